What follows belongs to an exercise in optimizing a design on an open flow for small area, a short achievable clock period and few clock cycles per item; a production flow would make more cautious choices. RTL that was checked went through simulation tests only; none was proved equivalent to the original. Runs are listed by start time; runs that overlapped did not see each other's results, and the first one shown may already differ from the original design. The series may have gaps, and a smaller design here may also do less where the tests do not look. Only the layout flow was run in runs 2 and 3; the RTL was not checked for function there. Power and IR drop assume default switching activity.

[constraint.sdc]
create_clock -name core_clock -period 4.4 [get_ports {i_clk}]
set_input_delay 0.8800 -clock core_clock [delete_from_list [all_inputs] [get_ports {i_clk}]]
set_output_delay 0.8800 -clock core_clock [all_outputs]
set_load 0.01 [all_outputs]
[config.mk]
export PLATFORM = sky130hd
export DESIGN_NAME = sorted_priority_queue
export DESIGN_NICKNAME = sorted_priority_queue
export VERILOG_FILES = /design/flow/design.v
export SDC_FILE = /design/flow/constraint.sdc
export NUM_CORES = 4
export LEC_CHECK = 0
export CAP_MARGIN = 20
export CORE_MARGIN = 2
export CORE_UTILIZATION = 40
export SETUP_SLACK_MARGIN = 0.15
export SLEW_MARGIN = 20
[design.v]
package spq_pkg;
    localparam int ValueW  = 16;
    localparam int WeightW = 24;
    localparam int SlotW   = 1 + ValueW + WeightW;
    typedef enum logic [0:0] {
        CMD_ENQ = 1'b0,
        CMD_DEQ = 1'b1
    } t_cmd;
    typedef enum logic [1:0] {
        ST_OK    = 2'd0,
        ST_EMPTY = 2'd1,
        ST_FULL  = 2'd2
    } t_status;
    typedef struct packed {
        logic               valid;
        logic [ValueW-1:0]  value;
        logic [WeightW-1:0] weight;
    } t_slot;
    typedef struct packed {
        logic               enq;
        logic               deq;
        logic               head_ins;
        logic [ValueW-1:0]  value;
        logic [WeightW-1:0] weight;
    } t_op;
endpackage
module spq_cell (
    input  logic                        i_clk,
    input  logic                        i_rst_n,
    input  logic                        i_first,
    input  logic                        i_enq,
    input  logic                        i_deq,
    input  logic                        i_head_ins,
    input  logic [spq_pkg::ValueW-1:0]  i_value,
    input  logic [spq_pkg::WeightW-1:0] i_weight,
    input  logic [spq_pkg::SlotW-1:0]   i_left,
    input  logic                        i_left_shift,
    input  logic [spq_pkg::SlotW-1:0]   i_right,
    output logic [spq_pkg::SlotW-1:0]   o_slot,
    output logic                        o_shift
);
    localparam int ValidB = spq_pkg::SlotW - 1;
    localparam int WtW    = spq_pkg::WeightW;
    logic                        r_valid;
    logic [spq_pkg::ValueW-1:0]  r_value;
    logic [spq_pkg::WeightW-1:0] r_weight;
    assign o_shift = i_head_ins
                   || (!i_first && (!r_valid || r_weight >= i_weight));
    assign o_slot = {r_valid, r_value, r_weight};
    always_ff @(posedge i_clk) begin
        if (!i_rst_n) begin
            r_valid <= 1'b0;
        end else if (i_enq) begin
            if (i_left_shift) begin
                r_valid <= i_left[ValidB];
            end else if (o_shift) begin
                r_valid <= 1'b1;
            end
        end else if (i_deq) begin
            r_valid <= i_right[ValidB];
        end
    end
    always_ff @(posedge i_clk) begin
        if (i_enq) begin
            if (i_left_shift) begin
                r_value  <= i_left[ValidB-1:WtW];
                r_weight <= i_left[WtW-1:0];
            end else if (o_shift) begin
                r_value  <= i_value;
                r_weight <= i_weight;
            end
        end else if (i_deq) begin
            r_value  <= i_right[ValidB-1:WtW];
            r_weight <= i_right[WtW-1:0];
        end
    end
endmodule
module sorted_priority_queue #(
    parameter int DEPTH = 16
) (
    input  logic        i_clk,
    input  logic        i_rst_n,
    input  logic        s_axis_tvalid,
    output logic        s_axis_tready,
    input  logic [39:0] s_axis_tdata,   
    input  logic [0:0]  s_axis_tuser,   
    output logic        m_axis_tvalid,
    input  logic        m_axis_tready,
    output logic [23:0] m_axis_tdata,   
    output logic [1:0]  m_axis_tuser    
);
    localparam int CntW = $clog2(DEPTH + 1);
    logic [CntW-1:0]   r_count;
    logic [CntW-1:0]   n_count;
    logic              r_out_valid;
    logic [15:0]       r_out_value;
    logic [1:0]        r_out_status;
    logic              r_out_empty;
    logic [4:0]        r_out_count;
    logic              w_accept;
    logic              w_full;
    logic              w_empty;
    spq_pkg::t_op      w_op;
    logic [DEPTH-1:0][spq_pkg::SlotW-1:0] w_slot;
    spq_pkg::t_slot    w_head;
    logic [DEPTH-1:0]  w_shift;
    spq_pkg::t_status  w_status;
    logic [CntW+4:0]   w_cnt_ext;
    assign s_axis_tready = i_rst_n && (!r_out_valid || m_axis_tready);
    assign w_accept      = s_axis_tvalid && s_axis_tready;
    assign w_full        = (r_count == CntW'(DEPTH));
    assign w_empty       = (r_count == '0);
    assign w_head = w_slot[0];
    always_comb begin
        w_op.value    = s_axis_tdata[15:0];
        w_op.weight   = s_axis_tdata[39:16];
        w_op.enq      = w_accept && (s_axis_tuser[0] == spq_pkg::CMD_ENQ) && !w_full;
        w_op.deq      = w_accept && (s_axis_tuser[0] == spq_pkg::CMD_DEQ) && !w_empty;
        w_op.head_ins = !w_head.valid || (w_head.weight > w_op.weight);
    end
    always_comb begin
        n_count  = r_count;
        w_status = spq_pkg::ST_OK;
        if (s_axis_tuser[0] == spq_pkg::CMD_ENQ) begin
            if (w_full) begin
                w_status = spq_pkg::ST_FULL;
            end else begin
                n_count = r_count + CntW'(1);
            end
        end else begin
            if (w_empty) begin
                w_status = spq_pkg::ST_EMPTY;
            end else begin
                n_count = r_count - CntW'(1);
            end
        end
    end
    assign w_cnt_ext = {5'd0, n_count};
    for (genvar g = 0; g < DEPTH; g++) begin : g_cell
        logic [spq_pkg::SlotW-1:0] w_left;
        logic [spq_pkg::SlotW-1:0] w_right;
        logic           w_left_shift;
        if (g == 0) begin : g_head
            assign w_left       = '0;
            assign w_left_shift = 1'b0;
        end else begin : g_body
            assign w_left       = w_slot[g-1];
            assign w_left_shift = w_shift[g-1];
        end
        if (g == DEPTH - 1) begin : g_tail
            assign w_right = '0;
        end else begin : g_mid
            assign w_right = w_slot[g+1];
        end
        spq_cell u_cell (
            .i_clk        (i_clk),
            .i_rst_n      (i_rst_n),
            .i_first      (g == 0),
            .i_enq        (w_op.enq),
            .i_deq        (w_op.deq),
            .i_head_ins   (w_op.head_ins),
            .i_value      (w_op.value),
            .i_weight     (w_op.weight),
            .i_left       (w_left),
            .i_left_shift (w_left_shift),
            .i_right      (w_right),
            .o_slot       (w_slot[g]),
            .o_shift      (w_shift[g])
        );
    end
    always_ff @(posedge i_clk) begin
        if (!i_rst_n) begin
            r_count     <= '0;
            r_out_valid <= 1'b0;
        end else begin
            if (w_accept) begin
                r_count     <= n_count;
                r_out_valid <= 1'b1;
            end else if (m_axis_tready) begin
                r_out_valid <= 1'b0;
            end
        end
    end
    always_ff @(posedge i_clk) begin
        if (w_accept) begin
            r_out_value  <= w_op.deq ? w_head.value : 16'd0;
            r_out_status <= w_status;
            r_out_empty  <= (n_count == '0);
            r_out_count  <= w_cnt_ext[4:0];
        end
    end
    assign m_axis_tvalid = r_out_valid;
    assign m_axis_tdata  = {2'b00, r_out_count, r_out_empty, r_out_value};
    assign m_axis_tuser  = r_out_status;
endmodule
[run.sh]
#!/bin/bash
# synth_recipe.tcl (not shown) runs the flow's synth.tcl, then flattens the netlist and writes it again
# the make line also repeats each setting of config.mk as NAME=value (left out here)
make -C /OpenROAD-flow-scripts/flow DESIGN_CONFIG=/design/flow/config.mk WORK_HOME=/design/flow/orfs CLKGATE_MAP_FILE= SYNTH_SCRIPT=/design/flow/synth_recipe.tcl finish
==> results.py, run 1 <==
metrics = {
    "clocking": {
        "tritoncts.num_buffers": 78,
        "clock_sink_count": 686,
        "clk-insertion-delay-late_ns": 0.66,
        "clkSlewWorstSetupHoldPaths_ns": 0.06,
        "cts_tree": "built",
        "htree_num_levels": 3,
        "cts_hold_buf": 0,
        "max-clock-path-buffers": 3,
        "clock-root-buffer": "clkbuf_16",
    },
    "global_route": {
        "global_route.usage.total_pct": 30.5,
        "via_count_of_the_first_global_routing_pass": 34800,
        "initial_antenna_violation_count": 9,
        "grt_start_max_net_pins": 96,
        "grt-ovfl-total": 0,
        "grt_pass1_wl_um": 241000,
    },
    "power": {
        "leakage_nw": 19.4,
        "max-vdd-ir-drop_uv": 333,
        "internal_cell_power_mw": 12.5,
        "power.total_mw": 17.7,
        "p_sw_mw": 5.15,
        "seq_power_share_pct": 46.0,
        "power_per_cell_area_nw_per_um2": 355,
        "power_frac_comb_pct": 17.7,
        "power_switching_share_pct": 29.2,
        "share_of_total_power_in_the_clock_network_pct": 36.2,
    },
    "routing": {
        "viasPerCell": 6.62,
        "initialDrtViolationCount": 5101,
        "drt_pass1_iterations": 7,
        "drtAntennaViolNets": 0,
        "wl_per_cell_um": 30.4,
        "detailroute.via_count": 36300,
        "post-route-drc-count": 0,
        "postRouteWirelength_um": 167000,
    },
    "setup_path": {
        "cp.required_ns": 4.80,
        "criticalPathCategory": "in -> reg",
        "worstPathMaxFanout": 16,
        "crit_arrival_ns": 4.67,
        "end_kind": "flop",
        "critPathLaunchType": "primary input",
    },
    "sta": {
        "setup_violations": 0,
        "fin_setup_tns_ns": 0,
        "measured_slew_at_the_worst_slew_check_pin_ns": 1.02,
        "final_clock_period_utilization_by_the_worst_path_pct": 97.2,
        "fin_hold_ws_ns": 0.512,
        "report.final.slew_viol_count": 0,
        "min_period_ns": 4.28,
        "worst_clock_skew_ns": 0.0271,
        "final_hold_viol_count": 0,
        "rsz_0062_raised_after_global_routing": "true",
        "clock.fmax_mhz": 234,
        "max-slew-margin-rel_pct": 31.7,
    },
    "placed_design": {
        "place.detailed.hpwl_um": 118000,
        "gp_congestion": 0.994,
        "buffer_ports.inserted": 70,
        "placed_area_um2": 47300,
        "place_inst": 5331,
    },
    "worst_hold_path": {
        "timing.hold.worst.class": "reg -> reg",
    },
    "logic_synthesis": {
        "synthFlopType": "edfxtp_1",
        "synth_warnings": 2,
        "syn_inst_count": 3791,
        "syn_area_per_cell_um2": 11.0,
        "synth_seq_area_share_pct": 49.1,
        "ys_ff_latch": 686,
        "synth_area_um2": 41500,
        "count_of_unique_library_cells_instantiated_by_yosys": 63,
        "synth_enable_flop_cells": 664,
        "async_flop_share_pct": 0,
    },
    "flow_run": {
        "maxCapViolations": 0,
    },
    "layout": {
        "layout.cell_area.non_filler_um2": 49700,
        "commonest_cells_after_routing_fill_and_taps_aside": "664 x edfxtp_1, 456 x nand2_1, 386 x ha_1",
        "layoutNonFillerInstCount": 5473,
        "final_layout_size_suffix_gt1_share_pct": 13.6,
        "most_frequent_standard_cell_in_the_layout_excluding_fill_and_tap_cells": "edfxtp_1",
        "area.growth.synth_to_final_pct": 19.7,
        "final_net_count": 4464,
    },
    "floorplan": {
        "die-height_um": 326,
        "ios": 73,
        "fp.dieArea_um2": 106000,
        "rows": 118,
        "core_region_area_um2": 103000,
        "start_util_pct": 40.3,
        "floorplan.die.width_um": 326,
    },
    "outcome": {
        "outcome": "no timing/DRC/antenna violations",
    },
}
[worst max-delay path, stage by stage]
cell             delay (ns)
clkdlybuf4s50_1        0.65
inv_1                  0.08
buf_4                  0.18
buf_4                  0.17
ha_1                   0.31
a21oi_1                0.22
o21ai_0                0.30
a21oi_2                0.32
o31ai_4                0.20
a2111oi_4              0.37
buf_4                  0.22
and2_1                 0.34
a21oi_4                0.17
buf_12                 0.23
[layout make-up]
cell class,count,area (um2)
Multi-Input combinational cell,2751,20200
Fill cell,9230,53500
Clock buffer,100,2100
Inverter,51,191
Antenna cell,3,7.51
Timing Repair Buffer,465,4900
Tap cell,1380,1730
Sequential cell,686,20400
Clock inverter,37,282
[cell families after synthesis]
group           share of synthesized area (%)
compound gates                           20.3
xor+xnor                               0.0211
fa+ha+maj                                11.6
buf+inv                                  3.48
flops                                    49.1
mux                                      1.01
other cells                           0.00903
simple gates                             14.4
[final timing paths]
kind | from | end | slack, ns | depth (start not counted)
worst max-delay path | s_axis_tdata[31] | g_cell[11].u_cell.r_value[0] | 0.12 | 14
worst min register to register | r_out_valid | r_out_valid | 0.51 | 2
worst max register to register | g_cell[0].u_cell.r_weight[19] | g_cell[15].u_cell.r_weight[8] | 0.80 | 10
worst min-delay path | r_out_valid | r_out_valid | 0.51 | 2
[flip-flops by register name (all words and copies together) (netlist names)]
register and flops:
g_cell.u_cell.r_weight 384, r_out_status 2, g_cell.u_cell.r_valid 16, r_out_valid 1
r_out_count 5, r_count 5, r_out_empty 1, r_out_value 16
g_cell.u_cell.r_value 256
[per-stage QoR]
stage,utilization [%],worst slack (ns)
2_1_floorplan,-,-0.126
3_3_place_gp,45.9,-0.911
3_5_place_dp,45.9,-0.929
4_1_cts,48.2,0.198
5_1_grt,48.2,0.150
6_report,48.2,0.122
[power groups by stage]
stage,sequential (mW),clock (mW),combinational [mW]
2_1_floorplan,8.08,0,1.63
6_report,8.14,6.40,3.14
4_1_cts,8.12,6.42,3.07
3_3_place_gp,8.25,0,2.99
5_1_grt,8.17,6.65,3.35
3_5_place_dp,8.25,0,3.05
[cell usage after synthesis (5+ instances only)]
library cell    n  area, um2
edfxtp_1      664      19900
nand2_1       458       1720
ha_1          386       4830
a221o_1       363       3630
clkbuf_1      233        875
and3_1        219       1370
o211ai_1      213       1600
nor2_1        164        616
a21oi_1       132        661
and2_1        106        663
o21ai_0       106        531
nor3_1         99        495
a31oi_1        95        594
nand3_1        69        345
buf_2          52        260
inv_1          51        191
nand4_1        48        300
mux2i_1        41        410
o311ai_0       40        350
a21o_1         39        293
nor2b_1        23        144
dfxtp_1        22        440
nand2b_1       16        100
o21a_1         15        113
a211oi_1       12       90.1
buf_1          10       37.5
a311oi_1        9       78.8
a2111oi_0       7       61.3
and4_1          7       61.3
nor3b_1         7       52.6
o2111ai_1       6       52.6
a211o_1         5       43.8
buf_6           5       56.3
nor4_1          5       31.3
o22ai_1         5       31.3
o31a_1          5       43.8
[what timing repair did]
action | CTS | global route
resized for setup | 2 | 3
endpoints found under the setup margin | 120 | 106
pin swaps | 1 | 1
setup buffers | 2 | 0
[layer usage]
metal	part of all wire (%)	up-vias	global-route usage (%)	routed length (um)
met5	0.0078	-	0	13
met2	44	2278	46.2	73100
met1	40	18000	42.4	67300
met4	4.5	2	13.0	7530
li1	-	15600	-	-
met3	11	393	6.35	18600
Testbench counts, summed over its fixed seeds: cycles 16,008, items 16,000.
==> run 2: changes to the inputs <==
==> design.v (replaced) <==
package spq_pkg;
    localparam int ValueW  = 16;
    localparam int WeightW = 24;
    localparam int SlotW   = 1 + ValueW + WeightW;
    localparam logic       CMD_ENQ  = 1'b0;
    localparam logic       CMD_DEQ  = 1'b1;
    localparam logic [1:0] ST_OK    = 2'd0;
    localparam logic [1:0] ST_EMPTY = 2'd1;
    localparam logic [1:0] ST_FULL  = 2'd2;
endpackage
module spq_cell (
    input  logic                        i_clk,
    input  logic                        i_rst_n,
    input  logic                        i_load,        
    input  logic                        i_set,         
    input  logic                        i_write,       
    input  logic                        i_clear,       
    input  logic                        i_inc,         
    input  logic                        i_dec,         
    input  logic [3:0]                  i_rank,        
    input  logic [spq_pkg::SlotW-2:0]   i_new,         
    output logic                        o_valid,
    output logic [3:0]                  o_rank,
    output logic [spq_pkg::SlotW-2:0]   o_data,
    output logic                        o_gt,          
    output logic                        o_ge           
);
    localparam int WtW = spq_pkg::WeightW;
    function automatic logic [1:0] cmp_node(input logic [1:0] hi, input logic [1:0] lo);
        cmp_node = {hi[1] | (hi[0] & lo[1]), hi[0] & lo[0]};
    endfunction
    function automatic logic [1:0] cmp_w(input logic [WtW-1:0] a, input logic [WtW-1:0] b);
        logic [WtW-1:0]   g0, p0;
        logic [WtW/2-1:0] g1, p1;
        logic [WtW/4-1:0] g2, p2;
        logic [WtW/8-1:0] g3, p3;
        logic [1:0]       r;
        g0 = a & ~b;
        p0 = a | ~b;
        for (int i = 0; i < WtW/2; i++) {g1[i], p1[i]} = cmp_node({g0[2*i+1], p0[2*i+1]}, {g0[2*i], p0[2*i]});
        for (int i = 0; i < WtW/4; i++) {g2[i], p2[i]} = cmp_node({g1[2*i+1], p1[2*i+1]}, {g1[2*i], p1[2*i]});
        for (int i = 0; i < WtW/8; i++) {g3[i], p3[i]} = cmp_node({g2[2*i+1], p2[2*i+1]}, {g2[2*i], p2[2*i]});
        r = cmp_node({g3[2], p3[2]}, cmp_node({g3[1], p3[1]}, {g3[0], p3[0]}));
        cmp_w = {r[1], r[1] | r[0]};
    endfunction
    assign {o_gt, o_ge} = cmp_w(o_data[WtW-1:0], i_new[WtW-1:0]);
    always_ff @(posedge i_clk) begin
        if (!i_rst_n) begin
            o_valid <= 1'b0;
        end else if (i_set) begin
            o_valid <= 1'b1;
        end else if (i_clear) begin
            o_valid <= 1'b0;
        end
    end
    always_ff @(posedge i_clk) begin
        if (i_load) begin
            o_data <= i_new;
        end
    end
    always_ff @(posedge i_clk) begin
        if (i_write) begin
            o_rank <= i_rank;
        end else if (i_inc) begin
            o_rank <= o_rank + 4'd1;
        end else if (i_dec) begin
            o_rank <= o_rank - 4'd1;
        end
    end
endmodule
module sorted_priority_queue #(
    parameter int DEPTH = 16
) (
    input  logic        i_clk,
    input  logic        i_rst_n,
    input  logic        s_axis_tvalid,
    output logic        s_axis_tready,
    input  logic [39:0] s_axis_tdata,   
    input  logic [0:0]  s_axis_tuser,   
    output logic        m_axis_tvalid,
    input  logic        m_axis_tready,
    output logic [23:0] m_axis_tdata,   
    output logic [1:0]  m_axis_tuser    
);
    localparam int ValW  = spq_pkg::ValueW;
    localparam int WtW   = spq_pkg::WeightW;
    localparam int SlotW = spq_pkg::SlotW;
    localparam int CntW  = $clog2(DEPTH + 1);
    localparam int RkW   = 4;
    logic [DEPTH-1:0]                w_valid;
    logic [DEPTH-1:0][RkW-1:0]       w_rank;
    logic [DEPTH-1:0][SlotW-2:0]     w_data;      
    logic [DEPTH-1:0]                w_head;      
    logic [DEPTH-1:0]                w_second;    
    logic [DEPTH-1:0]                w_free;      
    logic [DEPTH-1:0]                w_valid_nx;  
    logic [DEPTH-1:0]                w_head_nx;   
    logic [DEPTH-1:0]                w_load;      
    logic [RkW-1:0]                  w_pos;       
    logic              r_p_ee;                    
    logic              r_p_de;                    
    logic [DEPTH-1:0]  r_p_c;                     
    logic [CntW-1:0]   r_count;                   
    logic [CntW-1:0]   w_count_n;
    logic              r_out_valid;
    logic [ValW-1:0]   r_out_value;
    logic [1:0]        r_out_status;
    logic              r_out_empty;
    logic [CntW-1:0]   r_out_count;
    logic [ValW-1:0]   w_head_val;
    logic [1:0]        w_status;
    logic              w_accept;
    logic              w_cmd_deq;
    logic              w_full, w_empty;
    logic [WtW-1:0]    w_wt;
    logic [DEPTH-1:0]  w_gt, w_ge;                
    logic [DEPTH-1:0]  w_c_nx;
    assign w_wt      = s_axis_tdata[39:16];
    assign w_cmd_deq = (s_axis_tuser[0] == spq_pkg::CMD_DEQ);
    for (genvar j = 0; j < DEPTH; j++) begin : g_nx
        assign w_valid_nx[j] = (r_p_ee && w_free[j]) || (w_valid[j] && !(r_p_de && w_head[j]));
        always_comb begin
            if (r_p_ee)      w_head_nx[j] = (r_p_c == '0) ? w_free[j] : w_head[j];
            else if (r_p_de) w_head_nx[j] = w_second[j];
            else             w_head_nx[j] = w_head[j];
        end
        assign w_c_nx[j] = w_valid_nx[j] && (w_head_nx[j] ? !w_gt[j] : !w_ge[j]);
    end
    assign s_axis_tready = i_rst_n && (!r_out_valid || m_axis_tready);
    assign w_accept      = s_axis_tvalid && s_axis_tready;
    assign w_full        = (r_count == CntW'(DEPTH));
    assign w_empty       = (r_count == '0);
    always_comb begin
        w_count_n = r_count;
        w_status  = spq_pkg::ST_OK;
        if (!w_cmd_deq) begin
            if (w_full) w_status  = spq_pkg::ST_FULL;
            else        w_count_n = r_count + CntW'(1);
        end else begin
            if (w_empty) w_status  = spq_pkg::ST_EMPTY;
            else         w_count_n = r_count - CntW'(1);
        end
    end
    always_ff @(posedge i_clk) begin
        if (!i_rst_n) begin
            r_p_ee      <= 1'b0;
            r_p_de      <= 1'b0;
            r_count     <= '0;
            r_out_valid <= 1'b0;
        end else begin
            r_p_ee <= w_accept && !w_cmd_deq && !w_full;
            r_p_de <= w_accept &&  w_cmd_deq && !w_empty;
            if (w_accept) begin
                r_count     <= w_count_n;
                r_out_valid <= 1'b1;
            end else if (m_axis_tready) begin
                r_out_valid <= 1'b0;
            end
        end
    end
    always_ff @(posedge i_clk) begin
        r_p_c <= w_c_nx;
    end
    always_comb begin
        w_head_val = '0;
        for (int j = 0; j < DEPTH; j++)
            w_head_val = w_head_val | (w_data[j][SlotW-2:WtW] & {ValW{w_head_nx[j]}});
    end
    always_ff @(posedge i_clk) begin
        if (w_accept) begin
            r_out_value  <= (w_cmd_deq && !w_empty) ? w_head_val : '0;
            r_out_status <= w_status;
            r_out_empty  <= (w_count_n == '0);
            r_out_count  <= w_count_n;
        end
    end
    assign m_axis_tvalid = r_out_valid;
    assign m_axis_tdata  = {2'b00, r_out_count, r_out_empty, r_out_value};
    assign m_axis_tuser  = r_out_status;
    function automatic logic [3:0] count8(input logic [7:0] v);
        logic [7:0] t, o;
        t = v;
        for (int p = 1; p < 8; p = p * 2)
            for (int k = p; k >= 1; k = k / 2)
                for (int j = k % p; j + k < 8; j = j + 2 * k)
                    for (int i = 0; i < k; i++)
                        if (i + j + k < 8 && ((i + j) / (p * 2)) == ((i + j + k) / (p * 2))) begin
                            o = t;
                            o[i+j]   = t[i+j] | t[i+j+k];
                            o[i+j+k] = t[i+j] & t[i+j+k];
                            t = o;
                        end
        count8 = {t[7], t[3] & !t[7], (t[1] & !t[3]) | (t[5] & !t[7]),
                  (t[0] & !t[1]) | (t[2] & !t[3]) | (t[4] & !t[5]) | (t[6] & !t[7])};
    endfunction
    logic              r_pd;                      
    logic [DEPTH-1:0]  r_pd_f;                    
    logic [3:0]        r_pd_lo, r_pd_hi;          
    logic              r_pd_h0, r_pd_h1;          
    logic              w_pd_behind;               
    always_ff @(posedge i_clk) begin
        if (!i_rst_n) begin
            r_pd <= 1'b0;
        end else begin
            r_pd <= r_p_ee;
        end
    end
    always_ff @(posedge i_clk) begin
        r_pd_f  <= w_free;
        r_pd_lo <= count8(r_p_c[7:0]);
        r_pd_hi <= count8(r_p_c[15:8]);
        r_pd_h0 <= (r_p_c == '0);
        r_pd_h1 <= (r_p_c != '0) && (r_p_c == w_head);
    end
    assign w_pd_behind = r_p_ee && ((r_p_c & r_pd_f) == '0);
    always_comb begin
        logic [3:0] w_sum;
        w_sum = r_pd_lo + r_pd_hi;
        if (r_p_de)           w_pos = w_sum - 4'd1;
        else if (w_pd_behind) w_pos = w_sum + 4'd1;
        else                  w_pos = w_sum;
    end
    for (genvar j = 0; j < DEPTH; j++) begin : g_sel
        assign w_head[j]   = w_valid[j] && ((r_pd && r_pd_f[j]) ? r_pd_h0 : (w_rank[j] == RkW'(0)));
        assign w_second[j] = w_valid[j] && ((r_pd && r_pd_f[j]) ? r_pd_h1 : (w_rank[j] == RkW'(1)));
        if (j == 0) begin : g_first
            assign w_free[j] = !w_valid[j];
            assign w_load[j] = !w_valid_nx[j];
        end else begin : g_rest
            assign w_free[j] = !w_valid[j] && (&w_valid[j-1:0]);
            assign w_load[j] = !w_valid_nx[j] && (&w_valid_nx[j-1:0]);
        end
    end
    for (genvar j = 0; j < DEPTH; j++) begin : g_cell
        spq_cell u_cell (
            .i_clk   (i_clk),
            .i_rst_n (i_rst_n),
            .i_load  (w_load[j]),
            .i_set   (r_p_ee && w_free[j]),
            .i_write (r_pd && r_pd_f[j]),
            .i_clear (r_p_de && w_head[j]),
            .i_inc   (r_p_ee && !r_p_c[j]),
            .i_dec   (r_p_de),
            .i_rank  (w_pos),
            .i_new   ({s_axis_tdata[15:0], w_wt}),
            .o_gt    (w_gt[j]),
            .o_ge    (w_ge[j]),
            .o_valid (w_valid[j]),
            .o_rank  (w_rank[j]),
            .o_data  (w_data[j])
        );
    end
endmodule
--- a/config.mk
+++ b/config.mk
@@ -8,5 +8,6 @@
 export CAP_MARGIN = 20
 export CORE_MARGIN = 2
-export CORE_UTILIZATION = 40
-export SETUP_SLACK_MARGIN = 0.15
+export CORE_UTILIZATION = 50
+export SETUP_SLACK_MARGIN = 1.8
 export SLEW_MARGIN = 20
+export SYNTH_HIERARCHICAL = 1
==> run 2 against run 1 <==
Against the previous run:
- register-to-register slack improved by 0.63 ns
- critical endpoint is now g_cell[15].u_cell.o_data[31]
- clock skew increased by 0.024 ns
- global-route usage decreased by 1.8 points
- largest power group unchanged
- clock power increased by 21%
- wire length decreased by 27%
- via count decreased by 17%
- synthesized cell count decreased by 12%
==> results.py, run 2 <==
metrics = {
    "placed_design": {
        "place.detailed.hpwl_um": 74400,
        "buffer_ports.inserted": 70,
        "gp_congestion": 0.902,
        "place_inst": 4499,
    },
    "setup_path": {
        "crit_arrival_ns": 3.34,
        "timing.critical_path.to": "g_cell[15].u_cell.o_data[31]",
        "cp.required_ns": 4.78,
        "end_kind": "flop",
        "critical_path.cell_chain": "buf_6, and2_4, o31ai_4, a22o_4, nand4b_1, buf_6, nand4b_4, nand4b_4, buf_6, nor4b_4, buf_6, buf_12, buf_12",
        "worstPathMaxFanout": 8,
        "rr_endpoint": "g_cell[15].u_cell.o_data[31]",
        "critical-path-top-cell-by-count": "buf_6",
        "critPathLaunchType": "flop",
        "critical_path.max_stage_delay_ns": 0.41,
        "critPathLaunch": "r_pd",
        "regToRegSetupSlack_ns": 1.43,
        "timing.critical_path.slowest_stage_cell": "dfxtp_4",
        "reg2reg_from": "r_pd",
        "worst_r2r_path_depth": 13,
        "criticalPathCategory": "reg -> reg",
    },
    "logic_synthesis": {
        "synth_area_um2": 40000,
        "synthSimpleGateAreaFrac_pct": 13.7,
        "synth_enable_flop_cells": 728,
        "synth_xor_xnor_area_share_pct": 1.86,
        "synth-compound-area-share_pct": 15.6,
        "synth_top_area_cell": "edfxtp_1",
        "yosys-top-cells-count": "728 x edfxtp_1, 364 x inv_1, 188 x nand2_1, 134 x nand2b_1, 134 x nor2b_1",
        "ys_ff_latch": 795,
        "share_of_synthesized_area_spent_on_multiplexers_pct": 1.06,
        "syn_area_per_cell_um2": 12.0,
        "synthFlopType": "edfxtp_1",
        "yosys.cell_count.top_type": "edfxtp_1",
        "async_flop_share_pct": 0,
        "synth_warnings": 8,
        "synth_seq_area_share_pct": 58.0,
        "synth_fa_ha_area_share_pct": 5.07,
        "count_of_unique_library_cells_instantiated_by_yosys": 101,
        "synth_top_cells_by_area": "edfxtp_1 55%, inv_1 3.4%, dfxtp_1 3.4%",
        "synth.top_cell.area_share_pct": 54.6,
        "syn_inst_count": 3326,
        "synth_comb_area_leader": "compound AO/OA/AOI/OAI gates",
    },
    "routing": {
        "wl_per_cell_um": 25.1,
        "viasPerCell": 6.18,
        "drtAntennaViolNets": 0,
        "initialDrtViolationCount": 3063,
        "drt_pass1_iterations": 9,
        "post-route-drc-count": 0,
        "postRouteWirelength_um": 122000,
        "detailroute.via_count": 30100,
    },
    "floorplan": {
        "rows": 103,
        "core_region_area_um2": 79100,
        "die-height_um": 287,
        "fp.dieArea_um2": 82300,
        "start_util_pct": 50.6,
        "floorplan.die.width_um": 287,
        "ios": 73,
    },
    "clocking": {
        "clk-insertion-delay-late_ns": 0.68,
        "clock-root-buffer": "clkbuf_16",
        "max-clock-path-buffers": 3,
        "tritoncts.num_buffers": 89,
        "clock_sink_count": 795,
        "cts_tree": "built",
        "htree_num_levels": 3,
        "clkSlewWorstSetupHoldPaths_ns": 0.06,
        "cts_hold_buf": 0,
    },
    "layout": {
        "final_layout_size_suffix_gt1_share_pct": 23.4,
        "flip_flop_count_of_the_largest_register_after_layout": 640,
        "commonest_cells_after_routing_fill_and_taps_aside": "728 x edfxtp_1, 362 x inv_1, 188 x buf_4",
        "biggestRegsByFlops": "g_cell.u_cell.o_data (640), g_cell.u_cell.o_rank (64)",
        "final_net_count": 3845,
        "layoutNonFillerInstCount": 4869,
        "multi_input_area_um2": 16600,
        "largest-register": "g_cell.u_cell.o_data",
        "seqCellArea_um2": 23200,
        "most_frequent_standard_cell_in_the_layout_excluding_fill_and_tap_cells": "edfxtp_1",
        "fillerInstances": 5957,
        "area.growth.synth_to_final_pct": 25.8,
    },
    "sta": {
        "report.final.slew_viol_count": 0,
        "worst_clock_skew_ns": 0.0509,
        "final_clock_period_utilization_by_the_worst_path_pct": 67.5,
        "max-slew-margin-rel_pct": 36.6,
        "min_period_ns": 2.97,
        "fin_setup_tns_ns": 0,
        "measured_slew_at_the_worst_slew_check_pin_ns": 0.948,
        "final_hold_viol_count": 0,
        "setup_violations": 0,
        "rsz_0062_raised_after_global_routing": "true",
        "clock.fmax_mhz": 337,
    },
    "global_route": {
        "via_count_of_the_first_global_routing_pass": 29700,
        "initial_antenna_violation_count": 1,
        "grt_start_max_net_pins": 41,
        "global_route.usage.total_pct": 28.8,
        "grt_pass1_wl_um": 181000,
        "grt-ovfl-total": 0,
    },
    "power": {
        "max-vdd-ir-drop_uv": 403,
        "leakage_nw": 18.5,
        "power_per_cell_area_nw_per_um2": 356,
    },
    "flow_run": {
        "maxCapViolations": 0,
    },
    "outcome": {
        "outcome": "no timing/DRC/antenna violations",
    },
    "worst_hold_path": {
        "timing.hold.worst.class": "reg -> reg",
    },
}
[run 2: cell types whose count changed in the layout (fill, tap and decap cells not counted), sizes merged, moves of 118 or more]
| cell | delta |
|---|---|
| inv | +330 |
| and3 | -196 |
| nand2 | -270 |
| nand2b | +118 |
| a221o | -356 |
| ha | -347 |
| o211ai | -187 |
[run 2: logic make-up (layout without fill, tap and decap cells)]
logic type               after synthesis  in the layout
multiplexers                          39             39
AO/OA/AOI/OAI                        812            815
XOR/XNOR                              85             85
AND/OR/NAND/NOR                      950            952
other                                  1              3
adder cells (fa/ha/maj)              170            170
buffers and inverters                474            960
flip-flops                           795            795
[run 2: worst max-delay path, delay by kind of cell, from the launching register on]
family,cells,cell delay [ns]
buffers and inverters,6,0.92
flip-flops,1,0.41
AND/OR/NAND/NOR,5,1.02
AO/OA/AOI/OAI,2,0.31
[run 2: final cells by class]
class / instances / area share (%)
Sequential cell: 795 / 46.2
Multi-Input combinational cell: 2063 / 32.9
Timing Repair Buffer: 398 / 9.25
Clock buffer: 104 / 4.60
Inverter: 397 / 2.98
Tap cell: 1050 / 2.61
Clock inverter: 61 / 1.47
Antenna cell: 1 / 0.00497
[run 2: how the worst min path moves through the flow]
stage / start / to / slack (ns) / cells after the start
after floorplan: r_count[1] / r_count[1] / 0.51 / 2
after detailed placement: r_out_valid / r_out_valid / 0.52 / 2
final: r_out_valid / r_out_valid / 0.53 / 2
after global placement: r_out_valid / r_out_valid / 0.48 / 2
after global routing: r_out_valid / r_out_valid / 0.55 / 2
after CTS: s_axis_tdata[37] / g_cell[3].u_cell.o_data[21] / 0.52 / 1
[run 2: report_power, final]
| part | switching (mW) | internal (mW) | leakage (nW) |
|---|---|---|---|
| Combinational | 0.973 | 0.672 | 9.79 |
| Clock | 3.22 | 4.52 | 1.48 |
| Sequential | 0.118 | 8.42 | 7.19 |
[run 2: routing by layer]
layer  global-route usage, %  wire length, um  vias to the layer above
met3                    4.88             9240                      297
met2                    47.0            57400                     1314
met1                    38.7            50500                    15000
li1                        -                -                    13500
met4                    10.6             5100                        0
met5                       0                0                        -
[run 2: repair_timing]
action | in CTS | in global routing
resized for setup | 299 | 212
setup buffers | 112 | 48
endpoints found under the hold margin | 0 | 0
gates cloned | 31 | 13
pin swaps | 65 | 73
setup endpoints to repair | 724 | 665
[run 2: per-module statistics from Yosys (local to each module, per instance)]
module / copies in the design / flip-flops and latches / cell area (um2) / cells
spq_cell: 16 / 45 / 2010 / 145
sorted_priority_queue: 1 / 75 / 7940 / 1006
[run 2: per-stage QoR]
stage               instance area (um2)  power [mW]  utilization, %  hold slack [ns]  worst slack (ns)
global placement                  42900        10.0            54.2            0.485             0.682
floorplan                         40300        9.48               -            0.508             0.335
global route                      50400        18.5            63.6            0.549              1.37
detailed placement                42900        10.1            54.2            0.522             0.588
finish                            50400        17.9            63.6            0.533              1.43
CTS                               48900        17.9            61.8            0.524              1.50
==> run 3: changes to the inputs <==
--- a/design.v
+++ b/design.v
@@ -59,11 +59,13 @@
         end
     end
-    always_ff @(posedge i_clk) begin
-        if (i_write) begin
+    logic [3:0] w_rank;
+    assign w_rank = i_write ? i_rank : o_rank;
+    always_ff @(posedge i_clk) begin
+        if (i_inc) begin
+            o_rank <= w_rank + 4'd1;
+        end else if (i_dec) begin
+            o_rank <= w_rank - 4'd1;
+        end else if (i_write) begin
             o_rank <= i_rank;
-        end else if (i_inc) begin
-            o_rank <= o_rank + 4'd1;
-        end else if (i_dec) begin
-            o_rank <= o_rank - 4'd1;
         end
     end
@@ -93,8 +95,10 @@
     logic [DEPTH-1:0]                w_head;      
     logic [DEPTH-1:0]                w_second;    
-    logic [DEPTH-1:0]                w_free;      
+    logic [DEPTH-1:0]                w_load;      
+    logic [DEPTH-1:0]                r_pf;        
+    logic [DEPTH-1:0]                w_first_a;   
+    logic [DEPTH-1:0]                w_first_b;   
     logic [DEPTH-1:0]                w_valid_nx;  
     logic [DEPTH-1:0]                w_head_nx;   
-    logic [DEPTH-1:0]                w_load;      
     logic [RkW-1:0]                  w_pos;       
     logic              r_p_ee;                    
@@ -109,4 +113,6 @@
     logic [CntW-1:0]   r_out_count;
     logic [ValW-1:0]   w_head_val;
+    logic [DEPTH-1:0]  w_head_old;                
+    logic [ValW-1:0]   r_p_val;                   
     logic [1:0]        w_status;
     logic              w_accept;
@@ -119,7 +125,7 @@
     assign w_cmd_deq = (s_axis_tuser[0] == spq_pkg::CMD_DEQ);
     for (genvar j = 0; j < DEPTH; j++) begin : g_nx
-        assign w_valid_nx[j] = (r_p_ee && w_free[j]) || (w_valid[j] && !(r_p_de && w_head[j]));
+        assign w_valid_nx[j] = (r_p_ee && r_pf[j]) || (w_valid[j] && !(r_p_de && w_head[j]));
         always_comb begin
-            if (r_p_ee)      w_head_nx[j] = (r_p_c == '0) ? w_free[j] : w_head[j];
+            if (r_p_ee)      w_head_nx[j] = (r_p_c == '0) ? r_pf[j] : w_head[j];
             else if (r_p_de) w_head_nx[j] = w_second[j];
             else             w_head_nx[j] = w_head[j];
@@ -163,7 +169,20 @@
     end
     always_comb begin
+        if (r_p_ee)                   w_load = w_first_b;
+        else if (r_p_de && &w_valid)  w_load = w_head;
+        else                          w_load = w_first_a;
+    end
+    always_ff @(posedge i_clk) begin
+        r_pf <= w_load;
+    end
+    assign w_head_old = r_p_de ? w_second : w_head;
+    always_comb begin
         w_head_val = '0;
         for (int j = 0; j < DEPTH; j++)
-            w_head_val = w_head_val | (w_data[j][SlotW-2:WtW] & {ValW{w_head_nx[j]}});
+            w_head_val = w_head_val | (w_data[j][SlotW-2:WtW] & {ValW{w_head_old[j]}});
+        if (r_p_ee && (r_p_c == '0)) w_head_val = r_p_val;
+    end
+    always_ff @(posedge i_clk) begin
+        r_p_val <= s_axis_tdata[15:0];
     end
     always_ff @(posedge i_clk) begin
@@ -198,5 +217,4 @@
     logic [3:0]        r_pd_lo, r_pd_hi;          
     logic              r_pd_h0, r_pd_h1;          
-    logic              w_pd_behind;               
     always_ff @(posedge i_clk) begin
         if (!i_rst_n) begin
@@ -207,5 +225,5 @@
     end
     always_ff @(posedge i_clk) begin
-        r_pd_f  <= w_free;
+        r_pd_f  <= r_pf;
         r_pd_lo <= count8(r_p_c[7:0]);
         r_pd_hi <= count8(r_p_c[15:8]);
@@ -213,21 +231,14 @@
         r_pd_h1 <= (r_p_c != '0) && (r_p_c == w_head);
     end
-    assign w_pd_behind = r_p_ee && ((r_p_c & r_pd_f) == '0);
-    always_comb begin
-        logic [3:0] w_sum;
-        w_sum = r_pd_lo + r_pd_hi;
-        if (r_p_de)           w_pos = w_sum - 4'd1;
-        else if (w_pd_behind) w_pos = w_sum + 4'd1;
-        else                  w_pos = w_sum;
-    end
+    assign w_pos = r_pd_lo + r_pd_hi;
     for (genvar j = 0; j < DEPTH; j++) begin : g_sel
         assign w_head[j]   = w_valid[j] && ((r_pd && r_pd_f[j]) ? r_pd_h0 : (w_rank[j] == RkW'(0)));
         assign w_second[j] = w_valid[j] && ((r_pd && r_pd_f[j]) ? r_pd_h1 : (w_rank[j] == RkW'(1)));
         if (j == 0) begin : g_first
-            assign w_free[j] = !w_valid[j];
-            assign w_load[j] = !w_valid_nx[j];
+            assign w_first_a[j] = !w_valid[j];
+            assign w_first_b[j] = !w_valid[j] && !r_pf[j];
         end else begin : g_rest
-            assign w_free[j] = !w_valid[j] && (&w_valid[j-1:0]);
-            assign w_load[j] = !w_valid_nx[j] && (&w_valid_nx[j-1:0]);
+            assign w_first_a[j] = !w_valid[j] && (&w_valid[j-1:0]);
+            assign w_first_b[j] = !w_valid[j] && !r_pf[j] && (&(w_valid[j-1:0] | r_pf[j-1:0]));
         end
     end
@@ -237,5 +248,5 @@
             .i_rst_n (i_rst_n),
             .i_load  (w_load[j]),
-            .i_set   (r_p_ee && w_free[j]),
+            .i_set   (r_p_ee && r_pf[j]),
             .i_write (r_pd && r_pd_f[j]),
             .i_clear (r_p_de && w_head[j]),
--- a/config.mk
+++ b/config.mk
@@ -8,6 +8,6 @@
 export CAP_MARGIN = 20
 export CORE_MARGIN = 2
-export CORE_UTILIZATION = 50
-export SETUP_SLACK_MARGIN = 1.8
+export CORE_UTILIZATION = 55
+export SETUP_SLACK_MARGIN = 1.9
 export SLEW_MARGIN = 20
 export SYNTH_HIERARCHICAL = 1
==> run 3 against run 2 <==
Against the previous run:
- still clean on timing, DRC and antenna
- combinational power up 95%
- first-iteration DRC count is 28% higher
- cell count shrank 0.66%
- sequential power increased by 7.9%
- synthesized area rose by 0.88%
- non-clock buffer count is 46 lower
- clock power down 4.5%
- count of clock-buffer cells in the layout rose by 12
- fmax up 12%
- largest power group unchanged
- highest routed layer unchanged
==> results.py, run 3 <==
metrics = {
    "routing": {
        "drt_pass1_iterations": 8,
        "post-route-drc-count": 0,
        "drtAntennaViolNets": 0,
        "postRouteWirelength_um": 130000,
        "initialDrtViolationCount": 3927,
        "viasPerCell": 6.43,
        "wl_per_cell_um": 26.8,
        "detailroute.via_count": 31100,
    },
    "layout": {
        "final_net_count": 3893,
        "final_layout_size_suffix_gt1_share_pct": 20.7,
        "flip_flop_count_of_the_largest_register_after_layout": 640,
        "area.growth.synth_to_final_pct": 22.0,
        "commonest_cells_after_routing_fill_and_taps_aside": "664 x edfxtp_1, 382 x inv_1, 186 x nand2_1",
        "fillerInstances": 5274,
        "largest-register": "g_cell.u_cell.o_data",
        "multi_input_area_um2": 16300,
        "seqCellArea_um2": 23200,
        "insertedDiodeCount": 0,
        "most_frequent_standard_cell_in_the_layout_excluding_fill_and_tap_cells": "edfxtp_1",
        "biggestRegsByFlops": "g_cell.u_cell.o_data (640), g_cell.u_cell.o_rank (64)",
        "layoutNonFillerInstCount": 4837,
    },
    "floorplan": {
        "floorplan.die.width_um": 275,
        "fp.dieArea_um2": 75600,
        "rows": 99,
        "start_util_pct": 55.4,
        "die-height_um": 275,
        "ios": 73,
        "core_region_area_um2": 72800,
    },
    "placed_design": {
        "gp_congestion": 0.917,
        "place_inst": 4511,
        "place.detailed.hpwl_um": 77600,
        "buffer_ports.inserted": 70,
        "post-place-ws_ns": 0.495,
    },
    "logic_synthesis": {
        "synth_area_um2": 40400,
        "count_of_unique_library_cells_instantiated_by_yosys": 90,
        "synth_top_area_cell": "edfxtp_1",
        "synth_enable_flop_cells": 664,
        "synth_seq_area_share_pct": 57.5,
        "syn_area_per_cell_um2": 11.7,
        "synth_warnings": 8,
        "ys_ff_latch": 827,
        "yosys-top-cells-count": "664 x edfxtp_1, 384 x inv_1, 187 x nand2_1, 163 x dfxtp_1, 151 x nor2b_1",
        "yosys.cell_count.top_type": "edfxtp_1",
        "synth_top_cells_by_area": "edfxtp_1 49%, dfxtp_1 8.1%, inv_1 3.6%",
        "async_flop_share_pct": 0,
        "synthFlopType": "edfxtp_1",
        "synth.top_cell.area_share_pct": 49.4,
        "syn_inst_count": 3456,
    },
    "setup_path": {
        "end_kind": "flop",
        "critical_path.cell_chain": "a2111o_1, o211ai_4, buf_12, and3_4, a222oi_1, nand4_1, o221a_1",
        "criticalPathCategory": "reg -> reg",
        "worstPathMaxFanout": 9,
        "path_buf_inv": 1,
        "crit_arrival_ns": 3.06,
        "cp.required_ns": 4.82,
        "critical_path.max_stage_delay_ns": 0.57,
        "critPathLaunchType": "flop",
        "timing.critical_path.max_delay_family": "compound AO/OA/AOI/OAI gates",
        "timing.critical_path.slowest_stage_cell": "dfxtp_1",
    },
    "power": {
        "power.total_mw": 19.8,
        "leakage_nw": 17.9,
        "power_per_cell_area_nw_per_um2": 402,
        "max-vdd-ir-drop_uv": 403,
    },
    "sta": {
        "final_clock_period_utilization_by_the_worst_path_pct": 60.1,
        "fin_setup_tns_ns": 0,
        "rsz_0062_raised_after_global_routing": "true",
        "min_period_ns": 2.65,
        "final_hold_viol_count": 0,
        "max-slew-margin-rel_pct": 42.4,
        "clock.fmax_mhz": 378,
        "measured_slew_at_the_worst_slew_check_pin_ns": 0.865,
        "worst_clock_skew_ns": 0.0438,
        "setup_violations": 0,
        "report.final.slew_viol_count": 0,
        "post-route-worst-setup-slack_ns": 1.75,
    },
    "global_route": {
        "global_route.usage.total_pct": 32.2,
        "via_count_of_the_first_global_routing_pass": 29600,
        "grt_start_max_net_pins": 49,
        "grt_pass1_wl_um": 182000,
        "initial_antenna_violation_count": 0,
        "grt-ovfl-total": 0,
    },
    "clocking": {
        "clock-root-buffer": "clkbuf_16",
        "htree_num_levels": 3,
        "max-clock-path-buffers": 3,
        "clkSlewWorstSetupHoldPaths_ns": 0.06,
        "cts_tree": "built",
        "tritoncts.num_buffers": 88,
        "clk-insertion-delay-late_ns": 0.68,
        "clock_sink_count": 827,
    },
    "flow_run": {
        "maxCapViolations": 0,
    },
    "worst_hold_path": {
        "timing.hold.worst.class": "reg -> reg",
    },
    "outcome": {
        "outcome": "no timing/DRC/antenna violations",
    },
}
-- run 3: timing repair --
action,CTS,global route
setup buffers,83,52
gates cloned,5,28
endpoints found under the setup margin,740,689
resized for setup,198,167
endpoints found under the hold margin,0,0
hold buffers,0,0
pin swaps,52,79
-- run 3: cell families (layout without fill, tap and decap cells) --
family | count (synthesis) | after routing | share of synthesized area, %
adder cells (fa/ha/maj) | 154 | 154 | 4.22
XOR/XNOR | 64 | 64 | 1.39
other | 1 | 2 | 0.00929
flip-flops | 827 | 827 | 57.5
buffers and inverters | 510 | 928 | 4.98
AND/OR/NAND/NOR | 949 | 950 | 13.2
multiplexers | 84 | 84 | 2.27
AO/OA/AOI/OAI | 867 | 869 | 16.4
-- run 3: worst paths after layout --
| path | slack (ns) | start | to | cells past startpoint |
|---|---|---|---|---|
| worst max-delay path | 1.75 | r_pd_f[9] | r_out_value[9] | 7 |
| worst min-delay path | 0.40 | r_pf[10] | r_pd_f[10] | 0 |
| worst max register to register | 1.75 | r_pd_f[9] | r_out_value[9] | 7 |
| worst min register to register | 0.40 | r_pf[10] | r_pd_f[10] | 0 |
-- run 3: layout make-up --
| cell class | count | area share (%) |
|---|---|---|
| inverter | 418 | 3.19 |
| multi-input combinational | 2123 | 33.1 |
| clock buffer | 116 | 4.83 |
| timing repair buffer | 352 | 8.28 |
| sequential | 827 | 47.2 |
| tap | 959 | 2.44 |
| clock inverter | 42 | 1.01 |
-- run 3: routing by layer --
metal	GRT usage, %	vias up	routed length (um)
met5	0	-	0
met4	14.6	0	6270
li1	-	13800	-
met3	4.56	311	12400
met1	45.6	15400	53100
met2	49.4	1602	57700
-- run 3: modules after synthesis (local to each module, per instance) --
module	copies in the design	cell area, um2
sorted_priority_queue	1	8390
spq_cell	16	2000
-- run 3: power breakdown --
group	internal, mW	total, mW	leakage, nW	switching [mW]
registers	8.86	9.20	7.40	0.346
clock network	4.20	7.40	1.39	3.20
logic	1.25	3.20	9.07	1.95
total	14.3	19.8	17.9	5.50
-- run 3: per-stage QoR --
stage	instance area, um2	utilization [%]	hold slack [ns]
3_3_place_gp	43100	59.1	0.387
2_1_floorplan	40700	-	0.357
3_5_place_dp	43100	59.1	0.381
5_1_grt	49300	67.7	0.404
6_report	49300	67.7	0.399
4_1_cts	47600	65.3	0.393
==> run 4: changes to the inputs <==
--- a/design.v
+++ b/design.v
@@ -20,4 +20,5 @@
     input  logic [3:0]                  i_rank,        
     input  logic [spq_pkg::SlotW-2:0]   i_new,         
+    input  logic [spq_pkg::WeightW-1:0] i_new_wt_n,    
     output logic                        o_valid,
     output logic [3:0]                  o_rank,
@@ -30,5 +31,5 @@
         cmp_node = {hi[1] | (hi[0] & lo[1]), hi[0] & lo[0]};
     endfunction
-    function automatic logic [1:0] cmp_w(input logic [WtW-1:0] a, input logic [WtW-1:0] b);
+    function automatic logic [1:0] cmp_w(input logic [WtW-1:0] a, input logic [WtW-1:0] nb);
         logic [WtW-1:0]   g0, p0;
         logic [WtW/2-1:0] g1, p1;
@@ -36,6 +37,6 @@
         logic [WtW/8-1:0] g3, p3;
         logic [1:0]       r;
-        g0 = a & ~b;
-        p0 = a | ~b;
+        g0 = a & nb;
+        p0 = a | nb;
         for (int i = 0; i < WtW/2; i++) {g1[i], p1[i]} = cmp_node({g0[2*i+1], p0[2*i+1]}, {g0[2*i], p0[2*i]});
         for (int i = 0; i < WtW/4; i++) {g2[i], p2[i]} = cmp_node({g1[2*i+1], p1[2*i+1]}, {g1[2*i], p1[2*i]});
@@ -44,5 +45,5 @@
         cmp_w = {r[1], r[1] | r[0]};
     endfunction
-    assign {o_gt, o_ge} = cmp_w(o_data[WtW-1:0], i_new[WtW-1:0]);
+    assign {o_gt, o_ge} = cmp_w(o_data[WtW-1:0], i_new_wt_n);
     always_ff @(posedge i_clk) begin
         if (!i_rst_n) begin
@@ -95,8 +96,6 @@
     logic [DEPTH-1:0]                w_head;      
     logic [DEPTH-1:0]                w_second;    
-    logic [DEPTH-1:0]                w_load;      
+    logic [DEPTH-1:0]                w_first;     
     logic [DEPTH-1:0]                r_pf;        
-    logic [DEPTH-1:0]                w_first_a;   
-    logic [DEPTH-1:0]                w_first_b;   
     logic [DEPTH-1:0]                w_valid_nx;  
     logic [DEPTH-1:0]                w_head_nx;   
@@ -168,11 +167,6 @@
         r_p_c <= w_c_nx;
     end
-    always_comb begin
-        if (r_p_ee)                   w_load = w_first_b;
-        else if (r_p_de && &w_valid)  w_load = w_head;
-        else                          w_load = w_first_a;
-    end
-    always_ff @(posedge i_clk) begin
-        r_pf <= w_load;
+    always_ff @(posedge i_clk) begin
+        r_pf <= w_first;
     end
     assign w_head_old = r_p_de ? w_second : w_head;
@@ -236,9 +230,7 @@
         assign w_second[j] = w_valid[j] && ((r_pd && r_pd_f[j]) ? r_pd_h1 : (w_rank[j] == RkW'(1)));
         if (j == 0) begin : g_first
-            assign w_first_a[j] = !w_valid[j];
-            assign w_first_b[j] = !w_valid[j] && !r_pf[j];
+            assign w_first[j] = !w_valid_nx[j];
         end else begin : g_rest
-            assign w_first_a[j] = !w_valid[j] && (&w_valid[j-1:0]);
-            assign w_first_b[j] = !w_valid[j] && !r_pf[j] && (&(w_valid[j-1:0] | r_pf[j-1:0]));
+            assign w_first[j] = !w_valid_nx[j] && (&w_valid_nx[j-1:0]);
         end
     end
@@ -247,5 +239,5 @@
             .i_clk   (i_clk),
             .i_rst_n (i_rst_n),
-            .i_load  (w_load[j]),
+            .i_load  (!w_valid_nx[j]),
             .i_set   (r_p_ee && r_pf[j]),
             .i_write (r_pd && r_pd_f[j]),
@@ -255,4 +247,5 @@
             .i_rank  (w_pos),
             .i_new   ({s_axis_tdata[15:0], w_wt}),
+            .i_new_wt_n (~w_wt),
             .o_gt    (w_gt[j]),
             .o_ge    (w_ge[j]),
--- a/config.mk
+++ b/config.mk
@@ -9,5 +9,7 @@
 export CORE_MARGIN = 2
 export CORE_UTILIZATION = 55
-export SETUP_SLACK_MARGIN = 1.9
+export CTS_BUF_LIST = sky130_fd_sc_hd__clkbuf_8
+export CTS_CLUSTER_SIZE = 20
+export SETUP_SLACK_MARGIN = 1.7
 export SLEW_MARGIN = 20
 export SYNTH_HIERARCHICAL = 1
==> run 4 against run 3 <==
Against the previous run:
- fmax down 3.8%
- sequential power grew 4.7%
- worst hold slack worse by 0.028 ns
- clock power decreased by 11%
- first-iteration DRC count is 21% lower
- combinational power down 5%
- core utilization decreased by 1.4 points
- setup slack worse by 0.11 ns
- register-to-register slack got worse by 0.11 ns
- sequential share of layout area up 4.1 points
- clock skew fell by 0.0055 ns
- critical endpoint is now r_pf[11]
==> results.py, run 4 <==
metrics = {
    "outcome": {
        "outcome": "no timing/DRC/antenna violations",
    },
    "power": {
        "power_frac_comb_pct": 15.7,
        "p_sw_mw": 5.43,
        "share_of_total_power_in_the_clock_network_pct": 34.3,
        "power_per_cell_area_nw_per_um2": 425,
        "max-vdd-ir-drop_uv": 269,
        "seq_power_share_pct": 50.0,
        "internal_cell_power_mw": 13.8,
        "leakage_nw": 16.3,
        "power_switching_share_pct": 28.2,
    },
    "logic_synthesis": {
        "synth_area_um2": 37900,
        "syn_inst_count": 3142,
        "yosys.cell_count.top_type": "edfxtp_1",
        "async_flop_share_pct": 0,
        "ys_ff_latch": 827,
        "synth_top_cells_by_area": "edfxtp_1 53%, dfxtp_1 8.6%, nor2_1 2.3%",
        "synth_seq_area_share_pct": 61.1,
        "syn_area_per_cell_um2": 12.1,
        "synth_top_area_cell": "edfxtp_1",
        "synth_warnings": 8,
        "synth_enable_flop_cells": 664,
        "synthFlopType": "edfxtp_1",
        "yosys-top-cells-count": "664 x edfxtp_1, 236 x nor2_1, 170 x o21ai_0, 166 x nand2_1, 163 x dfxtp_1",
        "count_of_unique_library_cells_instantiated_by_yosys": 90,
        "synth.top_cell.area_share_pct": 52.5,
    },
    "layout": {
        "flip_flop_count_of_the_largest_register_after_layout": 640,
        "final_core_utilization_pct": 66.2,
        "biggestRegsByFlops": "g_cell.u_cell.o_data (640), g_cell.u_cell.o_rank (64)",
        "final_net_count": 3596,
        "area.growth.synth_to_final_pct": 19.5,
        "largest-register": "g_cell.u_cell.o_data",
        "layoutNonFillerInstCount": 4504,
        "final_layout_size_suffix_gt1_share_pct": 19.9,
        "layout.cell_area.non_filler_um2": 45300,
        "commonest_cells_after_routing_fill_and_taps_aside": "664 x edfxtp_1, 230 x nor2_1, 174 x buf_4",
        "most_frequent_standard_cell_in_the_layout_excluding_fill_and_tap_cells": "edfxtp_1",
    },
    "sta": {
        "fin_hold_ws_ns": 0.371,
        "final_hold_viol_count": 0,
        "clock.fmax_mhz": 363,
        "measured_slew_at_the_worst_slew_check_pin_ns": 0.883,
        "report.final.slew_viol_count": 0,
        "rsz_0062_raised_after_global_routing": "true",
        "fin_setup_tns_ns": 0,
        "final_clock_period_utilization_by_the_worst_path_pct": 62.5,
        "worst_clock_skew_ns": 0.0383,
        "min_period_ns": 2.75,
        "setup_violations": 0,
        "max-slew-margin-rel_pct": 41.1,
    },
    "floorplan": {
        "die-height_um": 267,
        "start_util_pct": 55.4,
        "floorplan.die.width_um": 267,
        "ios": 73,
        "core_region_area_um2": 68500,
        "rows": 96,
        "fp.dieArea_um2": 71100,
    },
    "setup_path": {
        "cp.required_ns": 5.10,
        "worst_r2r_path_depth": 10,
        "end_kind": "flop",
        "critPathLaunchType": "flop",
        "crit_arrival_ns": 3.45,
        "regToRegSetupSlack_ns": 1.65,
        "critical_path.max_stage_delay_ns": 0.55,
        "reg2reg_from": "r_pd",
        "critical-path-top-cell-by-count": "or4_4",
        "path_buf_inv": 3,
        "timing.critical_path.slowest_stage_cell": "or4_4",
        "timing.critical_path.max_delay_family": "simple AND/OR/NAND/NOR gates",
        "worstPathMaxFanout": 8,
        "critical_path.cell_chain": "buf_8, buf_6, a2111oi_4, a22o_1, nand2_1, a21o_1, clkinvlp_4, or4_4, or4_4, nor4_2",
        "criticalPathCategory": "reg -> reg",
        "rr_endpoint": "r_pf[11]",
    },
    "global_route": {
        "grt-ovfl-total": 0,
        "globalRouteMet3Util_pct": 6.24,
        "via_count_of_the_first_global_routing_pass": 28600,
        "grt_start_max_net_pins": 75,
        "initial_antenna_violation_count": 2,
        "global_route.usage.total_pct": 33.2,
        "grt.met2_usage_pct": 54.6,
        "grt_pass1_wl_um": 174000,
        "gr-max-usage-layer": "met2",
        "globalRouteMet1Util_pct": 41.9,
    },
    "routing": {
        "viasPerCell": 6.68,
        "postRouteWirelength_um": 120000,
        "initialDrtViolationCount": 3084,
        "drtAntennaViolNets": 0,
        "wl_per_cell_um": 26.7,
        "post-route-drc-count": 0,
        "detailroute.via_count": 30100,
        "drt_pass1_iterations": 8,
    },
    "worst_hold_path": {
        "timing.hold.worst.class": "reg -> reg",
        "min_to": "r_pd_f[0]",
        "min_path_cells": 0,
        "hp-start": "r_pf[0]",
    },
    "placed_design": {
        "buffer_ports.inserted": 70,
        "placed_area_um2": 40700,
        "place.detailed.hpwl_um": 74800,
        "gp_congestion": 0.919,
        "place_inst": 4152,
    },
    "clocking": {
        "clk-insertion-delay-late_ns": 0.81,
        "tritoncts.num_buffers": 140,
        "max-clock-path-buffers": 3,
        "cts_tree": "built",
        "htree_num_levels": 4,
        "clock_sink_count": 827,
        "clock-root-buffer": "clkbuf_8",
        "clkSlewWorstSetupHoldPaths_ns": 0.06,
    },
    "flow_run": {
        "maxCapViolations": 0,
    },
}
-- run 4: changes by cell type in the layout (fill, tap and decap cells not counted), sizes merged, moves of 49 or more --
cell,delta
a22oi,+56
nand2b,-125
inv,-258
a21oi,+88
nor2b,-106
nand4,-77
nor2,+159
a31oi,+58
maj3,-80
a222oi,-49
-- run 4: layout make-up --
type                    instances  area [um2]
flip-flops and latches        827       23300
fillers                      5126       23100
multi-input cells            2138       15000
repair buffers                299        2810
clock buffers                 151        2080
well taps                     882        1100
clock inverters                99         596
inverters                     105         489
repair inverters                2        15.0
diodes                          1        2.50
-- run 4: worst max-delay path by stage --
| stage | startpoint | to | slack [ns] | cells after the start |
|---|---|---|---|---|
| detailed placement | s_axis_tdata[30] | r_p_c[2] | 0.49 | 11 |
| CTS | r_p_ee | r_pf[9] | 1.66 | 7 |
| finish | r_pd | r_pf[11] | 1.65 | 10 |
| global route | s_axis_tdata[26] | r_p_c[13] | 1.59 | 11 |
| floorplan | r_pd_h0 | r_pf[11] | 1.34 | 10 |
| global placement | s_axis_tdata[30] | r_p_c[5] | 0.56 | 10 |
-- run 4: routing by layer --
layer / part of all wire, % / vias to the layer above / wire [um]
met3: 8.7 / 305 / 10400
met2: 48 / 1512 / 57500
met5: 0 / - / 0
met4: 5.1 / 0 / 6150
li1: - / 13400 / -
met1: 38 / 14900 / 46400
-- run 4: per-module statistics from Yosys (local to each module, per instance) --
module,cells,flops+latches
sorted_priority_queue,1030,107
spq_cell,132,45
-- run 4: worst reg2reg max path: stages (launching register included) --
cell	delay [ns]
dfxtp_4	0.43
buf_8	0.15
buf_6	0.11
a2111oi_4	0.10
a22o_1	0.21
nand2_1	0.07
a21o_1	0.19
clkinvlp_4	0.13
or4_4	0.55
or4_4	0.53
nor4_2	0.19
-- run 4: power by group through the flow --
stage | logic [mW] | clock network, mW | registers [mW]
after floorplan | 1.94 | 0 | 9.59
after global placement | 2.62 | 0 | 9.70
after detailed placement | 2.75 | 0 | 9.73
after CTS | 2.91 | 6.71 | 9.60
after global routing | 3.32 | 7.05 | 9.69
final | 3.03 | 6.61 | 9.63
-- run 4: cell families after synthesis --
group | synth area share [%]
XOR/XNOR | 1.64
AND/OR/NAND/NOR | 9.96
adder cells (fa/ha/maj) | 2.33
AO/OA/AOI/OAI | 20.6
multiplexers | 2.34
other | 0.00988
flip-flops | 61.1
buffers and inverters | 1.99
-- run 4: what timing repair did --
action                     4_1_cts  5_1_grt
hold buffers                     0        0
setup buffers                   60       36
gates resized for setup        139      112
cloned                           5        0
pin swaps                       20       27
setup endpoints to repair      637      184
-- run 4: through the flow --
stage          total power, mW  setup slack [ns]
6_report                  19.3              1.65
2_1_floorplan             11.5              1.34
3_5_place_dp              12.5             0.489
3_3_place_gp              12.3             0.556
4_1_cts                   19.2              1.66
5_1_grt                   20.1              1.59
Testbench counts for the RTL of run 4, summed over its fixed seeds: cycles 16,008, items 16,000.
==> run 5: changes to the inputs <==
--- a/config.mk
+++ b/config.mk
@@ -11,5 +11,5 @@
 export CTS_BUF_LIST = sky130_fd_sc_hd__clkbuf_8
 export CTS_CLUSTER_SIZE = 20
-export SETUP_SLACK_MARGIN = 1.7
+export SETUP_SLACK_MARGIN = 2.0
 export SLEW_MARGIN = 20
 export SYNTH_HIERARCHICAL = 1
==> run 5 against run 4 <==
Against the previous run:
- critical path depth did not move
- flip-flop and latch count did not move
- synthesized area did not move
- combinational power rose by 15%
- synthesized cell count did not move
- die area did not move
- sequential power rose by 0.9%
- first-iteration DRC count rose by 20%
- core utilization rose by 5.3 points
- cell count rose by 3.9%
- highest routed layer is now met5
==> results.py, run 5 <==
metrics = {
    "sta": {
        "post-route-worst-setup-slack_ns": 1.59,
        "final_clock_period_utilization_by_the_worst_path_pct": 63.8,
        "max-slew-margin-rel_pct": 46.4,
        "report.final.slew_viol_count": 0,
        "setup_violations": 0,
        "clock.fmax_mhz": 356,
        "min_period_ns": 2.81,
        "fin_setup_tns_ns": 0,
        "rsz_0062_raised_after_global_routing": "true",
        "final_hold_viol_count": 0,
        "measured_slew_at_the_worst_slew_check_pin_ns": 0.802,
        "worst_clock_skew_ns": 0.0582,
    },
    "logic_synthesis": {
        "yosys.cell_count.top_type": "edfxtp_1",
        "yosys-top-cells-count": "664 x edfxtp_1, 236 x nor2_1, 170 x o21ai_0, 166 x nand2_1, 163 x dfxtp_1",
        "synth_area_um2": 37900,
        "synth_top_area_cell": "edfxtp_1",
        "synthFlopType": "edfxtp_1",
        "synth_warnings": 8,
        "synth_top_cells_by_area": "edfxtp_1 53%, dfxtp_1 8.6%, nor2_1 2.3%",
        "syn_inst_count": 3142,
        "ys_ff_latch": 827,
        "synth.top_cell.area_share_pct": 52.5,
        "syn_area_per_cell_um2": 12.1,
        "count_of_unique_library_cells_instantiated_by_yosys": 90,
        "synth_seq_area_share_pct": 61.1,
        "synth_enable_flop_cells": 664,
        "async_flop_share_pct": 0,
    },
    "layout": {
        "fillerInstances": 4609,
        "layout.cell_area.non_filler_um2": 48900,
        "commonest_cells_after_routing_fill_and_taps_aside": "664 x edfxtp_1, 220 x nor2_1, 204 x buf_4",
        "seqCellArea_um2": 23200,
        "final_net_count": 3772,
        "multi_input_area_um2": 16100,
        "flip_flop_count_of_the_largest_register_after_layout": 640,
        "largest-register": "g_cell.u_cell.o_data",
        "most_frequent_standard_cell_in_the_layout_excluding_fill_and_tap_cells": "edfxtp_1",
        "final_layout_size_suffix_gt1_share_pct": 27.5,
        "area.growth.synth_to_final_pct": 29.0,
        "layoutNonFillerInstCount": 4681,
        "biggestRegsByFlops": "g_cell.u_cell.o_data (640), g_cell.u_cell.o_rank (64)",
        "final_core_utilization_pct": 71.5,
    },
    "floorplan": {
        "ios": 73,
        "fp.dieArea_um2": 71100,
        "floorplan.die.width_um": 267,
        "start_util_pct": 55.4,
        "core_region_area_um2": 68500,
        "die-height_um": 267,
        "rows": 96,
    },
    "setup_path": {
        "timing.critical_path.max_delay_family": "simple AND/OR/NAND/NOR gates",
        "criticalPathCategory": "reg -> reg",
        "critical_path.cell_chain": "buf_8, buf_8, and2_4, buf_12, a22o_4, a21boi_2, o22ai_2, or4_4, or4_4, nor4_4",
        "worstPathMaxFanout": 8,
        "path_buf_inv": 3,
        "end_kind": "flop",
        "crit_arrival_ns": 3.50,
        "timing.critical_path.slowest_stage_cell": "or4_4",
        "critPathLaunchType": "flop",
        "critical_path.max_stage_delay_ns": 0.54,
        "cp.required_ns": 5.09,
    },
    "clocking": {
        "clock-root-buffer": "clkbuf_8",
        "clock_sink_count": 827,
        "cts_hold_buf": 0,
        "tritoncts.num_buffers": 141,
        "clk-insertion-delay-late_ns": 0.82,
        "htree_num_levels": 4,
        "clkSlewWorstSetupHoldPaths_ns": 0.06,
        "max-clock-path-buffers": 3,
        "cts_tree": "built",
    },
    "worst_hold_path": {
        "timing.hold.worst.class": "reg -> reg",
    },
    "routing": {
        "drtAntennaViolNets": 0,
        "initialDrtViolationCount": 3688,
        "post-route-drc-count": 0,
        "drt_pass1_iterations": 6,
        "wl_per_cell_um": 28.7,
        "postRouteWirelength_um": 134000,
        "detailroute.via_count": 31900,
        "viasPerCell": 6.82,
    },
    "power": {
        "power_switching_share_pct": 29.3,
        "internal_cell_power_mw": 13.9,
        "power_per_cell_area_nw_per_um2": 401,
        "share_of_total_power_in_the_clock_network_pct": 32.7,
        "p_sw_mw": 5.75,
        "max-vdd-ir-drop_uv": 269,
        "leakage_nw": 18.0,
        "seq_power_share_pct": 49.5,
        "power_frac_comb_pct": 17.8,
    },
    "global_route": {
        "grt_pass1_wl_um": 184000,
        "via_count_of_the_first_global_routing_pass": 30100,
        "grt-ovfl-total": 0,
        "initial_antenna_violation_count": 3,
        "global_route.usage.total_pct": 35.1,
        "grt_start_max_net_pins": 73,
    },
    "placed_design": {
        "buffer_ports.inserted": 70,
        "place.detailed.hpwl_um": 74400,
        "post-place-ws_ns": 0.529,
        "place_inst": 4162,
        "gp_congestion": 0.930,
        "placed_area_um2": 40800,
    },
    "flow_run": {
        "maxCapViolations": 0,
    },
    "outcome": {
        "outcome": "no timing/DRC/antenna violations",
    },
}
## run 5: metrics by stage
stage	hold slack, ns	power, mW
after CTS	0.369	19.2
final	0.370	19.6
after global routing	0.373	20.4
after global placement	0.359	12.4
after floorplan	0.339	11.5
after detailed placement	0.360	12.5
## run 5: routing by layer
layer / vias to the layer above / wire, um / global-route usage [%]
met5: - / 13 / 0
met4: 2 / 8970 / 21.4
met3: 515 / 13000 / 7.15
met2: 1931 / 64300 / 58.9
met1: 15700 / 48000 / 41.8
li1: 13800 / - / -
## run 5: final cells by class
cell class                 count  share of cell area (%)
timing repair inverter        12                   0.179
tap                          882                    2.25
clock inverter                98                   0.989
multi-input combinational   2143                    33.0
sequential                   827                    47.5
timing repair buffer         459                    10.9
clock buffer                 151                    4.25
inverter                     105                    1.02
antenna                        4                  0.0204
## run 5: final timing paths
kind,depth (start not counted),slack [ns],from,to
max,10,1.59,r_pd,r_pf[13]
max reg2reg,10,1.59,r_pd,r_pf[13]
min,0,0.37,r_pf[0],r_pd_f[0]
min reg2reg,0,0.37,r_pf[0],r_pd_f[0]
## run 5: cell families (layout without fill, tap and decap cells)
kind of cell	Yosys count	in the layout	share of synthesized area, %
multiplexers	81	81	2.34
adder cells (fa/ha/maj)	74	74	2.33
AND/OR/NAND/NOR	775	781	9.96
flip-flops	827	827	61.1
XOR/XNOR	71	71	1.64
AO/OA/AOI/OAI	1133	1134	20.6
other	1	6	0.00988
buffers and inverters	180	825	1.99
## run 5: modules after synthesis, one instance, submodules excluded
module	flops+latches	area [um2]
sorted_priority_queue	107	8100
spq_cell	45	1870
## run 5: what timing repair did
action,4_1_cts,5_1_grt
cloned,29,18
setup buffers,146,73
endpoints found under the setup margin,768,552
resized for setup,389,302
pin swaps,75,123
## run 5: power groups by stage
stage	Combinational, mW	Clock, mW	Sequential [mW]
after floorplan	1.94	0	9.59
after detailed placement	2.76	0	9.75
after global routing	3.77	6.83	9.77
after CTS	3.11	6.46	9.65
final	3.48	6.42	9.72
after global placement	2.64	0	9.72
==> run 6: changes to the inputs <==
--- a/design.v
+++ b/design.v
@@ -96,5 +96,6 @@
     logic [DEPTH-1:0]                w_head;      
     logic [DEPTH-1:0]                w_second;    
-    logic [DEPTH-1:0]                w_first;     
+    logic [DEPTH-1:0]                w_first_a;   
+    logic [DEPTH-1:0]                w_first_b;   
     logic [DEPTH-1:0]                r_pf;        
     logic [DEPTH-1:0]                w_valid_nx;  
@@ -104,4 +105,6 @@
     logic              r_p_de;                    
     logic [DEPTH-1:0]  r_p_c;                     
+    logic [1:0]        r_p_z;                     
+    logic              w_p_h0;                    
     logic [CntW-1:0]   r_count;                   
     logic [CntW-1:0]   w_count_n;
@@ -126,5 +129,5 @@
         assign w_valid_nx[j] = (r_p_ee && r_pf[j]) || (w_valid[j] && !(r_p_de && w_head[j]));
         always_comb begin
-            if (r_p_ee)      w_head_nx[j] = (r_p_c == '0) ? r_pf[j] : w_head[j];
+            if (r_p_ee)      w_head_nx[j] = w_p_h0 ? r_pf[j] : w_head[j];
             else if (r_p_de) w_head_nx[j] = w_second[j];
             else             w_head_nx[j] = w_head[j];
@@ -166,7 +169,11 @@
     always_ff @(posedge i_clk) begin
         r_p_c <= w_c_nx;
-    end
-    always_ff @(posedge i_clk) begin
-        r_pf <= w_first;
+        r_p_z <= {w_c_nx[15:8] == '0, w_c_nx[7:0] == '0};
+    end
+    assign w_p_h0 = &r_p_z;
+    always_ff @(posedge i_clk) begin
+        if (r_p_ee)           r_pf <= w_first_b;
+        else if (|w_first_a)  r_pf <= w_first_a;
+        else                  r_pf <= w_head;
     end
     assign w_head_old = r_p_de ? w_second : w_head;
@@ -175,5 +182,5 @@
         for (int j = 0; j < DEPTH; j++)
             w_head_val = w_head_val | (w_data[j][SlotW-2:WtW] & {ValW{w_head_old[j]}});
-        if (r_p_ee && (r_p_c == '0)) w_head_val = r_p_val;
+        if (r_p_ee && w_p_h0) w_head_val = r_p_val;
     end
     always_ff @(posedge i_clk) begin
@@ -207,5 +214,4 @@
                   (t[0] & !t[1]) | (t[2] & !t[3]) | (t[4] & !t[5]) | (t[6] & !t[7])};
     endfunction
-    logic              r_pd;                      
     logic [DEPTH-1:0]  r_pd_f;                    
     logic [3:0]        r_pd_lo, r_pd_hi;          
@@ -213,24 +219,25 @@
     always_ff @(posedge i_clk) begin
         if (!i_rst_n) begin
-            r_pd <= 1'b0;
+            r_pd_f <= '0;
         end else begin
-            r_pd <= r_p_ee;
-        end
-    end
-    always_ff @(posedge i_clk) begin
-        r_pd_f  <= r_pf;
+            r_pd_f <= r_p_ee ? r_pf : '0;
+        end
+    end
+    always_ff @(posedge i_clk) begin
         r_pd_lo <= count8(r_p_c[7:0]);
         r_pd_hi <= count8(r_p_c[15:8]);
-        r_pd_h0 <= (r_p_c == '0);
-        r_pd_h1 <= (r_p_c != '0) && (r_p_c == w_head);
+        r_pd_h0 <= w_p_h0;
+        r_pd_h1 <= !w_p_h0 && (r_p_c == w_head);
     end
     assign w_pos = r_pd_lo + r_pd_hi;
     for (genvar j = 0; j < DEPTH; j++) begin : g_sel
-        assign w_head[j]   = w_valid[j] && ((r_pd && r_pd_f[j]) ? r_pd_h0 : (w_rank[j] == RkW'(0)));
-        assign w_second[j] = w_valid[j] && ((r_pd && r_pd_f[j]) ? r_pd_h1 : (w_rank[j] == RkW'(1)));
+        assign w_head[j]   = w_valid[j] && (r_pd_f[j] ? r_pd_h0 : (w_rank[j] == RkW'(0)));
+        assign w_second[j] = w_valid[j] && (r_pd_f[j] ? r_pd_h1 : (w_rank[j] == RkW'(1)));
         if (j == 0) begin : g_first
-            assign w_first[j] = !w_valid_nx[j];
+            assign w_first_a[j] = !w_valid[j];
+            assign w_first_b[j] = !w_valid[j] && !r_pf[j];
         end else begin : g_rest
-            assign w_first[j] = !w_valid_nx[j] && (&w_valid_nx[j-1:0]);
+            assign w_first_a[j] = !w_valid[j] && (&w_valid[j-1:0]);
+            assign w_first_b[j] = !w_valid[j] && !r_pf[j] && (&(w_valid[j-1:0] | r_pf[j-1:0]));
         end
     end
@@ -241,5 +248,5 @@
             .i_load  (!w_valid_nx[j]),
             .i_set   (r_p_ee && r_pf[j]),
-            .i_write (r_pd && r_pd_f[j]),
+            .i_write (r_pd_f[j]),
             .i_clear (r_p_de && w_head[j]),
             .i_inc   (r_p_ee && !r_p_c[j]),
--- a/config.mk
+++ b/config.mk
@@ -9,6 +9,6 @@
 export CORE_MARGIN = 2
 export CORE_UTILIZATION = 55
-export CTS_BUF_LIST = sky130_fd_sc_hd__clkbuf_8
-export CTS_CLUSTER_SIZE = 20
+export CTS_BUF_LIST = sky130_fd_sc_hd__clkbuf_16
+export CTS_CLUSTER_SIZE = 30
 export SETUP_SLACK_MARGIN = 2.0
 export SLEW_MARGIN = 20
==> run 6 against run 5 <==
Against the previous run:
- still clean
- critical path depth grew 4
- first-iteration DRC count grew 20%
- sequential share of layout area shrank 0.19 points
- cell count shrank 5.1%
- flip-flop and latch count grew 1
- synthesized area shrank 0.20%
- wire length shrank 2.4%
- global-route usage grew 0.26 points
- sequential power shrank 0.7%
- highest routed layer is now met4
==> results.py, run 6 <==
metrics = {
    "logic_synthesis": {
        "synthFlopType": "edfxtp_1",
        "ys_ff_latch": 828,
        "async_flop_share_pct": 0,
        "synth_seq_area_share_pct": 61.3,
        "syn_inst_count": 3115,
        "synth_top_cells_by_area": "edfxtp_1 53%, dfxtp_1 8.7%, o22ai_1 2.4%",
        "synth_area_um2": 37900,
        "syn_area_per_cell_um2": 12.2,
        "synth.top_cell.area_share_pct": 52.7,
        "synth_top_area_cell": "edfxtp_1",
        "synth_warnings": 8,
        "count_of_unique_library_cells_instantiated_by_yosys": 85,
        "synth_enable_flop_cells": 664,
        "yosys.cell_count.top_type": "edfxtp_1",
        "yosys-top-cells-count": "664 x edfxtp_1, 237 x nor2_1, 178 x nand2_1, 170 x o21ai_0, 164 x dfxtp_1",
    },
    "setup_path": {
        "critical-path-top-cell-by-count": "buf_6",
        "timing.critical_path.slowest_stage_cell": "maj3_2",
        "path_buf_inv": 5,
        "crit_arrival_ns": 3.18,
        "critPathLaunch": "s_axis_tdata[35]",
        "criticalPathCategory": "in -> reg",
        "timing.critical_path.max_delay_family": "compound AO/OA/AOI/OAI gates",
        "critical_path.cell_chain": "buf_8, clkinvlp_4, buf_6, buf_6, buf_16, o211ai_1, o31ai_2, a211oi_2, o21ai_1, maj3_2, o21bai_1, mux2_4, o22ai_2, nor4_2",
        "reg2reg_from": "r_p_de",
        "critPathLaunchType": "primary input",
        "cp.required_ns": 4.95,
        "end_kind": "flop",
        "worstPathMaxFanout": 8,
        "critical_path.max_stage_delay_ns": 0.33,
    },
    "clocking": {
        "clock_sink_count": 828,
        "clk-insertion-delay-late_ns": 0.67,
        "cts_tree": "built",
        "tritoncts.num_buffers": 87,
        "max-clock-path-buffers": 3,
        "htree_num_levels": 3,
        "clkSlewWorstSetupHoldPaths_ns": 0.06,
        "clock-root-buffer": "clkbuf_16",
    },
    "routing": {
        "initialDrtViolationCount": 4438,
        "post-route-drc-count": 0,
        "viasPerCell": 6.98,
        "postRouteWirelength_um": 131000,
        "drtAntennaViolNets": 0,
        "wl_per_cell_um": 29.5,
        "detailroute.via_count": 31000,
        "drt_pass1_iterations": 6,
    },
    "outcome": {
        "outcome": "no timing/DRC/antenna violations",
    },
    "placed_design": {
        "buffer_ports.inserted": 70,
        "gp_congestion": 0.886,
        "place.detailed.hpwl_um": 73000,
    },
    "sta": {
        "measured_slew_at_the_worst_slew_check_pin_ns": 0.871,
        "max-slew-margin-rel_pct": 41.9,
        "final_hold_viol_count": 0,
        "report.final.slew_viol_count": 0,
        "min_period_ns": 2.63,
        "setup_violations": 0,
        "final_clock_period_utilization_by_the_worst_path_pct": 59.7,
        "fin_setup_tns_ns": 0,
        "clock.fmax_mhz": 380,
        "rsz_0062_raised_after_global_routing": "true",
        "worst_clock_skew_ns": 0.0416,
    },
    "global_route": {
        "initial_antenna_violation_count": 1,
        "global_route.usage.total_pct": 35.4,
        "grt_pass1_wl_um": 186000,
        "grt_start_max_net_pins": 44,
        "grt-ovfl-total": 0,
        "via_count_of_the_first_global_routing_pass": 29500,
    },
    "power": {
        "share_of_total_power_in_the_clock_network_pct": 34.9,
        "internal_cell_power_mw": 15.1,
        "max-vdd-ir-drop_uv": 398,
        "p_sw_mw": 5.88,
        "leakage_nw": 17.6,
        "power_per_cell_area_nw_per_um2": 427,
        "power_switching_share_pct": 28.0,
        "seq_power_share_pct": 46.0,
        "power_frac_comb_pct": 19.1,
        "power.total_mw": 21.0,
    },
    "floorplan": {
        "start_util_pct": 55.4,
        "core_region_area_um2": 68300,
        "die-height_um": 266,
        "ios": 73,
        "rows": 96,
        "floorplan.die.width_um": 266,
        "fp.dieArea_um2": 71000,
    },
    "worst_hold_path": {
        "timing.hold.worst.class": "reg -> reg",
        "hp-start": "r_out_valid",
    },
    "layout": {
        "biggestRegsByFlops": "g_cell.u_cell.o_data (640), g_cell.u_cell.o_rank (64)",
        "final_layout_size_suffix_gt1_share_pct": 28.8,
        "seqCellArea_um2": 23200,
        "fillerInstances": 4559,
        "multi_input_area_um2": 16900,
        "area.growth.synth_to_final_pct": 29.8,
        "commonest_cells_after_routing_fill_and_taps_aside": "664 x edfxtp_1, 201 x nor2_1, 160 x buf_4",
        "flip_flop_count_of_the_largest_register_after_layout": 640,
        "final_net_count": 3573,
        "most_frequent_standard_cell_in_the_layout_excluding_fill_and_tap_cells": "edfxtp_1",
        "largest-register": "g_cell.u_cell.o_data",
        "insertedDiodeCount": 0,
    },
    "flow_run": {
        "maxCapViolations": 0,
    },
}
## run 6: cell types whose count changed after synthesis, sizes merged, moves of 12 or more
cell / before / now
and2: 43 / 24
a22oi: 115 / 98
and3: 11 / 44
nor2b: 45 / 20
a2111oi: 12 / 0
inv: 104 / 85
## run 6: cell families (layout without fill, tap and decap cells)
group	after synthesis	in the layout	synth area share [%]
compound gates	1110	1112	20.4
xor+xnor	77	77	1.78
fa+ha+maj	74	74	2.33
buf+inv	170	614	1.86
flops	828	828	61.3
mux	83	83	2.40
other cells	1	2	0.00990
simple gates	772	772	9.90
## run 6: power by group through the flow
stage | sequential, mW | clock [mW] | combinational (mW)
3_5_place_dp | 9.74 | 0 | 2.91
2_1_floorplan | 9.61 | 0 | 2.04
6_report | 9.65 | 7.33 | 4.02
3_3_place_gp | 9.70 | 0 | 2.75
5_1_grt | 9.71 | 7.67 | 4.30
4_1_cts | 9.61 | 7.36 | 3.40
## run 6: layout make-up
cell class              count  area share (%)
clock buffers              89            4.53
clock inverters            72            1.20
inverters                  88           0.860
multi-input cells        2120            34.4
flip-flops and latches    828            47.3
well taps                 882            2.25
repair buffers            363            9.42
repair inverters            2          0.0305
## run 6: layer usage
layer  global-route usage (%)  vias up  part of all wire (%)
met2                     56.4     1966                    46
met4                     13.6        0                   4.2
li1                         -    13300                     -
met1                     47.7    15400                    38
met5                        0        -                     0
met3                     7.74      326                    11
## run 6: through the flow
step	cells	utilization, %	worst slack (ns)	area, um2	hold WS, ns
floorplan	3116	-	1.25	38200	0.483
global placement	4101	59.5	0.488	40700	0.483
detailed placement	4101	59.5	0.456	40700	0.530
CTS	4394	69.0	1.72	47200	0.534
global route	4444	71.9	1.63	49200	0.550
finish	4444	71.9	1.77	49200	0.527
## run 6: what timing repair did
item | in CTS | in global routing
setup buffers | 102 | 38
endpoints found under the setup margin | 694 | 238
resized for setup | 450 | 356
hold buffers | 0 | 0
endpoints found under the hold margin | 0 | 0
cloned | 30 | 12
pin swaps | 120 | 122
## run 6: worst min-delay path: cells and delay by family (launching register included)
family	cells	cell delay (ns)
flip-flops	1	0.33
AND/OR/NAND/NOR	1	0.07
AO/OA/AOI/OAI	1	0.07
## run 6: path summary, 6_finish.rpt
path / depth (start not counted) / endpoint / slack (ns)
worst max-delay path: 14 / r_p_z[0] / 1.77
worst min-delay path: 2 / r_out_valid / 0.53
worst max register to register: 10 / r_p_z[0] / 1.87
worst min register to register: 2 / r_out_valid / 0.53
## run 6: modules after synthesis, one instance, submodules excluded
module / times used / cells inside
spq_cell: 16 / 132
sorted_priority_queue: 1 / 1003
Testbench counts for the RTL of run 6, summed over its fixed seeds: cycles 16,008, items 16,000.
==> run 7: changes to the inputs <==
--- a/config.mk
+++ b/config.mk
@@ -9,7 +9,7 @@
 export CORE_MARGIN = 2
 export CORE_UTILIZATION = 55
-export CTS_BUF_LIST = sky130_fd_sc_hd__clkbuf_16
-export CTS_CLUSTER_SIZE = 30
-export SETUP_SLACK_MARGIN = 2.0
+export CTS_BUF_LIST = sky130_fd_sc_hd__clkbuf_8
+export CTS_CLUSTER_SIZE = 20
+export SETUP_SLACK_MARGIN = 1.8
 export SLEW_MARGIN = 20
 export SYNTH_HIERARCHICAL = 1
==> run 7 against run 6 <==
Against the previous run:
- cell count rose by 1.1%
- die area did not move
- fmax rose by 0.73%
- flip-flop and latch count did not move
- still clean on timing, DRC and antenna
- non-clock buffer count fell by 42
- combinational power fell by 14%
- critical path type unchanged
- synthesized cell count did not move
- highest routed layer unchanged
==> results.py, run 7 <==
metrics = {
    "logic_synthesis": {
        "synth_warnings": 8,
        "synthFlopType": "edfxtp_1",
        "share_of_synthesized_area_spent_on_multiplexers_pct": 2.40,
        "synth_xor_xnor_area_share_pct": 1.78,
        "synth_top_area_cell": "edfxtp_1",
        "ys_ff_latch": 828,
        "synth_seq_area_share_pct": 61.3,
        "yosys.cell_count.top_type": "edfxtp_1",
        "synthSimpleGateAreaFrac_pct": 9.90,
        "synth_area_um2": 37900,
        "synth_top_cells_by_area": "edfxtp_1 53%, dfxtp_1 8.7%, o22ai_1 2.4%",
        "count_of_unique_library_cells_instantiated_by_yosys": 85,
        "yosys-top-cells-count": "664 x edfxtp_1, 237 x nor2_1, 178 x nand2_1, 170 x o21ai_0, 164 x dfxtp_1",
        "synth_fa_ha_area_share_pct": 2.33,
        "async_flop_share_pct": 0,
        "syn_area_per_cell_um2": 12.2,
        "synth-compound-area-share_pct": 20.4,
        "syn_inst_count": 3115,
        "synth_enable_flop_cells": 664,
        "synth_comb_area_leader": "compound AO/OA/AOI/OAI gates",
        "synth.top_cell.area_share_pct": 52.7,
    },
    "power": {
        "power_per_cell_area_nw_per_um2": 418,
        "leakage_nw": 17.0,
        "max-vdd-ir-drop_uv": 289,
    },
    "sta": {
        "report.final.slew_viol_count": 0,
        "clock.fmax_mhz": 383,
        "fin_setup_tns_ns": 0,
        "final_clock_period_utilization_by_the_worst_path_pct": 59.3,
        "measured_slew_at_the_worst_slew_check_pin_ns": 0.882,
        "worst_clock_skew_ns": 0.0536,
        "rsz_0062_raised_after_global_routing": "true",
        "min_period_ns": 2.61,
        "max-slew-margin-rel_pct": 41.1,
        "setup_violations": 0,
        "final_hold_viol_count": 0,
    },
    "layout": {
        "layout.cell_area.non_filler_um2": 46800,
        "largest-register": "g_cell.u_cell.o_data",
        "biggestRegsByFlops": "g_cell.u_cell.o_data (640), g_cell.u_cell.o_rank (64)",
        "commonest_cells_after_routing_fill_and_taps_aside": "664 x edfxtp_1, 214 x nor2_1, 178 x nand2_1",
        "area.growth.synth_to_final_pct": 23.6,
        "final_net_count": 3583,
        "layoutNonFillerInstCount": 4491,
        "flip_flop_count_of_the_largest_register_after_layout": 640,
        "most_frequent_standard_cell_in_the_layout_excluding_fill_and_tap_cells": "edfxtp_1",
        "final_layout_size_suffix_gt1_share_pct": 23.4,
    },
    "placed_design": {
        "gp_congestion": 0.908,
        "buffer_ports.inserted": 70,
        "place.detailed.hpwl_um": 72900,
        "place_inst": 4099,
        "placed_area_um2": 40600,
    },
    "global_route": {
        "global_route.usage.total_pct": 32.7,
        "via_count_of_the_first_global_routing_pass": 28400,
        "grt_start_max_net_pins": 65,
        "initial_antenna_violation_count": 2,
        "grt_pass1_wl_um": 173000,
        "grt-ovfl-total": 0,
    },
    "floorplan": {
        "die-height_um": 266,
        "core_region_area_um2": 68300,
        "rows": 96,
        "fp.dieArea_um2": 71000,
        "start_util_pct": 55.4,
        "floorplan.die.width_um": 266,
        "ios": 73,
    },
    "outcome": {
        "outcome": "no timing/DRC/antenna violations",
    },
    "setup_path": {
        "end_kind": "flop",
        "critical_path.cell_chain": "clkdlybuf4s50_1, inv_4, clkbuf_16, a22oi_1, nor3_1, o221ai_1, o21ai_4, nor3_4, o21bai_4, mux2i_4, o2bb2ai_2, nor4_2",
        "worstPathMaxFanout": 16,
        "cp.required_ns": 5.08,
        "path_buf_inv": 3,
        "criticalPathCategory": "in -> reg",
        "crit_arrival_ns": 3.29,
        "critPathLaunchType": "primary input",
        "timing.critical_path.max_delay_family": "compound AO/OA/AOI/OAI gates",
        "critical_path.max_stage_delay_ns": 0.52,
        "timing.critical_path.slowest_stage_cell": "clkdlybuf4s50_1",
    },
    "clocking": {
        "tritoncts.num_buffers": 140,
        "max-clock-path-buffers": 3,
        "clk-insertion-delay-late_ns": 0.81,
        "clock-root-buffer": "clkbuf_8",
        "clock_sink_count": 828,
        "clkSlewWorstSetupHoldPaths_ns": 0.06,
        "htree_num_levels": 4,
        "cts_hold_buf": 0,
        "cts_tree": "built",
    },
    "flow_run": {
        "maxCapViolations": 0,
    },
    "routing": {
        "initialDrtViolationCount": 4190,
        "post-route-drc-count": 0,
        "drt_pass1_iterations": 9,
        "drtAntennaViolNets": 0,
        "detailroute.via_count": 30800,
        "viasPerCell": 6.86,
        "wl_per_cell_um": 28.2,
        "postRouteWirelength_um": 127000,
    },
    "worst_hold_path": {
        "timing.hold.worst.class": "in -> reg",
    },
}
## run 7: worst paths after layout
path               startpoint              to  slack, ns  cells after the start
max reg2reg           r_pd_h0  r_out_value[8]       1.82                      8
min reg2reg       r_out_valid     r_out_valid       0.52                      2
min             m_axis_tready     r_out_valid       0.43                      3
max          s_axis_tdata[24]        r_p_z[1]       1.79                     12
## run 7: worst reg2reg max path, cell delays in order (launching register included)
cell and delay, ns:
dfxtp_4 0.37, buf_6 0.16, mux2_4 0.34, a32o_2 0.34, buf_12 0.18, a221o_1 0.36
a221oi_1 0.21, and4_1 0.28, a21oi_1 0.08
## run 7: layout make-up
cell class                 instances  area (um2)
clock buffer                     146        2010
antenna                            1        2.50
fill                            4883       21500
tap                              882        1100
sequential                       828       23200
multi-input combinational       2119       15600
timing repair buffer             321        3850
inverter                          88         399
clock inverter                   104         586
timing repair inverter             2        15.0
## run 7: Yosys stat by module (local to each module, per instance)
module	cell area (um2)	cells inside
sorted_priority_queue	8020	1003
spq_cell	1870	132
## run 7: cells by family (layout without fill, tap and decap cells)
logic type	after synthesis	in the layout
AO/OA/AOI/OAI	1110	1110
flip-flops	828	828
AND/OR/NAND/NOR	772	773
buffers and inverters	170	661
multiplexers	83	83
XOR/XNOR	77	77
adder cells (fa/ha/maj)	74	74
other	1	3
## run 7: routing by layer
| metal | global-route usage [%] | routed length (um) |
|---|---|---|
| met1 | 44.7 | 49700 |
| met2 | 51.6 | 59400 |
| met3 | 6.19 | 13300 |
| met4 | 13.6 | 4330 |
| met5 | 0 | 0 |
## run 7: through the flow
stage                     setup slack, ns  total power, mW  hold WS (ns)  utilization, %
after floorplan                      1.25             11.6         0.483               -
final                                1.79             19.6         0.435            68.5
after global routing                 1.75             20.3         0.424            68.5
after detailed placement            0.316             12.6         0.510            59.4
after global placement              0.397             12.4         0.486            59.4
after CTS                            1.68             19.3         0.526            65.4
## run 7: power breakdown
part | switching [mW] | internal, mW
registers | 0.472 | 9.16
clock network | 3.22 | 3.29
logic | 1.99 | 1.45
total | 5.68 | 13.9
## run 7: what timing repair did
item / 4_1_cts / 5_1_grt
resized for setup: 203 / 232
setup buffers: 50 / 56
cloned: 9 / 26
setup endpoints to repair: 239 / 66
pin swaps: 54 / 73
==> run 8: changes to the inputs <==
==> flow/run.sh (new file) <==
#!/bin/bash
# Standard layout, with the port buffers that buffer_ports inserts made
# plain buf_4 cells instead of the library's delay buffers, so that paths
# from the inputs and to the outputs are not slowed by them. ORFS writes
# each step's full log under orfs/logs; make's own output goes to make.log.
set -euo pipefail
bash standard.sh "BUFFER_PORTS_ARGS=-buffer_cell sky130_fd_sc_hd__buf_4" finish > make.log 2>&1
==> standard.sh (new file) <==
#!/bin/bash
# synth_recipe.tcl (not shown) runs the flow's synth.tcl, then flattens the netlist and writes it again
# the make line also repeats each setting of config.mk as NAME=value (left out here)
make -C /OpenROAD-flow-scripts/flow DESIGN_CONFIG=/design/flow/config.mk WORK_HOME=/design/flow/orfs CLKGATE_MAP_FILE= SYNTH_SCRIPT=/design/flow/synth_recipe.tcl "${@:-finish}"
--- a/config.mk
+++ b/config.mk
@@ -11,5 +11,5 @@
 export CTS_BUF_LIST = sky130_fd_sc_hd__clkbuf_8
 export CTS_CLUSTER_SIZE = 20
-export SETUP_SLACK_MARGIN = 1.8
+export SETUP_SLACK_MARGIN = 1.7
 export SLEW_MARGIN = 20
 export SYNTH_HIERARCHICAL = 1
removed: run.sh
==> run 8 against run 7 <==
Against the previous run:
- still clean on timing, DRC and antenna
- count of clock-buffer cells in the layout up 3
- setup slack worse by 0.14 ns
- critical path depth is 4 lower
- worst hold slack worse by 0.12 ns
- largest power group unchanged
==> results.py, run 8 <==
metrics = {
    "clocking": {
        "tritoncts.num_buffers": 140,
        "clkSlewWorstSetupHoldPaths_ns": 0.06,
        "htree_num_levels": 4,
        "clk-insertion-delay-late_ns": 0.80,
        "clock_sink_count": 828,
        "max-clock-path-buffers": 3,
        "clock-root-buffer": "clkbuf_8",
        "cts_tree": "built",
    },
    "layout": {
        "largest-register": "g_cell.u_cell.o_data",
        "flip_flop_count_of_the_largest_register_after_layout": 640,
        "layoutNonFillerInstCount": 4399,
        "layout.cell_area.non_filler_um2": 44000,
        "final_net_count": 3491,
        "most_frequent_standard_cell_in_the_layout_excluding_fill_and_tap_cells": "edfxtp_1",
        "biggestRegsByFlops": "g_cell.u_cell.o_data (640), g_cell.u_cell.o_rank (64)",
        "area.growth.synth_to_final_pct": 16.1,
        "commonest_cells_after_routing_fill_and_taps_aside": "664 x edfxtp_1, 232 x nor2_1, 187 x buf_4",
        "final_core_utilization_pct": 64.3,
        "final_layout_size_suffix_gt1_share_pct": 18.5,
    },
    "routing": {
        "route.met3.wl_um": 10700,
        "post-route-drc-count": 0,
        "detailroute.via_count": 29700,
        "postRouteWirelength_um": 114000,
        "route.layer.met1.wl_um": 46300,
        "wl_per_cell_um": 25.9,
        "drtAntennaViolNets": 0,
        "initialDrtViolationCount": 3424,
        "drt_pass1_iterations": 6,
        "route.top_layer_used": "met4",
        "viasPerCell": 6.76,
        "routed-wl-met2_um": 52700,
    },
    "floorplan": {
        "core_region_area_um2": 68300,
        "fp.dieArea_um2": 71000,
        "start_util_pct": 55.4,
        "rows": 96,
        "ios": 73,
        "floorplan.die.width_um": 266,
        "die-height_um": 266,
    },
    "logic_synthesis": {
        "synth_top_area_cell": "edfxtp_1",
        "yosys.cell_count.top_type": "edfxtp_1",
        "syn_inst_count": 3115,
        "count_of_unique_library_cells_instantiated_by_yosys": 85,
        "synth.top_cell.area_share_pct": 52.7,
        "synth_top_cells_by_area": "edfxtp_1 53%, dfxtp_1 8.7%, o22ai_1 2.4%",
        "synth_area_um2": 37900,
        "synth_enable_flop_cells": 664,
        "ys_ff_latch": 828,
        "synth_seq_area_share_pct": 61.3,
        "yosys-top-cells-count": "664 x edfxtp_1, 237 x nor2_1, 178 x nand2_1, 170 x o21ai_0, 164 x dfxtp_1",
        "synthFlopType": "edfxtp_1",
        "synth_warnings": 8,
        "async_flop_share_pct": 0,
        "syn_area_per_cell_um2": 12.2,
    },
    "outcome": {
        "outcome": "no timing/DRC/antenna violations",
    },
    "sta": {
        "setup_violations": 0,
        "max-slew-margin-rel_pct": 39.8,
        "worst_clock_skew_ns": 0.0589,
        "min_period_ns": 2.75,
        "post-route-worst-setup-slack_ns": 1.65,
        "final_hold_viol_count": 0,
        "report.final.slew_viol_count": 0,
        "final_clock_period_utilization_by_the_worst_path_pct": 62.6,
        "rsz_0062_raised_after_global_routing": "true",
        "clock.fmax_mhz": 363,
        "fin_setup_tns_ns": 0,
        "measured_slew_at_the_worst_slew_check_pin_ns": 0.902,
    },
    "global_route": {
        "global_route.usage.total_pct": 31.4,
        "grt_pass1_wl_um": 167000,
        "grt_start_max_net_pins": 65,
        "via_count_of_the_first_global_routing_pass": 27700,
        "grt-ovfl-total": 0,
        "initial_antenna_violation_count": 1,
    },
    "placed_design": {
        "placed_area_um2": 40200,
        "post-place-ws_ns": 0.595,
        "place.detailed.hpwl_um": 73400,
        "place_inst": 4071,
        "gp_congestion": 0.921,
        "buffer_ports.inserted": 70,
    },
    "setup_path": {
        "timing.critical_path.max_delay_family": "compound AO/OA/AOI/OAI gates",
        "critical_path.cell_chain": "or3_4, o311ai_1, o211a_1, buf_4, a2bb2oi_1, mux2_4, o22ai_1, nor4_1",
        "critical_path.max_stage_delay_ns": 0.44,
        "end_kind": "flop",
        "rr_endpoint": "r_p_z[1]",
        "path_buf_inv": 1,
        "worstPathMaxFanout": 17,
        "reg2reg_from": "g_cell[12].u_cell.o_rank[1]",
        "regToRegSetupSlack_ns": 1.65,
        "cp.required_ns": 5.05,
        "critPathLaunchType": "flop",
        "crit_arrival_ns": 3.40,
        "timing.critical_path.slowest_stage_cell": "a2bb2oi_1",
        "criticalPathCategory": "reg -> reg",
        "worst_r2r_path_depth": 8,
    },
    "power": {
        "max-vdd-ir-drop_uv": 287,
        "leakage_nw": 15.8,
        "power_per_cell_area_nw_per_um2": 436,
    },
    "worst_hold_path": {
        "min_to": "r_p_val[13]",
        "timing.hold.worst.class": "in -> reg",
        "hp-start": "s_axis_tdata[13]",
        "min_path_cells": 1,
    },
    "flow_run": {
        "maxCapViolations": 0,
    },
}
run 8: cell counts after synthesis:
Identical to the previous run, type by type.
run 8: through the flow:
| step | hold WS (ns) | power (mW) |
|---|---|---|
| 3_3_place_gp | 0.482 | 12.4 |
| 4_1_cts | 0.262 | 19.1 |
| 6_report | 0.313 | 19.2 |
| 2_1_floorplan | 0.483 | 11.6 |
| 3_5_place_dp | 0.525 | 12.6 |
| 5_1_grt | 0.289 | 20.0 |
run 8: layout make-up:
type	count	area, um2
clock buffer	149	2050
fill	5170	24400
sequential	828	23200
timing repair buffer	227	2110
timing repair inverter	4	25.0
clock inverter	101	619
antenna	1	2.50
inverter	88	414
tap	882	1100
multi-input combinational	2119	14400
run 8: worst max-delay path by stage:
stage | start | end | slack [ns] | cells after the start
after global placement | s_axis_tdata[30] | r_p_z[0] | 0.74 | 11
after floorplan | s_axis_tdata[38] | r_p_z[0] | 1.25 | 9
after CTS | g_cell[15].u_cell.o_rank[1] | r_p_z[1] | 1.54 | 8
after global routing | s_axis_tdata[26] | r_p_z[1] | 1.55 | 13
final | g_cell[12].u_cell.o_rank[1] | r_p_z[1] | 1.65 | 8
after detailed placement | s_axis_tdata[30] | r_p_z[1] | 0.59 | 12
run 8: what timing repair did:
| item | 4_1_cts | 5_1_grt |
|---|---|---|
| gates resized for setup | 25 | 61 |
| gates cloned | 2 | 4 |
| setup buffers | 25 | 46 |
| setup endpoints to repair | 153 | 136 |
| pin swaps | 5 | 5 |
| hold buffers | 0 | 0 |
run 8: modules after synthesis (local to each module, per instance):
| module | area, um2 | times used | cells inside |
|---|---|---|---|
| sorted_priority_queue | 8020 | 1 | 1003 |
| spq_cell | 1870 | 16 | 132 |
run 8: power breakdown:
group	leakage, nW	internal (mW)	total, mW	switching (mW)
sequential	8.35	9.15	9.60	0.445
clock	1.53	3.36	6.58	3.22
combinational	5.89	1.23	3.00	1.78
run 8: cell families (layout without fill, tap and decap cells):
family,count (synthesis),in the layout,synth area share [%]
xor+xnor,77,77,1.78
flops,828,828,61.3
mux,83,83,2.40
simple gates,772,772,9.90
fa+ha+maj,74,74,2.33
other cells,1,3,0.00990
buf+inv,170,569,1.86
compound gates,1110,1111,20.4
run 8: metal layers:
metal / global-route usage (%) / up-vias
li1: - / 13100
met1: 43.2 / 14700
met2: 49.3 / 1605
met3: 5.69 / 267
met4: 13.3 / 0
met5: 0 / -
==> run 9: changes to the inputs <==
--- a/design.v
+++ b/design.v
@@ -96,4 +96,8 @@
     logic [DEPTH-1:0]                w_head;      
     logic [DEPTH-1:0]                w_second;    
+    logic [DEPTH-1:0]                w_third;     
+    logic [DEPTH-1:0]                r_head;      
+    logic [DEPTH-1:0]                r_second;    
+    logic [DEPTH-1:0]                w_second_nx;
     logic [DEPTH-1:0]                w_first_a;   
     logic [DEPTH-1:0]                w_first_b;   
@@ -167,4 +171,26 @@
         end
     end
+    always_comb begin
+        if (r_p_ee) begin
+            if (w_p_h0)                               w_second_nx = w_head;
+            else if ((r_p_c & w_second) == '0)        w_second_nx = r_pf;
+            else                                      w_second_nx = w_second;
+        end else if (r_p_de) begin
+            w_second_nx = w_third;
+        end else begin
+            w_second_nx = w_second;
+        end
+    end
+    always_ff @(posedge i_clk) begin
+        if (!i_rst_n) begin
+            r_head   <= '0;
+            r_second <= '0;
+        end else begin
+            r_head   <= w_head_nx;
+            r_second <= w_second_nx;
+        end
+    end
+    assign w_head   = r_head;
+    assign w_second = r_second;
     always_ff @(posedge i_clk) begin
         r_p_c <= w_c_nx;
@@ -216,5 +242,5 @@
     logic [DEPTH-1:0]  r_pd_f;                    
     logic [3:0]        r_pd_lo, r_pd_hi;          
-    logic              r_pd_h0, r_pd_h1;          
+    logic              r_pd_h2;                   
     always_ff @(posedge i_clk) begin
         if (!i_rst_n) begin
@@ -227,11 +253,9 @@
         r_pd_lo <= count8(r_p_c[7:0]);
         r_pd_hi <= count8(r_p_c[15:8]);
-        r_pd_h0 <= w_p_h0;
-        r_pd_h1 <= !w_p_h0 && (r_p_c == w_head);
+        r_pd_h2 <= ((r_p_c & w_second) != '0) && ((r_p_c & ~(w_head | w_second)) == '0);
     end
     assign w_pos = r_pd_lo + r_pd_hi;
     for (genvar j = 0; j < DEPTH; j++) begin : g_sel
-        assign w_head[j]   = w_valid[j] && (r_pd_f[j] ? r_pd_h0 : (w_rank[j] == RkW'(0)));
-        assign w_second[j] = w_valid[j] && (r_pd_f[j] ? r_pd_h1 : (w_rank[j] == RkW'(1)));
+        assign w_third[j]  = w_valid[j] && (r_pd_f[j] ? r_pd_h2 : (w_rank[j] == RkW'(2)));
         if (j == 0) begin : g_first
             assign w_first_a[j] = !w_valid[j];
==> run.sh (new file) <==
#!/bin/bash
# synth_recipe.tcl (not shown) runs the flow's synth.tcl, then flattens the netlist and writes it again
# the make line also repeats each setting of config.mk as NAME=value (left out here)
make -C /OpenROAD-flow-scripts/flow DESIGN_CONFIG=/design/flow/config.mk WORK_HOME=/design/flow/orfs CLKGATE_MAP_FILE= SYNTH_SCRIPT=/design/flow/synth_recipe.tcl finish
--- a/config.mk
+++ b/config.mk
@@ -11,5 +11,5 @@
 export CTS_BUF_LIST = sky130_fd_sc_hd__clkbuf_8
 export CTS_CLUSTER_SIZE = 20
-export SETUP_SLACK_MARGIN = 1.7
+export SETUP_SLACK_MARGIN = 1.8
 export SLEW_MARGIN = 20
 export SYNTH_HIERARCHICAL = 1
removed: flow/run.sh
removed: standard.sh
==> run 9 against run 8 <==
Against the previous run:
- core utilization up 2.7 points
- power increased by 3.1%
- global-route usage increased by 2.1 points
- worst hold slack improved by 0.088 ns
- synthesized cell count grew 4.6%
- largest cell class unchanged
- synthesized area grew 2.8%
- sequential power up 3.0%
- register-to-register slack better by 0.11 ns
- still clean
- via count is 6.5% higher
- final area up 6.7%
- critical path type is now in -> reg
- die area rose by 2.8%
==> results.py, run 9 <==
metrics = {
    "clocking": {
        "clock_sink_count": 859,
        "clkSlewWorstSetupHoldPaths_ns": 0.06,
        "clock-root-buffer": "clkbuf_8",
        "cts_tree": "built",
        "htree_num_levels": 4,
        "max-clock-path-buffers": 3,
        "tritoncts.num_buffers": 144,
        "clk-insertion-delay-late_ns": 0.82,
        "cts_hold_buf": 0,
    },
    "logic_synthesis": {
        "count_of_unique_library_cells_instantiated_by_yosys": 89,
        "synth_warnings": 8,
        "yosys.cell_count.top_type": "edfxtp_1",
        "ys_ff_latch": 859,
        "async_flop_share_pct": 0,
        "synth_enable_flop_cells": 664,
        "syn_area_per_cell_um2": 12.0,
        "syn_inst_count": 3257,
        "synth.top_cell.area_share_pct": 51.2,
        "synth_top_cells_by_area": "edfxtp_1 51%, dfxtp_1 10%, a22oi_1 2.8%",
        "synth_top_area_cell": "edfxtp_1",
        "synthFlopType": "edfxtp_1",
        "synth_seq_area_share_pct": 61.2,
        "synth_area_um2": 38900,
        "yosys-top-cells-count": "664 x edfxtp_1, 280 x nor2_1, 216 x nand2_1, 195 x dfxtp_1, 160 x o21ai_0",
    },
    "sta": {
        "fin_hold_ws_ns": 0.401,
        "final_clock_period_utilization_by_the_worst_path_pct": 60.6,
        "worst_clock_skew_ns": 0.0468,
        "measured_slew_at_the_worst_slew_check_pin_ns": 1.05,
        "min_period_ns": 2.66,
        "setup_violations": 0,
        "report.final.slew_viol_count": 0,
        "fin_setup_tns_ns": 0,
        "clock.fmax_mhz": 375,
        "final_hold_viol_count": 0,
        "max-slew-margin-rel_pct": 30.1,
        "rsz_0062_raised_after_global_routing": "true",
    },
    "power": {
        "internal_cell_power_mw": 14.1,
        "power_frac_comb_pct": 16.4,
        "share_of_total_power_in_the_clock_network_pct": 33.6,
        "power_per_cell_area_nw_per_um2": 421,
        "leakage_nw": 16.8,
        "seq_power_share_pct": 50.0,
        "power_switching_share_pct": 28.5,
        "p_sw_mw": 5.63,
        "max-vdd-ir-drop_uv": 270,
    },
    "setup_path": {
        "timing.critical_path.max_delay_family": "compound AO/OA/AOI/OAI gates",
        "timing.critical_path.slowest_stage_cell": "clkdlybuf4s50_1",
        "end_kind": "flop",
        "crit_arrival_ns": 3.37,
        "critPathLaunchType": "primary input",
        "criticalPathCategory": "in -> reg",
        "path_buf_inv": 3,
        "worst_r2r_path_depth": 6,
        "critical_path.max_stage_delay_ns": 0.47,
        "worstPathMaxFanout": 12,
        "crit_cells": 10,
        "cp.required_ns": 5.11,
        "critical_path.cell_chain": "clkdlybuf4s50_1, clkinvlp_4, buf_4, o22ai_1, nor2_1, o2111ai_1, o21bai_1, mux2i_1, o2bb2ai_1, nor4_1",
    },
    "worst_hold_path": {
        "min_path_cells": 3,
        "timing.hold.worst.class": "in -> reg",
    },
    "routing": {
        "wl_per_cell_um": 27.5,
        "initialDrtViolationCount": 4150,
        "postRouteWirelength_um": 129000,
        "post-route-drc-count": 0,
        "drtAntennaViolNets": 0,
        "detailroute.via_count": 31700,
        "viasPerCell": 6.76,
        "drt_pass1_iterations": 6,
    },
    "floorplan": {
        "start_util_pct": 55.6,
        "fp.dieArea_um2": 72900,
        "rows": 97,
        "die-height_um": 270,
        "ios": 73,
        "core_region_area_um2": 70000,
        "floorplan.die.width_um": 270,
    },
    "global_route": {
        "grt_start_max_net_pins": 49,
        "grt-ovfl-total": 0,
        "grt_pass1_wl_um": 184000,
        "global_route.usage.total_pct": 33.5,
        "via_count_of_the_first_global_routing_pass": 30000,
        "initial_antenna_violation_count": 7,
    },
    "outcome": {
        "outcome": "no timing/DRC/antenna violations",
    },
    "layout": {
        "fillerInstances": 5308,
        "final_layout_size_suffix_gt1_share_pct": 21.5,
        "seqCellArea_um2": 23800,
        "biggestRegsByFlops": "g_cell.u_cell.o_data (640), g_cell.u_cell.o_rank (64)",
        "most_frequent_standard_cell_in_the_layout_excluding_fill_and_tap_cells": "edfxtp_1",
        "largest-register": "g_cell.u_cell.o_data",
        "commonest_cells_after_routing_fill_and_taps_aside": "664 x edfxtp_1, 269 x nor2_1, 215 x nand2_1",
        "flip_flop_count_of_the_largest_register_after_layout": 640,
        "final_core_utilization_pct": 67.0,
        "final_net_count": 3719,
        "area.growth.synth_to_final_pct": 20.6,
        "multi_input_area_um2": 15500,
    },
    "placed_design": {
        "place.detailed.hpwl_um": 76300,
        "buffer_ports.inserted": 70,
        "gp_congestion": 0.939,
    },
    "flow_run": {
        "maxCapViolations": 0,
    },
}
[run 9: per-stage QoR]
step                      power [mW]  instance area, um2  setup WS, ns  std cells
after floorplan                 11.9               39200          1.24       3258
after global placement          12.7               41700         0.304       4307
after detailed placement        12.9               41700         0.279       4307
after CTS                       19.6               45600          1.58       4623
after global routing            20.6               46900          1.67       4686
final                           19.8               46900          1.74       4687
[run 9: tightest hold or removal path, cell delays in order]
cell            delay, ns
dlymetal6s2s_1       0.09
nand2b_4             0.12
a21oi_1              0.05
[run 9: final cells by class]
| class | count | share of cell area [%] |
|---|---|---|
| Multi-Input combinational cell | 2206 | 33.1 |
| Timing Repair inverter | 7 | 0.0960 |
| Timing Repair Buffer | 310 | 6.80 |
| Clock inverter | 101 | 1.16 |
| Clock buffer | 154 | 4.52 |
| Antenna cell | 2 | 0.0107 |
| Inverter | 108 | 1.01 |
| Tap cell | 940 | 2.51 |
| Sequential cell | 859 | 50.8 |
[run 9: final timing paths]
check / startpoint / end / slack [ns]
hold reg to reg: r_out_valid / r_out_valid / 0.51
setup reg to reg: r_p_z[0] / r_p_z[0] / 1.76
setup / recovery: s_axis_tdata[39] / r_p_z[0] / 1.74
hold / removal: m_axis_tready / r_out_valid / 0.40
[run 9: power by group through the flow]
stage / Clock, mW / Combinational (mW) / Sequential (mW)
after global placement: 0 / 2.71 / 9.98
after detailed placement: 0 / 2.85 / 10.0
after floorplan: 0 / 1.97 / 9.89
final: 6.65 / 3.24 / 9.89
after CTS: 6.75 / 3.00 / 9.87
after global routing: 7.11 / 3.51 / 9.96
[run 9: logic make-up (layout without fill, tap and decap cells)]
kind of cell,Yosys count,count (layout),share of synthesized area (%)
compound gates,1158,1158,20.4
flops,859,859,61.2
simple gates,827,827,10.1
buf+inv,193,680,2.18
mux,89,89,2.56
fa+ha+maj,74,74,2.27
xor+xnor,56,56,1.26
other cells,1,4,0.00963
[run 9: repair_timing]
action / CTS / global route
hold endpoints to repair: 0 / 0
gates cloned: 10 / 12
setup buffers: 51 / 49
pin swaps: 34 / 42
setup endpoints to repair: 267 / 109
resized for setup: 181 / 174
[run 9: per-module statistics from Yosys (local to each module, per instance)]
module                 area (um2)  flops+latches
sorted_priority_queue        9090            139
spq_cell                     1870             45
[run 9: per-layer routing]
layer  wire length (um)  GRT usage, %  share of wire [%]  up-vias
li1                   -             -                  -    13800
met1              51500          46.4                 40    15600
met2              57800          51.0                 45     1907
met3              13800          7.06                 11      409
met4               5660          15.1                4.4        8
met5                 49             0              0.038        -
Testbench counts for the RTL of run 9, summed over its fixed seeds: cycles 16,008, items 16,000.
==> run 10: changes to the inputs <==
==> flow/run.sh (new file) <==
#!/bin/bash
# Standard layout, with the port buffers that buffer_ports inserts made
# plain buf_4 cells instead of the library's delay buffers, so that paths
# from the inputs and to the outputs are not slowed by them. ORFS writes
# each step's full log under orfs/logs; make's own output goes to make.log.
set -euo pipefail
bash standard.sh "BUFFER_PORTS_ARGS=-buffer_cell sky130_fd_sc_hd__buf_4" finish > make.log 2>&1
==> standard.sh (new file) <==
#!/bin/bash
# synth_recipe.tcl (not shown) runs the flow's synth.tcl, then flattens the netlist and writes it again
# the make line also repeats each setting of config.mk as NAME=value (left out here)
make -C /OpenROAD-flow-scripts/flow DESIGN_CONFIG=/design/flow/config.mk WORK_HOME=/design/flow/orfs CLKGATE_MAP_FILE= SYNTH_SCRIPT=/design/flow/synth_recipe.tcl "${@:-finish}"
--- a/config.mk
+++ b/config.mk
@@ -11,5 +11,5 @@
 export CTS_BUF_LIST = sky130_fd_sc_hd__clkbuf_8
 export CTS_CLUSTER_SIZE = 20
-export SETUP_SLACK_MARGIN = 1.8
+export SETUP_SLACK_MARGIN = 1.9
 export SLEW_MARGIN = 20
 export SYNTH_HIERARCHICAL = 1
removed: run.sh
==> run 10 against run 9 <==
Against the previous run:
- power about the same
- critical path depth decreased by 4
- count of clock-buffer cells in the layout is 2 higher
- critical path type is now reg -> reg
==> results.py, run 10 <==
metrics = {
    "floorplan": {
        "rows": 97,
        "core_region_area_um2": 70000,
        "floorplan.die.width_um": 270,
        "fp.dieArea_um2": 72900,
        "start_util_pct": 55.6,
        "ios": 73,
        "die-height_um": 270,
    },
    "clocking": {
        "clock-root-buffer": "clkbuf_8",
        "clock_sink_count": 859,
        "clk-insertion-delay-late_ns": 0.83,
        "cts_hold_buf": 0,
        "tritoncts.num_buffers": 145,
        "htree_num_levels": 4,
        "max-clock-path-buffers": 3,
        "cts_tree": "built",
        "clkSlewWorstSetupHoldPaths_ns": 0.06,
    },
    "sta": {
        "min_period_ns": 2.56,
        "setup_violations": 0,
        "clock.fmax_mhz": 390,
        "final_hold_viol_count": 0,
        "measured_slew_at_the_worst_slew_check_pin_ns": 1.00,
        "max-slew-margin-rel_pct": 33.2,
        "rsz_0062_raised_after_global_routing": "true",
        "fin_hold_ws_ns": 0.278,
        "fin_setup_tns_ns": 0,
        "report.final.slew_viol_count": 0,
        "worst_clock_skew_ns": 0.0524,
        "final_clock_period_utilization_by_the_worst_path_pct": 58.3,
    },
    "logic_synthesis": {
        "synthFlopType": "edfxtp_1",
        "syn_area_per_cell_um2": 12.0,
        "synth_seq_area_share_pct": 61.2,
        "yosys.cell_count.top_type": "edfxtp_1",
        "synth_warnings": 8,
        "synth_enable_flop_cells": 664,
        "async_flop_share_pct": 0,
        "synth.top_cell.area_share_pct": 51.2,
        "syn_inst_count": 3257,
        "count_of_unique_library_cells_instantiated_by_yosys": 89,
        "synth_area_um2": 38900,
        "synth_top_cells_by_area": "edfxtp_1 51%, dfxtp_1 10%, a22oi_1 2.8%",
        "synth_top_area_cell": "edfxtp_1",
        "ys_ff_latch": 859,
        "yosys-top-cells-count": "664 x edfxtp_1, 280 x nor2_1, 216 x nand2_1, 195 x dfxtp_1, 160 x o21ai_0",
    },
    "routing": {
        "postRouteWirelength_um": 121000,
        "wl_per_cell_um": 26.4,
        "initialDrtViolationCount": 4067,
        "detailroute.via_count": 30900,
        "drtAntennaViolNets": 0,
        "post-route-drc-count": 0,
        "viasPerCell": 6.71,
        "drt_pass1_iterations": 6,
    },
    "setup_path": {
        "critical_path.cell_chain": "nand2_1, buf_4, o221ai_1, mux2_4, o22ai_1, nor4_1",
        "regToRegSetupSlack_ns": 1.84,
        "rr_endpoint": "r_p_z[0]",
        "critPathLaunchType": "flop",
        "critical_path.max_stage_delay_ns": 0.59,
        "criticalPathCategory": "reg -> reg",
        "crit_arrival_ns": 3.26,
        "critPathLaunch": "r_p_z[0]",
        "worst_r2r_path_depth": 6,
        "end_kind": "flop",
        "cp.required_ns": 5.09,
        "reg2reg_from": "r_p_z[0]",
        "timing.critical_path.to": "r_p_z[0]",
        "timing.critical_path.slowest_stage_cell": "o221ai_1",
        "worstPathMaxFanout": 13,
    },
    "power": {
        "leakage_nw": 16.3,
        "max-vdd-ir-drop_uv": 387,
        "power_switching_share_pct": 28.5,
        "seq_power_share_pct": 50.0,
        "internal_cell_power_mw": 14.1,
        "p_sw_mw": 5.63,
        "share_of_total_power_in_the_clock_network_pct": 34.8,
        "power_per_cell_area_nw_per_um2": 433,
        "power.total_mw": 19.8,
        "power_frac_comb_pct": 15.2,
    },
    "layout": {
        "most_frequent_standard_cell_in_the_layout_excluding_fill_and_tap_cells": "edfxtp_1",
        "largest-register": "g_cell.u_cell.o_data",
        "commonest_cells_after_routing_fill_and_taps_aside": "664 x edfxtp_1, 274 x nor2_1, 206 x nand2_1",
        "area.growth.synth_to_final_pct": 17.1,
        "final_core_utilization_pct": 65.1,
        "biggestRegsByFlops": "g_cell.u_cell.o_data (640), g_cell.u_cell.o_rank (64)",
        "final_net_count": 3635,
        "flip_flop_count_of_the_largest_register_after_layout": 640,
        "final_layout_size_suffix_gt1_share_pct": 19.9,
    },
    "global_route": {
        "grt-ovfl-total": 0,
        "grt_start_max_net_pins": 51,
        "via_count_of_the_first_global_routing_pass": 29400,
        "grt_pass1_wl_um": 179000,
        "initial_antenna_violation_count": 5,
        "global_route.usage.total_pct": 32.6,
    },
    "placed_design": {
        "place.detailed.hpwl_um": 74000,
        "buffer_ports.inserted": 70,
        "gp_congestion": 0.934,
    },
    "flow_run": {
        "maxCapViolations": 0,
    },
    "outcome": {
        "outcome": "no timing/DRC/antenna violations",
    },
    "worst_hold_path": {
        "timing.hold.worst.class": "in -> reg",
    },
}
==> run 10: cell counts after synthesis <==
No cell type changed its count.
==> run 10: power groups by stage <==
| stage | combinational (mW) | clock (mW) | sequential (mW) |
|---|---|---|---|
| floorplan | 1.98 | 0 | 9.89 |
| global placement | 2.64 | 0 | 9.98 |
| detailed placement | 2.78 | 0 | 10.0 |
| CTS | 2.90 | 6.96 | 9.86 |
| global route | 3.29 | 7.33 | 9.95 |
| finish | 3.01 | 6.87 | 9.88 |
==> run 10: timing repair <==
item / in CTS / in global routing
endpoints found under the setup margin: 428 / 122
cloned: 7 / 0
setup buffers: 38 / 19
gates resized for setup: 75 / 112
pin swaps: 8 / 17
==> run 10: cell type report <==
cell class / instances / area, um2
antenna: 1 / 2.50
clock buffer: 156 / 2150
clock inverter: 102 / 612
fill: 5378 / 24500
inverter: 108 / 493
multi-input combinational: 2207 / 15200
sequential: 859 / 23900
tap: 940 / 1180
timing repair buffer: 227 / 2100
timing repair inverter: 4 / 27.5
==> run 10: cells by family after synthesis <==
group                      share of synthesized area [%]
adders and majority gates                           2.27
DFF                                                 61.2
muxes                                               2.56
AOI/OAI and AO/OA                                   20.4
xor gates and xnor gates                            1.26
buffers and inverters                               2.18
and+or+nand+nor                                     10.1
other                                            0.00963
==> run 10: how the worst min path moves through the flow <==
stage                           startpoint           to  cells after the start
final                      s_axis_tdata[4]   r_p_val[4]                      1
after global routing      s_axis_tdata[10]  r_p_val[10]                      1
after CTS                  s_axis_tdata[4]   r_p_val[4]                      1
after detailed placement       r_out_valid  r_out_valid                      2
after global placement         r_out_valid  r_out_valid                      2
after floorplan                    r_pf[7]      r_pf[7]                      1
==> run 10: worst max-delay path, delay by kind of cell (launching register included) <==
family / cells / cell delay, ns
flops: 1 / 0.48
compound gates: 2 / 0.75
buf+inv: 1 / 0.33
mux: 1 / 0.37
simple gates: 2 / 0.51
==> run 10: metrics by stage <==
stage	cells	worst slack (ns)	area [um2]
2_1_floorplan	3258	1.24	39300
3_3_place_gp	4281	0.538	41300
3_5_place_dp	4281	0.498	41300
4_1_cts	4584	1.87	45000
5_1_grt	4604	1.74	45600
6_report	4604	1.84	45600
==> run 10: routing by layer <==
| metal | global-route usage, % | up-vias | share of wire, % |
|---|---|---|---|
| li1 | - | 13600 | - |
| met4 | 14.5 | 4 | 4.0 |
| met2 | 48.5 | 1756 | 44 |
| met3 | 6.48 | 283 | 10 |
| met1 | 46.5 | 15200 | 41 |
| met5 | 0 | - | 0.020 |
==> run 10: per-module statistics from Yosys, one instance, submodules excluded <==
module / cells / flip-flops and latches
sorted_priority_queue: 1145 / 139
spq_cell: 132 / 45
==> run 11: changes to the inputs <==
--- a/design.v
+++ b/design.v
@@ -24,6 +24,7 @@
     output logic [3:0]                  o_rank,
     output logic [spq_pkg::SlotW-2:0]   o_data,
-    output logic                        o_gt,          
-    output logic                        o_ge           
+    input  logic                        i_valid_nx,    
+    input  logic                        i_head_nx,     
+    output logic                        o_front        
 );
     localparam int WtW = spq_pkg::WeightW;
@@ -45,5 +46,7 @@
         cmp_w = {r[1], r[1] | r[0]};
     endfunction
-    assign {o_gt, o_ge} = cmp_w(o_data[WtW-1:0], i_new_wt_n);
+    logic w_gt, w_ge;
+    assign {w_gt, w_ge} = cmp_w(o_data[WtW-1:0], i_new_wt_n);
+    assign o_front = i_valid_nx && (i_head_nx ? !w_gt : !w_ge);
     always_ff @(posedge i_clk) begin
         if (!i_rst_n) begin
@@ -126,5 +129,4 @@
     logic              w_full, w_empty;
     logic [WtW-1:0]    w_wt;
-    logic [DEPTH-1:0]  w_gt, w_ge;                
     logic [DEPTH-1:0]  w_c_nx;
     assign w_wt      = s_axis_tdata[39:16];
@@ -137,5 +139,4 @@
             else             w_head_nx[j] = w_head[j];
         end
-        assign w_c_nx[j] = w_valid_nx[j] && (w_head_nx[j] ? !w_gt[j] : !w_ge[j]);
     end
     assign s_axis_tready = i_rst_n && (!r_out_valid || m_axis_tready);
@@ -279,6 +280,7 @@
             .i_new   ({s_axis_tdata[15:0], w_wt}),
             .i_new_wt_n (~w_wt),
-            .o_gt    (w_gt[j]),
-            .o_ge    (w_ge[j]),
+            .i_valid_nx (w_valid_nx[j]),
+            .i_head_nx  (w_head_nx[j]),
+            .o_front    (w_c_nx[j]),
             .o_valid (w_valid[j]),
             .o_rank  (w_rank[j]),
==> run 11 against run 10 <==
Against the previous run:
- still clean on timing, DRC and antenna
- clock skew shrank 0.0075 ns
- worst hold slack better by 0.0045 ns
- cell count decreased by 3.4%
- combinational power is essentially flat
- wire length rose by 1.9%
- first-iteration DRC count decreased by 3.8%
- global-route usage increased by 1.1 points
- die area is 1.0% lower
- final area shrank 2.7%
- highest routed layer unchanged
==> results.py, run 11 <==
metrics = {
    "clocking": {
        "htree_num_levels": 4,
        "clk-insertion-delay-late_ns": 0.82,
        "max-clock-path-buffers": 3,
        "cts_tree": "built",
        "clock_sink_count": 859,
        "cts_hold_buf": 0,
        "tritoncts.num_buffers": 145,
        "clkSlewWorstSetupHoldPaths_ns": 0.07,
        "clock-root-buffer": "clkbuf_8",
    },
    "logic_synthesis": {
        "synth_enable_flop_cells": 664,
        "yosys-top-cells-count": "664 x edfxtp_1, 332 x nor2_1, 195 x dfxtp_1, 167 x a21oi_1, 164 x nand2_1",
        "synth_top_area_cell": "edfxtp_1",
        "synth_seq_area_share_pct": 61.9,
        "synth.top_cell.area_share_pct": 51.8,
        "ys_ff_latch": 859,
        "synth_top_cells_by_area": "edfxtp_1 52%, dfxtp_1 10%, nor2_1 3.2%",
        "syn_inst_count": 3134,
        "syn_area_per_cell_um2": 12.3,
        "synth_warnings": 8,
        "count_of_unique_library_cells_instantiated_by_yosys": 80,
        "async_flop_share_pct": 0,
        "synthFlopType": "edfxtp_1",
        "synth_area_um2": 38500,
        "yosys.cell_count.top_type": "edfxtp_1",
    },
    "floorplan": {
        "ios": 73,
        "core_region_area_um2": 69700,
        "die-height_um": 269,
        "rows": 97,
        "fp.dieArea_um2": 72200,
        "start_util_pct": 55.3,
        "floorplan.die.width_um": 269,
    },
    "worst_hold_path": {
        "min_to": "r_p_val[12]",
        "hp-start": "s_axis_tdata[12]",
        "min_path_cells": 1,
        "timing.hold.worst.class": "in -> reg",
    },
    "power": {
        "power_per_cell_area_nw_per_um2": 448,
        "leakage_nw": 16.7,
        "max-vdd-ir-drop_uv": 308,
    },
    "layout": {
        "area.growth.synth_to_final_pct": 15.1,
        "flip_flop_count_of_the_largest_register_after_layout": 640,
        "final_layout_size_suffix_gt1_share_pct": 18.8,
        "most_frequent_standard_cell_in_the_layout_excluding_fill_and_tap_cells": "edfxtp_1",
        "final_core_utilization_pct": 63.7,
        "commonest_cells_after_routing_fill_and_taps_aside": "664 x edfxtp_1, 323 x nor2_1, 185 x dfxtp_1",
        "largest-register": "g_cell.u_cell.o_data",
        "biggestRegsByFlops": "g_cell.u_cell.o_data (640), g_cell.u_cell.o_rank (64)",
        "layoutNonFillerInstCount": 4449,
        "final_net_count": 3472,
    },
    "routing": {
        "viasPerCell": 6.62,
        "wl_per_cell_um": 27.8,
        "initialDrtViolationCount": 3912,
        "postRouteWirelength_um": 124000,
        "drt_pass1_iterations": 6,
        "drtAntennaViolNets": 0,
        "post-route-drc-count": 0,
        "detailroute.via_count": 29500,
    },
    "setup_path": {
        "cp.required_ns": 5.16,
        "critPathLaunchType": "flop",
        "crit_arrival_ns": 3.66,
        "rr_endpoint": "r_p_z[0]",
        "end_kind": "flop",
        "worstPathMaxFanout": 6,
        "reg2reg_from": "r_p_de",
        "criticalPathCategory": "reg -> reg",
        "regToRegSetupSlack_ns": 1.50,
        "worst_r2r_path_depth": 12,
    },
    "placed_design": {
        "place_inst": 4141,
        "buffer_ports.inserted": 70,
        "post-place-ws_ns": 0.131,
        "gp_congestion": 0.951,
        "place.detailed.hpwl_um": 78700,
    },
    "sta": {
        "setup_violations": 0,
        "fin_hold_ws_ns": 0.283,
        "rsz_0062_raised_after_global_routing": "true",
        "max-slew-margin-rel_pct": 29.3,
        "measured_slew_at_the_worst_slew_check_pin_ns": 1.06,
        "fin_setup_tns_ns": 0,
        "post-route-worst-setup-slack_ns": 1.50,
        "worst_clock_skew_ns": 0.0449,
        "final_clock_period_utilization_by_the_worst_path_pct": 66.0,
        "min_period_ns": 2.90,
        "final_hold_viol_count": 0,
        "clock.fmax_mhz": 344,
        "report.final.slew_viol_count": 0,
    },
    "global_route": {
        "initial_antenna_violation_count": 5,
        "grt-ovfl-total": 0,
        "global_route.usage.total_pct": 33.7,
        "grt_pass1_wl_um": 177000,
        "grt_start_max_net_pins": 81,
        "via_count_of_the_first_global_routing_pass": 27200,
    },
    "outcome": {
        "outcome": "no timing/DRC/antenna violations",
    },
    "flow_run": {
        "maxCapViolations": 0,
    },
}
run 11: final cells by class:
| class | instances | area (um2) |
|---|---|---|
| antenna | 5 | 12.5 |
| timing repair buffer | 181 | 1530 |
| inverter | 105 | 477 |
| clock buffer | 165 | 2270 |
| sequential | 859 | 23900 |
| multi-input combinational | 2092 | 14400 |
| timing repair inverter | 5 | 32.5 |
| fill | 5414 | 25300 |
| tap | 940 | 1180 |
| clock inverter | 97 | 582 |
run 11: worst max-delay path by stage:
stage                                start  endpoint  cells past startpoint
final                               r_p_de  r_p_z[0]                     12
after CTS                         r_p_z[1]  r_p_z[1]                     11
after floorplan                     r_p_de  r_p_z[0]                     13
after global placement    s_axis_tdata[33]  r_p_z[0]                     10
after detailed placement  s_axis_tdata[33]  r_p_z[0]                     10
after global routing                r_p_de  r_p_z[0]                     12
run 11: through the flow:
| step | area (um2) | total power [mW] |
|---|---|---|
| finish | 44300 | 19.9 |
| global route | 44300 | 20.6 |
| CTS | 43900 | 19.8 |
| detailed placement | 40600 | 12.9 |
| global placement | 40600 | 12.7 |
| floorplan | 38700 | 11.9 |
run 11: per-layer routing:
metal / share of wire (%) / up-vias / wire length [um] / global-route usage, %
met2: 45 / 1570 / 56200 / 52.1
met5: 0.011 / - / 13 / 0
met1: 41 / 14600 / 50400 / 47.2
met3: 9.6 / 296 / 11900 / 6.27
met4: 4.2 / 2 / 5230 / 13.8
li1: - / 13000 / - / -
run 11: logic make-up after synthesis:
| kind of cell | after synthesis | synth area share [%] |
|---|---|---|
| and+or+nand+nor | 842 | 10.8 |
| AOI/OAI and AO/OA | 1037 | 19.4 |
| DFF | 859 | 61.9 |
| other | 1 | 0.00973 |
| xor gates and xnor gates | 54 | 1.23 |
| muxes | 98 | 2.91 |
| adders and majority gates | 59 | 1.80 |
| buffers and inverters | 184 | 1.97 |
run 11: worst max-delay path, stage by stage, from the launching register on:
cell      delay, ns
dfxtp_4        0.41
buf_12         0.12
buf_12         0.11
mux2_4         0.30
nor2_1         0.12
a31oi_2        0.10
o21bai_4       0.23
o32ai_2        0.20
and3_4         0.23
o311ai_1       0.09
a31o_2         0.30
or4_4          0.54
nor2_2         0.11
run 11: what timing repair did:
item | 4_1_cts | 5_1_grt
pin swaps | 6 | 28
setup endpoints to repair | 303 | 88
setup buffers | 28 | 8
resized for setup | 34 | 105
gates cloned | 3 | 2
run 11: power breakdown:
group          total (mW)  switching, mW  internal [mW]
clock                6.98           3.33           3.65
combinational        2.99           1.75           1.24
sequential           9.90          0.432           9.46
total                19.9           5.51           14.3
run 11: Yosys stat by module, one instance, submodules excluded:
module,flops+latches,cells,area (um2)
sorted_priority_queue,139,1086,8900
spq_cell,45,128,1850
Testbench counts for the RTL of run 11, summed over its fixed seeds: cycles 16,008, items 16,000.
==> run 12: changes to the inputs <==
--- a/config.mk
+++ b/config.mk
@@ -8,5 +8,5 @@
 export CAP_MARGIN = 20
 export CORE_MARGIN = 2
-export CORE_UTILIZATION = 55
+export CORE_UTILIZATION = 65
 export CTS_BUF_LIST = sky130_fd_sc_hd__clkbuf_8
 export CTS_CLUSTER_SIZE = 20
==> run 12 against run 11 <==
Against the previous run:
- via count is 1.4% higher
- non-clock buffer count is 2 lower
- setup slack worse by 0.017 ns
- still clean
- power is 1.2% lower
- largest cell class unchanged
- synthesized area stayed put
- clock skew is 0.0034 ns lower
- global-route usage is 5.1 points higher
==> results.py, run 12 <==
metrics = {
    "power": {
        "max-vdd-ir-drop_uv": 455,
        "share_of_total_power_in_the_clock_network_pct": 34.6,
        "leakage_nw": 16.6,
        "power_per_cell_area_nw_per_um2": 448,
        "power_frac_comb_pct": 15.0,
        "power_switching_share_pct": 28.0,
        "seq_power_share_pct": 50.5,
        "internal_cell_power_mw": 14.1,
        "p_sw_mw": 5.49,
    },
    "logic_synthesis": {
        "synth_area_um2": 38500,
        "synth_top_area_cell": "edfxtp_1",
        "yosys.cell_count.top_type": "edfxtp_1",
        "synth.top_cell.area_share_pct": 51.8,
        "synth_seq_area_share_pct": 61.9,
        "synthFlopType": "edfxtp_1",
        "yosys-top-cells-count": "664 x edfxtp_1, 332 x nor2_1, 195 x dfxtp_1, 167 x a21oi_1, 164 x nand2_1",
        "synth_enable_flop_cells": 664,
        "synth_warnings": 8,
        "ys_ff_latch": 859,
        "count_of_unique_library_cells_instantiated_by_yosys": 80,
        "async_flop_share_pct": 0,
        "syn_inst_count": 3134,
        "synth_top_cells_by_area": "edfxtp_1 52%, dfxtp_1 10%, nor2_1 3.2%",
        "syn_area_per_cell_um2": 12.3,
    },
    "routing": {
        "initialDrtViolationCount": 4491,
        "postRouteWirelength_um": 120000,
        "detailroute.via_count": 29900,
        "viasPerCell": 7.00,
        "post-route-drc-count": 0,
        "wl_per_cell_um": 28.2,
        "drtAntennaViolNets": 0,
        "drt_pass1_iterations": 8,
    },
    "sta": {
        "worst_clock_skew_ns": 0.0415,
        "report.final.slew_viol_count": 0,
        "final_clock_period_utilization_by_the_worst_path_pct": 66.4,
        "fin_hold_ws_ns": 0.297,
        "clock.fmax_mhz": 342,
        "setup_violations": 0,
        "fin_setup_tns_ns": 0,
        "measured_slew_at_the_worst_slew_check_pin_ns": 0.992,
        "min_period_ns": 2.92,
        "final_hold_viol_count": 0,
        "max-slew-margin-rel_pct": 33.8,
        "rsz_0062_raised_after_global_routing": "true",
    },
    "setup_path": {
        "crit_arrival_ns": 3.66,
        "critPathLaunch": "r_p_de",
        "critPathLaunchType": "flop",
        "reg2reg_from": "r_p_de",
        "cp.required_ns": 5.14,
        "critical_path.max_stage_delay_ns": 0.51,
        "worstPathMaxFanout": 6,
        "timing.critical_path.slowest_stage_cell": "or4_1",
        "end_kind": "flop",
        "critical_path.cell_chain": "buf_6, buf_4, mux2_4, nor2_1, a31oi_1, o21bai_1, o32ai_1, and3_1, o311ai_1, a31o_2, or4_1, nor2_1",
        "criticalPathCategory": "reg -> reg",
        "critical-path-top-cell-by-count": "nor2_1",
    },
    "clocking": {
        "cts_tree": "built",
        "clock-root-buffer": "clkbuf_8",
        "max-clock-path-buffers": 3,
        "clk-insertion-delay-late_ns": 0.81,
        "clock_sink_count": 859,
        "htree_num_levels": 4,
        "cts_hold_buf": 0,
        "tritoncts.num_buffers": 139,
        "clkSlewWorstSetupHoldPaths_ns": 0.06,
    },
    "placed_design": {
        "place.detailed.hpwl_um": 75700,
        "gp_congestion": 0.973,
        "buffer_ports.inserted": 70,
    },
    "layout": {
        "final_net_count": 3461,
        "final_layout_size_suffix_gt1_share_pct": 17.7,
        "final_core_utilization_pct": 74.5,
        "flip_flop_count_of_the_largest_register_after_layout": 640,
        "largest-register": "g_cell.u_cell.o_data",
        "biggestRegsByFlops": "g_cell.u_cell.o_data (640), g_cell.u_cell.o_rank (64)",
        "area.growth.synth_to_final_pct": 13.8,
        "seqCellArea_um2": 23900,
        "multi_input_area_um2": 14200,
        "commonest_cells_after_routing_fill_and_taps_aside": "664 x edfxtp_1, 329 x nor2_1, 189 x dfxtp_1",
        "fillerInstances": 3758,
        "most_frequent_standard_cell_in_the_layout_excluding_fill_and_tap_cells": "edfxtp_1",
    },
    "global_route": {
        "grt_start_max_net_pins": 75,
        "grt_pass1_wl_um": 174000,
        "initial_antenna_violation_count": 3,
        "grt-ovfl-total": 0,
        "global_route.usage.total_pct": 38.9,
        "via_count_of_the_first_global_routing_pass": 28400,
    },
    "floorplan": {
        "ios": 73,
        "core_region_area_um2": 58800,
        "rows": 89,
        "die-height_um": 247,
        "start_util_pct": 65.5,
        "floorplan.die.width_um": 247,
        "fp.dieArea_um2": 61200,
    },
    "flow_run": {
        "maxCapViolations": 0,
    },
    "worst_hold_path": {
        "timing.hold.worst.class": "in -> reg",
        "hp-start": "s_axis_tdata[12]",
    },
    "outcome": {
        "outcome": "no timing/DRC/antenna violations",
    },
}
run 12: power by group through the flow:
stage	clock [mW]	sequential, mW	combinational, mW
after floorplan	0	9.89	1.99
after global placement	0	10.0	2.61
after detailed placement	0	10.1	2.76
after CTS	6.83	9.88	2.84
after global routing	7.17	9.96	3.17
final	6.78	9.90	2.93
run 12: critical path: cells and delay by family (launching register included):
kind                   cells  cell delay (ns)
AO/OA/AOI/OAI              5             0.92
multiplexers               1             0.30
buffers and inverters      2             0.26
AND/OR/NAND/NOR            4             0.97
flip-flops                 1             0.41
run 12: logic make-up after synthesis:
logic type | Yosys count | synth area share (%)
flip-flops | 859 | 61.9
adder cells (fa/ha/maj) | 59 | 1.80
buffers and inverters | 184 | 1.97
other | 1 | 0.00973
AND/OR/NAND/NOR | 842 | 10.8
XOR/XNOR | 54 | 1.23
AO/OA/AOI/OAI | 1037 | 19.4
multiplexers | 98 | 2.91
run 12: final timing paths:
check | endpoint | slack [ns] | cells after the start
worst max-delay path | r_p_z[1] | 1.48 | 12
worst min-delay path | r_p_val[12] | 0.30 | 1
worst max register to register | r_p_z[1] | 1.48 | 12
worst min register to register | r_out_valid | 0.51 | 2
run 12: timing repair:
| action | in CTS | in global routing |
|---|---|---|
| gates resized for setup | 42 | 48 |
| gates cloned | 1 | 1 |
| endpoints found under the setup margin | 276 | 93 |
| endpoints found under the hold margin | 0 | 0 |
| setup buffers | 31 | 4 |
| pin swaps | 5 | 7 |
run 12: per-stage QoR:
stage	setup slack (ns)	std cells	instance area, um2	total power [mW]
2_1_floorplan	1.19	3135	38700	11.9
3_3_place_gp	0.355	3972	40400	12.6
3_5_place_dp	0.401	3972	40400	12.8
4_1_cts	1.57	4256	43600	19.6
5_1_grt	1.40	4263	43800	20.3
6_report	1.48	4264	43800	19.6
run 12: per-module statistics from Yosys (local to each module, per instance):
module / cells / flip-flops and latches / area (um2)
sorted_priority_queue: 1086 / 139 / 8900
spq_cell: 128 / 45 / 1850
run 12: layout make-up:
| class | instances | share of cell area [%] |
|---|---|---|
| Sequential cell | 859 | 54.4 |
| Multi-Input combinational cell | 2092 | 32.5 |
| Clock buffer | 154 | 4.84 |
| Timing Repair Buffer | 179 | 3.47 |
| Tap cell | 773 | 2.21 |
| Clock inverter | 98 | 1.41 |
| Inverter | 105 | 1.10 |
| Timing Repair inverter | 2 | 0.0343 |
| Antenna cell | 2 | 0.0114 |
run 12: per-layer routing:
layer | routed length, um | vias up | track usage (%) | share of wire (%)
li1 | - | 12900 | - | -
met1 | 44900 | 14500 | 51.2 | 37
met2 | 54400 | 2097 | 59.6 | 45
met3 | 14400 | 370 | 8.96 | 12
met4 | 6640 | 4 | 22.1 | 5.5
met5 | 87 | - | 0.954 | 0.072
==> run 13: changes to the inputs <==
==> flow/run.sh (replaced) <==
#!/bin/bash
# Standard layout, with the port buffers that buffer_ports inserts made
# plain buf_4 cells instead of the library's delay buffers, so that paths
# from the inputs and to the outputs are not slowed by them, and with the
# post-route power recovery (downsizing of cells off the critical paths)
# turned on. ORFS writes each step's full log under orfs/logs; make's own
# output goes to make.log.
set -euo pipefail
bash standard.sh "BUFFER_PORTS_ARGS=-buffer_cell sky130_fd_sc_hd__buf_4" "RECOVER_POWER=100" finish > make.log 2>&1
--- a/config.mk
+++ b/config.mk
@@ -8,5 +8,5 @@
 export CAP_MARGIN = 20
 export CORE_MARGIN = 2
-export CORE_UTILIZATION = 65
+export CORE_UTILIZATION = 55
 export CTS_BUF_LIST = sky130_fd_sc_hd__clkbuf_8
 export CTS_CLUSTER_SIZE = 20
==> run 13 against run 12 <==
Against the previous run:
- power rose by 0.76%
- highest routed layer unchanged
- die area rose by 18%
- cell count rose by 4.3%
- first-iteration DRC count fell by 17%
- the layout now fails its checks (capacitance limit, slew limit)
==> results.py, run 13 <==
metrics = {
    "floorplan": {
        "core_region_area_um2": 69700,
        "fp.dieArea_um2": 72200,
        "ios": 73,
        "floorplan.die.width_um": 269,
        "rows": 97,
        "die-height_um": 269,
        "start_util_pct": 55.3,
    },
    "layout": {
        "layout.cell_area.non_filler_um2": 43800,
        "final_net_count": 3472,
        "area.growth.synth_to_final_pct": 13.7,
        "largest-register": "g_cell.u_cell.o_data",
        "final_layout_size_suffix_gt1_share_pct": 15.7,
        "most_frequent_standard_cell_in_the_layout_excluding_fill_and_tap_cells": "edfxtp_1",
        "layoutNonFillerInstCount": 4449,
        "fillerInstances": 5543,
        "flip_flop_count_of_the_largest_register_after_layout": 640,
        "biggestRegsByFlops": "g_cell.u_cell.o_data (640), g_cell.u_cell.o_rank (64)",
        "commonest_cells_after_routing_fill_and_taps_aside": "664 x edfxtp_1, 324 x nor2_1, 186 x dfxtp_1",
    },
    "sta": {
        "clock.fmax_mhz": 278,
        "final_hold_viol_count": 0,
        "report.final.slew_viol_count": 402,
        "final_clock_period_utilization_by_the_worst_path_pct": 81.9,
        "setup_violations": 0,
        "worst_clock_skew_ns": 0.0430,
        "min_period_ns": 3.60,
        "post-route-worst-setup-slack_ns": 0.797,
        "measured_slew_at_the_worst_slew_check_pin_ns": 3.12,
        "fin_setup_tns_ns": 0,
        "max-slew-margin-rel_pct": -108,
        "rsz_0062_raised_after_global_routing": "true",
    },
    "logic_synthesis": {
        "async_flop_share_pct": 0,
        "synth_area_um2": 38500,
        "ys_ff_latch": 859,
        "synth-compound-area-share_pct": 19.4,
        "synth_xor_xnor_area_share_pct": 1.23,
        "synthFlopType": "edfxtp_1",
        "syn_area_per_cell_um2": 12.3,
        "synth_top_cells_by_area": "edfxtp_1 52%, dfxtp_1 10%, nor2_1 3.2%",
        "share_of_synthesized_area_spent_on_multiplexers_pct": 2.91,
        "synthSimpleGateAreaFrac_pct": 10.8,
        "count_of_unique_library_cells_instantiated_by_yosys": 80,
        "syn_inst_count": 3134,
        "synth.top_cell.area_share_pct": 51.8,
        "yosys.cell_count.top_type": "edfxtp_1",
        "synth_comb_area_leader": "compound AO/OA/AOI/OAI gates",
        "synth_seq_area_share_pct": 61.9,
        "synth_enable_flop_cells": 664,
        "synth_fa_ha_area_share_pct": 1.80,
        "yosys-top-cells-count": "664 x edfxtp_1, 332 x nor2_1, 195 x dfxtp_1, 167 x a21oi_1, 164 x nand2_1",
        "synth_top_area_cell": "edfxtp_1",
        "synth_warnings": 8,
    },
    "power": {
        "leakage_nw": 16.3,
        "power_per_cell_area_nw_per_um2": 451,
        "max-vdd-ir-drop_uv": 306,
    },
    "clocking": {
        "clk-insertion-delay-late_ns": 0.82,
        "max-clock-path-buffers": 3,
        "clock-root-buffer": "clkbuf_8",
        "cts_tree": "built",
        "tritoncts.num_buffers": 145,
        "htree_num_levels": 4,
        "clock_sink_count": 859,
        "clkSlewWorstSetupHoldPaths_ns": 0.06,
    },
    "global_route": {
        "global_route.usage.total_pct": 33.7,
        "grt_pass1_wl_um": 177000,
        "grt_start_max_net_pins": 81,
        "via_count_of_the_first_global_routing_pass": 27200,
        "grt-ovfl-total": 0,
        "initial_antenna_violation_count": 7,
    },
    "setup_path": {
        "criticalPathCategory": "in -> reg",
        "reg2reg_from": "r_p_ee",
        "regToRegSetupSlack_ns": 0.84,
        "cp.required_ns": 5.10,
        "rr_endpoint": "g_cell[13].u_cell.o_data[27]",
        "worstPathMaxFanout": 24,
        "critPathLaunchType": "primary input",
        "end_kind": "flop",
        "crit_arrival_ns": 4.30,
        "worst_r2r_path_depth": 5,
    },
    "outcome": {
        "outcome": "finished with violations",
        "failed_checks": "capacitance limit, slew limit",
    },
    "routing": {
        "viasPerCell": 6.66,
        "detailroute.via_count": 29600,
        "postRouteWirelength_um": 124000,
        "drt_pass1_iterations": 6,
        "initialDrtViolationCount": 3726,
        "drtAntennaViolNets": 0,
        "wl_per_cell_um": 27.8,
        "post-route-drc-count": 0,
    },
    "placed_design": {
        "buffer_ports.inserted": 70,
        "place.detailed.hpwl_um": 78700,
        "gp_congestion": 0.951,
        "placed_area_um2": 40600,
        "post-place-ws_ns": 0.131,
        "place_inst": 4141,
    },
    "worst_hold_path": {
        "min_to": "r_p_de",
        "timing.hold.worst.class": "in -> reg",
        "min_path_cells": 2,
        "hp-start": "s_axis_tvalid",
    },
    "flow_run": {
        "maxCapViolations": 10,
    },
}
## run 13: changes by cell type in the layout (fill, tap and decap cells not counted), sizes merged
| cell | before | now |
|---|---|---|
| clkbuf | 154 | 251 |
| buf | 179 | 95 |
| clkinv | 44 | 22 |
| inv | 131 | 153 |
| diode | 2 | 5 |
| clkinvlp | 27 | 29 |
## run 13: per-module statistics from Yosys, one instance, submodules excluded
module / flops+latches / copies in the design / cell area (um2)
sorted_priority_queue: 139 / 1 / 8900
spq_cell: 45 / 16 / 1850
## run 13: worst max path at each step
stage | from | end | slack [ns] | cells past startpoint
4_1_cts | r_p_z[1] | r_p_z[1] | 1.47 | 11
2_1_floorplan | r_p_de | r_p_z[0] | 1.19 | 13
6_report | s_axis_tdata[18] | r_p_z[1] | 0.80 | 9
3_5_place_dp | s_axis_tdata[33] | r_p_z[0] | 0.13 | 10
3_3_place_gp | s_axis_tdata[33] | r_p_z[0] | 0.09 | 10
5_1_grt | s_axis_tdata[18] | r_p_z[0] | 0.72 | 9
## run 13: kinds of logic (layout without fill, tap and decap cells)
family | Yosys count | in the layout
fa+ha+maj | 59 | 59
flops | 859 | 859
xor+xnor | 54 | 54
other cells | 1 | 7
buf+inv | 184 | 553
compound gates | 1037 | 1037
mux | 98 | 98
simple gates | 842 | 842
## run 13: final cells by class
type                       instances  area [um2]  share of cell area (%)
tap                              940        1180                    2.68
antenna                            5        12.5                  0.0286
sequential                       859       23900                    54.4
clock buffer                     165        2270                    5.18
multi-input combinational       2092       14200                    32.5
inverter                         105         454                    1.04
timing repair buffer             181        1220                    2.78
clock inverter                    97         582                    1.33
timing repair inverter             5        27.5                  0.0628
## run 13: report_power, final
part | internal [mW] | switching, mW
clock network | 3.65 | 3.32
registers | 9.47 | 0.432
logic | 1.19 | 1.71
## run 13: through the flow
| step | hold slack (ns) | total power [mW] | utilization [%] |
|---|---|---|---|
| floorplan | 0.475 | 11.9 | - |
| global route | 0.309 | 20.5 | 62.9 |
| global placement | 0.489 | 12.7 | 58.3 |
| finish | 0.337 | 19.8 | 62.9 |
| detailed placement | 0.507 | 12.9 | 58.3 |
| CTS | 0.224 | 19.8 | 63.0 |
## run 13: metal layers
layer,GRT usage [%],vias up,part of all wire [%]
met4,13.8,2,4.4
met5,0,-,0.011
li1,-,13000,-
met2,52.1,1666,45
met3,6.27,317,10
met1,47.2,14700,40
## run 13: what timing repair did
action                     CTS  global route
hold buffers                 0             0
gates resized for setup     34           105
gates cloned                 3             2
setup buffers               28             8
pin swaps                    6            28
setup endpoints to repair  303            88
## run 13: critical path, stage by stage
cell and delay, ns:
clkbuf_1 0.82, clkinvlp_4 0.90, o22ai_1 0.39, nor3_1 0.10
o221a_2 0.35, o311ai_0 0.41, a31o_2 0.26, or4_4 0.13
nor2_2 0.03
==> run 14: changes to the inputs <==
--- a/design.v
+++ b/design.v
@@ -24,7 +24,6 @@
     output logic [3:0]                  o_rank,
     output logic [spq_pkg::SlotW-2:0]   o_data,
-    input  logic                        i_valid_nx,    
-    input  logic                        i_head_nx,     
-    output logic                        o_front        
+    output logic                        o_gt,          
+    output logic                        o_ge           
 );
     localparam int WtW = spq_pkg::WeightW;
@@ -46,7 +45,5 @@
         cmp_w = {r[1], r[1] | r[0]};
     endfunction
-    logic w_gt, w_ge;
-    assign {w_gt, w_ge} = cmp_w(o_data[WtW-1:0], i_new_wt_n);
-    assign o_front = i_valid_nx && (i_head_nx ? !w_gt : !w_ge);
+    assign {o_gt, o_ge} = cmp_w(o_data[WtW-1:0], i_new_wt_n);
     always_ff @(posedge i_clk) begin
         if (!i_rst_n) begin
@@ -129,5 +126,10 @@
     logic              w_full, w_empty;
     logic [WtW-1:0]    w_wt;
+    logic [DEPTH-1:0]  w_gt, w_ge;                
     logic [DEPTH-1:0]  w_c_nx;
+    logic [DEPTH-1:0]  w_c_a, w_c_b;
+    logic              w_h0e;                     
+    logic [DEPTH-1:0]  w_pf_nx;
+    logic [DEPTH-1:0]  r_load;                    
     assign w_wt      = s_axis_tdata[39:16];
     assign w_cmd_deq = (s_axis_tuser[0] == spq_pkg::CMD_DEQ);
@@ -139,5 +141,9 @@
             else             w_head_nx[j] = w_head[j];
         end
-    end
+        assign w_c_a[j] = w_valid_nx[j] && (r_pf[j] ? !w_gt[j] : !w_ge[j]);
+        assign w_c_b[j] = w_valid_nx[j] && (w_head_old[j] ? !w_gt[j] : !w_ge[j]);
+    end
+    assign w_h0e  = r_p_ee && w_p_h0;
+    assign w_c_nx = w_h0e ? w_c_a : w_c_b;
     assign s_axis_tready = i_rst_n && (!r_out_valid || m_axis_tready);
     assign w_accept      = s_axis_tvalid && s_axis_tready;
@@ -196,11 +202,22 @@
     always_ff @(posedge i_clk) begin
         r_p_c <= w_c_nx;
-        r_p_z <= {w_c_nx[15:8] == '0, w_c_nx[7:0] == '0};
+        if (w_h0e) r_p_z <= {w_c_a[15:8] == '0, w_c_a[7:0] == '0};
+        else       r_p_z <= {w_c_b[15:8] == '0, w_c_b[7:0] == '0};
     end
     assign w_p_h0 = &r_p_z;
-    always_ff @(posedge i_clk) begin
-        if (r_p_ee)           r_pf <= w_first_b;
-        else if (|w_first_a)  r_pf <= w_first_a;
-        else                  r_pf <= w_head;
+    always_comb begin
+        if (r_p_ee)           w_pf_nx = w_first_b;
+        else if (|w_first_a)  w_pf_nx = w_first_a;
+        else                  w_pf_nx = w_head;
+    end
+    always_ff @(posedge i_clk) begin
+        r_pf <= w_pf_nx;
+    end
+    always_ff @(posedge i_clk) begin
+        if (!i_rst_n) begin
+            r_load <= '1;
+        end else begin
+            r_load <= ~w_valid_nx & ~(w_pf_nx & {DEPTH{w_accept && !w_cmd_deq && !w_full}});
+        end
     end
     assign w_head_old = r_p_de ? w_second : w_head;
@@ -271,5 +288,5 @@
             .i_clk   (i_clk),
             .i_rst_n (i_rst_n),
-            .i_load  (!w_valid_nx[j]),
+            .i_load  (r_load[j] || (r_p_de && w_head[j])),
             .i_set   (r_p_ee && r_pf[j]),
             .i_write (r_pd_f[j]),
@@ -280,7 +297,6 @@
             .i_new   ({s_axis_tdata[15:0], w_wt}),
             .i_new_wt_n (~w_wt),
-            .i_valid_nx (w_valid_nx[j]),
-            .i_head_nx  (w_head_nx[j]),
-            .o_front    (w_c_nx[j]),
+            .o_gt    (w_gt[j]),
+            .o_ge    (w_ge[j]),
             .o_valid (w_valid[j]),
             .o_rank  (w_rank[j]),
==> flow/run.sh (replaced) <==
#!/bin/bash
# Standard layout, with the port buffers that buffer_ports inserts made
# plain buf_4 cells instead of the library's delay buffers, so that paths
# from the inputs and to the outputs are not slowed by them. ORFS writes
# each step's full log under orfs/logs; make's own output goes to make.log.
set -euo pipefail
bash standard.sh "BUFFER_PORTS_ARGS=-buffer_cell sky130_fd_sc_hd__buf_4" finish > make.log 2>&1
==> run 14 against run 13 <==
Against the previous run:
- the run now finishes clean
- synthesized cell count grew 8.4%
- largest power group unchanged
- synthesized area is 4.3% higher
- count of clock-buffer cells in the layout shrank 7
- non-clock buffer count increased by 80
- first-iteration DRC count increased by 13%
- fmax rose by 38%
- sequential power is essentially flat
- worst hold slack lost 0.075 ns
- combinational power is 24% higher
- power up 4.0%
- via count increased by 9.7%
- cell count grew 7.9%
==> results.py, run 14 <==
metrics = {
    "floorplan": {
        "core_region_area_um2": 72700,
        "die-height_um": 274,
        "ios": 73,
        "fp.dieArea_um2": 75300,
        "rows": 99,
        "floorplan.die.width_um": 274,
        "start_util_pct": 55.3,
    },
    "power": {
        "power_switching_share_pct": 29.3,
        "leakage_nw": 17.2,
        "max-vdd-ir-drop_uv": 366,
        "p_sw_mw": 6.04,
        "power_frac_comb_pct": 17.4,
        "seq_power_share_pct": 49.1,
        "internal_cell_power_mw": 14.5,
        "share_of_total_power_in_the_clock_network_pct": 33.5,
        "power.total_mw": 20.6,
        "power_per_cell_area_nw_per_um2": 433,
    },
    "global_route": {
        "global_route.usage.total_pct": 33.7,
        "grt_start_max_net_pins": 61,
        "grt-ovfl-total": 0,
        "initial_antenna_violation_count": 3,
        "via_count_of_the_first_global_routing_pass": 30200,
        "grt_pass1_wl_um": 188000,
    },
    "clocking": {
        "tritoncts.num_buffers": 148,
        "clkSlewWorstSetupHoldPaths_ns": 0.07,
        "clk-insertion-delay-late_ns": 0.84,
        "htree_num_levels": 4,
        "cts_hold_buf": 0,
        "max-clock-path-buffers": 3,
        "cts_tree": "built",
        "clock-root-buffer": "clkbuf_8",
        "clock_sink_count": 875,
    },
    "sta": {
        "final_hold_viol_count": 0,
        "max-slew-margin-rel_pct": 21.9,
        "post-route-worst-setup-slack_ns": 1.79,
        "clock.fmax_mhz": 383,
        "fin_hold_ws_ns": 0.262,
        "setup_violations": 0,
        "rsz_0062_raised_after_global_routing": "true",
        "report.final.slew_viol_count": 0,
        "fin_setup_tns_ns": 0,
        "worst_clock_skew_ns": 0.0458,
        "measured_slew_at_the_worst_slew_check_pin_ns": 1.17,
        "final_clock_period_utilization_by_the_worst_path_pct": 59.3,
        "min_period_ns": 2.61,
    },
    "setup_path": {
        "criticalPathCategory": "in -> reg",
        "worstPathMaxFanout": 17,
        "crit_arrival_ns": 3.37,
        "critPathLaunchType": "primary input",
        "regToRegSetupSlack_ns": 1.85,
        "end_kind": "flop",
        "cp.required_ns": 5.16,
    },
    "placed_design": {
        "place.detailed.hpwl_um": 80000,
        "place_inst": 4404,
        "gp_congestion": 0.927,
        "buffer_ports.inserted": 70,
        "post-place-ws_ns": 0.330,
    },
    "logic_synthesis": {
        "synth_top_cells_by_area": "edfxtp_1 50%, dfxtp_1 11%, a22oi_1 3.0%",
        "synth_top_area_cell": "edfxtp_1",
        "syn_area_per_cell_um2": 11.8,
        "synth_area_um2": 40200,
        "yosys.cell_count.top_type": "edfxtp_1",
        "synth.top_cell.area_share_pct": 49.6,
        "synthFlopType": "edfxtp_1",
        "count_of_unique_library_cells_instantiated_by_yosys": 78,
        "syn_inst_count": 3396,
        "yosys-top-cells-count": "664 x edfxtp_1, 270 x nor2_1, 211 x dfxtp_1, 178 x a21oi_1, 176 x o21ai_0",
        "synth_enable_flop_cells": 664,
        "synth_seq_area_share_pct": 60.1,
        "ys_ff_latch": 875,
        "async_flop_share_pct": 0,
        "synth_warnings": 8,
    },
    "routing": {
        "drt_pass1_iterations": 7,
        "initialDrtViolationCount": 4222,
        "wl_per_cell_um": 27.2,
        "postRouteWirelength_um": 130000,
        "post-route-drc-count": 0,
        "drtAntennaViolNets": 0,
        "viasPerCell": 6.77,
        "detailroute.via_count": 32500,
    },
    "layout": {
        "biggestRegsByFlops": "g_cell.u_cell.o_data (640), g_cell.u_cell.o_rank (64)",
        "layoutNonFillerInstCount": 4802,
        "flip_flop_count_of_the_largest_register_after_layout": 640,
        "most_frequent_standard_cell_in_the_layout_excluding_fill_and_tap_cells": "edfxtp_1",
        "fillerInstances": 5514,
        "largest-register": "g_cell.u_cell.o_data",
        "final_net_count": 3805,
        "commonest_cells_after_routing_fill_and_taps_aside": "664 x edfxtp_1, 254 x nor2_1, 214 x buf_4",
        "final_layout_size_suffix_gt1_share_pct": 21.9,
        "area.growth.synth_to_final_pct": 18.2,
    },
    "worst_hold_path": {
        "timing.hold.worst.class": "in -> reg",
    },
    "outcome": {
        "outcome": "no timing/DRC/antenna violations",
    },
    "flow_run": {
        "maxCapViolations": 0,
    },
}
[run 14: cell count changes after synthesis, sizes merged, moves of 19 or more]
| cell | before | now |
|---|---|---|
| a211oi | 20 | 73 |
| and2 | 55 | 25 |
| clkbuf | 38 | 68 |
| nand3 | 41 | 64 |
| nor2 | 332 | 270 |
| nor4 | 10 | 43 |
| o2111ai | 0 | 19 |
| o21ai | 132 | 208 |
| o221a | 32 | 13 |
| o22ai | 91 | 136 |
| o32ai | 36 | 17 |
| or2 | 7 | 27 |
[run 14: repair_timing]
| action | 4_1_cts | 5_1_grt |
|---|---|---|
| cloned | 13 | 5 |
| resized for setup | 79 | 215 |
| endpoints found under the setup margin | 358 | 106 |
| pin swaps | 10 | 67 |
| hold endpoints to repair | 0 | 0 |
| setup buffers | 54 | 55 |
[run 14: path summary, 6_finish.rpt]
| path | cells past startpoint | endpoint | from |
|---|---|---|---|
| worst min register to register | 2 | r_out_valid | r_out_valid |
| worst min-delay path | 1 | r_p_val[6] | s_axis_tdata[6] |
| worst max register to register | 5 | r_out_value[0] | r_p_de |
| worst max-delay path | 13 | r_p_z[1] | s_axis_tdata[29] |
[run 14: metrics by stage]
step	cell area [um2]	util, %
floorplan	40500	-
CTS	46100	63.4
global route	47500	65.3
finish	47500	65.3
detailed placement	42400	58.4
global placement	42400	58.4
[run 14: area by class of cell]
cell class	instances	area [um2]	area share, %
diodes	2	5.00	0.0105
clock buffers	158	2170	4.58
clock inverters	111	617	1.30
inverters	103	484	1.02
multi-input cells	2317	16500	34.6
flip-flops and latches	875	24200	50.9
well taps	959	1200	2.53
repair buffers	261	2290	4.81
repair inverters	16	115	0.242
[run 14: logic make-up after synthesis]
group	share of synthesized area [%]
AO/OA/AOI/OAI	21.3
flip-flops	60.1
AND/OR/NAND/NOR	9.90
buffers and inverters	2.00
multiplexers	3.31
adder cells (fa/ha/maj)	2.20
XOR/XNOR	1.22
other	0.00933
[run 14: worst max-delay path, cell delays in order]
cell and delay [ns]:
buf_12 0.14, clkinvlp_4 0.16, buf_8 0.15, nor2_1 0.07, nor4_2 0.34, nand3_2 0.19
o21ai_2 0.21, nor2_2 0.06, o21bai_2 0.19, mux2i_1 0.11, a22o_1 0.24, or4_1 0.51
o21ai_1 0.08
[run 14: power groups by stage]
stage | Clock (mW) | Sequential (mW) | Combinational (mW)
after floorplan | 0 | 10.1 | 2.26
after global placement | 0 | 10.2 | 3.10
after detailed placement | 0 | 10.2 | 3.25
after CTS | 6.99 | 10.1 | 3.37
after global routing | 7.36 | 10.2 | 3.90
final | 6.89 | 10.1 | 3.59
[run 14: modules after synthesis, one instance, submodules excluded]
module | cell area (um2) | cells
sorted_priority_queue | 10300 | 1284
spq_cell | 1870 | 132
[run 14: metal layers]
metal | GRT usage, % | wire, um | share of wire (%) | vias up
li1 | - | - | - | 14300
met1 | 47.7 | 54300 | 42 | 16100
met2 | 51.8 | 59100 | 45 | 1795
met3 | 6.60 | 12500 | 9.6 | 272
met4 | 12.1 | 4470 | 3.4 | 0
met5 | 0 | 0 | 0 | -
Testbench counts for the RTL of run 14, summed over its fixed seeds: cycles 16,008, items 16,000.
==> run 15: changes to the inputs <==
--- a/design.v
+++ b/design.v
@@ -128,8 +128,4 @@
     logic [DEPTH-1:0]  w_gt, w_ge;                
     logic [DEPTH-1:0]  w_c_nx;
-    logic [DEPTH-1:0]  w_c_a, w_c_b;
-    logic              w_h0e;                     
-    logic [DEPTH-1:0]  w_pf_nx;
-    logic [DEPTH-1:0]  r_load;                    
     assign w_wt      = s_axis_tdata[39:16];
     assign w_cmd_deq = (s_axis_tuser[0] == spq_pkg::CMD_DEQ);
@@ -141,9 +137,6 @@
             else             w_head_nx[j] = w_head[j];
         end
-        assign w_c_a[j] = w_valid_nx[j] && (r_pf[j] ? !w_gt[j] : !w_ge[j]);
-        assign w_c_b[j] = w_valid_nx[j] && (w_head_old[j] ? !w_gt[j] : !w_ge[j]);
-    end
-    assign w_h0e  = r_p_ee && w_p_h0;
-    assign w_c_nx = w_h0e ? w_c_a : w_c_b;
+        assign w_c_nx[j] = w_valid_nx[j] && (w_head_nx[j] ? !w_gt[j] : !w_ge[j]);
+    end
     assign s_axis_tready = i_rst_n && (!r_out_valid || m_axis_tready);
     assign w_accept      = s_axis_tvalid && s_axis_tready;
@@ -202,22 +195,11 @@
     always_ff @(posedge i_clk) begin
         r_p_c <= w_c_nx;
-        if (w_h0e) r_p_z <= {w_c_a[15:8] == '0, w_c_a[7:0] == '0};
-        else       r_p_z <= {w_c_b[15:8] == '0, w_c_b[7:0] == '0};
+        r_p_z <= {w_c_nx[15:8] == '0, w_c_nx[7:0] == '0};
     end
     assign w_p_h0 = &r_p_z;
-    always_comb begin
-        if (r_p_ee)           w_pf_nx = w_first_b;
-        else if (|w_first_a)  w_pf_nx = w_first_a;
-        else                  w_pf_nx = w_head;
-    end
-    always_ff @(posedge i_clk) begin
-        r_pf <= w_pf_nx;
-    end
-    always_ff @(posedge i_clk) begin
-        if (!i_rst_n) begin
-            r_load <= '1;
-        end else begin
-            r_load <= ~w_valid_nx & ~(w_pf_nx & {DEPTH{w_accept && !w_cmd_deq && !w_full}});
-        end
+    always_ff @(posedge i_clk) begin
+        if (r_p_ee)           r_pf <= w_first_b;
+        else if (|w_first_a)  r_pf <= w_first_a;
+        else                  r_pf <= w_head;
     end
     assign w_head_old = r_p_de ? w_second : w_head;
@@ -288,5 +270,5 @@
             .i_clk   (i_clk),
             .i_rst_n (i_rst_n),
-            .i_load  (r_load[j] || (r_p_de && w_head[j])),
+            .i_load  (!w_valid_nx[j]),
             .i_set   (r_p_ee && r_pf[j]),
             .i_write (r_pd_f[j]),
--- a/config.mk
+++ b/config.mk
@@ -11,5 +11,5 @@
 export CTS_BUF_LIST = sky130_fd_sc_hd__clkbuf_8
 export CTS_CLUSTER_SIZE = 20
-export SETUP_SLACK_MARGIN = 1.9
+export SETUP_SLACK_MARGIN = 2.05
 export SLEW_MARGIN = 20
 export SYNTH_HIERARCHICAL = 1
==> run 15 against run 14 <==
Against the previous run:
- still clean
- worst hold slack improved by 0.0048 ns
- power fell by 2.1%
- register-to-register slack improved by 0.10 ns
- wire length is 4.9% lower
- clock skew is 0.0061 ns lower
- via count shrank 3.8%
- die area fell by 3.1%
- critical endpoint unchanged
- largest power group unchanged
==> results.py, run 15 <==
metrics = {
    "placed_design": {
        "place.detailed.hpwl_um": 73900,
        "gp_congestion": 0.902,
        "placed_area_um2": 41400,
        "buffer_ports.inserted": 70,
        "post-place-ws_ns": 0.465,
    },
    "sta": {
        "rsz_0062_raised_after_global_routing": "true",
        "post-route-worst-setup-slack_ns": 1.94,
        "min_period_ns": 2.46,
        "clock.fmax_mhz": 406,
        "final_clock_period_utilization_by_the_worst_path_pct": 56.0,
        "worst_clock_skew_ns": 0.0398,
        "measured_slew_at_the_worst_slew_check_pin_ns": 1.12,
        "final_hold_viol_count": 0,
        "fin_setup_tns_ns": 0,
        "report.final.slew_viol_count": 0,
        "setup_violations": 0,
        "max-slew-margin-rel_pct": 25.1,
    },
    "floorplan": {
        "ios": 73,
        "floorplan.die.width_um": 270,
        "fp.dieArea_um2": 72900,
        "core_region_area_um2": 70000,
        "rows": 97,
        "die-height_um": 270,
        "start_util_pct": 55.6,
    },
    "layout": {
        "commonest_cells_after_routing_fill_and_taps_aside": "664 x edfxtp_1, 268 x nor2_1, 221 x buf_4",
        "final_net_count": 3716,
        "flip_flop_count_of_the_largest_register_after_layout": 640,
        "final_core_utilization_pct": 67.8,
        "final_layout_size_suffix_gt1_share_pct": 25.2,
        "layout.cell_area.non_filler_um2": 47500,
        "largest-register": "g_cell.u_cell.o_data",
        "most_frequent_standard_cell_in_the_layout_excluding_fill_and_tap_cells": "edfxtp_1",
        "area.growth.synth_to_final_pct": 22.0,
        "biggestRegsByFlops": "g_cell.u_cell.o_data (640), g_cell.u_cell.o_rank (64)",
    },
    "setup_path": {
        "crit_arrival_ns": 3.16,
        "critPathLaunchType": "primary input",
        "critical_path.max_stage_delay_ns": 0.40,
        "critical_path.cell_chain": "buf_12, clkinvlp_4, buf_6, a31oi_4, o31ai_1, a211oi_1, o21ai_1, maj3_2, o21bai_1, mux2_4, o22ai_2, nor4_2",
        "end_kind": "flop",
        "timing.critical_path.slowest_stage_cell": "maj3_2",
        "worstPathMaxFanout": 17,
        "criticalPathCategory": "in -> reg",
        "cp.required_ns": 5.10,
    },
    "global_route": {
        "via_count_of_the_first_global_routing_pass": 29300,
        "initial_antenna_violation_count": 2,
        "grt_pass1_wl_um": 180000,
        "global_route.usage.total_pct": 32.8,
        "grt_start_max_net_pins": 76,
        "grt-ovfl-total": 0,
    },
    "power": {
        "leakage_nw": 17.2,
        "power_per_cell_area_nw_per_um2": 424,
        "max-vdd-ir-drop_uv": 281,
        "power.total_mw": 20.1,
    },
    "logic_synthesis": {
        "ys_ff_latch": 859,
        "synth_comb_area_leader": "compound AO/OA/AOI/OAI gates",
        "synth_xor_xnor_area_share_pct": 1.26,
        "syn_inst_count": 3257,
        "synth_area_um2": 38900,
        "share_of_synthesized_area_spent_on_multiplexers_pct": 2.56,
        "synth_warnings": 8,
        "synth_seq_area_share_pct": 61.2,
        "yosys-top-cells-count": "664 x edfxtp_1, 280 x nor2_1, 216 x nand2_1, 195 x dfxtp_1, 160 x o21ai_0",
        "async_flop_share_pct": 0,
        "synth_top_area_cell": "edfxtp_1",
        "synth_fa_ha_area_share_pct": 2.27,
        "count_of_unique_library_cells_instantiated_by_yosys": 89,
        "synth_enable_flop_cells": 664,
        "synth-compound-area-share_pct": 20.4,
        "synth.top_cell.area_share_pct": 51.2,
        "syn_area_per_cell_um2": 12.0,
        "yosys.cell_count.top_type": "edfxtp_1",
        "synthSimpleGateAreaFrac_pct": 10.1,
        "synthFlopType": "edfxtp_1",
        "synth_top_cells_by_area": "edfxtp_1 51%, dfxtp_1 10%, a22oi_1 2.8%",
    },
    "routing": {
        "initialDrtViolationCount": 4081,
        "drt_pass1_iterations": 6,
        "postRouteWirelength_um": 124000,
        "wl_per_cell_um": 26.5,
        "detailroute.via_count": 31300,
        "drtAntennaViolNets": 0,
        "viasPerCell": 6.66,
        "post-route-drc-count": 0,
    },
    "flow_run": {
        "maxCapViolations": 0,
    },
    "clocking": {
        "cts_hold_buf": 0,
        "clock_sink_count": 859,
        "clock-root-buffer": "clkbuf_8",
        "tritoncts.num_buffers": 146,
        "clk-insertion-delay-late_ns": 0.84,
        "htree_num_levels": 4,
        "clkSlewWorstSetupHoldPaths_ns": 0.06,
        "max-clock-path-buffers": 3,
        "cts_tree": "built",
    },
    "worst_hold_path": {
        "timing.hold.worst.class": "in -> reg",
    },
    "outcome": {
        "outcome": "no timing/DRC/antenna violations",
    },
}
-- run 15: layout make-up --
class,instances,area (um2)
flip-flops and latches,859,23900
fillers,5148,22500
multi-input cells,2208,16100
repair buffers,301,3010
clock buffers,156,2150
well taps,940,1180
clock inverters,105,597
inverters,108,500
repair inverters,9,62.6
diodes,4,10.0
-- run 15: critical path, delay by kind of cell --
family	cells	cell delay [ns]
multiplexers	1	0.30
AND/OR/NAND/NOR	1	0.05
adder cells (fa/ha/maj)	1	0.40
AO/OA/AOI/OAI	6	0.98
buffers and inverters	3	0.52
-- run 15: logic make-up after synthesis --
group	Yosys count
simple gates	827
fa+ha+maj	74
other cells	1
compound gates	1158
mux	89
flops	859
xor+xnor	56
buf+inv	193
-- run 15: worst paths after layout --
path,start,to,cells past startpoint,slack [ns]
hold / removal,s_axis_tdata[35],g_cell[14].u_cell.o_data[19],1,0.27
setup reg to reg,r_head[10],r_p_z[1],6,1.95
setup / recovery,s_axis_tdata[33],r_p_z[1],12,1.94
hold reg to reg,r_pf[7],r_pf[7],1,0.50
-- run 15: power breakdown --
group | internal [mW] | total [mW] | switching, mW
sequential | 9.46 | 9.89 | 0.429
clock | 3.36 | 6.78 | 3.42
combinational | 1.48 | 3.47 | 1.99
total | 14.3 | 20.1 | 5.83
-- run 15: repair_timing --
action                     4_1_cts  5_1_grt
cloned                          14        4
setup endpoints to repair      403      166
setup buffers                   80       48
pin swaps                       32       73
resized for setup              173      260
hold endpoints to repair         0        0
-- run 15: per-stage QoR --
step | hold slack, ns | std cells
finish | 0.267 | 4690
detailed placement | 0.495 | 4278
CTS | 0.220 | 4633
global placement | 0.485 | 4278
floorplan | 0.468 | 3258
global route | 0.233 | 4687
-- run 15: modules after synthesis, one instance, submodules excluded --
module / copies in the design / flip-flops and latches / cell area, um2
sorted_priority_queue: 1 / 139 / 9090
spq_cell: 16 / 45 / 1870
-- run 15: per-layer routing --
layer | track usage [%] | part of all wire, %
met5 | 0 | 0.0081
met4 | 13.5 | 3.7
met3 | 8.00 | 10
met2 | 49.9 | 45
met1 | 45.4 | 41
Testbench counts for the RTL of run 15, summed over its fixed seeds: cycles 16,008, items 16,000.
==> run 16: changes to the inputs <==
--- a/config.mk
+++ b/config.mk
@@ -11,5 +11,5 @@
 export CTS_BUF_LIST = sky130_fd_sc_hd__clkbuf_8
 export CTS_CLUSTER_SIZE = 20
-export SETUP_SLACK_MARGIN = 2.05
+export SETUP_SLACK_MARGIN = 1.8
 export SLEW_MARGIN = 20
 export SYNTH_HIERARCHICAL = 1
==> run 16 against run 15 <==
Against the previous run:
- global-route usage shrank 0.49 points
- clock power is 1% higher
- combinational power down 16%
- largest power group unchanged
==> results.py, run 16 <==
metrics = {
    "sta": {
        "report.final.slew_viol_count": 0,
        "rsz_0062_raised_after_global_routing": "true",
        "setup_violations": 0,
        "min_period_ns": 2.61,
        "measured_slew_at_the_worst_slew_check_pin_ns": 1.13,
        "fin_hold_ws_ns": 0.262,
        "final_clock_period_utilization_by_the_worst_path_pct": 59.3,
        "max-slew-margin-rel_pct": 24.5,
        "clock.fmax_mhz": 383,
        "fin_setup_tns_ns": 0,
        "worst_clock_skew_ns": 0.0556,
        "final_hold_viol_count": 0,
    },
    "placed_design": {
        "place_inst": 4281,
        "buffer_ports.inserted": 70,
        "place.detailed.hpwl_um": 75200,
        "gp_congestion": 0.912,
    },
    "layout": {
        "fillerInstances": 5363,
        "biggestRegsByFlops": "g_cell.u_cell.o_data (640), g_cell.u_cell.o_rank (64)",
        "final_layout_size_suffix_gt1_share_pct": 18.6,
        "area.growth.synth_to_final_pct": 16.3,
        "final_net_count": 3636,
        "layoutNonFillerInstCount": 4610,
        "final_core_utilization_pct": 64.6,
        "largest-register": "g_cell.u_cell.o_data",
        "commonest_cells_after_routing_fill_and_taps_aside": "664 x edfxtp_1, 279 x nor2_1, 216 x nand2_1",
        "flip_flop_count_of_the_largest_register_after_layout": 640,
        "most_frequent_standard_cell_in_the_layout_excluding_fill_and_tap_cells": "edfxtp_1",
    },
    "logic_synthesis": {
        "synth_enable_flop_cells": 664,
        "async_flop_share_pct": 0,
        "synthFlopType": "edfxtp_1",
        "synth_top_area_cell": "edfxtp_1",
        "synth_warnings": 8,
        "syn_area_per_cell_um2": 12.0,
        "count_of_unique_library_cells_instantiated_by_yosys": 89,
        "ys_ff_latch": 859,
        "yosys-top-cells-count": "664 x edfxtp_1, 280 x nor2_1, 216 x nand2_1, 195 x dfxtp_1, 160 x o21ai_0",
        "syn_inst_count": 3257,
        "synth.top_cell.area_share_pct": 51.2,
        "yosys.cell_count.top_type": "edfxtp_1",
        "synth_seq_area_share_pct": 61.2,
        "synth_area_um2": 38900,
        "synth_top_cells_by_area": "edfxtp_1 51%, dfxtp_1 10%, a22oi_1 2.8%",
    },
    "routing": {
        "drtAntennaViolNets": 0,
        "initialDrtViolationCount": 4005,
        "detailroute.via_count": 30500,
        "viasPerCell": 6.62,
        "postRouteWirelength_um": 120000,
        "wl_per_cell_um": 26.1,
        "post-route-drc-count": 0,
        "drt_pass1_iterations": 6,
    },
    "setup_path": {
        "worst_r2r_path_depth": 6,
        "critPathLaunchType": "primary input",
        "reg2reg_from": "r_p_de",
        "criticalPathCategory": "in -> reg",
        "regToRegSetupSlack_ns": 1.82,
        "end_kind": "flop",
        "crit_arrival_ns": 3.31,
        "worstPathMaxFanout": 18,
        "cp.required_ns": 5.10,
        "rr_endpoint": "r_p_z[1]",
    },
    "clocking": {
        "max-clock-path-buffers": 3,
        "htree_num_levels": 4,
        "clk-insertion-delay-late_ns": 0.84,
        "clkSlewWorstSetupHoldPaths_ns": 0.06,
        "cts_hold_buf": 0,
        "clock_sink_count": 859,
        "cts_tree": "built",
        "tritoncts.num_buffers": 143,
        "clock-root-buffer": "clkbuf_8",
    },
    "floorplan": {
        "ios": 73,
        "fp.dieArea_um2": 72900,
        "floorplan.die.width_um": 270,
        "start_util_pct": 55.6,
        "core_region_area_um2": 70000,
        "die-height_um": 270,
        "rows": 97,
    },
    "worst_hold_path": {
        "hp-start": "s_axis_tdata[4]",
        "timing.hold.worst.class": "in -> reg",
        "min_to": "r_p_val[4]",
        "min_path_cells": 1,
    },
    "power": {
        "power_per_cell_area_nw_per_um2": 434,
        "leakage_nw": 16.2,
        "max-vdd-ir-drop_uv": 416,
    },
    "global_route": {
        "grt_pass1_wl_um": 177000,
        "grt_start_max_net_pins": 58,
        "initial_antenna_violation_count": 3,
        "grt-ovfl-total": 0,
        "via_count_of_the_first_global_routing_pass": 28600,
        "global_route.usage.total_pct": 32.3,
    },
    "outcome": {
        "outcome": "no timing/DRC/antenna violations",
    },
    "flow_run": {
        "maxCapViolations": 0,
    },
}
-- run 16: cell types whose count changed in the layout (fill, tap and decap cells not counted), sizes merged --
| cell | change |
|---|---|
| o21a | +1 |
| bufinv | +1 |
| bufbuf | -2 |
| clkinv | -15 |
| clkinvlp | -6 |
| a21oi | -1 |
| buf | -68 |
| inv | +13 |
| clkbuf | -3 |
-- run 16: kinds of logic after synthesis --
family	synth area share, %
fa+ha+maj	2.27
simple gates	10.1
buf+inv	2.18
compound gates	20.4
xor+xnor	1.26
mux	2.56
flops	61.2
other cells	0.00963
-- run 16: Yosys stat by module, one instance, submodules excluded --
module	cell area, um2	times used	cells inside
spq_cell	1870	16	132
sorted_priority_queue	9090	1	1145
-- run 16: how the worst max path moves through the flow --
stage,startpoint,to,depth (start not counted)
after detailed placement,s_axis_tdata[26],r_p_z[1],11
after global placement,s_axis_tdata[27],r_p_z[1],13
after global routing,s_axis_tdata[39],r_p_z[1],10
after floorplan,s_axis_tdata[38],r_p_z[1],9
after CTS,r_p_de,g_cell[15].u_cell.o_data[16],4
final,s_axis_tdata[26],r_p_z[1],13
-- run 16: final cells by class --
cell class	count	area (um2)	share of cell area, %
clock buffers	156	2150	4.74
repair buffers	228	2030	4.49
multi-input cells	2208	14900	32.8
well taps	940	1180	2.60
clock inverters	102	666	1.47
diodes	4	10.0	0.0221
inverters	108	480	1.06
flip-flops and latches	859	23900	52.7
repair inverters	5	32.5	0.0719
-- run 16: worst max-delay path: stages --
cell and delay, ns:
buf_4 0.25, clkinvlp_4 0.20, buf_12 0.18, buf_4 0.14, o22ai_1 0.20, nor3_1 0.08
o221ai_1 0.39, o21ai_0 0.20, nor3_1 0.21, o21bai_1 0.08, mux2_4 0.30, o22ai_2 0.14
nor4_2 0.06
-- run 16: routing by layer --
metal / vias up / wire length, um / share of wire (%) / GRT usage (%)
li1: 13600 / - / - / -
met3: 239 / 12300 / 10 / 7.07
met2: 1578 / 53100 / 44 / 47.8
met4: 2 / 4100 / 3.4 / 13.3
met1: 15100 / 51000 / 42 / 46.4
met5: - / 13 / 0.011 / 0
-- run 16: repair_timing --
item                       CTS  global route
setup buffers               23            35
pin swaps                    3            13
gates resized for setup     36            52
hold endpoints to repair     0             0
gates cloned                 7             1
setup endpoints to repair  253            80
-- run 16: metrics by stage --
| step | cell area (um2) | setup slack [ns] | power, mW |
|---|---|---|---|
| detailed placement | 41400 | 0.546 | 12.8 |
| floorplan | 39200 | 1.24 | 11.9 |
| global route | 45300 | 1.71 | 20.5 |
| CTS | 44600 | 1.80 | 19.7 |
| global placement | 41400 | 0.588 | 12.6 |
| finish | 45300 | 1.79 | 19.7 |
-- run 16: where the power goes --
group	switching, mW	total (mW)	internal (mW)
combinational	1.73	2.92	1.20
clock	3.42	6.85	3.44
sequential	0.424	9.88	9.46
total	5.57	19.7	14.1
==> run 17: changes to the inputs <==
--- a/config.mk
+++ b/config.mk
@@ -9,7 +9,5 @@
 export CORE_MARGIN = 2
 export CORE_UTILIZATION = 55
-export CTS_BUF_LIST = sky130_fd_sc_hd__clkbuf_8
-export CTS_CLUSTER_SIZE = 20
-export SETUP_SLACK_MARGIN = 1.8
+export SETUP_SLACK_MARGIN = 1.9
 export SLEW_MARGIN = 20
 export SYNTH_HIERARCHICAL = 1
==> run 17 against run 16 <==
Against the previous run:
- wire length is 1.8% higher
- worst hold slack better by 0.14 ns
- fmax is 1.6% higher
- synthesized cell count stayed put
- critical path type unchanged
- critical endpoint unchanged
==> results.py, run 17 <==
metrics = {
    "global_route": {
        "grt-ovfl-total": 0,
        "initial_antenna_violation_count": 3,
        "grt_start_max_net_pins": 51,
        "via_count_of_the_first_global_routing_pass": 28800,
        "grt_pass1_wl_um": 179000,
        "global_route.usage.total_pct": 32.4,
    },
    "logic_synthesis": {
        "ys_ff_latch": 859,
        "synth_warnings": 8,
        "synth_enable_flop_cells": 664,
        "count_of_unique_library_cells_instantiated_by_yosys": 89,
        "async_flop_share_pct": 0,
        "yosys-top-cells-count": "664 x edfxtp_1, 280 x nor2_1, 216 x nand2_1, 195 x dfxtp_1, 160 x o21ai_0",
        "syn_area_per_cell_um2": 12.0,
        "yosys.cell_count.top_type": "edfxtp_1",
        "synth_top_cells_by_area": "edfxtp_1 51%, dfxtp_1 10%, a22oi_1 2.8%",
        "syn_inst_count": 3257,
        "synth_top_area_cell": "edfxtp_1",
        "synthFlopType": "edfxtp_1",
        "synth.top_cell.area_share_pct": 51.2,
        "synth_area_um2": 38900,
        "synth_seq_area_share_pct": 61.2,
    },
    "placed_design": {
        "gp_congestion": 0.934,
        "buffer_ports.inserted": 70,
        "place.detailed.hpwl_um": 74000,
    },
    "setup_path": {
        "regToRegSetupSlack_ns": 1.89,
        "crit_arrival_ns": 3.13,
        "critPathLaunchType": "primary input",
        "cp.required_ns": 4.96,
        "worstPathMaxFanout": 17,
        "end_kind": "flop",
        "criticalPathCategory": "in -> reg",
        "worst_r2r_path_depth": 7,
    },
    "routing": {
        "postRouteWirelength_um": 123000,
        "wl_per_cell_um": 27.0,
        "detailroute.via_count": 30800,
        "route.layer.met1.wl_um": 50500,
        "viasPerCell": 6.79,
        "drt_pass1_iterations": 9,
        "routed-wl-met2_um": 54600,
        "initialDrtViolationCount": 4142,
        "drtAntennaViolNets": 0,
        "post-route-drc-count": 0,
        "route.top_layer_used": "met5",
        "route.met3.wl_um": 12500,
    },
    "clocking": {
        "cts_hold_buf": 0,
        "tritoncts.num_buffers": 91,
        "clock_sink_count": 859,
        "cts_tree": "built",
        "clk-insertion-delay-late_ns": 0.68,
        "clock-root-buffer": "clkbuf_16",
        "clkSlewWorstSetupHoldPaths_ns": 0.06,
        "htree_num_levels": 3,
        "max-clock-path-buffers": 3,
    },
    "sta": {
        "rsz_0062_raised_after_global_routing": "true",
        "min_period_ns": 2.57,
        "measured_slew_at_the_worst_slew_check_pin_ns": 1.05,
        "fin_hold_ws_ns": 0.403,
        "final_hold_viol_count": 0,
        "fin_setup_tns_ns": 0,
        "clock.fmax_mhz": 389,
        "worst_clock_skew_ns": 0.0430,
        "final_clock_period_utilization_by_the_worst_path_pct": 58.4,
        "report.final.slew_viol_count": 0,
        "setup_violations": 0,
        "max-slew-margin-rel_pct": 29.8,
    },
    "power": {
        "power.total_mw": 21.0,
        "leakage_nw": 16.5,
        "max-vdd-ir-drop_uv": 352,
        "power_per_cell_area_nw_per_um2": 448,
    },
    "flow_run": {
        "maxCapViolations": 0,
    },
    "layout": {
        "area.growth.synth_to_final_pct": 20.4,
        "commonest_cells_after_routing_fill_and_taps_aside": "664 x edfxtp_1, 268 x nor2_1, 205 x nand2_1",
        "flip_flop_count_of_the_largest_register_after_layout": 640,
        "fillerInstances": 5146,
        "largest-register": "g_cell.u_cell.o_data",
        "most_frequent_standard_cell_in_the_layout_excluding_fill_and_tap_cells": "edfxtp_1",
        "final_net_count": 3604,
        "biggestRegsByFlops": "g_cell.u_cell.o_data (640), g_cell.u_cell.o_rank (64)",
        "final_layout_size_suffix_gt1_share_pct": 21.9,
    },
    "worst_hold_path": {
        "min_path_cells": 1,
        "timing.hold.worst.class": "in -> reg",
    },
    "floorplan": {
        "start_util_pct": 55.6,
        "fp.dieArea_um2": 72900,
        "floorplan.die.width_um": 270,
        "core_region_area_um2": 70000,
        "ios": 73,
        "die-height_um": 270,
        "rows": 97,
    },
    "outcome": {
        "outcome": "no timing/DRC/antenna violations",
    },
}
==> run 17: critical path, stage by stage <==
cell and delay [ns]:
buf_12 0.15, clkinvlp_4 0.11, buf_4 0.15, buf_4 0.13
bufbuf_16 0.28, a21oi_1 0.19, o32ai_2 0.17, a31o_2 0.27
nor3_2 0.22, o21bai_1 0.09, mux2_4 0.31, o22ai_2 0.13
nor4_2 0.05
==> run 17: power breakdown <==
| part | internal (mW) | leakage [nW] | switching, mW |
|---|---|---|---|
| combinational | 1.31 | 6.42 | 1.81 |
| sequential | 9.46 | 8.60 | 0.431 |
| clock | 4.66 | 1.52 | 3.33 |
| total | 15.4 | 16.5 | 5.58 |
==> run 17: final cells by class <==
class	count	area [um2]	area share (%)
Sequential cell	859	23900	50.9
Multi-Input combinational cell	2208	15700	33.5
Antenna cell	2	5.00	0.0107
Timing Repair inverter	3	22.5	0.0480
Tap cell	940	1180	2.51
Clock buffer	123	2480	5.28
Timing Repair Buffer	250	2480	5.28
Clock inverter	48	678	1.45
Inverter	108	497	1.06
==> run 17: cells by family after synthesis <==
group | Yosys count | share of synthesized area (%)
other | 1 | 0.00963
flip-flops | 859 | 61.2
XOR/XNOR | 56 | 1.26
buffers and inverters | 193 | 2.18
AO/OA/AOI/OAI | 1158 | 20.4
multiplexers | 89 | 2.56
adder cells (fa/ha/maj) | 74 | 2.27
AND/OR/NAND/NOR | 827 | 10.1
==> run 17: per-stage QoR <==
step,area [um2],utilization [%],setup slack [ns],std cells
2_1_floorplan,39300,-,1.24,3258
3_3_place_gp,41300,59.0,0.538,4281
3_5_place_dp,41300,59.0,0.498,4281
4_1_cts,45500,65.0,1.65,4501
5_1_grt,46900,66.9,1.72,4539
6_report,46900,66.9,1.83,4541
==> run 17: modules after synthesis (local to each module, per instance) <==
module / cell area, um2 / times used / cells / flip-flops and latches
sorted_priority_queue: 9090 / 1 / 1145 / 139
spq_cell: 1870 / 16 / 132 / 45
==> run 17: routing by layer <==
metal / GRT usage, % / up-vias
li1: - / 13500
met1: 46.4 / 15200
met2: 48.4 / 1731
met3: 6.48 / 298
met4: 13.1 / 2
met5: 0 / -
==> run 17: worst paths after layout <==
kind                                  startpoint                           end
worst max-delay path            s_axis_tdata[30]                      r_p_z[1]
worst min-delay path            s_axis_tdata[35]  g_cell[15].u_cell.o_data[19]
worst min register to register       r_out_valid                   r_out_valid
worst max register to register          r_p_z[0]                      r_p_z[1]
==> run 17: timing repair <==
| item | in CTS | in global routing |
|---|---|---|
| endpoints found under the setup margin | 405 | 106 |
| cloned | 7 | 6 |
| setup buffers | 42 | 32 |
| resized for setup | 98 | 225 |
| pin swaps | 16 | 50 |
==> run 18: changes to the inputs <==
==> flow/run.sh (replaced) <==
#!/bin/bash
# Standard layout, with the port buffers that buffer_ports inserts made
# plain buf_4 cells instead of the library's delay buffers, so that paths
# from the inputs and to the outputs are not slowed by them, and with a
# clock tree built without dummy loads. ORFS writes each step's full log
# under orfs/logs; make's own output goes to make.log.
set -euo pipefail
bash standard.sh "BUFFER_PORTS_ARGS=-buffer_cell sky130_fd_sc_hd__buf_4" \
  "CTS_ARGS=-sink_clustering_enable -repair_clock_nets -dont_use_dummy_load -buf_list sky130_fd_sc_hd__clkbuf_8 -sink_clustering_size 20" \
  finish > make.log 2>&1
--- a/config.mk
+++ b/config.mk
@@ -9,4 +9,6 @@
 export CORE_MARGIN = 2
 export CORE_UTILIZATION = 55
+export CTS_BUF_LIST = sky130_fd_sc_hd__clkbuf_8
+export CTS_CLUSTER_SIZE = 20
 export SETUP_SLACK_MARGIN = 1.9
 export SLEW_MARGIN = 20
==> run 18 against run 17 <==
Against the previous run:
- non-clock buffer count shrank 13
- worst hold slack got worse by 0.12 ns
- register-to-register slack got worse by 0.05 ns
- still clean
- critical path type unchanged
- cell count decreased by 0.90%
- first-iteration DRC count fell by 2.4%
- global-route usage is essentially flat
- final area down 4.2%
- critical endpoint is now r_p_z[0]
- clock skew grew 0.062 ns
- sequential share of layout area grew 2.2 points
- synthesized area stayed put
- die area unchanged
==> results.py, run 18 <==
metrics = {
    "outcome": {
        "outcome": "no timing/DRC/antenna violations",
    },
    "setup_path": {
        "timing.critical_path.slowest_stage_cell": "o32ai_1",
        "path_buf_inv": 3,
        "end_kind": "flop",
        "critical_path.max_stage_delay_ns": 0.60,
        "timing.critical_path.max_delay_family": "compound AO/OA/AOI/OAI gates",
        "critical_path.cell_chain": "buf_6, clkinvlp_4, buf_4, a22oi_1, o32ai_1, a31o_2, nor3_1, o21bai_1, mux2_4, o22ai_1, nor4_1",
        "cp.required_ns": 5.08,
        "critPathLaunchType": "primary input",
        "worstPathMaxFanout": 21,
        "criticalPathCategory": "in -> reg",
        "crit_arrival_ns": 3.25,
    },
    "placed_design": {
        "placed_area_um2": 41300,
        "place_inst": 4281,
        "buffer_ports.inserted": 70,
        "gp_congestion": 0.934,
        "place.detailed.hpwl_um": 74000,
    },
    "sta": {
        "worst_clock_skew_ns": 0.105,
        "fin_hold_ws_ns": 0.286,
        "setup_violations": 0,
        "measured_slew_at_the_worst_slew_check_pin_ns": 1.04,
        "rsz_0062_raised_after_global_routing": "true",
        "final_hold_viol_count": 0,
        "report.final.slew_viol_count": 0,
        "clock.fmax_mhz": 388,
        "fin_setup_tns_ns": 0,
        "final_clock_period_utilization_by_the_worst_path_pct": 58.5,
        "min_period_ns": 2.58,
        "max-slew-margin-rel_pct": 30.5,
    },
    "routing": {
        "post-route-drc-count": 0,
        "postRouteWirelength_um": 121000,
        "initialDrtViolationCount": 4044,
        "route.top_layer_used": "met5",
        "viasPerCell": 6.81,
        "drt_pass1_iterations": 8,
        "route.met3.wl_um": 12200,
        "detailroute.via_count": 30700,
        "wl_per_cell_um": 26.8,
        "drtAntennaViolNets": 0,
        "routed-wl-met2_um": 53500,
        "route.layer.met1.wl_um": 50400,
    },
    "layout": {
        "most_frequent_standard_cell_in_the_layout_excluding_fill_and_tap_cells": "edfxtp_1",
        "fillerInstances": 5404,
        "flip_flop_count_of_the_largest_register_after_layout": 640,
        "largest-register": "g_cell.u_cell.o_data",
        "layoutNonFillerInstCount": 4500,
        "commonest_cells_after_routing_fill_and_taps_aside": "664 x edfxtp_1, 272 x nor2_1, 206 x nand2_1",
        "area.growth.synth_to_final_pct": 15.4,
        "biggestRegsByFlops": "g_cell.u_cell.o_data (640), g_cell.u_cell.o_rank (64)",
        "final_layout_size_suffix_gt1_share_pct": 20.0,
        "layout.cell_area.non_filler_um2": 44900,
        "final_net_count": 3644,
    },
    "clocking": {
        "clkSlewWorstSetupHoldPaths_ns": 0.06,
        "max-clock-path-buffers": 3,
        "clock-root-buffer": "clkbuf_8",
        "clk-insertion-delay-late_ns": 0.82,
        "htree_num_levels": 4,
        "clock_sink_count": 859,
        "tritoncts.num_buffers": 145,
        "cts_tree": "built",
        "cts_hold_buf": 0,
    },
    "floorplan": {
        "floorplan.die.width_um": 270,
        "ios": 73,
        "start_util_pct": 55.6,
        "rows": 97,
        "die-height_um": 270,
        "fp.dieArea_um2": 72900,
        "core_region_area_um2": 70000,
    },
    "logic_synthesis": {
        "count_of_unique_library_cells_instantiated_by_yosys": 89,
        "synth_top_area_cell": "edfxtp_1",
        "ys_ff_latch": 859,
        "yosys-top-cells-count": "664 x edfxtp_1, 280 x nor2_1, 216 x nand2_1, 195 x dfxtp_1, 160 x o21ai_0",
        "synth_top_cells_by_area": "edfxtp_1 51%, dfxtp_1 10%, a22oi_1 2.8%",
        "yosys.cell_count.top_type": "edfxtp_1",
        "synth_area_um2": 38900,
        "async_flop_share_pct": 0,
        "synthFlopType": "edfxtp_1",
        "synth_seq_area_share_pct": 61.2,
        "syn_area_per_cell_um2": 12.0,
        "synth_enable_flop_cells": 664,
        "synth.top_cell.area_share_pct": 51.2,
        "syn_inst_count": 3257,
        "synth_warnings": 8,
    },
    "global_route": {
        "grt-ovfl-total": 0,
        "grt_start_max_net_pins": 51,
        "via_count_of_the_first_global_routing_pass": 29100,
        "global_route.usage.total_pct": 32.3,
        "initial_antenna_violation_count": 4,
        "grt_pass1_wl_um": 178000,
    },
    "power": {
        "seq_power_share_pct": 53.0,
        "internal_cell_power_mw": 13.6,
        "power_per_cell_area_nw_per_um2": 415,
        "p_sw_mw": 5.06,
        "leakage_nw": 15.8,
        "power.total_mw": 18.7,
        "power_frac_comb_pct": 16.1,
        "share_of_total_power_in_the_clock_network_pct": 30.9,
        "max-vdd-ir-drop_uv": 376,
        "power_switching_share_pct": 27.1,
    },
    "worst_hold_path": {
        "timing.hold.worst.class": "in -> reg",
    },
    "flow_run": {
        "maxCapViolations": 0,
    },
}
==> run 18: changes by cell type in the layout (fill, tap and decap cells not counted), sizes merged <==
cell,change
bufinv,-11
o21a,-1
clkbuf,+18
bufbuf,-1
clkinvlp,-6
clkinv,-31
diode,-1
buf,-8
==> run 18: metrics by stage <==
step	utilization [%]	setup WS, ns
6_report	64.1	1.82
5_1_grt	64.1	1.72
3_5_place_dp	59.0	0.498
4_1_cts	63.1	1.74
2_1_floorplan	-	1.24
3_3_place_gp	59.0	0.538
==> run 18: area by class of cell <==
class / count / area [um2] / area share (%)
Antenna cell: 1 / 2.50 / 0.00557
Clock buffer: 145 / 2000 / 4.44
Inverter: 108 / 487 / 1.08
Multi-Input combinational cell: 2207 / 15200 / 33.9
Sequential cell: 859 / 23900 / 53.1
Tap cell: 940 / 1180 / 2.62
Timing Repair Buffer: 237 / 2150 / 4.79
Timing Repair inverter: 3 / 22.5 / 0.0501
==> run 18: path summary, 6_finish.rpt <==
kind                                        from           to  slack (ns)  cells after the start
worst max-delay path            s_axis_tdata[28]     r_p_z[0]        1.82                     11
worst min register to register       r_out_valid  r_out_valid        0.50                      2
worst max register to register          r_p_z[0]     r_p_z[0]        1.84                      6
worst min-delay path             s_axis_tdata[4]   r_p_val[4]        0.29                      1
==> run 18: Yosys stat by module, one instance, submodules excluded <==
module,copies in the design,cell area (um2),cells inside
sorted_priority_queue,1,9090,1145
spq_cell,16,1870,132
==> run 18: power groups by stage <==
| stage | registers [mW] | clock network, mW | logic (mW) |
|---|---|---|---|
| global placement | 9.98 | 0 | 2.64 |
| global route | 9.95 | 6.19 | 3.29 |
| CTS | 9.86 | 5.85 | 2.89 |
| detailed placement | 10.0 | 0 | 2.78 |
| finish | 9.89 | 5.76 | 3.01 |
| floorplan | 9.89 | 0 | 1.98 |
==> run 18: kinds of logic (layout without fill, tap and decap cells) <==
family          count (synthesis)  in the layout  synth area share, %
mux                            89             89                 2.56
xor+xnor                       56             56                 1.26
simple gates                  827            827                 10.1
compound gates               1158           1159                 20.4
fa+ha+maj                      74             74                 2.27
buf+inv                       193            493                 2.18
flops                         859            859                 61.2
other cells                     1              3              0.00963
==> run 18: what timing repair did <==
item                                    4_1_cts  5_1_grt
pin swaps                                    11       26
endpoints found under the setup margin      379      105
setup buffers                                43       24
gates cloned                                  5        1
gates resized for setup                      77      116
==> run 18: layer usage <==
layer,up-vias,track usage (%)
li1,13500,-
met1,15100,46.2
met2,1726,48.1
met3,282,6.80
met4,4,13.9
met5,-,0
==> run 19: changes to the inputs <==
--- a/design.v
+++ b/design.v
@@ -109,6 +109,6 @@
     logic              r_p_de;                    
     logic [DEPTH-1:0]  r_p_c;                     
-    logic [1:0]        r_p_z;                     
-    logic              w_p_h0;                    
+    logic              r_p_h0;                    
+    logic              w_p_h0;
     logic [CntW-1:0]   r_count;                   
     logic [CntW-1:0]   w_count_n;
@@ -195,7 +195,8 @@
     always_ff @(posedge i_clk) begin
         r_p_c <= w_c_nx;
-        r_p_z <= {w_c_nx[15:8] == '0, w_c_nx[7:0] == '0};
-    end
-    assign w_p_h0 = &r_p_z;
+        if (r_p_ee && w_p_h0) r_p_h0 <= ((r_pf & ~w_gt) == '0);
+        else                  r_p_h0 <= ((w_head_old & ~w_gt) == '0);
+    end
+    assign w_p_h0 = r_p_h0;
     always_ff @(posedge i_clk) begin
         if (r_p_ee)           r_pf <= w_first_b;
==> run 19 against run 18 <==
Against the previous run:
- highest routed layer unchanged
- sequential power is essentially flat
- flip-flop and latch count shrank 1
- global-route usage grew 0.64 points
- critical path type unchanged
- core utilization grew 1.8 points
- final area grew 3.2%
- setup slack lost 0.12 ns
- critical endpoint is now r_p_h0
==> results.py, run 19 <==
metrics = {
    "setup_path": {
        "critical_path.max_stage_delay_ns": 0.34,
        "path_buf_inv": 5,
        "critical-path-top-cell-by-count": "buf_4",
        "timing.critical_path.max_delay_family": "compound AO/OA/AOI/OAI gates",
        "crit_arrival_ns": 3.34,
        "timing.critical_path.slowest_stage_cell": "a222oi_1",
        "end_kind": "flop",
        "cp.required_ns": 5.05,
        "worstPathMaxFanout": 8,
        "critPathLaunchType": "primary input",
        "criticalPathCategory": "in -> reg",
        "critical_path.cell_chain": "buf_16, clkinvlp_4, buf_4, buf_4, o22ai_1, nor4_2, nand3_1, o21ai_2, nor2_1, o21bai_2, inv_2, a222oi_1, nand4_1, o21ai_1",
    },
    "power": {
        "p_sw_mw": 5.28,
        "max-vdd-ir-drop_uv": 278,
        "seq_power_share_pct": 52.1,
        "power_per_cell_area_nw_per_um2": 411,
        "leakage_nw": 16.5,
        "share_of_total_power_in_the_clock_network_pct": 29.8,
        "power_frac_comb_pct": 18.1,
        "power_switching_share_pct": 27.8,
        "internal_cell_power_mw": 13.7,
    },
    "logic_synthesis": {
        "synth_seq_area_share_pct": 60.7,
        "synth_comb_area_leader": "compound AO/OA/AOI/OAI gates",
        "synthFlopType": "edfxtp_1",
        "async_flop_share_pct": 0,
        "synth.top_cell.area_share_pct": 50.8,
        "synth_warnings": 8,
        "synth-compound-area-share_pct": 20.6,
        "syn_inst_count": 3260,
        "syn_area_per_cell_um2": 12.0,
        "synth_top_area_cell": "edfxtp_1",
        "yosys.cell_count.top_type": "edfxtp_1",
        "ys_ff_latch": 858,
        "synth_xor_xnor_area_share_pct": 1.25,
        "synthSimpleGateAreaFrac_pct": 9.42,
        "count_of_unique_library_cells_instantiated_by_yosys": 73,
        "yosys-top-cells-count": "664 x edfxtp_1, 265 x nor2_1, 194 x dfxtp_1, 158 x nand2_1, 156 x o22ai_1",
        "synth_area_um2": 39200,
        "share_of_synthesized_area_spent_on_multiplexers_pct": 3.58,
        "synth_fa_ha_area_share_pct": 2.25,
        "synth_enable_flop_cells": 664,
        "synth_top_cells_by_area": "edfxtp_1 51%, dfxtp_1 9.9%, nor2_1 2.5%",
    },
    "global_route": {
        "gr-max-usage-layer": "met2",
        "globalRouteMet1Util_pct": 45.6,
        "grt.met2_usage_pct": 51.2,
        "globalRouteMet3Util_pct": 5.94,
        "grt_pass1_wl_um": 182000,
        "grt-ovfl-total": 0,
        "initial_antenna_violation_count": 3,
        "via_count_of_the_first_global_routing_pass": 29800,
        "grt_start_max_net_pins": 56,
        "global_route.usage.total_pct": 33.0,
    },
    "floorplan": {
        "floorplan.die.width_um": 271,
        "die-height_um": 271,
        "rows": 97,
        "start_util_pct": 55.8,
        "fp.dieArea_um2": 73500,
        "ios": 73,
        "core_region_area_um2": 70300,
    },
    "layout": {
        "biggestRegsByFlops": "g_cell.u_cell.o_data (640), g_cell.u_cell.o_rank (64)",
        "final_net_count": 3723,
        "largest-register": "g_cell.u_cell.o_data",
        "final_core_utilization_pct": 66.0,
        "final_layout_size_suffix_gt1_share_pct": 21.4,
        "area.growth.synth_to_final_pct": 18.2,
        "commonest_cells_after_routing_fill_and_taps_aside": "664 x edfxtp_1, 255 x nor2_1, 240 x buf_4",
        "most_frequent_standard_cell_in_the_layout_excluding_fill_and_tap_cells": "edfxtp_1",
        "flip_flop_count_of_the_largest_register_after_layout": 640,
    },
    "sta": {
        "final_clock_period_utilization_by_the_worst_path_pct": 61.3,
        "clock.fmax_mhz": 371,
        "setup_violations": 0,
        "final_hold_viol_count": 0,
        "rsz_0062_raised_after_global_routing": "true",
        "report.final.slew_viol_count": 0,
        "fin_setup_tns_ns": 0,
        "min_period_ns": 2.70,
        "max-slew-margin-rel_pct": 39.7,
        "worst_clock_skew_ns": 0.114,
        "measured_slew_at_the_worst_slew_check_pin_ns": 0.904,
    },
    "routing": {
        "postRouteWirelength_um": 126000,
        "post-route-drc-count": 0,
        "wl_per_cell_um": 27.6,
        "drtAntennaViolNets": 0,
        "drt_pass1_iterations": 8,
        "initialDrtViolationCount": 4344,
        "viasPerCell": 6.86,
        "detailroute.via_count": 31400,
    },
    "placed_design": {
        "place.detailed.hpwl_um": 78100,
        "buffer_ports.inserted": 70,
        "gp_congestion": 0.969,
    },
    "clocking": {
        "cts_tree": "built",
        "max-clock-path-buffers": 3,
        "clock_sink_count": 858,
        "htree_num_levels": 4,
        "cts_hold_buf": 0,
        "clock-root-buffer": "clkbuf_8",
        "clk-insertion-delay-late_ns": 0.82,
        "clkSlewWorstSetupHoldPaths_ns": 0.05,
        "tritoncts.num_buffers": 142,
    },
    "worst_hold_path": {
        "timing.hold.worst.class": "in -> reg",
    },
    "flow_run": {
        "maxCapViolations": 0,
    },
    "outcome": {
        "outcome": "no timing/DRC/antenna violations",
    },
}
## run 19: changes by cell type after synthesis, moves of 16 or more
cell,previous run,this run
a221oi_1,17,43
nand4_1,52,28
a22oi_1,144,107
mux2i_1,19,66
a31oi_1,129,99
a311oi_1,4,20
inv_1,106,133
a22o_1,18,45
nor2b_1,20,37
a211oi_1,39,69
nand2_1,216,158
## run 19: layer usage
layer,vias up,part of all wire [%]
met4,2,4.2
met5,-,0.0079
met1,15500,41
li1,13800,-
met2,1814,46
met3,359,9.4
## run 19: area by class of cell
| type | count | area, um2 |
|---|---|---|
| diodes | 1 | 2.50 |
| clock buffers | 142 | 1950 |
| fillers | 5201 | 23900 |
| inverters | 133 | 583 |
| multi-input cells | 2185 | 15600 |
| flip-flops and latches | 858 | 23800 |
| well taps | 940 | 1180 |
| repair buffers | 316 | 3160 |
| repair inverters | 4 | 27.5 |
## run 19: per-module statistics from Yosys, one instance, submodules excluded
| module | flip-flops and latches | cells | cell area [um2] |
|---|---|---|---|
| sorted_priority_queue | 138 | 1148 | 9370 |
| spq_cell | 45 | 132 | 1870 |
## run 19: repair_timing
item                                   in CTS  in global routing
cloned                                      7                  7
setup endpoints to repair                 108                 72
gates resized for setup                   123                173
pin swaps                                  35                 68
endpoints found under the hold margin       0                  0
setup buffers                              56                 79
## run 19: cell families after synthesis
kind of cell    count (synthesis)
compound gates               1164
xor+xnor                       56
fa+ha+maj                      74
buf+inv                       218
flops                         858
mux                           132
other cells                     1
simple gates                  757
## run 19: power groups by stage
| stage | Clock (mW) | Sequential, mW | Combinational [mW] |
|---|---|---|---|
| after global routing | 6.09 | 9.97 | 3.75 |
| after CTS | 5.76 | 9.89 | 3.19 |
| after global placement | 0 | 10.0 | 2.90 |
| after floorplan | 0 | 9.90 | 2.11 |
| after detailed placement | 0 | 10.0 | 3.05 |
| final | 5.68 | 9.91 | 3.44 |
## run 19: final timing paths
path	from	end	slack, ns	cells past startpoint
setup / recovery	s_axis_tdata[27]	r_p_h0	1.70	14
hold / removal	s_axis_tdata[9]	r_p_val[9]	0.28	1
setup reg to reg	g_cell[5].u_cell.o_data[21]	r_p_h0	1.88	11
hold reg to reg	r_second[2]	r_second[2]	0.51	2
## run 19: metrics by stage
step / instance area [um2] / hold WS, ns / power, mW / setup WS, ns / std cells
2_1_floorplan: 39500 / 0.457 / 12.0 / 1.28 / 3261
3_3_place_gp: 41800 / 0.473 / 12.9 / 0.528 / 4287
3_5_place_dp: 41800 / 0.482 / 13.1 / 0.556 / 4287
4_1_cts: 44800 / 0.217 / 18.8 / 1.79 / 4492
5_1_grt: 46400 / 0.261 / 19.8 / 1.60 / 4579
6_report: 46400 / 0.281 / 19.0 / 1.70 / 4579
Testbench counts for the RTL of run 19, summed over its fixed seeds: cycles 16,008, items 16,000.
==> run 20: changes to the inputs <==
--- a/design.v
+++ b/design.v
@@ -128,4 +128,6 @@
     logic [DEPTH-1:0]  w_gt, w_ge;                
     logic [DEPTH-1:0]  w_c_nx;
+    logic [DEPTH-1:0]  w_pf_nx;
+    logic [DEPTH-1:0]  r_load;                    
     assign w_wt      = s_axis_tdata[39:16];
     assign w_cmd_deq = (s_axis_tuser[0] == spq_pkg::CMD_DEQ);
@@ -199,8 +201,18 @@
     end
     assign w_p_h0 = r_p_h0;
-    always_ff @(posedge i_clk) begin
-        if (r_p_ee)           r_pf <= w_first_b;
-        else if (|w_first_a)  r_pf <= w_first_a;
-        else                  r_pf <= w_head;
+    always_comb begin
+        if (r_p_ee)           w_pf_nx = w_first_b;
+        else if (|w_first_a)  w_pf_nx = w_first_a;
+        else                  w_pf_nx = w_head;
+    end
+    always_ff @(posedge i_clk) begin
+        r_pf <= w_pf_nx;
+    end
+    always_ff @(posedge i_clk) begin
+        if (!i_rst_n) begin
+            r_load <= '1;
+        end else begin
+            r_load <= ~w_valid_nx & ~(w_pf_nx & {DEPTH{w_accept && !w_cmd_deq && !w_full}});
+        end
     end
     assign w_head_old = r_p_de ? w_second : w_head;
@@ -271,5 +283,5 @@
             .i_clk   (i_clk),
             .i_rst_n (i_rst_n),
-            .i_load  (!w_valid_nx[j]),
+            .i_load  (r_load[j] || (r_p_de && w_head[j])),
             .i_set   (r_p_ee && r_pf[j]),
             .i_write (r_pd_f[j]),
==> run 20 against run 19 <==
Against the previous run:
- core utilization is 1.2 points lower
- clock skew is 0.015 ns lower
- power rose by 2.3%
- sequential power barely moved
- critical path depth rose by 1
- critical endpoint unchanged
- die area up 1.5%
==> results.py, run 20 <==
metrics = {
    "outcome": {
        "outcome": "no timing/DRC/antenna violations",
    },
    "sta": {
        "fin_setup_tns_ns": 0,
        "fin_hold_ws_ns": 0.259,
        "measured_slew_at_the_worst_slew_check_pin_ns": 1.15,
        "clock.fmax_mhz": 377,
        "min_period_ns": 2.66,
        "report.final.slew_viol_count": 0,
        "post-route-worst-setup-slack_ns": 1.74,
        "max-slew-margin-rel_pct": 23.0,
        "final_clock_period_utilization_by_the_worst_path_pct": 60.3,
        "setup_violations": 0,
        "worst_clock_skew_ns": 0.0988,
        "final_hold_viol_count": 0,
        "rsz_0062_raised_after_global_routing": "true",
    },
    "logic_synthesis": {
        "syn_inst_count": 3329,
        "count_of_unique_library_cells_instantiated_by_yosys": 74,
        "synth_warnings": 8,
        "synth_area_um2": 39800,
        "synth.top_cell.area_share_pct": 50.1,
        "yosys.cell_count.top_type": "edfxtp_1",
        "syn_area_per_cell_um2": 12.0,
        "yosys-top-cells-count": "664 x edfxtp_1, 251 x nor2_1, 210 x dfxtp_1, 169 x a21oi_1, 155 x o22ai_1",
        "synth_top_cells_by_area": "edfxtp_1 50%, dfxtp_1 11%, a22oi_1 2.8%",
        "ys_ff_latch": 874,
        "synth_enable_flop_cells": 664,
        "synthFlopType": "edfxtp_1",
        "async_flop_share_pct": 0,
        "synth_top_area_cell": "edfxtp_1",
        "synth_seq_area_share_pct": 60.6,
    },
    "layout": {
        "area.growth.synth_to_final_pct": 16.5,
        "flip_flop_count_of_the_largest_register_after_layout": 640,
        "commonest_cells_after_routing_fill_and_taps_aside": "664 x edfxtp_1, 244 x nor2_1, 231 x buf_4",
        "fillerInstances": 5444,
        "layout.cell_area.non_filler_um2": 46400,
        "final_core_utilization_pct": 64.8,
        "final_net_count": 3773,
        "biggestRegsByFlops": "g_cell.u_cell.o_data (640), g_cell.u_cell.o_rank (64)",
        "multi_input_area_um2": 15700,
        "final_layout_size_suffix_gt1_share_pct": 21.1,
        "layoutNonFillerInstCount": 4639,
        "largest-register": "g_cell.u_cell.o_data",
        "seqCellArea_um2": 24200,
        "most_frequent_standard_cell_in_the_layout_excluding_fill_and_tap_cells": "edfxtp_1",
    },
    "setup_path": {
        "critical-path-top-cell-by-count": "buf_4",
        "critPathLaunchType": "primary input",
        "timing.critical_path.slowest_stage_cell": "nor4_1",
        "worstPathMaxFanout": 18,
        "end_kind": "flop",
        "critical_path.cell_chain": "buf_6, clkinvlp_4, buf_4, buf_4, nor2_1, nor4_1, buf_4, nand3_1, o21ai_1, nor2_1, o21bai_4, o22ai_1, a221oi_1, nand4_1, o21ai_1",
        "critical_path.max_stage_delay_ns": 0.33,
        "cp.required_ns": 5.11,
        "criticalPathCategory": "in -> reg",
        "crit_arrival_ns": 3.37,
    },
    "clocking": {
        "htree_num_levels": 4,
        "max-clock-path-buffers": 3,
        "tritoncts.num_buffers": 149,
        "clock_sink_count": 874,
        "clkSlewWorstSetupHoldPaths_ns": 0.06,
        "cts_tree": "built",
        "clk-insertion-delay-late_ns": 0.83,
        "cts_hold_buf": 0,
        "clock-root-buffer": "clkbuf_8",
    },
    "floorplan": {
        "die-height_um": 273,
        "start_util_pct": 55.6,
        "core_region_area_um2": 71600,
        "fp.dieArea_um2": 74600,
        "rows": 98,
        "ios": 73,
        "floorplan.die.width_um": 273,
    },
    "routing": {
        "postRouteWirelength_um": 129000,
        "viasPerCell": 6.84,
        "post-route-drc-count": 0,
        "drtAntennaViolNets": 0,
        "initialDrtViolationCount": 4279,
        "detailroute.via_count": 31700,
        "wl_per_cell_um": 27.7,
        "drt_pass1_iterations": 8,
    },
    "power": {
        "power_frac_comb_pct": 17.8,
        "internal_cell_power_mw": 14.0,
        "seq_power_share_pct": 52.0,
        "power_per_cell_area_nw_per_um2": 419,
        "share_of_total_power_in_the_clock_network_pct": 30.1,
        "power_switching_share_pct": 27.9,
        "max-vdd-ir-drop_uv": 288,
        "leakage_nw": 16.4,
        "power.total_mw": 19.5,
        "p_sw_mw": 5.43,
    },
    "placed_design": {
        "buffer_ports.inserted": 70,
        "place_inst": 4360,
        "gp_congestion": 0.944,
        "place.detailed.hpwl_um": 79600,
        "placed_area_um2": 42100,
        "post-place-ws_ns": 0.401,
    },
    "worst_hold_path": {
        "timing.hold.worst.class": "in -> reg",
    },
    "global_route": {
        "grt_start_max_net_pins": 65,
        "grt_pass1_wl_um": 185000,
        "via_count_of_the_first_global_routing_pass": 29800,
        "initial_antenna_violation_count": 3,
        "global_route.usage.total_pct": 33.5,
        "grt-ovfl-total": 0,
    },
    "flow_run": {
        "maxCapViolations": 0,
    },
}
## run 20: cell types whose count changed after synthesis, moves of 24 or more
cell	delta
a21oi_1	+24
a221oi_1	-24
a22oi_1	+44
a22o_1	-26
## run 20: power groups by stage
stage          Clock (mW)  Combinational, mW  Sequential (mW)
6_report             5.87               3.47             10.1
5_1_grt              6.29               3.74             10.2
2_1_floorplan           0               2.16             10.1
4_1_cts              5.94               3.22             10.1
3_3_place_gp            0               2.95             10.2
3_5_place_dp            0               3.10             10.3
## run 20: metal layers
layer  vias up  GRT usage (%)  share of wire (%)
met3       322           7.01                 10
met5         -              0              0.012
met4         2           15.1                4.1
met2      1831           50.4                 45
li1      13900              -                  -
met1     15600           46.8                 41
## run 20: worst max-delay path, delay by kind of cell
| kind | cells | cell delay (ns) |
|---|---|---|
| simple gates | 5 | 0.72 |
| compound gates | 5 | 0.93 |
| buf+inv | 5 | 0.80 |
## run 20: per-module statistics from Yosys (local to each module, per instance)
module,times used,cells inside
spq_cell,16,132
sorted_priority_queue,1,1217
## run 20: cell families after synthesis
| logic type | after synthesis | synth area share [%] |
|---|---|---|
| buf+inv | 225 | 2.19 |
| fa+ha+maj | 74 | 2.22 |
| compound gates | 1191 | 20.6 |
| flops | 874 | 60.6 |
| other cells | 1 | 0.00942 |
| xor+xnor | 56 | 1.23 |
| mux | 132 | 3.53 |
| simple gates | 776 | 9.64 |
## run 20: area by class of cell
class	count	area share [%]
Sequential cell	874	52.0
Multi-Input combinational cell	2231	33.8
Timing Repair Buffer	289	5.72
Clock buffer	149	4.42
Tap cell	950	2.56
Inverter	134	1.28
Timing Repair inverter	11	0.156
Antenna cell	1	0.00539
## run 20: timing repair
action                     CTS  global route
cloned                       8             5
gates resized for setup     64           204
setup buffers               42            73
setup endpoints to repair  471            81
pin swaps                    5            53
## run 20: path summary, 6_finish.rpt
check / startpoint / end / slack (ns) / depth (start not counted)
worst max-delay path: s_axis_tdata[25] / r_p_h0 / 1.74 / 15
worst min-delay path: s_axis_tdata[37] / g_cell[0].u_cell.o_data[21] / 0.26 / 1
worst min register to register: r_second[13] / r_second[13] / 0.50 / 2
worst max register to register: g_cell[15].u_cell.o_data[16] / r_p_h0 / 1.88 / 12
Testbench counts for the RTL of run 20, summed over its fixed seeds: cycles 16,008, items 16,000.

what the ideal ports hide:
The results above use ideal ports. As a check the final layouts listed here were re-extracted and re-timed, cells and wires unchanged.
Step 1 sets driving cells, clkbuf_16 on the clock port and buf_2 on the other inputs (assumed; they add their load-dependent delay and slew).
Step 2 also shifts input and output timing later by t, the mid clock arrival at the registers, as if the neighbouring blocks saw the same clock.
Three values: ideal, step 1, step 2; two values: the first two.
run | t (ns) | slack for setup (ns) | latest minus earliest clock arrival (ns) | worst data-port slew with drivers (ns)
run 1 | 0.716 | 0.122 / 0.165 / -0.551 | 0.028 / 0.028 | 0.06
run 2 | 0.728 | 1.431 / 1.431 / 1.150 | 0.051 / 0.051 | 0.09
run 3 | 0.729 | 1.754 / 1.754 / 1.231 | 0.044 / 0.044 | 0.08
run 4 | 0.858 | 1.648 / 1.648 / 0.929 | 0.039 / 0.038 | 0.09
run 5 | 0.855 | 1.591 / 1.591 / 0.933 | 0.061 / 0.061 | 0.09
run 6 | 0.718 | 1.771 / 1.789 / 1.070 | 0.043 / 0.043 | 0.05
run 7 | 0.846 | 1.790 / 1.751 / 0.981 | 0.054 / 0.054 | 0.06
run 8 | 0.839 | 1.646 / 1.646 / 0.877 | 0.059 / 0.059 | 0.08
run 9 | 0.863 | 1.736 / 1.757 / 0.918 | 0.047 / 0.047 | 0.10
run 10 | 0.862 | 1.837 / 1.837 / 1.002 | 0.054 / 0.054 | 0.09
run 11 | 0.856 | 1.496 / 1.496 / 0.690 | 0.050 / 0.050 | 0.08
run 12 | 0.852 | 1.479 / 1.479 / 0.670 | 0.050 / 0.050 | 0.09
run 13 | 0.855 | 0.797 / 0.772 / -0.084 | 0.049 / 0.049 | 0.08
run 14 | 0.879 | 1.791 / 1.807 / 0.928 | 0.054 / 0.054 | 0.08
run 15 | 0.874 | 1.936 / 1.926 / 1.052 | 0.054 / 0.054 | 0.11
run 16 | 0.877 | 1.790 / 1.807 / 0.930 | 0.062 / 0.062 | 0.10
run 17 | 0.728 | 1.832 / 1.839 / 1.111 | 0.043 / 0.044 | 0.10
run 18 | 0.822 | 1.824 / 1.841 / 1.026 | 0.105 / 0.106 | 0.09
run 19 | 0.831 | 1.703 / 1.707 / 0.877 | 0.123 / 0.123 | 0.10
run 20 | 0.845 | 1.745 / 1.780 / 0.935 | 0.112 / 0.112 | 0.10
The setup slack of run 15, which loses most, moves by -0.010 ns with the drivers and by -0.884 ns with both steps.
